From an optimization exercise on the open Yosys and OpenROAD flow, aimed at small area and a short achievable clock period; shortcuts taken in it are not production practice. At most, simulation tests tie the RTL to the original design; equivalence was not proved. Runs are listed by start time; runs that overlapped did not see each other's results, and the first one shown may already differ from the original design. Not every run is shown, and edits may drop behaviour that the tests do not exercise. The RTL of runs 3 to 7 and 10 was laid out without a check of its function. Power figures rest on the tool's default switching activity, not on a simulated workload.

**config.mk**
```make
export PLATFORM = sky130hd
export DESIGN_NAME = video_subsystem
export DESIGN_NICKNAME = video_subsystem
export VERILOG_FILES = /design/flow/design.v
export SDC_FILE = /design/flow/constraint.sdc
export NUM_CORES = 4
export LEC_CHECK = 0
export CAP_MARGIN = 20
export CORE_MARGIN = 2
export CORE_UTILIZATION = 40
export SLEW_MARGIN = 20
```
**constraint.sdc**
```tcl
create_clock -name core_clock -period 5.0 [get_ports {cpu_clk_g}]
set_input_delay 1.0000 -clock core_clock [delete_from_list [all_inputs] [get_ports {cpu_clk_g}]]
set_output_delay 1.0000 -clock core_clock [all_outputs]
set_load 0.01 [all_outputs]
```
**design.v**
```verilog
package video_pkg;
   localparam int FRAME_SEL_W = 6;
   localparam int LINE_W      = 10;
   localparam int BEAT_W      = 8;
   localparam int ADDR_W      = 31;
   localparam int BEAT_BITS   = 128;
   typedef enum logic {
      MEM_WRITE = 1'b0,
      MEM_READ  = 1'b1
   } mem_op_t;
   typedef struct packed {
      mem_op_t                opcode;
      logic [ADDR_W-1:0]      addr;
      logic [BEAT_BITS-1:0]   wdata;
   } mem_cmd_t;
   typedef enum logic {
      FEED_IDLE  = 1'b0,
      FEED_FETCH = 1'b1
   } feeder_state_t;
   typedef enum logic [1:0] {
      FILL_IDLE = 2'd0,
      FILL_RUN  = 2'd1,
      FILL_DONE = 2'd2
   } fill_state_t;
   function automatic logic [ADDR_W-1:0] make_addr(
      input logic [FRAME_SEL_W-1:0] frame,
      input logic [LINE_W-1:0]      line,
      input logic [BEAT_W-1:0]      beat
   );
      make_addr = {6'b0, frame, line, beat, 1'b0};
   endfunction
endpackage
`timescale 1ns/1ps
module pixel_fifo #(
   parameter int FIFO_BEATS = 16
) (
   input  logic         cpu_clk_g,
   input  logic         rst,
   input  logic [127:0] din,
   input  logic         wr_en,
   input  logic         rd_en,
   output logic [31:0]  dout,
   output logic         empty,
   output logic         beat_done
);
   localparam int PTR_W = (FIFO_BEATS > 1) ? $clog2(FIFO_BEATS) : 1;
   localparam int CNT_W = $clog2(FIFO_BEATS + 1);
   logic [127:0]     mem [FIFO_BEATS];
   logic [PTR_W-1:0] wr_ptr;
   logic [PTR_W-1:0] rd_ptr;
   logic [CNT_W-1:0] count;
   logic [1:0]       pix_idx;
   assign dout      = mem[rd_ptr][pix_idx*32 +: 32];
   assign empty     = (count == '0);
   assign beat_done = rd_en && (pix_idx == 2'd3);
   always_ff @(posedge cpu_clk_g) begin
      if (wr_en) begin
         mem[wr_ptr] <= din;
      end
   end
   always_ff @(posedge cpu_clk_g) begin
      if (rst) begin
         wr_ptr  <= '0;
         rd_ptr  <= '0;
         count   <= '0;
         pix_idx <= '0;
      end else begin
         if (wr_en) begin
            wr_ptr <= (wr_ptr == PTR_W'(FIFO_BEATS - 1)) ? '0 : wr_ptr + PTR_W'(1);
         end
         if (rd_en) begin
            pix_idx <= pix_idx + 2'd1;
         end
         if (beat_done) begin
            rd_ptr <= (rd_ptr == PTR_W'(FIFO_BEATS - 1)) ? '0 : rd_ptr + PTR_W'(1);
         end
         count <= count + CNT_W'(wr_en) - CNT_W'(beat_done);
      end
   end
endmodule
`timescale 1ns/1ps
module pixel_feeder #(
   parameter int H_PIXELS   = 800,
   parameter int V_LINES    = 600,
   parameter int FIFO_BEATS = 16
) (
   input  logic                 cpu_clk_g,
   input  logic                 rst,
   output logic                 cmd_req,
   output video_pkg::mem_cmd_t  cmd,
   input  logic                 cmd_grant,
   input  logic                 rdf_valid,
   input  logic [127:0]         rdf_dout,
   output logic [23:0]          video,
   output logic                 video_valid,
   input  logic                 video_ready,
   input  logic [5:0]           gp_frame,
   input  logic                 gp_trigger,
   output logic                 frame_interrupt
);
   localparam int BW       = video_pkg::BEAT_W;
   localparam int LW       = video_pkg::LINE_W;
   localparam int CREDIT_W = $clog2(FIFO_BEATS + 1);
   video_pkg::feeder_state_t state;
   video_pkg::feeder_state_t state_nxt;
   logic [CREDIT_W-1:0] credit;
   logic [CREDIT_W-1:0] credit_nxt;
   logic [BW-1:0]       beat_cnt;
   logic [LW-1:0]       line_cnt;
   logic                last_beat;
   logic                last_line;
   logic                fetch_wrap;
   logic [5:0]          disp_frame;
   logic [5:0]          swap_frame;
   logic                swap_pend;
   logic [31:0]         fifo_dout;
   logic                fifo_empty;
   logic                pix_pop;
   logic                beat_done;
   assign last_beat  = (beat_cnt == BW'(H_PIXELS / 4 - 1));
   assign last_line  = (line_cnt == LW'(V_LINES - 1));
   assign fetch_wrap = cmd_grant && last_beat && last_line;
   assign credit_nxt = credit + CREDIT_W'(cmd_grant) - CREDIT_W'(beat_done);
   always_comb begin
      state_nxt = state;
      case (state)
         video_pkg::FEED_IDLE: begin
            if (credit_nxt < CREDIT_W'(FIFO_BEATS)) begin
               state_nxt = video_pkg::FEED_FETCH;
            end
         end
         video_pkg::FEED_FETCH: begin
            if (credit_nxt == CREDIT_W'(FIFO_BEATS)) begin
               state_nxt = video_pkg::FEED_IDLE;
            end
         end
         default: state_nxt = video_pkg::FEED_IDLE;
      endcase
   end
   assign cmd_req = (state == video_pkg::FEED_FETCH);
   always_comb begin
      cmd.opcode = video_pkg::MEM_READ;
      cmd.addr   = video_pkg::make_addr(disp_frame, line_cnt, beat_cnt);
      cmd.wdata  = '0;
   end
   always_ff @(posedge cpu_clk_g) begin
      if (rst) begin
         state           <= video_pkg::FEED_IDLE;
         credit          <= '0;
         beat_cnt        <= '0;
         line_cnt        <= '0;
         disp_frame      <= 6'd1;
         swap_pend       <= 1'b0;
         frame_interrupt <= 1'b0;
      end else begin
         state           <= state_nxt;
         credit          <= credit_nxt;
         frame_interrupt <= fetch_wrap;
         if (cmd_grant) begin
            beat_cnt <= last_beat ? '0 : beat_cnt + BW'(1);
            if (last_beat) begin
               line_cnt <= last_line ? '0 : line_cnt + LW'(1);
            end
         end
         if (fetch_wrap && swap_pend) begin
            disp_frame <= swap_frame;
            swap_pend  <= 1'b0;
         end
         if (gp_trigger) begin
            swap_pend <= 1'b1;
         end
      end
   end
   always_ff @(posedge cpu_clk_g) begin
      if (gp_trigger) begin
         swap_frame <= gp_frame;
      end
   end
   assign pix_pop     = video_valid && video_ready;
   assign video_valid = !fifo_empty;
   assign video       = fifo_dout[23:0];
   pixel_fifo #(
      .FIFO_BEATS (FIFO_BEATS)
   ) pixel_fifo_i (
      .cpu_clk_g (cpu_clk_g),
      .rst       (rst),
      .din       (rdf_dout),
      .wr_en     (rdf_valid),
      .rd_en     (pix_pop),
      .dout      (fifo_dout),
      .empty     (fifo_empty),
      .beat_done (beat_done)
   );
endmodule
`timescale 1ns/1ps
module fill_engine #(
   parameter int H_PIXELS = 800,
   parameter int V_LINES  = 600
) (
   input  logic                 cpu_clk_g,
   input  logic                 rst,
   input  logic                 fill_start,
   input  logic [5:0]           fill_frame,
   input  logic [23:0]          fill_color,
   output logic                 cmd_req,
   output video_pkg::mem_cmd_t  cmd,
   input  logic                 cmd_grant,
   output logic                 fill_done
);
   localparam int BW = video_pkg::BEAT_W;
   localparam int LW = video_pkg::LINE_W;
   video_pkg::fill_state_t state;
   logic [5:0]    frame_q;
   logic [23:0]   color_q;
   logic [BW-1:0] beat_cnt;
   logic [LW-1:0] line_cnt;
   logic          last_beat;
   logic          last_line;
   assign last_beat = (beat_cnt == BW'(H_PIXELS / 4 - 1));
   assign last_line = (line_cnt == LW'(V_LINES - 1));
   assign cmd_req   = (state == video_pkg::FILL_RUN);
   assign fill_done = (state == video_pkg::FILL_DONE);
   always_comb begin
      cmd.opcode = video_pkg::MEM_WRITE;
      cmd.addr   = video_pkg::make_addr(frame_q, line_cnt, beat_cnt);
      cmd.wdata  = {4{8'h00, color_q}};
   end
   always_ff @(posedge cpu_clk_g) begin
      if (rst) begin
         state    <= video_pkg::FILL_IDLE;
         beat_cnt <= '0;
         line_cnt <= '0;
      end else begin
         case (state)
            video_pkg::FILL_IDLE: begin
               if (fill_start) begin
                  beat_cnt <= '0;
                  line_cnt <= '0;
                  state    <= video_pkg::FILL_RUN;
               end
            end
            video_pkg::FILL_RUN: begin
               if (cmd_grant) begin
                  beat_cnt <= last_beat ? '0 : beat_cnt + BW'(1);
                  if (last_beat) begin
                     line_cnt <= last_line ? '0 : line_cnt + LW'(1);
                     if (last_line) begin
                        state <= video_pkg::FILL_DONE;
                     end
                  end
               end
            end
            default: state <= video_pkg::FILL_IDLE;
         endcase
      end
   end
   always_ff @(posedge cpu_clk_g) begin
      if (fill_start && (state == video_pkg::FILL_IDLE)) begin
         frame_q <= fill_frame;
         color_q <= fill_color;
      end
   end
endmodule
`timescale 1ns/1ps
module frame_mem_arbiter (
   input  logic                 cpu_clk_g,
   input  logic                 rst,
   input  logic                 feed_req,
   input  video_pkg::mem_cmd_t  feed_cmd,
   output logic                 feed_grant,
   input  logic                 fill_req,
   input  video_pkg::mem_cmd_t  fill_cmd,
   output logic                 fill_grant,
   input  logic                 af_full,
   output logic                 af_wr_en,
   output video_pkg::mem_cmd_t  af_cmd
);
   logic last_fill;
   logic pick_fill;
   assign pick_fill  = fill_req && (!feed_req || !last_fill);
   assign fill_grant = !af_full && pick_fill;
   assign feed_grant = !af_full && feed_req && !pick_fill;
   assign af_wr_en   = feed_grant || fill_grant;
   assign af_cmd     = pick_fill ? fill_cmd : feed_cmd;
   always_ff @(posedge cpu_clk_g) begin
      if (rst) begin
         last_fill <= 1'b0;
      end else if (af_wr_en) begin
         last_fill <= fill_grant;
      end
   end
endmodule
`timescale 1ns/1ps
module video_subsystem #(
   parameter int H_PIXELS   = 800,
   parameter int V_LINES    = 600,
   parameter int FIFO_BEATS = 16
) (
   input  logic               cpu_clk_g,
   input  logic               rst,
   input  logic               af_full,
   output logic               af_wr_en,
   output logic               af_op,
   output logic [30:0]        af_addr_din,
   output logic [127:0]       wdf_din,
   input  logic               rdf_valid,
   input  logic [127:0]       rdf_dout,
   output logic               rdf_rd_en,
   output logic [23:0]        video,
   output logic               video_valid,
   input  logic               video_ready,
   input  logic [5:0]         gp_frame,
   input  logic               gp_trigger,
   output logic               frame_interrupt,
   input  logic               fill_start,
   input  logic [5:0]         fill_frame,
   input  logic [23:0]        fill_color,
   output logic               fill_done
);
   video_pkg::mem_cmd_t feeder_cmd;
   video_pkg::mem_cmd_t fill_cmd;
   video_pkg::mem_cmd_t af_cmd;
   logic                feeder_req;
   logic                feeder_grant;
   logic                fill_req;
   logic                fill_grant;
   assign rdf_rd_en   = 1'b1;
   assign af_op       = af_cmd.opcode;
   assign af_addr_din = af_cmd.addr;
   assign wdf_din     = af_cmd.wdata;
   pixel_feeder #(
      .H_PIXELS   (H_PIXELS),
      .V_LINES    (V_LINES),
      .FIFO_BEATS (FIFO_BEATS)
   ) pixel_feeder_i (
      .cpu_clk_g       (cpu_clk_g),
      .rst             (rst),
      .cmd_req         (feeder_req),
      .cmd             (feeder_cmd),
      .cmd_grant       (feeder_grant),
      .rdf_valid       (rdf_valid),
      .rdf_dout        (rdf_dout),
      .video           (video),
      .video_valid     (video_valid),
      .video_ready     (video_ready),
      .gp_frame        (gp_frame),
      .gp_trigger      (gp_trigger),
      .frame_interrupt (frame_interrupt)
   );
   fill_engine #(
      .H_PIXELS (H_PIXELS),
      .V_LINES  (V_LINES)
   ) fill_engine_i (
      .cpu_clk_g  (cpu_clk_g),
      .rst        (rst),
      .fill_start (fill_start),
      .fill_frame (fill_frame),
      .fill_color (fill_color),
      .cmd_req    (fill_req),
      .cmd        (fill_cmd),
      .cmd_grant  (fill_grant),
      .fill_done  (fill_done)
   );
   frame_mem_arbiter frame_mem_arbiter_i (
      .cpu_clk_g  (cpu_clk_g),
      .rst        (rst),
      .feed_req   (feeder_req),
      .feed_cmd   (feeder_cmd),
      .feed_grant (feeder_grant),
      .fill_req   (fill_req),
      .fill_cmd   (fill_cmd),
      .fill_grant (fill_grant),
      .af_full    (af_full),
      .af_wr_en   (af_wr_en),
      .af_cmd     (af_cmd)
   );
endmodule
```
**run.sh**
```bash
#!/bin/bash
# synth_recipe.tcl (not shown) runs the flow's synth.tcl, then flattens the netlist and writes it again
# the make line also repeats each setting of config.mk as NAME=value (left out here)
make -C /OpenROAD-flow-scripts/flow DESIGN_CONFIG=/design/flow/config.mk WORK_HOME=/design/flow/orfs CLKGATE_MAP_FILE= SYNTH_SCRIPT=/design/flow/synth_recipe.tcl finish
```
==> results of run 1 <==
## cells by family (layout without fill, tap and decap cells)
kind of cell / Yosys count / count (layout) / share of synthesized area
flip-flops: 1644 / 1644 / 0.7555
multiplexers: 509 / 509 / 0.1441
AND/OR/NAND/NOR: 363 / 363 / 0.02884
AO/OA/AOI/OAI: 317 / 317 / 0.03278
buffers and inverters: 305 / 795 / 0.02899
XOR/XNOR: 37 / 37 / 0.005033
adder cells (fa/ha/maj): 23 / 23 / 0.004702
other: 2 / 46 / 0.0001166
## power breakdown
group          internal [mW]  switching (mW)  total [mW]
logic                  0.870            1.29        2.16
registers               15.3          0.0926        15.4
clock network           6.84            5.40        12.2
total                   23.0            6.79        29.8
## stage by stage
step | setup slack [ns] | hold WS (ns)
after floorplan | 0.4845 | 0.4313
after global placement | 0.5857 | 0.4501
after detailed placement | 0.5781 | 0.4526
after CTS | 0.004542 | 0.4422
after global routing | 0.003995 | 0.4830
final | 0.1144 | 0.4532
## worst max-delay path, stage by stage (launching register included)
cell             delay (ns)
dfxtp_4                0.51
buf_4                  0.26
buf_12                 0.22
buf_16                 0.22
mux4_2                 0.56
mux2_2                 0.30
o22ai_1                0.14
or4_1                  0.18
o31ai_2                0.14
clkdlybuf4s50_1        0.51
## flip-flops by register name, indices dropped and copies added, names as in the netlist, named ones only
register and flops:
fill_engine_i.beat_cnt 8, fill_engine_i.color_q 24, fill_engine_i.frame_q 6, fill_engine_i.line_cnt 10
fill_engine_i.state 2, frame_mem_arbiter_i.last_fill 1, pixel_feeder_i.beat_cnt 8, pixel_feeder_i.credit 5
pixel_feeder_i.disp_frame 6, pixel_feeder_i.frame_interrupt 1, pixel_feeder_i.line_cnt 10, pixel_feeder_i.pixel_fifo_i.count 5
pixel_feeder_i.pixel_fifo_i.mem 1536, pixel_feeder_i.pixel_fifo_i.pix_idx 2, pixel_feeder_i.pixel_fifo_i.rd_ptr 4, pixel_feeder_i.pixel_fifo_i.wr_ptr 4
pixel_feeder_i.state 1, pixel_feeder_i.swap_frame 6, pixel_feeder_i.swap_pend 1
## worst paths after layout
kind / slack (ns) / endpoint / cells after the start
min reg2reg: 0.45 / pixel_feeder_i.disp_frame[2] / 2
max reg2reg: 1.62 / pixel_feeder_i.state / 12
min: 0.45 / pixel_feeder_i.disp_frame[2] / 2
max: 0.11 / video[21] / 9
## layout make-up
class	instances	area, sq um	area share
diodes	6	15.01	0.0001976
repair buffers	455	4928	0.06486
multi-input cells	1289	14150	0.1863
clock buffers	220	4477	0.05892
flip-flops and latches	1644	48660	0.6404
well taps	2160	2703	0.03557
inverters	28	105.1	0.001383
clock inverters	92	940.9	0.01238
## placed cells by master (no fill, tap or decap), drive strengths merged, types with 12 or more instances in the layout
cell type	netlist	final
a21oi	39	39
a221oi	18	18
a22oi	25	25
a31oi	25	25
and2	17	17
and3	37	37
buf	209	168
clkbuf	68	220
clkdlybuf4s50	0	285
clkinv	1	69
conb	2	40
dfxtp	72	72
edfxtp	1572	1572
ha	21	21
inv	27	39
mux2	82	82
mux2i	101	101
mux4	326	326
nand2	114	114
nand3	25	25
nor2	69	69
nor2b	17	17
o21ai	45	45
o21bai	20	20
o22ai	76	76
o31ai	26	26
or4	21	21
xnor2	25	25
xor2	12	12
## routing by layer
metal,vias to the layer above,global-route usage
li1,13805,-
met1,17269,0.2771
met2,1204,0.3006
met3,221,0.04498
met4,20,0.05505
met5,-,0
## repair_timing
| action | 4_1_cts | 5_1_grt |
|---|---|---|
| gates cloned | 1 | 0 |
| hold endpoints to repair | 0 | 0 |
| endpoints found under the setup margin | 24 | 11 |
| setup buffers | 7 | 4 |
| gates resized for setup | 9 | 13 |
==> impl_metrics.yaml, run 1 <==
logic_synthesis:
  yosysUniqueCellTypes: 68
  yosysTopAreaCellShare: 0.7331
  ys.flop_type: "edfxtp_1"
  yosys_warnings: 4
  synth_edf_count: 1572
  yosysMostFrequentCell: "edfxtp_1"
  synthArstFlopShare: 0
  syn_avg_cell_area_sq_um: 20.12
  synth_area_leaders: "edfxtp_1 73%, mux4_2 11%, dfxtp_1 2.2%, buf_4 1.7%, mux2i_1 1.6%"
  ys_seq_area_frac: 0.7555
  yosys.area.top_type: "edfxtp_1"
  synth.ff_latch_count: 1644
  synthCells: 3200
  syn_area_sq_mm: 0.06439
  synth_common_cells: "1,572 x edfxtp_1, 326 x mux4_2, 142 x buf_4, 114 x nand2_1, 101 x mux2i_1"
cts:
  cts_tree: "built"
  clock_sinks: 1644
  cts_htree_levels: 4
  numCtsBuffers: 171
  clk_pin_slew_ns: 0.06
  ctsHoldBuffers: 0
  cts_root_buf: "clkbuf_16"
  clk_latency_ns: 0.83
  clk_path_buf_depth: 3
finish:
  area_delta_synth_final_pct: 18.00
  fin_area_sq_mm: 0.07598
  drive_gt1_frac: 0.2291
  fin_nets: 3783
  finalNonFillerCells: 5894
  num-fill-cells: 13189
  fin_util: 0.4743
detailed_routing:
  drtIter0Drc: 3485
  via_count: 32519
  dr.pass1.iters: 5
  met3_length_um: 12940
  wl_met2_um: 74540
  drtAntennaViolNets: 0
  wl_met1_um: 68550
  wl_um: 159700
  drt-wirelength-per-cell_um: 27.10
  drcViolationCount: 0
  via_per_inst: 5.517
  topRoutingLayerUsed: "met5"
global_routing:
  gr-usage-all-layers: 0.1947
  grt_pass1_vias: 32409
  antenna_found_initial: 26
  grt_pass1_wl_um: 230700
  grt_max_degree: 91
  grt_overflow_total: 0
worst_setup_path:
  r2r_start: "pixel_feeder_i.pixel_fifo_i.pix_idx[1]"
  critPathArrivalTime_ns: 3.89
  cp-start-kind: "flip-flop"
  critPathMaxFanout: 20
  critPathKind: "flip-flop to output port"
  required_ns: 4.00
  endpoint_kind: "output port"
pwr:
  ir_drop_mv: 0.3961
  p_leak_nw: 23.51
  powerDensity_mw_per_mm2: 391.7
  finalPower_mw: 29.77
status:
  status: "complete, no violations"
sta:
  tns_ns: 0
  fin_crit_ns: 4.886
  slew_violations: 0
  fin_crit_sh: 0.9771
  worst_pin_slew_ns: 1.165
  fmax_ghz: 0.2047
  finalSetupViolCount: 0
  final-hold-violation-count: 0
  slew_headroom: 0.2234
  rsz0062_at_grt: "false"
  finalClockSkew_ns: 0.04160
die:
  num_rows: 147
  dieArea_sq_mm: 0.1642
  initial_utilization: 0.4019
  die_w_um: 405.2
  core_area_sq_mm: 0.1602
  ioPinCount: 360
  die_h_um: 405.2
hold_path:
  worstHoldPathType: "flip-flop to flip-flop"
  worstHoldStart: "pixel_feeder_i.swap_frame[2]"
place:
  placed_area_sq_mm: 0.07023
  place_congestion: 0.7647
  port-buffer-count: 287
  dp_cells: 5564
  hpwl_um: 90180
job:
  drv_cap: 0
==> run 2, diff against run 1 <==
==> design.v (replaced) <==
package video_pkg;
   localparam int FRAME_SEL_W = 6;
   localparam int LINE_W      = 10;
   localparam int BEAT_W      = 8;
   localparam int ADDR_W      = 31;
   localparam int PIX_W       = 24;
endpackage
`timescale 1ns/1ps
module pixel_fifo #(
   parameter int FIFO_BEATS = 16
) (
   input  logic         cpu_clk_g,
   input  logic         rst,
   input  logic [127:0] din,
   input  logic         wr_en,
   input  logic         rd_en,
   output logic [23:0]  dout,
   output logic         valid,
   output logic         beat_done
);
   localparam int PTR_W = $clog2(FIFO_BEATS);
   localparam int CNT_W = $clog2(FIFO_BEATS + 1);
   localparam int PW    = video_pkg::PIX_W;
   logic [PW-1:0]      mem [4*FIFO_BEATS];
   logic [PTR_W-1:0]   wr_ptr;
   logic [CNT_W-1:0]   count;
   logic [PTR_W+1:0]   npos;
   logic [PW-1:0]      head_q;
   logic               valid_q;
   logic               full;
   logic               pop;
   logic               head_last;
   logic               one_left;
   logic [PW-1:0]      next_pix;
   assign full      = (count == CNT_W'(FIFO_BEATS));
   assign pop       = valid_q && rd_en;
   assign head_last = (npos[1:0] == 2'd0);
   assign beat_done = pop && head_last;
   assign one_left  = (count == CNT_W'(1)) && head_last;
   assign next_pix  = mem[npos];
   assign dout  = head_q;
   assign valid = valid_q;
   always_ff @(posedge cpu_clk_g) begin
      if (!full) begin
         for (int k = 0; k < 4; k++) begin
            mem[{wr_ptr, 2'(k)}] <= din[32*k +: PW];
         end
      end
   end
   always_ff @(posedge cpu_clk_g) begin
      if (pop) begin
         head_q <= one_left ? din[PW-1:0] : next_pix;
      end else if (!valid_q) begin
         head_q <= din[PW-1:0];
      end
   end
   always_ff @(posedge cpu_clk_g) begin
      if (rst) begin
         wr_ptr  <= '0;
         count   <= '0;
         npos    <= (PTR_W+2)'(1);
         valid_q <= 1'b0;
      end else begin
         if (wr_en) begin
            wr_ptr <= wr_ptr + PTR_W'(1);
         end
         if (pop) begin
            npos <= npos + (PTR_W+2)'(1);
         end
         count   <= count + CNT_W'(wr_en) - CNT_W'(beat_done);
         valid_q <= wr_en || !(count == '0 || (count == CNT_W'(1) && beat_done));
      end
   end
endmodule
`timescale 1ns/1ps
module pixel_feeder #(
   parameter int H_PIXELS   = 800,
   parameter int V_LINES    = 600,
   parameter int FIFO_BEATS = 16
) (
   input  logic                 cpu_clk_g,
   input  logic                 rst,
   output logic                 cmd_req,
   output logic [5:0]           frame,
   output logic [9:0]           line,
   output logic [7:0]           beat,
   input  logic                 cmd_grant,
   input  logic                 rdf_valid,
   input  logic [127:0]         rdf_dout,
   output logic [23:0]          video,
   output logic                 video_valid,
   input  logic                 video_ready,
   input  logic [5:0]           gp_frame,
   input  logic                 gp_trigger,
   output logic                 frame_interrupt
);
   localparam int BW       = video_pkg::BEAT_W;
   localparam int LW       = video_pkg::LINE_W;
   localparam int CREDIT_W = $clog2(FIFO_BEATS + 1);
   logic                fetch_q;
   logic [CREDIT_W-1:0] credit;
   logic                last_beat;
   logic                last_line;
   logic                fetch_wrap;
   logic [5:0]          swap_frame;
   logic                swap_pend;
   logic                beat_done;
   logic                at_max;
   logic                below_max;
   assign last_beat  = (beat == BW'(H_PIXELS / 4 - 1));
   assign last_line  = (line == LW'(V_LINES - 1));
   assign fetch_wrap = cmd_grant && last_beat && last_line;
   assign at_max     = (credit == CREDIT_W'(FIFO_BEATS));
   assign below_max  = (credit == CREDIT_W'(FIFO_BEATS - 1));
   assign cmd_req = fetch_q;
   always_ff @(posedge cpu_clk_g) begin
      if (rst) begin
         fetch_q         <= 1'b0;
         credit          <= '0;
         beat            <= '0;
         line            <= '0;
         frame           <= 6'd1;
         swap_pend       <= 1'b0;
         frame_interrupt <= 1'b0;
      end else begin
         fetch_q         <= beat_done || !(at_max || (below_max && cmd_grant));
         credit          <= credit + CREDIT_W'(cmd_grant) - CREDIT_W'(beat_done);
         frame_interrupt <= fetch_wrap;
         if (cmd_grant) begin
            beat <= last_beat ? '0 : beat + BW'(1);
            if (last_beat) begin
               line <= last_line ? '0 : line + LW'(1);
            end
         end
         if (fetch_wrap && swap_pend) begin
            frame <= swap_frame;
         end
         swap_pend <= gp_trigger || (swap_pend && !fetch_wrap);
      end
   end
   always_ff @(posedge cpu_clk_g) begin
      if (gp_trigger) begin
         swap_frame <= gp_frame;
      end
   end
   pixel_fifo #(
      .FIFO_BEATS (FIFO_BEATS)
   ) pixel_fifo_i (
      .cpu_clk_g (cpu_clk_g),
      .rst       (rst),
      .din       (rdf_dout),
      .wr_en     (rdf_valid),
      .rd_en     (video_ready),
      .dout      (video),
      .valid     (video_valid),
      .beat_done (beat_done)
   );
endmodule
`timescale 1ns/1ps
module fill_engine #(
   parameter int H_PIXELS = 800,
   parameter int V_LINES  = 600
) (
   input  logic                 cpu_clk_g,
   input  logic                 rst,
   input  logic                 fill_start,
   input  logic [5:0]           fill_frame,
   input  logic [23:0]          fill_color,
   output logic                 cmd_req,
   output logic [5:0]           frame,
   output logic [9:0]           line,
   output logic [7:0]           beat,
   output logic [23:0]          color,
   input  logic                 cmd_grant,
   output logic                 fill_done
);
   localparam int BW = video_pkg::BEAT_W;
   localparam int LW = video_pkg::LINE_W;
   logic          run_q;
   logic          done_q;
   logic          idle;
   logic          last_beat;
   logic          last_line;
   logic          fin;
   assign idle      = !run_q && !done_q;
   assign last_beat = (beat == BW'(H_PIXELS / 4 - 1));
   assign last_line = (line == LW'(V_LINES - 1));
   assign fin       = cmd_grant && last_beat && last_line;
   assign cmd_req   = run_q;
   assign fill_done = done_q;
   always_ff @(posedge cpu_clk_g) begin
      if (rst) begin
         run_q  <= 1'b0;
         done_q <= 1'b0;
         beat   <= '0;
         line   <= '0;
      end else begin
         run_q  <= run_q ? !fin : (idle && fill_start);
         done_q <= run_q && fin;
         if (cmd_grant) begin
            beat <= last_beat ? '0 : beat + BW'(1);
            if (last_beat) begin
               line <= last_line ? '0 : line + LW'(1);
            end
         end
      end
   end
   always_ff @(posedge cpu_clk_g) begin
      if (fill_start && idle) begin
         frame <= fill_frame;
         color <= fill_color;
      end
   end
endmodule
`timescale 1ns/1ps
module frame_mem_arbiter (
   input  logic        cpu_clk_g,
   input  logic        rst,
   input  logic        feed_req,
   output logic        feed_grant,
   input  logic        fill_req,
   output logic        fill_grant,
   input  logic        af_full,
   output logic        af_wr_en,
   output logic        pick_fill
);
   logic last_fill;
   assign pick_fill  = fill_req && !(feed_req && last_fill);
   assign fill_grant = !af_full && pick_fill;
   assign feed_grant = !af_full && feed_req && !pick_fill;
   assign af_wr_en   = !af_full && (feed_req || fill_req);
   always_ff @(posedge cpu_clk_g) begin
      if (rst) begin
         last_fill <= 1'b0;
      end else if (af_wr_en) begin
         last_fill <= pick_fill;
      end
   end
endmodule
`timescale 1ns/1ps
module video_subsystem #(
   parameter int H_PIXELS   = 800,
   parameter int V_LINES    = 600,
   parameter int FIFO_BEATS = 16
) (
   input  logic               cpu_clk_g,
   input  logic               rst,
   input  logic               af_full,
   output logic               af_wr_en,
   output logic               af_op,
   output logic [30:0]        af_addr_din,
   output logic [127:0]       wdf_din,
   input  logic               rdf_valid,
   input  logic [127:0]       rdf_dout,
   output logic               rdf_rd_en,
   output logic [23:0]        video,
   output logic               video_valid,
   input  logic               video_ready,
   input  logic [5:0]         gp_frame,
   input  logic               gp_trigger,
   output logic               frame_interrupt,
   input  logic               fill_start,
   input  logic [5:0]         fill_frame,
   input  logic [23:0]        fill_color,
   output logic               fill_done
);
   logic        feeder_req;
   logic        feeder_grant;
   logic [5:0]  feeder_frame;
   logic [9:0]  feeder_line;
   logic [7:0]  feeder_beat;
   logic        fill_req;
   logic        fill_grant;
   logic [5:0]  fill_frame_q;
   logic [9:0]  fill_line;
   logic [7:0]  fill_beat;
   logic [23:0] fill_color_q;
   logic        pick_fill;
   logic [23:0] wpix;
   assign rdf_rd_en   = 1'b1;
   assign af_op       = !pick_fill;
   assign af_addr_din = pick_fill ? {6'b0, fill_frame_q, fill_line, fill_beat, 1'b0}
                                  : {6'b0, feeder_frame, feeder_line, feeder_beat, 1'b0};
   assign wpix        = pick_fill ? fill_color_q : 24'd0;
   assign wdf_din     = {4{8'h00, wpix}};
   pixel_feeder #(
      .H_PIXELS   (H_PIXELS),
      .V_LINES    (V_LINES),
      .FIFO_BEATS (FIFO_BEATS)
   ) pixel_feeder_i (
      .cpu_clk_g       (cpu_clk_g),
      .rst             (rst),
      .cmd_req         (feeder_req),
      .frame           (feeder_frame),
      .line            (feeder_line),
      .beat            (feeder_beat),
      .cmd_grant       (feeder_grant),
      .rdf_valid       (rdf_valid),
      .rdf_dout        (rdf_dout),
      .video           (video),
      .video_valid     (video_valid),
      .video_ready     (video_ready),
      .gp_frame        (gp_frame),
      .gp_trigger      (gp_trigger),
      .frame_interrupt (frame_interrupt)
   );
   fill_engine #(
      .H_PIXELS (H_PIXELS),
      .V_LINES  (V_LINES)
   ) fill_engine_i (
      .cpu_clk_g  (cpu_clk_g),
      .rst        (rst),
      .fill_start (fill_start),
      .fill_frame (fill_frame),
      .fill_color (fill_color),
      .cmd_req    (fill_req),
      .frame      (fill_frame_q),
      .line       (fill_line),
      .beat       (fill_beat),
      .color      (fill_color_q),
      .cmd_grant  (fill_grant),
      .fill_done  (fill_done)
   );
   frame_mem_arbiter frame_mem_arbiter_i (
      .cpu_clk_g  (cpu_clk_g),
      .rst        (rst),
      .feed_req   (feeder_req),
      .feed_grant (feeder_grant),
      .fill_req   (fill_req),
      .fill_grant (fill_grant),
      .af_full    (af_full),
      .af_wr_en   (af_wr_en),
      .pick_fill  (pick_fill)
   );
endmodule
==> run 2 against run 1 <==
  * Setup slack improved by 0.86 ns
  * Sequential power rose by 4%
  * Fmax increased by 21%
  * Register-to-register slack got worse by 0.37 ns
  * Core utilization decreased by 0.86 points
  * Critical path type unchanged
  * Largest power group unchanged
  * Highest routed layer unchanged
==> impl_metrics.yaml, run 2 <==
logic_synthesis:
  yosysTopAreaCellShare: 0.7259
  yosysMostFrequentCell: "edfxtp_1"
  synth.ff_latch_count: 1671
  syn_area_sq_mm: 0.06603
  yosys.area_share.adder: 0.004586
  synthMuxAreaShare: 0.1296
  synthCells: 3711
  ys.flop_type: "edfxtp_1"
  synth_common_cells: "1,596 x edfxtp_1, 369 x mux2i_1, 288 x mux2_2, 169 x a22oi_1, 144 x o22ai_1"
  synthArstFlopShare: 0
  ys_seq_area_frac: 0.7486
  yosys.area.top_type: "edfxtp_1"
  syn_avg_cell_area_sq_um: 17.79
  synth_edf_count: 1596
  yosysUniqueCellTypes: 48
  synth_comb_area_leader: "multiplexers"
  synth_xor_area_frac: 0.005439
  yosys_warnings: 4
  synth_area_leaders: "edfxtp_1 73%, mux2i_1 5.6%, mux2_2 4.9%, mux4_2 2.5%, dfxtp_1 2.3%"
  synthSimpleGateAreaFrac: 0.02757
  synth_compound_area_frac: 0.05359
finish:
  num-fill-cells: 13932
  largest_reg_flops: 1536
  top_register: "pixel_feeder_i.pixel_fifo_i.mem"
  final_cell_mix: "1,596 x edfxtp_1, 369 x mux2i_1, 288 x mux2_2"
  drive_gt1_frac: 0.1774
  fin_area_sq_mm: 0.07657
  top_regs: "pixel_feeder_i.pixel_fifo_i.mem (1536), fill_engine_i.color (24), pixel_feeder_i.pixel_fifo_i.head_q (24)"
  finalNonFillerCells: 6313
  area_delta_synth_final_pct: 15.97
  fin_nets: 4181
  final_common_cell: "edfxtp_1"
  seqCellArea_sq_mm: 0.04944
  multi_input_area_sq_mm: 0.01497
cts:
  numCtsBuffers: 169
  clk_path_buf_depth: 3
  clock_sinks: 1671
  post_cts_resized: 0
  cts_setup_buffers: 0
  cts_root_buf: "clkbuf_16"
  clk_pin_slew_ns: 0.06
  clk_latency_ns: 0.81
  cts_htree_levels: 4
  ctsHoldBuffers: 0
  cts_tree: "built"
sta:
  finalClockSkew_ns: 0.02933
  finalSetupViolCount: 0
  final-hold-violation-count: 0
  layout_setup_ws_ns: 0.9752
  worst_pin_slew_ns: 1.075
  slew_violations: 0
  fmax_ghz: 0.2485
  slew_headroom: 0.2818
  fin_crit_sh: 0.8050
  fin_crit_ns: 4.025
  timing.hold.ws_ns: 0.4845
  rsz0062_at_grt: "false"
worst_setup_path:
  reg2reg_slack_ns: 1.25
  endpoint_kind: "output port"
  cp-start-kind: "flip-flop"
  critPathKind: "flip-flop to output port"
  critPathArrivalTime_ns: 3.02
  required_ns: 4.00
  critPathMaxFanout: 40
  crit_path_start: "fill_engine_i.run_q"
place:
  place_congestion: 0.7433
  dp_slack_ns: 1.325
  dp_cells: 6005
  placed_area_sq_mm: 0.07119
  port-buffer-count: 287
  hpwl_um: 90950
detailed_routing:
  drtIter0Drc: 3254
  drcViolationCount: 0
  dr.pass1.iters: 5
  wl_um: 166100
  via_per_inst: 5.512
  via_count: 34797
  drt-wirelength-per-cell_um: 26.31
  drtAntennaViolNets: 0
global_routing:
  grt_max_degree: 108
  antenna_found_initial: 21
  use_met1: 0.2713
  busiest_layer: "met2"
  grt_pass1_wl_um: 240400
  met3_usage: 0.03724
  grt_pass1_vias: 35007
  grt_util_met2: 0.3136
  grt_overflow_total: 0
  gr-usage-all-layers: 0.1942
pwr:
  intPower_mw: 23.90
  finalPower_mw: 30.85
  p_leak_nw: 23.83
  ir_drop_mv: 0.3051
  switching_share: 0.2252
  comb_power_share: 0.080
  share_seq_of_total_power: 0.520
  powerDensity_mw_per_mm2: 402.9
  p_switching_mw: 6.948
  p_clk_frac: 0.400
hold_path:
  worstHoldPathType: "flip-flop to flip-flop"
  worstHoldStart: "pixel_feeder_i.swap_frame[4]"
job:
  drv_cap: 0
die:
  die_w_um: 410.3
  die_h_um: 410.3
  core_area_sq_mm: 0.1644
  ioPinCount: 360
  initial_utilization: 0.4016
  num_rows: 149
  dieArea_sq_mm: 0.1683
status:
  status: "complete, no violations"
run 2: cell types whose count changed after synthesis, sizes merged, moves of 23 or more:
cell	delta
a22oi	+144
o22ai	+68
mux2i	+268
o21ai	+60
o211ai	+24
mux4	-254
mux2	+206
o31ai	-26
edfxtp	+24
nand4	+27
a221o	+23
buf	+25
run 2: cell families after synthesis:
logic type / count (synthesis)
flip-flops: 1671
multiplexers: 729
AO/OA/AOI/OAI: 538
AND/OR/NAND/NOR: 365
buffers and inverters: 342
XOR/XNOR: 41
adder cells (fa/ha/maj): 23
other: 2
run 2: area by class of cell:
type,instances,share of cell area
clock inverters,86,0.01041
diodes,3,0.00009804
repair buffers,386,0.05173
flip-flops and latches,1671,0.6456
clock buffers,219,0.05976
well taps,2189,0.03577
multi-input cells,1736,0.1955
inverters,23,0.001127
run 2: final timing paths:
| check | to | depth (start not counted) |
|---|---|---|
| max reg2reg | pixel_feeder_i.pixel_fifo_i.head_q[1] | 7 |
| min reg2reg | pixel_feeder_i.frame[4] | 2 |
| min | pixel_feeder_i.frame[4] | 2 |
| max | wdf_din[6] | 4 |
run 2: critical path, stage by stage (launching register included):
cell and delay, ns:
dfxtp_1 0.46, a21boi_4 0.46, buf_4 0.41, and2_1 0.27
clkdlybuf4s50_1 0.59
run 2: through the flow:
stage | util | setup TNS, ns
final | 0.4657 | 0
after global placement | 0.4330 | 0
after detailed placement | 0.4330 | 0
after floorplan | - | -464.60
after CTS | 0.4656 | 0
after global routing | 0.4656 | 0
run 2: layer usage:
metal / up-vias / wire (um)
li1: 15201 / -
met1: 18205 / 73170
met2: 1121 / 79270
met3: 246 / 10360
met4: 24 / 3161
met5: - / 149
run 2: power groups by stage:
stage | Combinational [mW] | Sequential (mW) | Clock [mW]
final | 2.47 | 16.0 | 12.4
after global routing | 2.66 | 16.1 | 13.1
after detailed placement | 2.48 | 16.3 | 0
after CTS | 2.49 | 16.0 | 12.6
after floorplan | 1.38 | 16.3 | 0
after global placement | 2.46 | 16.3 | 0
==> run 3, diff against run 2 <==
--- a/design.v
+++ b/design.v
@@ -38,5 +38,10 @@
    assign beat_done = pop && head_last;
    assign one_left  = (count == CNT_W'(1)) && head_last;
-   assign next_pix  = mem[npos];
+   always_comb begin
+      next_pix = '0;
+      for (int j = 0; j < 4*FIFO_BEATS; j++) begin
+         next_pix = next_pix | (mem[j] & {PW{npos == (PTR_W+2)'(j)}});
+      end
+   end
    assign dout  = head_q;
    assign valid = valid_q;
@@ -82,8 +87,7 @@
    input  logic                 rst,
    output logic                 cmd_req,
-   output logic [5:0]           frame,
-   output logic [9:0]           line,
-   output logic [7:0]           beat,
    input  logic                 cmd_grant,
+   output logic                 req_nx,
+   output logic [23:0]          addr_nx,
    input  logic                 rdf_valid,
    input  logic [127:0]         rdf_dout,
@@ -99,4 +103,10 @@
    localparam int CREDIT_W = $clog2(FIFO_BEATS + 1);
    logic                fetch_q;
+   logic [5:0]          frame;
+   logic [LW-1:0]       line;
+   logic [BW-1:0]       beat;
+   logic [5:0]          frame_nx;
+   logic [LW-1:0]       line_nx;
+   logic [BW-1:0]       beat_nx;
    logic [CREDIT_W-1:0] credit;
    logic                last_beat;
@@ -114,4 +124,17 @@
    assign below_max  = (credit == CREDIT_W'(FIFO_BEATS - 1));
    assign cmd_req = fetch_q;
+   assign req_nx  = beat_done || !(at_max || (below_max && cmd_grant));
+   always_comb begin
+      beat_nx = beat;
+      line_nx = line;
+      if (cmd_grant) begin
+         beat_nx = last_beat ? '0 : beat + BW'(1);
+         if (last_beat) begin
+            line_nx = last_line ? '0 : line + LW'(1);
+         end
+      end
+   end
+   assign frame_nx = (fetch_wrap && swap_pend) ? swap_frame : frame;
+   assign addr_nx  = {frame_nx, line_nx, beat_nx};
    always_ff @(posedge cpu_clk_g) begin
       if (rst) begin
@@ -124,16 +147,10 @@
          frame_interrupt <= 1'b0;
       end else begin
-         fetch_q         <= beat_done || !(at_max || (below_max && cmd_grant));
+         fetch_q         <= req_nx;
          credit          <= credit + CREDIT_W'(cmd_grant) - CREDIT_W'(beat_done);
          frame_interrupt <= fetch_wrap;
-         if (cmd_grant) begin
-            beat <= last_beat ? '0 : beat + BW'(1);
-            if (last_beat) begin
-               line <= last_line ? '0 : line + LW'(1);
-            end
-         end
-         if (fetch_wrap && swap_pend) begin
-            frame <= swap_frame;
-         end
+         beat            <= beat_nx;
+         line            <= line_nx;
+         frame           <= frame_nx;
          swap_pend <= gp_trigger || (swap_pend && !fetch_wrap);
       end
@@ -168,9 +185,8 @@
    input  logic [23:0]          fill_color,
    output logic                 cmd_req,
-   output logic [5:0]           frame,
-   output logic [9:0]           line,
-   output logic [7:0]           beat,
-   output logic [23:0]          color,
    input  logic                 cmd_grant,
+   output logic                 req_nx,
+   output logic [23:0]          addr_nx,
+   output logic [23:0]          color_nx,
    output logic                 fill_done
 );
@@ -180,8 +196,17 @@
    logic          done_q;
    logic          idle;
+   logic          start;
+   logic [5:0]    frame_q;
+   logic [23:0]   color_q;
+   logic [BW-1:0] beat;
+   logic [LW-1:0] line;
+   logic [BW-1:0] beat_nx;
+   logic [LW-1:0] line_nx;
+   logic [5:0]    frame_nx;
    logic          last_beat;
    logic          last_line;
    logic          fin;
    assign idle      = !run_q && !done_q;
+   assign start     = idle && fill_start;
    assign last_beat = (beat == BW'(H_PIXELS / 4 - 1));
    assign last_line = (line == LW'(V_LINES - 1));
@@ -189,4 +214,18 @@
    assign cmd_req   = run_q;
    assign fill_done = done_q;
+   always_comb begin
+      beat_nx = beat;
+      line_nx = line;
+      if (cmd_grant) begin
+         beat_nx = last_beat ? '0 : beat + BW'(1);
+         if (last_beat) begin
+            line_nx = last_line ? '0 : line + LW'(1);
+         end
+      end
+   end
+   assign frame_nx = start ? fill_frame : frame_q;
+   assign color_nx = start ? fill_color : color_q;
+   assign req_nx   = run_q ? !fin : start;
+   assign addr_nx  = {frame_nx, line_nx, beat_nx};
    always_ff @(posedge cpu_clk_g) begin
       if (rst) begin
@@ -196,45 +235,60 @@
          line   <= '0;
       end else begin
-         run_q  <= run_q ? !fin : (idle && fill_start);
+         run_q  <= req_nx;
          done_q <= run_q && fin;
-         if (cmd_grant) begin
-            beat <= last_beat ? '0 : beat + BW'(1);
-            if (last_beat) begin
-               line <= last_line ? '0 : line + LW'(1);
-            end
-         end
+         beat   <= beat_nx;
+         line   <= line_nx;
       end
    end
    always_ff @(posedge cpu_clk_g) begin
-      if (fill_start && idle) begin
-         frame <= fill_frame;
-         color <= fill_color;
-      end
+      frame_q <= frame_nx;
+      color_q <= color_nx;
    end
 endmodule
 `timescale 1ns/1ps
 module frame_mem_arbiter (
-   input  logic        cpu_clk_g,
-   input  logic        rst,
-   input  logic        feed_req,
-   output logic        feed_grant,
-   input  logic        fill_req,
-   output logic        fill_grant,
-   input  logic        af_full,
-   output logic        af_wr_en,
-   output logic        pick_fill
+   input  logic         cpu_clk_g,
+   input  logic         rst,
+   input  logic         feed_req,
+   input  logic         feed_req_nx,
+   input  logic [23:0]  feed_addr_nx,
+   output logic         feed_grant,
+   input  logic         fill_req,
+   input  logic         fill_req_nx,
+   input  logic [23:0]  fill_addr_nx,
+   input  logic [23:0]  fill_color_nx,
+   output logic         fill_grant,
+   input  logic         af_full,
+   output logic         af_wr_en,
+   output logic         af_op,
+   output logic [23:0]  af_addr,
+   output logic [23:0]  af_wpix
 );
    logic last_fill;
-   assign pick_fill  = fill_req && !(feed_req && last_fill);
-   assign fill_grant = !af_full && pick_fill;
-   assign feed_grant = !af_full && feed_req && !pick_fill;
-   assign af_wr_en   = !af_full && (feed_req || fill_req);
+   logic last_fill_nx;
+   logic pick_fill;
+   logic pick_fill_nx;
+   logic any_req;
+   assign fill_grant   = !af_full && pick_fill;
+   assign feed_grant   = !af_full && feed_req && !pick_fill;
+   assign af_wr_en     = !af_full && any_req;
+   assign last_fill_nx = (!af_full && (feed_req || fill_req)) ? pick_fill : last_fill;
+   assign pick_fill_nx = fill_req_nx && !(feed_req_nx && last_fill_nx);
    always_ff @(posedge cpu_clk_g) begin
       if (rst) begin
          last_fill <= 1'b0;
-      end else if (af_wr_en) begin
-         last_fill <= pick_fill;
+         pick_fill <= 1'b0;
+         any_req   <= 1'b0;
+      end else begin
+         last_fill <= last_fill_nx;
+         pick_fill <= pick_fill_nx;
+         any_req   <= feed_req_nx || fill_req_nx;
       end
    end
+   always_ff @(posedge cpu_clk_g) begin
+      af_op   <= !pick_fill_nx;
+      af_addr <= pick_fill_nx ? fill_addr_nx : feed_addr_nx;
+      af_wpix <= pick_fill_nx ? fill_color_nx : 24'd0;
+   end
 endmodule
 `timescale 1ns/1ps
@@ -266,21 +320,16 @@
 );
    logic        feeder_req;
+   logic        feeder_req_nx;
+   logic [23:0] feeder_addr_nx;
    logic        feeder_grant;
-   logic [5:0]  feeder_frame;
-   logic [9:0]  feeder_line;
-   logic [7:0]  feeder_beat;
    logic        fill_req;
+   logic        fill_req_nx;
+   logic [23:0] fill_addr_nx;
+   logic [23:0] fill_color_nx;
    logic        fill_grant;
-   logic [5:0]  fill_frame_q;
-   logic [9:0]  fill_line;
-   logic [7:0]  fill_beat;
-   logic [23:0] fill_color_q;
-   logic        pick_fill;
+   logic [23:0] addr;
    logic [23:0] wpix;
    assign rdf_rd_en   = 1'b1;
-   assign af_op       = !pick_fill;
-   assign af_addr_din = pick_fill ? {6'b0, fill_frame_q, fill_line, fill_beat, 1'b0}
-                                  : {6'b0, feeder_frame, feeder_line, feeder_beat, 1'b0};
-   assign wpix        = pick_fill ? fill_color_q : 24'd0;
+   assign af_addr_din = {6'b0, addr, 1'b0};
    assign wdf_din     = {4{8'h00, wpix}};
    pixel_feeder #(
@@ -292,8 +341,7 @@
       .rst             (rst),
       .cmd_req         (feeder_req),
-      .frame           (feeder_frame),
-      .line            (feeder_line),
-      .beat            (feeder_beat),
       .cmd_grant       (feeder_grant),
+      .req_nx          (feeder_req_nx),
+      .addr_nx         (feeder_addr_nx),
       .rdf_valid       (rdf_valid),
       .rdf_dout        (rdf_dout),
@@ -315,21 +363,27 @@
       .fill_color (fill_color),
       .cmd_req    (fill_req),
-      .frame      (fill_frame_q),
-      .line       (fill_line),
-      .beat       (fill_beat),
-      .color      (fill_color_q),
       .cmd_grant  (fill_grant),
+      .req_nx     (fill_req_nx),
+      .addr_nx    (fill_addr_nx),
+      .color_nx   (fill_color_nx),
       .fill_done  (fill_done)
    );
    frame_mem_arbiter frame_mem_arbiter_i (
-      .cpu_clk_g  (cpu_clk_g),
-      .rst        (rst),
-      .feed_req   (feeder_req),
-      .feed_grant (feeder_grant),
-      .fill_req   (fill_req),
-      .fill_grant (fill_grant),
-      .af_full    (af_full),
-      .af_wr_en   (af_wr_en),
-      .pick_fill  (pick_fill)
+      .cpu_clk_g     (cpu_clk_g),
+      .rst           (rst),
+      .feed_req      (feeder_req),
+      .feed_req_nx   (feeder_req_nx),
+      .feed_addr_nx  (feeder_addr_nx),
+      .feed_grant    (feeder_grant),
+      .fill_req      (fill_req),
+      .fill_req_nx   (fill_req_nx),
+      .fill_addr_nx  (fill_addr_nx),
+      .fill_color_nx (fill_color_nx),
+      .fill_grant    (fill_grant),
+      .af_full       (af_full),
+      .af_wr_en      (af_wr_en),
+      .af_op         (af_op),
+      .af_addr       (addr),
+      .af_wpix       (wpix)
    );
 endmodule
--- a/config.mk
+++ b/config.mk
@@ -9,3 +9,4 @@
 export CORE_MARGIN = 2
 export CORE_UTILIZATION = 40
+export SETUP_SLACK_MARGIN = 2.5
 export SLEW_MARGIN = 20
==> run 3 against run 2 <==
  * First-iteration DRC count increased by 140%
  * Sequential share of layout area decreased by 3.3 points
  * Sequential power increased by 3%
  * Sequential cell count increased by 45
  * Count of clock-buffer cells in the layout increased by 12
  * Routed wire length increased by 55%
  * Final cell count increased by 7.4%
  * Synthesized area decreased by 3.5%
  * Critical path depth increased by 7
  * Combinational power increased by 8.1%
  * Critical path type is now flip-flop to flip-flop
==> impl_metrics.yaml, run 3 <==
worst_setup_path:
  critPathMaxFanout: 7
  cp_cell_sequence: "inv_4 > ha_4 > buf_12 > nand3b_1 > nor2_4 > buf_16 > buf_16 > a22oi_2 > nand3_2 > or4_4 > o32a_1"
  cp-start-kind: "flip-flop"
  critPathKind: "flip-flop to flip-flop"
  critPathArrivalTime_ns: 3.52
  cpPeakStageDelay_ns: 0.57
  crit_slowest_cell: "or4_4"
  endpoint_kind: "flip-flop"
  crit_top_cell: "buf_16"
  required_ns: 5.56
die:
  dieArea_sq_mm: 0.1625
  die_w_um: 403.1
  core_area_sq_mm: 0.1584
  num_rows: 146
  die_h_um: 403.1
  ioPinCount: 360
  initial_utilization: 0.4023
global_routing:
  grt_pass1_vias: 40710
  antenna_found_initial: 12
  grt_overflow_total: 0
  grt_pass1_wl_um: 341100
  grt_max_degree: 97
  gr-usage-all-layers: 0.3051
place:
  hpwl_um: 139400
  place_congestion: 0.8568
  placed_area_sq_mm: 0.07012
  port-buffer-count: 287
  dp_slack_ns: 1.001
detailed_routing:
  drtAntennaViolNets: 0
  drcViolationCount: 0
  wl_um: 257200
  drtIter0Drc: 7697
  via_count: 44373
  drt-wirelength-per-cell_um: 37.94
  dr.pass1.iters: 6
  via_per_inst: 6.546
logic_synthesis:
  synth_comb_area_leader: "compound AO/OA/AOI/OAI gates"
  ys.flop_type: "edfxtp_1"
  synth_compound_area_frac: 0.1003
  syn_avg_cell_area_sq_um: 16.76
  synth_area_leaders: "edfxtp_1 74%, a22oi_1 6.8%, dfxtp_1 4.7%, buf_4 1.4%, nand4_1 1.1%"
  synth_common_cells: "1,566 x edfxtp_1, 575 x a22oi_1, 179 x nor2_1, 150 x dfxtp_1, 129 x nand2_1"
  yosysMostFrequentCell: "edfxtp_1"
  synth_edf_count: 1566
  ys_seq_area_frac: 0.7851
  synthCells: 3803
  synth_xor_area_frac: 0.004398
  yosys_warnings: 4
  yosys.area.top_type: "edfxtp_1"
  yosys.area_share.adder: 0.005537
  synth.ff_latch_count: 1716
  syn_area_sq_mm: 0.06372
  synthMuxAreaShare: 0.01453
  yosysUniqueCellTypes: 70
  synthArstFlopShare: 0
  yosysTopAreaCellShare: 0.7380
  synthSimpleGateAreaFrac: 0.06244
pwr:
  powerDensity_mw_per_mm2: 390.2
  p_leak_nw: 27.49
  ir_drop_mv: 0.3567
  p_switching_mw: 7.557
  p_clk_frac: 0.400
  share_seq_of_total_power: 0.516
  switching_share: 0.2370
  comb_power_share: 0.084
  intPower_mw: 24.32
  finalPower_mw: 31.88
finish:
  multi_input_area_sq_mm: 0.01442
  final_cell_mix: "1,566 x edfxtp_1, 502 x a22oi_1, 323 x buf_4"
  drive_gt1_frac: 0.2603
  fin_nets: 4757
  largest_reg_flops: 1536
  top_register: "pixel_feeder_i.pixel_fifo_i.mem"
  final_common_cell: "edfxtp_1"
  num-fill-cells: 12608
  area_delta_synth_final_pct: 28.23
  fin_area_sq_mm: 0.08171
  seqCellArea_sq_mm: 0.05008
cts:
  cts_htree_levels: 4
  clk_path_buf_depth: 3
  clk_latency_ns: 0.85
  cts_root_buf: "clkbuf_16"
  clk_pin_slew_ns: 0.07
  ctsHoldBuffers: 0
  clock_sinks: 1716
  cts_tree: "built"
  numCtsBuffers: 172
sta:
  final-hold-violation-count: 0
  fin_crit_ns: 2.953
  rsz0062_at_grt: "true"
  slew_violations: 0
  fmax_ghz: 0.3386
  layout_setup_ws_ns: 2.047
  fin_crit_sh: 0.5906
  tns_ns: 0
  finalClockSkew_ns: 0.07499
  timing.hold.ws_ns: 0.4671
  worst_pin_slew_ns: 1.042
  finalSetupViolCount: 0
  slew_headroom: 0.3032
hold_path:
  worstHoldPathType: "flip-flop to flip-flop"
status:
  status: "complete, no violations"
job:
  drv_cap: 0
[run 3: cell types whose count changed in the layout (fill, tap and decap cells not counted), moves of 77 or more]
cell and delta:
mux2i_1 -335, a22oi_1 +333, buf_4 +252, mux2_2 -236
clkdlybuf4s50_1 -150, o22ai_1 -142, dlygate4sd2_1 +110, buf_6 +98
o21ai_0 -85, buf_12 +77
[run 3: cell type report]
type	instances	share of cell area
Tap cell	2072	0.03173
Clock inverter	82	0.01133
Antenna cell	9	0.0002756
Multi-Input combinational cell	1798	0.1764
Clock buffer	231	0.05627
Sequential cell	1716	0.6129
Timing Repair Buffer	846	0.1098
Inverter	25	0.001271
[run 3: repair_timing]
action / in CTS / in global routing
pin swaps: 178 / 127
setup endpoints to repair: 438 / 264
gates resized for setup: 667 / 171
setup buffers: 299 / 63
gates cloned: 8 / 1
[run 3: layer usage]
layer | up-vias | wire length [um] | GRT usage
met1 | 22168 | 87860 | 0.3927
met4 | 10 | 18690 | 0.1796
li1 | 16819 | - | -
met2 | 4311 | 111400 | 0.4527
met5 | - | 233 | 0.001189
met3 | 1065 | 38980 | 0.09831
[run 3: logic make-up (layout without fill, tap and decap cells)]
group                    Yosys count  in the layout
flip-flops                      1716           1716
AND/OR/NAND/NOR                  759            761
adder cells (fa/ha/maj)           27             27
buffers and inverters            329           1184
other                              2             49
XOR/XNOR                          32             32
multiplexers                      86             86
AO/OA/AOI/OAI                    852            852
[run 3: power by group through the flow]
stage          logic, mW  clock network [mW]  registers [mW]
2_1_floorplan       1.03                   0            16.7
3_3_place_gp        2.25                   0            16.7
3_5_place_dp        2.27                   0            16.8
4_1_cts             2.47                12.8            16.5
5_1_grt             2.75                13.3            16.5
6_report            2.67                12.7            16.5
[run 3: stage by stage]
stage,cells,utilization
2_1_floorplan,3841,-
3_3_place_gp,6082,0.4421
3_5_place_dp,6086,0.4428
4_1_cts,6706,0.5072
5_1_grt,6770,0.5158
6_report,6779,0.5159
[run 3: path summary, 6_finish.rpt]
check                           depth (start not counted)                               endpoint  slack, ns                           startpoint
worst min register to register                          1               fill_engine_i.color_q[5]       0.47             fill_engine_i.color_q[5]
worst max-delay path                                   11  pixel_feeder_i.pixel_fifo_i.head_q[7]       2.05  pixel_feeder_i.pixel_fifo_i.npos[1]
worst max register to register                         11  pixel_feeder_i.pixel_fifo_i.head_q[7]       2.05  pixel_feeder_i.pixel_fifo_i.npos[1]
worst min-delay path                                    1               fill_engine_i.color_q[5]       0.47             fill_engine_i.color_q[5]
[run 3: worst max-delay path: cells and delay by family (launching register included)]
family                     cells  cell delay [ns]
AOI/OAI and AO/OA              2             0.58
adders and majority gates      1             0.21
buffers and inverters          4             0.53
DFF                            1             0.41
and+or+nand+nor                4             0.93
==> run 4, diff against run 3 <==
--- a/design.v
+++ b/design.v
@@ -25,5 +25,6 @@
    logic [PTR_W-1:0]   wr_ptr;
    logic [CNT_W-1:0]   count;
-   logic [PTR_W+1:0]   npos;
+   logic [4*FIFO_BEATS-1:0] rsel;
+   logic [1:0]         nlane;
    logic [PW-1:0]      head_q;
    logic               valid_q;
@@ -35,5 +36,5 @@
    assign full      = (count == CNT_W'(FIFO_BEATS));
    assign pop       = valid_q && rd_en;
-   assign head_last = (npos[1:0] == 2'd0);
+   assign head_last = (nlane == 2'd0);
    assign beat_done = pop && head_last;
    assign one_left  = (count == CNT_W'(1)) && head_last;
@@ -41,5 +42,5 @@
       next_pix = '0;
       for (int j = 0; j < 4*FIFO_BEATS; j++) begin
-         next_pix = next_pix | (mem[j] & {PW{npos == (PTR_W+2)'(j)}});
+         next_pix = next_pix | (mem[j] & {PW{rsel[j]}});
       end
    end
@@ -64,5 +65,6 @@
          wr_ptr  <= '0;
          count   <= '0;
-         npos    <= (PTR_W+2)'(1);
+         rsel    <= (4*FIFO_BEATS)'(2);
+         nlane   <= 2'd1;
          valid_q <= 1'b0;
       end else begin
@@ -71,5 +73,6 @@
          end
          if (pop) begin
-            npos <= npos + (PTR_W+2)'(1);
+            rsel  <= {rsel[4*FIFO_BEATS-2:0], rsel[4*FIFO_BEATS-1]};
+            nlane <= nlane + 2'd1;
          end
          count   <= count + CNT_W'(wr_en) - CNT_W'(beat_done);
@@ -148,5 +151,9 @@
       end else begin
          fetch_q         <= req_nx;
-         credit          <= credit + CREDIT_W'(cmd_grant) - CREDIT_W'(beat_done);
+         if (cmd_grant && !beat_done) begin
+            credit <= credit + CREDIT_W'(1);
+         end else if (!cmd_grant && beat_done) begin
+            credit <= credit - CREDIT_W'(1);
+         end
          frame_interrupt <= fetch_wrap;
          beat            <= beat_nx;
==> run 4 against run 3 <==
  * Largest power group unchanged
  * Count of clock-buffer cells in the layout shrank 8
  * Largest cell class unchanged
  * Fmax grew 12%
  * Die area grew 0.88%
==> impl_metrics.yaml, run 4 <==
status:
  status: "complete, no violations"
worst_setup_path:
  r2r_start: "pixel_feeder_i.pixel_fifo_i.count[3]"
  crit_path_end: "pixel_feeder_i.pixel_fifo_i.mem[6][8]"
  crit_path_start: "pixel_feeder_i.pixel_fifo_i.count[3]"
  critPathMaxFanout: 29
  critPathKind: "flip-flop to flip-flop"
  reg2reg_to: "pixel_feeder_i.pixel_fifo_i.mem[6][8]"
  r2r_cells: 7
  critPathArrivalTime_ns: 3.09
  cp-start-kind: "flip-flop"
  required_ns: 5.46
  endpoint_kind: "flip-flop"
  reg2reg_slack_ns: 2.37
global_routing:
  grt_overflow_total: 0
  grt_pass1_wl_um: 309000
  gr-usage-all-layers: 0.2731
  antenna_found_initial: 22
  grt_max_degree: 97
  grt_pass1_vias: 37560
place:
  placed_area_sq_mm: 0.06948
  hpwl_um: 119200
  port-buffer-count: 287
  place_congestion: 0.8111
  dp_cells: 5881
sta:
  fmax_ghz: 0.3801
  worst_pin_slew_ns: 1.079
  timing.hold.ws_ns: 0.4425
  slew_headroom: 0.2804
  final-hold-violation-count: 0
  tns_ns: 0
  fin_crit_ns: 2.631
  finalSetupViolCount: 0
  rsz0062_at_grt: "true"
  fin_crit_sh: 0.5261
  slew_violations: 0
  finalClockSkew_ns: 0.08263
detailed_routing:
  via_count: 40063
  wl_um: 229200
  via_per_inst: 6.431
  drtAntennaViolNets: 0
  dr.pass1.iters: 5
  drt-wirelength-per-cell_um: 36.79
  drtIter0Drc: 6063
  drcViolationCount: 0
finish:
  finalNonFillerCells: 6230
  largest_reg_flops: 1536
  top_regs: "pixel_feeder_i.pixel_fifo_i.mem (1536), pixel_feeder_i.pixel_fifo_i.rsel (64)"
  fin_area_sq_mm: 0.07544
  area_delta_synth_final_pct: 17.34
  top_register: "pixel_feeder_i.pixel_fifo_i.mem"
  final_cell_mix: "1,566 x edfxtp_1, 384 x a22o_1, 382 x a221oi_1"
  fin_nets: 4191
  drive_gt1_frac: 0.1307
  final_common_cell: "edfxtp_1"
logic_synthesis:
  synth_common_cells: "1,566 x edfxtp_1, 384 x a221oi_1, 384 x a22o_1, 253 x nand2_1, 235 x clkbuf_1"
  synthArstFlopShare: 0
  yosysUniqueCellTypes: 55
  ys_seq_area_frac: 0.7968
  synth_edf_count: 1566
  ys.flop_type: "edfxtp_1"
  yosysTopAreaCellShare: 0.7314
  synth_area_leaders: "edfxtp_1 73%, dfxtp_1 6.5%, a221oi_1 5.2%, a22o_1 5.2%, nand2_1 1.5%"
  yosys_warnings: 4
  synth.ff_latch_count: 1776
  yosys.area.top_type: "edfxtp_1"
  yosysMostFrequentCell: "edfxtp_1"
  syn_area_sq_mm: 0.06429
  syn_avg_cell_area_sq_um: 17.29
  synthCells: 3718
cts:
  ctsHoldBuffers: 0
  cts_htree_levels: 4
  numCtsBuffers: 175
  clk_path_buf_depth: 3
  cts_tree: "built"
  clk_pin_slew_ns: 0.06
  clk_latency_ns: 0.84
  clock_sinks: 1776
  cts_root_buf: "clkbuf_16"
die:
  die_w_um: 404.9
  initial_utilization: 0.4018
  core_area_sq_mm: 0.1600
  num_rows: 147
  dieArea_sq_mm: 0.1639
  die_h_um: 404.9
  ioPinCount: 360
pwr:
  ir_drop_mv: 0.3441
  powerDensity_mw_per_mm2: 414.5
  p_leak_nw: 24.78
  finalPower_mw: 31.27
hold_path:
  holdPathStages: 2
  worstHoldPathType: "flip-flop to flip-flop"
job:
  drv_cap: 0
run 4: changes by cell type after synthesis, sizes merged, moves of 70 or more:
cell	change
a22oi	-573
clkbuf	+121
a221oi	+357
a22o	+335
and3	-70
nor2	-104
nand2	+124
run 4: worst min-delay path by stage:
| stage | start | to | slack (ns) |
|---|---|---|---|
| after floorplan | fill_engine_i.color_q[0] | fill_engine_i.color_q[0] | 0.41 |
| after global placement | fill_engine_i.color_q[5] | fill_engine_i.color_q[5] | 0.42 |
| after detailed placement | fill_engine_i.color_q[13] | fill_engine_i.color_q[13] | 0.43 |
| after CTS | pixel_feeder_i.pixel_fifo_i.count[0] | pixel_feeder_i.pixel_fifo_i.valid_q | 0.44 |
| after global routing | fill_engine_i.color_q[14] | fill_engine_i.color_q[14] | 0.45 |
| final | fill_engine_i.color_q[7] | fill_engine_i.color_q[7] | 0.44 |
run 4: routing by layer:
layer	part of all wire	vias up	GRT usage	routed length (um)
li1	-	15604	-	-
met1	0.37	20773	0.3682	83860
met2	0.46	3093	0.4276	104600
met3	0.13	579	0.06332	30090
met4	0.046	14	0.1106	10520
met5	0.00041	-	0	94
run 4: what timing repair did:
action | in CTS | in global routing
cloned | 0 | 2
pin swaps | 7 | 4
setup buffers | 15 | 9
resized for setup | 314 | 62
setup endpoints to repair | 872 | 211
run 4: area by class of cell:
type / instances / area (sq um)
fill: 13521 / 84580
sequential: 1776 / 51410
multi-input combinational: 1601 / 11670
clock buffer: 223 / 4621
timing repair buffer: 422 / 4208
tap: 2086 / 2610
clock inverter: 93 / 812.0
inverter: 23 / 91.34
antenna: 6 / 15.01
run 4: power breakdown:
group          switching [mW]  internal (mW)
Sequential              0.213           16.7
Combinational            1.15          0.554
Clock                    5.75           6.90
Total                    7.11           24.2
run 4: cells by family after synthesis:
logic type | synth area share
muxes | 0.007045
xor gates and xnor gates | 0.003815
AOI/OAI and AO/OA | 0.1162
adders and majority gates | 0.004321
and+or+nand+nor | 0.04256
buffers and inverters | 0.02913
other | 0.0001168
DFF | 0.7968
run 4: through the flow:
step / util / worst slack (ns)
after CTS: 0.4697 / 2.130
after global placement: 0.4342 / 0.9627
final: 0.4715 / 2.369
after detailed placement: 0.4342 / 0.9697
after floorplan: - / 1.317
after global routing: 0.4714 / 2.348
run 4: critical path, cell delays in order, from the launching register on:
cell and delay [ns]:
dfxtp_2 0.34, inv_2 0.04, ha_2 0.16, nand4_1 0.18, nand2_1 0.45, nor2_4 0.24, buf_6 0.36, buf_6 0.43
==> run 5, diff against run 4 <==
--- a/config.mk
+++ b/config.mk
@@ -8,5 +8,6 @@
 export CAP_MARGIN = 20
 export CORE_MARGIN = 2
-export CORE_UTILIZATION = 40
+export CORE_UTILIZATION = 55
+export CTS_BUF_LIST = sky130_fd_sc_hd__clkbuf_4 sky130_fd_sc_hd__clkbuf_8
 export SETUP_SLACK_MARGIN = 2.5
 export SLEW_MARGIN = 20
==> run 5 against run 4 <==
  * Critical path type is now flip-flop to output port
  * Still clean on timing, DRC and antenna
  * Clock skew is 0.020 ns lower
  * Die area is 27% lower
  * Final cell count is 6.4% lower
==> impl_metrics.yaml, run 5 <==
status:
  status: "complete, no violations"
logic_synthesis:
  synth.ff_latch_count: 1776
  syn_area_sq_mm: 0.06429
  synth_xor_area_frac: 0.003814
  ys.flop_type: "edfxtp_1"
  yosysMostFrequentCell: "edfxtp_1"
  synth_comb_area_leader: "compound AO/OA/AOI/OAI gates"
  yosys.area_share.adder: 0.004320
  synth_common_cells: "1,566 x edfxtp_1, 384 x a221oi_1, 384 x a22o_1, 253 x nand2_1, 235 x clkbuf_1"
  yosys.area.top_type: "edfxtp_1"
  synth_edf_count: 1566
  synth_area_leaders: "edfxtp_1 73%, dfxtp_1 6.5%, a221oi_1 5.2%, a22o_1 5.2%, nand2_1 1.5%"
  ys_seq_area_frac: 0.7968
  yosys_warnings: 4
  synthMuxAreaShare: 0.007045
  synthSimpleGateAreaFrac: 0.04256
  synthArstFlopShare: 0
  synth_compound_area_frac: 0.1162
  yosysUniqueCellTypes: 55
  synthCells: 3718
  syn_avg_cell_area_sq_um: 17.29
  yosysTopAreaCellShare: 0.7314
finish:
  top_regs: "pixel_feeder_i.pixel_fifo_i.mem (1536), pixel_feeder_i.pixel_fifo_i.rsel (64)"
  largest_reg_flops: 1536
  final_common_cell: "edfxtp_1"
  final_cell_mix: "1,566 x edfxtp_1, 384 x a22o_1, 383 x a221oi_1"
  fin_nets: 4289
  top_register: "pixel_feeder_i.pixel_fifo_i.mem"
  finalNonFillerCells: 5829
  drive_gt1_frac: 0.1997
  area_delta_synth_final_pct: 15.95
  num-fill-cells: 8014
global_routing:
  antenna_found_initial: 16
  grt_overflow_total: 0
  grt_pass1_wl_um: 308600
  grt_pass1_vias: 39643
  met3_usage: 0.09838
  use_met1: 0.4994
  busiest_layer: "met2"
  gr-usage-all-layers: 0.3746
  grt_util_met2: 0.5818
  grt_max_degree: 97
detailed_routing:
  via_count: 41200
  drcViolationCount: 0
  wl_um: 227300
  drtAntennaViolNets: 0
  drt-wirelength-per-cell_um: 38.99
  via_per_inst: 7.068
  dr.pass1.iters: 6
  drtIter0Drc: 6456
sta:
  finalClockSkew_ns: 0.06216
  final-hold-violation-count: 0
  slew_headroom: 0.2846
  fin_crit_ns: 2.717
  tns_ns: 0
  fin_crit_sh: 0.5434
  worst_pin_slew_ns: 1.073
  rsz0062_at_grt: "true"
  finalSetupViolCount: 0
  fmax_ghz: 0.3680
  slew_violations: 0
cts:
  cts_tree: "built"
  clock_sinks: 1776
  numCtsBuffers: 296
  cts_htree_levels: 5
  clk_path_buf_depth: 4
  clk_latency_ns: 0.98
  clk_pin_slew_ns: 0.07
  cts_root_buf: "clkbuf_8"
  ctsHoldBuffers: 0
worst_setup_path:
  crit_buf_inv: 1
  required_ns: 4.00
  endpoint_kind: "output port"
  critPathMaxFanout: 1
  critPathArrivalTime_ns: 1.72
  cp-start-kind: "flip-flop"
  crit_slowest_cell: "edfxtp_1"
  critPathKind: "flip-flop to output port"
  cpPeakStageDelay_ns: 0.53
  crit_family: "flip-flops"
  cp_cell_sequence: "buf_2"
pwr:
  p_clk_frac: 0.393
  comb_power_share: 0.059
  ir_drop_mv: 0.2728
  switching_share: 0.2264
  intPower_mw: 23.85
  share_seq_of_total_power: 0.548
  powerDensity_mw_per_mm2: 413.7
  p_switching_mw: 6.983
  p_leak_nw: 24.86
place:
  hpwl_um: 107200
  place_congestion: 0.8372
  dp_cells: 5282
  port-buffer-count: 287
job:
  drv_cap: 0
die:
  dieArea_sq_mm: 0.1196
  num_rows: 125
  ioPinCount: 360
  die_h_um: 345.9
  initial_utilization: 0.5540
  die_w_um: 345.9
  core_area_sq_mm: 0.1160
hold_path:
  worstHoldPathType: "flip-flop to flip-flop"
run 5: cell counts after synthesis:
No cell type changed its count.
run 5: cells by family after synthesis:
kind of cell | Yosys count
xor gates and xnor gates | 28
muxes | 45
DFF | 1776
buffers and inverters | 381
adders and majority gates | 21
AOI/OAI and AO/OA | 903
other | 2
and+or+nand+nor | 562
run 5: worst register-to-register path: cells and delay by family, from the launching register on:
family                 cells  cell delay, ns
flip-flops                 1            0.66
AO/OA/AOI/OAI              3            0.60
AND/OR/NAND/NOR            2            0.56
buffers and inverters      1            0.42
run 5: repair_timing:
item	CTS	global route
setup endpoints to repair	378	281
pin swaps	3	3
gates cloned	1	1
setup buffers	25	14
resized for setup	741	71
run 5: path summary, 6_finish.rpt:
| check | cells after the start | slack, ns | to | from |
|---|---|---|---|---|
| setup reg to reg | 6 | 2.47 | pixel_feeder_i.pixel_fifo_i.head_q[3] | pixel_feeder_i.pixel_fifo_i.rsel[39] |
| setup / recovery | 1 | 2.28 | video[17] | pixel_feeder_i.pixel_fifo_i.head_q[17] |
| hold reg to reg | 2 | 0.44 | fill_engine_i.color_q[18] | fill_engine_i.color_q[18] |
| hold / removal | 2 | 0.44 | fill_engine_i.color_q[18] | fill_engine_i.color_q[18] |
run 5: cell type report:
type	count	area [sq um]	share of cell area
multi-input cells	1600	11640	0.1562
repair buffers	400	3919	0.05257
flip-flops and latches	1776	51510	0.6909
clock inverters	92	479.2	0.006428
well taps	1524	1907	0.02558
diodes	8	20.02	0.0002685
inverters	23	91.34	0.001225
clock buffers	406	4981	0.06682
run 5: metrics by stage:
step	setup slack (ns)	area [sq um]	hold WS, ns	utilization	power (mW)
after floorplan	1.317	64580	0.4115	-	18.01
final	2.283	74550	0.4391	0.6424	30.84
after global routing	2.231	74540	0.4611	0.6423	31.65
after detailed placement	1.036	68520	0.4270	0.5904	18.94
after CTS	2.260	74060	0.4415	0.6382	30.82
after global placement	0.9708	68490	0.4215	0.5902	18.88
run 5: power by group through the flow:
stage / clock network (mW) / logic (mW) / registers, mW
6_report: 12.1 / 1.82 / 16.9
5_1_grt: 12.8 / 1.91 / 16.9
4_1_cts: 12.2 / 1.73 / 16.9
3_5_place_dp: 0 / 1.73 / 17.2
3_3_place_gp: 0 / 1.69 / 17.2
2_1_floorplan: 0 / 0.816 / 17.2
run 5: per-layer routing:
layer,vias up,part of all wire
li1,15831,-
met1,20977,0.35
met2,3613,0.45
met3,763,0.14
met4,16,0.053
met5,-,0.00051
==> run 6, diff against run 5 <==
--- a/design.v
+++ b/design.v
@@ -23,16 +23,15 @@
    localparam int PW    = video_pkg::PIX_W;
    logic [PW-1:0]      mem [4*FIFO_BEATS];
-   logic [PTR_W-1:0]   wr_ptr;
+   logic [FIFO_BEATS-1:0] wsel;
    logic [CNT_W-1:0]   count;
+   logic               full_q;
    logic [4*FIFO_BEATS-1:0] rsel;
    logic [1:0]         nlane;
    logic [PW-1:0]      head_q;
    logic               valid_q;
-   logic               full;
    logic               pop;
    logic               head_last;
    logic               one_left;
    logic [PW-1:0]      next_pix;
-   assign full      = (count == CNT_W'(FIFO_BEATS));
    assign pop       = valid_q && rd_en;
    assign head_last = (nlane == 2'd0);
@@ -48,7 +47,9 @@
    assign valid = valid_q;
    always_ff @(posedge cpu_clk_g) begin
-      if (!full) begin
-         for (int k = 0; k < 4; k++) begin
-            mem[{wr_ptr, 2'(k)}] <= din[32*k +: PW];
+      for (int b = 0; b < FIFO_BEATS; b++) begin
+         if (wsel[b] && !full_q) begin
+            for (int k = 0; k < 4; k++) begin
+               mem[4*b+k] <= din[32*k +: PW];
+            end
          end
       end
@@ -63,6 +64,7 @@
    always_ff @(posedge cpu_clk_g) begin
       if (rst) begin
-         wr_ptr  <= '0;
+         wsel    <= FIFO_BEATS'(1);
          count   <= '0;
+         full_q  <= 1'b0;
          rsel    <= (4*FIFO_BEATS)'(2);
          nlane   <= 2'd1;
@@ -70,6 +72,7 @@
       end else begin
          if (wr_en) begin
-            wr_ptr <= wr_ptr + PTR_W'(1);
+            wsel <= {wsel[FIFO_BEATS-2:0], wsel[FIFO_BEATS-1]};
          end
+         full_q  <= beat_done ? 1'b0 : (full_q || (wr_en && count == CNT_W'(FIFO_BEATS - 1)));
          if (pop) begin
             rsel  <= {rsel[4*FIFO_BEATS-2:0], rsel[4*FIFO_BEATS-1]};
--- a/config.mk
+++ b/config.mk
@@ -9,5 +9,4 @@
 export CORE_MARGIN = 2
 export CORE_UTILIZATION = 55
-export CTS_BUF_LIST = sky130_fd_sc_hd__clkbuf_4 sky130_fd_sc_hd__clkbuf_8
 export SETUP_SLACK_MARGIN = 2.5
 export SLEW_MARGIN = 20
==> run 6 against run 5 <==
  * Synthesized area is 0.64% higher
  * Synthesized cell count is 0.91% higher
  * Combinational power fell by 26%
  * First-iteration DRC count fell by 0.28%
  * Clock skew decreased by 0.032 ns
  * Highest routed layer unchanged
  * Sequential share of layout area is 0.34 points higher
  * Via count shrank 1.8%
  * Worst hold slack better by 0.00068 ns
==> impl_metrics.yaml, run 6 <==
die:
  die_w_um: 347.0
  die_h_um: 347.0
  initial_utilization: 0.5560
  ioPinCount: 360
  core_area_sq_mm: 0.1164
  dieArea_sq_mm: 0.1204
  num_rows: 125
place:
  placed_area_sq_mm: 0.06890
  dp_cells: 5322
  hpwl_um: 110200
  place_congestion: 0.8471
  port-buffer-count: 287
worst_setup_path:
  r2r_start: "pixel_feeder_i.pixel_fifo_i.rsel[7]"
  critPathMaxFanout: 15
  endpoint_kind: "flip-flop"
  r2r_cells: 6
  reg2reg_to: "pixel_feeder_i.pixel_fifo_i.head_q[5]"
  cp-start-kind: "flip-flop"
  reg2reg_slack_ns: 2.48
  critPathKind: "flip-flop to flip-flop"
  required_ns: 5.53
  critPathArrivalTime_ns: 3.05
cts:
  cts_root_buf: "clkbuf_16"
  clk_latency_ns: 0.80
  cts_htree_levels: 4
  clk_pin_slew_ns: 0.06
  clock_sinks: 1789
  numCtsBuffers: 175
  clk_path_buf_depth: 3
  cts_tree: "built"
  ctsHoldBuffers: 0
logic_synthesis:
  synthArstFlopShare: 0
  syn_area_sq_mm: 0.06470
  syn_avg_cell_area_sq_um: 17.24
  yosys.area.top_type: "edfxtp_1"
  yosysTopAreaCellShare: 0.7268
  synth_edf_count: 1566
  synthCells: 3752
  synth.ff_latch_count: 1789
  yosysUniqueCellTypes: 55
  synth_common_cells: "1,566 x edfxtp_1, 373 x a221oi_1, 373 x a22o_1, 251 x nand2_1, 235 x clkbuf_1"
  ys.flop_type: "edfxtp_1"
  yosys_warnings: 5
  yosysMostFrequentCell: "edfxtp_1"
  ys_seq_area_frac: 0.7958
  synth_area_leaders: "edfxtp_1 73%, dfxtp_1 6.9%, a221oi_1 5.0%, a22o_1 5.0%, nand2_1 1.5%"
finish:
  fin_util: 0.6399
  largest_reg_flops: 1536
  num-fill-cells: 8174
  drive_gt1_frac: 0.1112
  fin_area_sq_mm: 0.07446
  final_cell_mix: "1,566 x edfxtp_1, 373 x a22o_1, 373 x a221oi_1"
  fin_nets: 4175
  top_regs: "pixel_feeder_i.pixel_fifo_i.mem (1536), pixel_feeder_i.pixel_fifo_i.rsel (64)"
  finalNonFillerCells: 5666
  top_register: "pixel_feeder_i.pixel_fifo_i.mem"
  final_common_cell: "edfxtp_1"
  area_delta_synth_final_pct: 15.08
status:
  status: "complete, no violations"
sta:
  rsz0062_at_grt: "false"
  finalSetupViolCount: 0
  final-hold-violation-count: 0
  slew_headroom: 0.2418
  finalClockSkew_ns: 0.03022
  worst_pin_slew_ns: 1.137
  slew_violations: 0
  fin_crit_sh: 0.5040
  tns_ns: 0
  fmax_ghz: 0.3968
  fin_crit_ns: 2.520
detailed_routing:
  drtAntennaViolNets: 0
  via_count: 40451
  dr.pass1.iters: 6
  drt-wirelength-per-cell_um: 40.09
  drcViolationCount: 0
  wl_um: 227200
  via_per_inst: 7.139
  drtIter0Drc: 6438
global_routing:
  grt_pass1_wl_um: 310600
  grt_max_degree: 97
  grt_pass1_vias: 38702
  antenna_found_initial: 10
  grt_overflow_total: 0
  gr-usage-all-layers: 0.3747
hold_path:
  worstHoldPathType: "flip-flop to flip-flop"
  holdPathEnd: "fill_engine_i.color_q[2]"
  worstHoldStart: "fill_engine_i.color_q[2]"
  holdPathStages: 2
pwr:
  finalPower_mw: 30.55
  powerDensity_mw_per_mm2: 410.3
  ir_drop_mv: 0.3009
  p_leak_nw: 24.82
job:
  drv_cap: 0
-- run 6: cell count changes after synthesis, sizes merged, moves of 4 or more --
cell    previous run  this run
a221oi           384       373
nor2b             29        46
a22oi              2        27
dfxtp            210       223
o21ai             29        35
mux2i             43        56
a22o             384       373
nor2              75        71
-- run 6: cell families after synthesis --
kind of cell,Yosys count,share of synthesized area
simple gates,573,0.04384
other cells,2,0.0001161
fa+ha+maj,18,0.003713
buf+inv,382,0.02920
mux,57,0.008896
xor+xnor,25,0.003384
compound gates,906,0.1150
flops,1789,0.7958
-- run 6: layout make-up --
type                            count  area, sq um  share of cell area
Antenna cell                        7        17.52           0.0002353
Inverter                           23        91.34            0.001227
Tap cell                         1524         1907             0.02561
Clock inverter                     98        668.1            0.008974
Clock buffer                      228         4735             0.06359
Timing Repair Buffer              376         3605             0.04841
Multi-Input combinational cell   1621        11740              0.1576
Sequential cell                  1789        51700              0.6943
-- run 6: worst max path at each step --
stage                                                start                                      end  slack, ns
global placement                                   af_full                 pixel_feeder_i.credit[4]       0.95
floorplan               pixel_feeder_i.pixel_fifo_i.full_q   pixel_feeder_i.pixel_fifo_i.mem[36][0]       1.64
global route        pixel_feeder_i.pixel_fifo_i.head_q[20]                                video[20]       2.50
finish                 pixel_feeder_i.pixel_fifo_i.rsel[7]    pixel_feeder_i.pixel_fifo_i.head_q[5]       2.48
CTS                     pixel_feeder_i.pixel_fifo_i.full_q  pixel_feeder_i.pixel_fifo_i.mem[28][13]       2.30
detailed placement                                 af_full                 pixel_feeder_i.credit[4]       0.96
-- run 6: metal layers --
| layer | vias up | wire length (um) | track usage |
|---|---|---|---|
| li1 | 15620 | - | - |
| met1 | 20870 | 80950 | 0.5074 |
| met2 | 3310 | 105100 | 0.5869 |
| met3 | 639 | 30240 | 0.08990 |
| met4 | 12 | 10830 | 0.1563 |
| met5 | - | 80 | 0 |
-- run 6: timing repair --
item | CTS | global route
cloned | 1 | 1
setup buffers | 8 | 1
pin swaps | 2 | 1
gates resized for setup | 224 | 28
setup endpoints to repair | 488 | 55
-- run 6: critical path, stage by stage, from the launching register on --
cell and delay, ns:
dfxtp_2 0.51, buf_4 0.38, a22o_1 0.27, a221oi_1 0.26, nand4_1 0.20, nor4_2 0.47
o21ai_0 0.14
-- run 6: where the power goes --
part	leakage, nW	total (mW)	switching [mW]	internal (mW)
sequential	16.1	16.7	0.173	16.5
combinational	6.05	1.34	0.862	0.479
clock	2.64	12.5	5.56	6.94
-- run 6: through the flow --
stage	hold slack (ns)	setup WS [ns]
5_1_grt	0.4560	2.500
4_1_cts	0.4420	2.304
3_3_place_gp	0.4207	0.9469
2_1_floorplan	0.4115	1.637
3_5_place_dp	0.4284	0.9616
6_report	0.4398	2.480
==> run 7, diff against run 6 <==
--- a/config.mk
+++ b/config.mk
@@ -9,4 +9,6 @@
 export CORE_MARGIN = 2
 export CORE_UTILIZATION = 55
+export CTS_CLUSTER_DIAMETER = 80
+export CTS_CLUSTER_SIZE = 24
 export SETUP_SLACK_MARGIN = 2.5
 export SLEW_MARGIN = 20
==> run 7 against run 6 <==
  * Clock skew rose by 0.0077 ns
  * Clock power down 37%
  * Synthesized area unchanged
  * Highest routed layer unchanged
==> impl_metrics.yaml, run 7 <==
status:
  status: "complete, no violations"
global_routing:
  gr-usage-all-layers: 0.3697
  grt_overflow_total: 0
  grt_pass1_wl_um: 307000
  grt_max_degree: 97
  grt_pass1_vias: 37721
  antenna_found_initial: 9
logic_synthesis:
  synthArstFlopShare: 0
  yosys_warnings: 5
  ys.flop_type: "edfxtp_1"
  yosys.area.top_type: "edfxtp_1"
  synth.ff_latch_count: 1789
  syn_avg_cell_area_sq_um: 17.24
  ys_seq_area_frac: 0.7958
  synthCells: 3752
  yosysMostFrequentCell: "edfxtp_1"
  syn_area_sq_mm: 0.06470
  yosysUniqueCellTypes: 55
  synth_common_cells: "1,566 x edfxtp_1, 373 x a221oi_1, 373 x a22o_1, 251 x nand2_1, 235 x clkbuf_1"
  yosysTopAreaCellShare: 0.7268
  synth_area_leaders: "edfxtp_1 73%, dfxtp_1 6.9%, a221oi_1 5.0%, a22o_1 5.0%, nand2_1 1.5%"
  synth_edf_count: 1566
cts:
  cts_htree_levels: 3
  clock_sinks: 1789
  clk_path_buf_depth: 3
  clk_pin_slew_ns: 0.10
  numCtsBuffers: 85
  cts_tree: "built"
  ctsHoldBuffers: 0
  clk_latency_ns: 0.72
  cts_root_buf: "clkbuf_16"
finish:
  final_cell_mix: "1,566 x edfxtp_1, 373 x a22o_1, 373 x a221oi_1"
  area_delta_synth_final_pct: 10.50
  top_register: "pixel_feeder_i.pixel_fifo_i.mem"
  drive_gt1_frac: 0.08131
  top_regs: "pixel_feeder_i.pixel_fifo_i.mem (1536), pixel_feeder_i.pixel_fifo_i.rsel (64)"
  final_common_cell: "edfxtp_1"
  largest_reg_flops: 1536
  fin_nets: 4084
pwr:
  p_leak_nw: 23.40
  finalPower_mw: 25.90
  powerDensity_mw_per_mm2: 362.2
  ir_drop_mv: 0.2658
die:
  initial_utilization: 0.5560
  core_area_sq_mm: 0.1164
  ioPinCount: 360
  dieArea_sq_mm: 0.1204
  die_h_um: 347.0
  num_rows: 125
  die_w_um: 347.0
place:
  hpwl_um: 110200
  place_congestion: 0.8471
  port-buffer-count: 287
worst_setup_path:
  cp-start-kind: "flip-flop"
  cp_cell_sequence: "buf_4 > a22oi_1 > nand4_1 > or4_1 > nor4_1 > o21ai_0"
  crit_slowest_cell: "dfxtp_4"
  crit_family: "simple AND/OR/NAND/NOR gates"
  reg2reg_slack_ns: 2.51
  cpPeakStageDelay_ns: 0.58
  critPathKind: "flip-flop to flip-flop"
  crit_path_start: "pixel_feeder_i.pixel_fifo_i.rsel[29]"
  critPathMaxFanout: 20
  critPathArrivalTime_ns: 2.93
  crit_buf_inv: 1
  r2r_start: "pixel_feeder_i.pixel_fifo_i.rsel[29]"
  endpoint_kind: "flip-flop"
  required_ns: 5.44
detailed_routing:
  drtAntennaViolNets: 0
  via_count: 39780
  dr.pass1.iters: 7
  drtIter0Drc: 6380
  via_per_inst: 7.266
  wl_um: 224600
  drcViolationCount: 0
  drt-wirelength-per-cell_um: 41.02
sta:
  tns_ns: 0
  fmax_ghz: 0.4018
  worst_pin_slew_ns: 1.150
  fin_crit_sh: 0.4978
  slew_headroom: 0.2336
  fin_crit_ns: 2.489
  finalSetupViolCount: 0
  final-hold-violation-count: 0
  slew_violations: 0
  rsz0062_at_grt: "true"
  finalClockSkew_ns: 0.03792
hold_path:
  worstHoldStart: "fill_engine_i.color_q[2]"
  worstHoldPathType: "flip-flop to flip-flop"
job:
  drv_cap: 0
==> run 7: changes by cell type in the layout (fill, tap and decap cells not counted), sizes merged <==
cell,change
clkdlybuf4s15,-16
dlygate4sd2,+17
diode,-4
inv,-7
buf,-1
bufinv,-5
clkbuf,-101
clkinvlp,-2
clkinv,-72
==> run 7: area by class of cell <==
cell class	instances	area, sq um
Clock inverter	12	95.09
Fill cell	8507	44860
Antenna cell	3	7.507
Timing Repair Buffer	375	3576
Tap cell	1524	1907
Sequential cell	1789	51700
Clock buffer	128	2362
Multi-Input combinational cell	1621	11760
Inverter	23	93.84
==> run 7: kinds of logic (layout without fill, tap and decap cells) <==
kind of cell    after synthesis  count (layout)  share of synthesized area
compound gates              906             907                     0.1150
xor+xnor                     25              25                   0.003384
fa+ha+maj                    18              18                   0.003713
buf+inv                     382             538                    0.02920
flops                      1789            1789                     0.7958
mux                          57              57                   0.008896
other cells                   2              43                  0.0001161
simple gates                573             574                    0.04384
==> run 7: path summary, 6_finish.rpt <==
| check | end | depth (start not counted) |
|---|---|---|
| worst max-delay path | pixel_feeder_i.pixel_fifo_i.head_q[14] | 6 |
| worst min-delay path | fill_engine_i.color_q[2] | 2 |
| worst max register to register | pixel_feeder_i.pixel_fifo_i.head_q[14] | 6 |
| worst min register to register | fill_engine_i.color_q[2] | 2 |
==> run 7: per-stage QoR <==
step	instances	area (sq um)	utilization	hold slack, ns	setup WS, ns
global route	5473	71490	0.6144	0.4628	2.496
detailed placement	5322	68900	0.5921	0.4284	0.9616
floorplan	3790	64930	-	0.4115	1.637
global placement	5321	68880	0.5919	0.4207	0.9469
finish	5475	71500	0.6144	0.4459	2.511
CTS	5467	71330	0.6130	0.4471	2.331
==> run 7: timing repair <==
item	CTS	global route
gates cloned	1	1
pin swaps	3	9
resized for setup	209	35
hold endpoints to repair	0	0
setup buffers	4	4
endpoints found under the setup margin	508	46
==> run 7: routing by layer <==
metal	share of wire	GRT usage	routed length [um]
met1	0.36	0.5060	79860
met2	0.47	0.5849	104400
met3	0.13	0.08331	29920
met4	0.046	0.1379	10250
met5	0.00044	0	99
==> run 7: report_power, final <==
| part | total (mW) | internal, mW | switching [mW] |
|---|---|---|---|
| clock | 7.87 | 3.32 | 4.56 |
| sequential | 16.7 | 16.5 | 0.171 |
| combinational | 1.34 | 0.480 | 0.864 |
==> run 7: worst reg2reg max path: stages (launching register included) <==
cell     delay (ns)
dfxtp_4        0.58
buf_4          0.32
a22oi_1        0.20
nand4_1        0.13
or4_1          0.54
nor4_1         0.28
o21ai_0        0.15
==> run 8, diff against run 7 <==
--- a/design.v
+++ b/design.v
@@ -5,4 +5,20 @@
    localparam int ADDR_W      = 31;
    localparam int PIX_W       = 24;
+   function automatic logic [4:0] inc5(input logic [4:0] v);
+      logic carry;
+      carry = 1'b1;
+      for (int i = 0; i < 5; i++) begin
+         inc5[i] = v[i] ^ carry;
+         carry   = carry & v[i];
+      end
+   endfunction
+   function automatic logic [4:0] dec5(input logic [4:0] v);
+      logic borrow;
+      borrow = 1'b1;
+      for (int i = 0; i < 5; i++) begin
+         dec5[i] = v[i] ^ borrow;
+         borrow  = borrow & !v[i];
+      end
+   endfunction
 endpackage
 `timescale 1ns/1ps
@@ -24,4 +40,7 @@
    logic [PW-1:0]      mem [4*FIFO_BEATS];
    logic [FIFO_BEATS-1:0] wsel;
+   logic [FIFO_BEATS-1:0] wsel_nx;
+   logic [FIFO_BEATS-1:0] wen;
+   logic                  full_nx;
    logic [CNT_W-1:0]   count;
    logic               full_q;
@@ -31,4 +50,9 @@
    logic               valid_q;
    logic               pop;
+   logic               hold;
+   logic               take_din;
+   logic               take_mem;
+   logic [CNT_W-1:0]   count_inc;
+   logic [CNT_W-1:0]   count_dec;
    logic               head_last;
    logic               one_left;
@@ -48,5 +72,5 @@
    always_ff @(posedge cpu_clk_g) begin
       for (int b = 0; b < FIFO_BEATS; b++) begin
-         if (wsel[b] && !full_q) begin
+         if (wen[b]) begin
             for (int k = 0; k < 4; k++) begin
                mem[4*b+k] <= din[32*k +: PW];
@@ -55,14 +79,19 @@
       end
    end
+   assign hold     = valid_q && !pop;
+   assign take_din = !valid_q || (pop && one_left);
+   assign take_mem = pop && !one_left;
    always_ff @(posedge cpu_clk_g) begin
-      if (pop) begin
-         head_q <= one_left ? din[PW-1:0] : next_pix;
-      end else if (!valid_q) begin
-         head_q <= din[PW-1:0];
-      end
+      head_q <= ({PW{hold}} & head_q) | ({PW{take_din}} & din[PW-1:0])
+              | ({PW{take_mem}} & next_pix);
    end
+   assign wsel_nx   = wr_en ? {wsel[FIFO_BEATS-2:0], wsel[FIFO_BEATS-1]} : wsel;
+   assign full_nx   = beat_done ? 1'b0 : (full_q || (wr_en && count == CNT_W'(FIFO_BEATS - 1)));
+   assign count_inc = video_pkg::inc5(count);
+   assign count_dec = video_pkg::dec5(count);
    always_ff @(posedge cpu_clk_g) begin
       if (rst) begin
          wsel    <= FIFO_BEATS'(1);
+         wen     <= FIFO_BEATS'(1);
          count   <= '0;
          full_q  <= 1'b0;
@@ -71,13 +100,16 @@
          valid_q <= 1'b0;
       end else begin
-         if (wr_en) begin
-            wsel <= {wsel[FIFO_BEATS-2:0], wsel[FIFO_BEATS-1]};
-         end
-         full_q  <= beat_done ? 1'b0 : (full_q || (wr_en && count == CNT_W'(FIFO_BEATS - 1)));
+         wsel    <= wsel_nx;
+         wen     <= wsel_nx & {FIFO_BEATS{!full_nx}};
+         full_q  <= full_nx;
          if (pop) begin
             rsel  <= {rsel[4*FIFO_BEATS-2:0], rsel[4*FIFO_BEATS-1]};
             nlane <= nlane + 2'd1;
          end
-         count   <= count + CNT_W'(wr_en) - CNT_W'(beat_done);
+         if (wr_en && !beat_done) begin
+            count <= count_inc;
+         end else if (!wr_en && beat_done) begin
+            count <= count_dec;
+         end
          valid_q <= wr_en || !(count == '0 || (count == CNT_W'(1) && beat_done));
       end
@@ -123,4 +155,6 @@
    logic                beat_done;
    logic                at_max;
+   logic [CREDIT_W-1:0] credit_inc;
+   logic [CREDIT_W-1:0] credit_dec;
    logic                below_max;
    assign last_beat  = (beat == BW'(H_PIXELS / 4 - 1));
@@ -129,4 +163,6 @@
    assign at_max     = (credit == CREDIT_W'(FIFO_BEATS));
    assign below_max  = (credit == CREDIT_W'(FIFO_BEATS - 1));
+   assign credit_inc = video_pkg::inc5(credit);
+   assign credit_dec = video_pkg::dec5(credit);
    assign cmd_req = fetch_q;
    assign req_nx  = beat_done || !(at_max || (below_max && cmd_grant));
@@ -155,7 +191,7 @@
          fetch_q         <= req_nx;
          if (cmd_grant && !beat_done) begin
-            credit <= credit + CREDIT_W'(1);
+            credit <= credit_inc;
          end else if (!cmd_grant && beat_done) begin
-            credit <= credit - CREDIT_W'(1);
+            credit <= credit_dec;
          end
          frame_interrupt <= fetch_wrap;
==> flow/run.sh (new file) <==
#!/bin/bash
# The standard layout (standard.sh), with the port buffers inserted as
# sky130_fd_sc_hd__buf_1 instead of the default delay-cell buffer. Every
# port still gets its own buffer; the resizer may upsize them later.
set -o pipefail
export BUFFER_PORTS_ARGS="-buffer_cell sky130_fd_sc_hd__buf_1"
bash standard.sh > standard.log 2>&1
==> standard.sh (new file) <==
#!/bin/bash
# synth_recipe.tcl (not shown) runs the flow's synth.tcl, then flattens the netlist and writes it again
# the make line also repeats each setting of config.mk as NAME=value (left out here)
make -C /OpenROAD-flow-scripts/flow DESIGN_CONFIG=/design/flow/config.mk WORK_HOME=/design/flow/orfs CLKGATE_MAP_FILE= SYNTH_SCRIPT=/design/flow/synth_recipe.tcl "${@:-finish}"
--- a/config.mk
+++ b/config.mk
@@ -11,4 +11,4 @@
 export CTS_CLUSTER_DIAMETER = 80
 export CTS_CLUSTER_SIZE = 24
-export SETUP_SLACK_MARGIN = 2.5
+export SETUP_SLACK_MARGIN = 2.7
 export SLEW_MARGIN = 20
removed: run.sh
==> run 8 against run 7 <==
  * Clock skew down 0.0035 ns
  * Still clean
  * Worst hold slack improved by 0.0031 ns
  * Synthesized cell count grew 0.43%
  * Non-clock buffer count up 7
  * Design area fell by 2.1%
  * Critical endpoint is now af_wr_en
  * Largest power group unchanged
  * Global-route usage rose by 0.12 points
==> impl_metrics.yaml, run 8 <==
logic_synthesis:
  synth_area_leaders: "edfxtp_1 71%, dfxtp_1 8.1%, a221oi_1 5.2%, a22o_1 5.2%, clkbuf_1 1.4%"
  synthCells: 3768
  synth.ff_latch_count: 1805
  yosysMostFrequentCell: "edfxtp_1"
  syn_area_sq_mm: 0.06478
  synth_edf_count: 1542
  yosys.area.top_type: "edfxtp_1"
  syn_avg_cell_area_sq_um: 17.19
  yosysUniqueCellTypes: 54
  ys_seq_area_frac: 0.7961
  synth_common_cells: "1,542 x edfxtp_1, 384 x a221oi_1, 384 x a22o_1, 263 x dfxtp_1, 235 x clkbuf_1"
  synthArstFlopShare: 0
  ys.flop_type: "edfxtp_1"
  yosys_warnings: 5
  yosysTopAreaCellShare: 0.7148
global_routing:
  grt_pass1_vias: 37860
  busiest_layer: "met2"
  grt_pass1_wl_um: 307600
  use_met1: 0.4943
  grt_util_met2: 0.5929
  antenna_found_initial: 15
  gr-usage-all-layers: 0.3709
  grt_max_degree: 97
  grt_overflow_total: 0
  met3_usage: 0.07886
cts:
  cts_root_buf: "clkbuf_16"
  clock_sinks: 1805
  clk_latency_ns: 0.71
  clk_path_buf_depth: 3
  cts_htree_levels: 3
  cts_tree: "built"
  clk_pin_slew_ns: 0.09
  numCtsBuffers: 85
  ctsHoldBuffers: 0
finish:
  final_common_cell: "edfxtp_1"
  largest_reg_flops: 1536
  final_cell_mix: "1,542 x edfxtp_1, 384 x a22o_1, 384 x a221oi_1"
  fin_nets: 4093
  finalNonFillerCells: 5513
  area_delta_synth_final_pct: 8.070
  top_regs: "pixel_feeder_i.pixel_fifo_i.mem (1536), pixel_feeder_i.pixel_fifo_i.rsel (64)"
  top_register: "pixel_feeder_i.pixel_fifo_i.mem"
  drive_gt1_frac: 0.08488
  fin_area_sq_mm: 0.07001
place:
  place_congestion: 0.8395
  port-buffer-count: 287
  hpwl_um: 111800
  dp_cells: 5330
  placed_area_sq_mm: 0.06703
job:
  drv_cap: 0
detailed_routing:
  drt-wirelength-per-cell_um: 41.06
  via_count: 40196
  via_per_inst: 7.291
  drcViolationCount: 0
  drtAntennaViolNets: 0
  wl_um: 226400
  dr.pass1.iters: 5
  drtIter0Drc: 6626
die:
  core_area_sq_mm: 0.1165
  num_rows: 125
  ioPinCount: 360
  dieArea_sq_mm: 0.1205
  die_w_um: 347.2
  die_h_um: 347.2
  initial_utilization: 0.5560
sta:
  finalSetupViolCount: 0
  finalClockSkew_ns: 0.03442
  fmax_ghz: 0.4240
  timing.hold.ws_ns: 0.4490
  worst_pin_slew_ns: 1.214
  final-hold-violation-count: 0
  fin_crit_ns: 2.358
  fin_crit_sh: 0.4717
  tns_ns: 0
  rsz0062_at_grt: "true"
  slew_violations: 0
  slew_headroom: 0.1906
pwr:
  powerDensity_mw_per_mm2: 367.0
  p_leak_nw: 22.16
  p_switching_mw: 5.514
  ir_drop_mv: 0.3718
  switching_share: 0.2146
  share_seq_of_total_power: 0.653
  intPower_mw: 20.18
  comb_power_share: 0.041
  finalPower_mw: 25.69
  p_clk_frac: 0.306
hold_path:
  worstHoldPathType: "flip-flop to flip-flop"
  holdPathEnd: "fill_engine_i.color_q[7]"
  worstHoldStart: "fill_engine_i.color_q[7]"
  holdPathStages: 2
worst_setup_path:
  critPathKind: "input port to output port"
  r2r_cells: 6
  endpoint_kind: "output port"
  cp_cell_sequence: "buf_8 > nor2b_1 > buf_2"
  required_ns: 4.00
  crit_path_start: "af_full"
  cpPeakStageDelay_ns: 0.15
  reg2reg_to: "pixel_feeder_i.pixel_fifo_i.head_q[1]"
  cp-start-kind: "input port"
  crit_slowest_cell: "buf_2"
  reg2reg_slack_ns: 2.69
  r2r_start: "pixel_feeder_i.pixel_fifo_i.rsel[20]"
  critPathArrivalTime_ns: 1.36
  critPathMaxFanout: 2
status:
  status: "complete, no violations"
-- run 8: kinds of logic (layout without fill, tap and decap cells) --
group                      after synthesis  count (layout)  share of synthesized area
other                                    2              47                  0.0001159
adders and majority gates                7               7                   0.001352
DFF                                   1805            1805                     0.7961
AOI/OAI and AO/OA                      938             941                     0.1190
buffers and inverters                  380             553                    0.02913
xor gates and xnor gates                28              28                   0.003786
and+or+nand+nor                        555             555                    0.04226
muxes                                   53              53                   0.008267
-- run 8: repair_timing --
action / 4_1_cts / 5_1_grt
setup buffers: 6 / 12
gates cloned: 2 / 1
hold endpoints to repair: 0 / 0
resized for setup: 61 / 41
pin swaps: 1 / 2
endpoints found under the setup margin: 105 / 62
-- run 8: worst max path at each step --
stage / to / slack [ns]
global route: frame_mem_arbiter_i.af_addr[17] / 2.62
detailed placement: frame_mem_arbiter_i.af_addr[12] / 1.90
CTS: af_wr_en / 2.64
finish: af_wr_en / 2.64
global placement: frame_mem_arbiter_i.af_addr[12] / 1.96
floorplan: frame_mem_arbiter_i.af_addr[12] / 2.38
-- run 8: worst max-delay path: cells and delay by family --
family        cells  cell delay, ns
buf+inv           2            0.25
simple gates      1            0.11
-- run 8: cell type report --
class	instances	area (sq um)
fill	8584	46510
sequential	1805	51860
tap	1524	1907
multi-input combinational	1624	11670
antenna	7	17.52
inverter	17	68.82
clock inverter	5	31.28
timing repair buffer	382	2048
clock buffer	149	2410
-- run 8: per-layer routing --
layer	up-vias	routed length, um	share of wire
met3	645	29640	0.13
met5	-	109	0.00048
met1	20656	78920	0.35
li1	15463	-	-
met2	3416	105400	0.47
met4	16	12280	0.054
-- run 8: stage by stage --
| step | utilization | setup slack (ns) |
|---|---|---|
| 6_report | 0.6008 | 2.642 |
| 5_1_grt | 0.6007 | 2.617 |
| 4_1_cts | 0.5984 | 2.640 |
| 3_5_place_dp | 0.5753 | 1.896 |
| 3_3_place_gp | 0.5753 | 1.957 |
| 2_1_floorplan | - | 2.383 |
-- run 8: power groups by stage --
| stage | sequential [mW] | combinational (mW) | clock (mW) |
|---|---|---|---|
| 6_report | 16.8 | 1.04 | 7.87 |
| 3_3_place_gp | 17.1 | 0.959 | 0 |
| 5_1_grt | 16.8 | 1.12 | 8.38 |
| 4_1_cts | 16.8 | 1.03 | 7.88 |
| 3_5_place_dp | 17.1 | 0.982 | 0 |
| 2_1_floorplan | 17.1 | 0.532 | 0 |
==> run 9, diff against run 8 <==
--- a/config.mk
+++ b/config.mk
@@ -11,4 +11,4 @@
 export CTS_CLUSTER_DIAMETER = 80
 export CTS_CLUSTER_SIZE = 24
-export SETUP_SLACK_MARGIN = 2.7
+export SETUP_SLACK_MARGIN = 2.85
 export SLEW_MARGIN = 20
==> run 9 against run 8 <==
  * Largest cell class unchanged
  * Highest routed layer unchanged
  * Global-route usage grew 0.57 points
  * Final cell count grew 2.0%
  * Fmax grew 0.20%
  * Synthesized area unchanged
  * Non-clock buffer count is 106 higher
  * Clock power up 2%
  * Sequential share of layout area is 2.6 points lower
  * Power grew 1.9%
  * Sequential power is essentially flat
  * Register-to-register slack better by 0.11 ns
  * Still clean
  * Combinational power grew 32%
  * Clock skew about the same
==> impl_metrics.yaml, run 9 <==
logic_synthesis:
  yosysMostFrequentCell: "edfxtp_1"
  synthArstFlopShare: 0
  yosysTopAreaCellShare: 0.7148
  synthSimpleGateAreaFrac: 0.04226
  synth.ff_latch_count: 1805
  synth_comb_area_leader: "compound AO/OA/AOI/OAI gates"
  ys_seq_area_frac: 0.7961
  synth_area_leaders: "edfxtp_1 71%, dfxtp_1 8.1%, a221oi_1 5.2%, a22o_1 5.2%, clkbuf_1 1.4%"
  syn_avg_cell_area_sq_um: 17.19
  synth_compound_area_frac: 0.1190
  yosys_warnings: 5
  yosysUniqueCellTypes: 54
  synth_common_cells: "1,542 x edfxtp_1, 384 x a221oi_1, 384 x a22o_1, 263 x dfxtp_1, 235 x clkbuf_1"
  yosys.area.top_type: "edfxtp_1"
  synthMuxAreaShare: 0.008267
  synth_edf_count: 1542
  syn_area_sq_mm: 0.06478
  ys.flop_type: "edfxtp_1"
  synthCells: 3768
  synth_xor_area_frac: 0.003786
  yosys.area_share.adder: 0.001352
die:
  core_area_sq_mm: 0.1165
  dieArea_sq_mm: 0.1205
  ioPinCount: 360
  die_h_um: 347.2
  initial_utilization: 0.5560
  num_rows: 125
  die_w_um: 347.2
pwr:
  p_leak_nw: 23.62
  powerDensity_mw_per_mm2: 360.0
  finalPower_mw: 26.18
  ir_drop_mv: 0.3299
finish:
  final_cell_mix: "1,542 x edfxtp_1, 384 x a22o_1, 377 x a221oi_1"
  area_delta_synth_final_pct: 12.27
  num-fill-cells: 8302
  fin_util: 0.6242
  top_register: "pixel_feeder_i.pixel_fifo_i.mem"
  finalNonFillerCells: 5624
  fin_nets: 4201
  final_common_cell: "edfxtp_1"
  top_regs: "pixel_feeder_i.pixel_fifo_i.mem (1536), pixel_feeder_i.pixel_fifo_i.rsel (64)"
  largest_reg_flops: 1536
  drive_gt1_frac: 0.1597
cts:
  clock_sinks: 1805
  numCtsBuffers: 86
  clk_pin_slew_ns: 0.09
  clk_latency_ns: 0.73
  cts_htree_levels: 3
  cts_root_buf: "clkbuf_16"
  clk_path_buf_depth: 3
  cts_tree: "built"
worst_setup_path:
  crit_buf_inv: 2
  cp_cell_sequence: "buf_12 > nor2b_4 > buf_6"
  critPathMaxFanout: 2
  endpoint_kind: "output port"
  crit_slowest_cell: "nor2b_4"
  crit_family: "buffers and inverters"
  required_ns: 4.00
  cp-start-kind: "input port"
  critPathKind: "input port to output port"
  cpPeakStageDelay_ns: 0.13
  critPathArrivalTime_ns: 1.35
status:
  status: "complete, no violations"
sta:
  finalSetupViolCount: 0
  fin_crit_ns: 2.354
  final-hold-violation-count: 0
  worst_pin_slew_ns: 1.173
  finalClockSkew_ns: 0.03481
  rsz0062_at_grt: "true"
  tns_ns: 0
  fin_crit_sh: 0.4707
  slew_violations: 0
  slew_headroom: 0.2180
  fmax_ghz: 0.4249
place:
  hpwl_um: 113000
  dp_cells: 5336
  place_congestion: 0.8312
  port-buffer-count: 287
detailed_routing:
  dr.pass1.iters: 7
  via_count: 41025
  drtAntennaViolNets: 0
  drcViolationCount: 0
  via_per_inst: 7.295
  wl_um: 234500
  drt-wirelength-per-cell_um: 41.70
  drtIter0Drc: 6949
global_routing:
  grt_pass1_vias: 38501
  grt_pass1_wl_um: 311900
  grt_overflow_total: 0
  gr-usage-all-layers: 0.3766
  antenna_found_initial: 22
  grt_max_degree: 97
job:
  drv_cap: 0
hold_path:
  worstHoldPathType: "input port to flip-flop"
[run 9: per-layer routing]
metal  GRT usage  routed length [um]  up-vias
met3     0.08936               32800      726
met4      0.1726               14010       16
met1      0.4922               79350    21029
li1            -                   -    15695
met2      0.6024              108200     3559
met5           0                 113        -
[run 9: final timing paths]
path                                                         endpoint                            startpoint  slack, ns  depth (start not counted)
worst max-delay path                                         af_wr_en                               af_full       2.65                          3
worst min-delay path                     pixel_feeder_i.swap_frame[4]                           gp_frame[4]       0.45                          1
worst max register to register  pixel_feeder_i.pixel_fifo_i.head_q[1]  pixel_feeder_i.pixel_fifo_i.rsel[53]       2.80                          5
worst min register to register               fill_engine_i.color_q[8]              fill_engine_i.color_q[8]       0.45                          2
[run 9: what timing repair did]
item	CTS	global route
pin swaps	7	16
endpoints found under the setup margin	234	235
hold buffers	0	0
resized for setup	459	80
cloned	2	2
setup buffers	59	60
[run 9: cell type report]
cell class	count	area, sq um	area share
Clock buffer	142	2409	0.03312
Inverter	17	68.82	0.0009462
Multi-Input combinational cell	1625	11920	0.1638
Timing Repair Buffer	488	4275	0.05878
Clock inverter	11	112.6	0.001548
Antenna cell	12	30.03	0.0004129
Tap cell	1524	1907	0.02622
Sequential cell	1805	52010	0.7151
[run 9: cell families (layout without fill, tap and decap cells)]
logic type / after synthesis / in the layout
flops: 1805 / 1805
compound gates: 938 / 942
simple gates: 555 / 555
buf+inv: 380 / 658
mux: 53 / 53
xor+xnor: 28 / 28
fa+ha+maj: 7 / 7
other cells: 2 / 52
[run 9: worst reg2reg max path, delay by kind of cell (launching register included)]
| kind | cells | cell delay, ns |
|---|---|---|
| compound gates | 3 | 0.75 |
| simple gates | 2 | 0.66 |
| flops | 1 | 0.65 |
[run 9: per-stage QoR]
| stage | cell area [sq um] | setup WS, ns | hold WS (ns) |
|---|---|---|---|
| after floorplan | 65020 | 2.383 | 0.4115 |
| after global placement | 67100 | 1.841 | 0.4233 |
| after detailed placement | 67130 | 1.830 | 0.4295 |
| after CTS | 71750 | 2.644 | 0.4215 |
| after global routing | 72700 | 2.642 | 0.4250 |
| final | 72730 | 2.646 | 0.4463 |
[run 9: where the power goes]
group / total [mW] / leakage, nW / internal, mW / switching, mW
Sequential: 16.8 / 16.2 / 16.6 / 0.213
Combinational: 1.37 / 6.16 / 0.536 / 0.830
Clock: 8.02 / 1.21 / 3.38 / 4.64
Total: 26.2 / 23.6 / 20.5 / 5.68
==> run 10, diff against run 9 <==
--- a/design.v
+++ b/design.v
@@ -39,7 +39,6 @@
    localparam int PW    = video_pkg::PIX_W;
    logic [PW-1:0]      mem [4*FIFO_BEATS];
-   logic [FIFO_BEATS-1:0] wsel;
-   logic [FIFO_BEATS-1:0] wsel_nx;
    logic [FIFO_BEATS-1:0] wen;
+   logic [FIFO_BEATS-1:0] freed;
    logic                  full_nx;
    logic [CNT_W-1:0]   count;
@@ -86,5 +85,9 @@
               | ({PW{take_mem}} & next_pix);
    end
-   assign wsel_nx   = wr_en ? {wsel[FIFO_BEATS-2:0], wsel[FIFO_BEATS-1]} : wsel;
+   always_comb begin
+      for (int b = 0; b < FIFO_BEATS; b++) begin
+         freed[b] = rsel[4*((b+1)%FIFO_BEATS)];
+      end
+   end
    assign full_nx   = beat_done ? 1'b0 : (full_q || (wr_en && count == CNT_W'(FIFO_BEATS - 1)));
    assign count_inc = video_pkg::inc5(count);
@@ -92,5 +95,4 @@
    always_ff @(posedge cpu_clk_g) begin
       if (rst) begin
-         wsel    <= FIFO_BEATS'(1);
          wen     <= FIFO_BEATS'(1);
          count   <= '0;
@@ -100,6 +102,11 @@
          valid_q <= 1'b0;
       end else begin
-         wsel    <= wsel_nx;
-         wen     <= wsel_nx & {FIFO_BEATS{!full_nx}};
+         if (full_nx) begin
+            wen <= '0;
+         end else if (full_q) begin
+            wen <= freed;
+         end else if (wr_en) begin
+            wen <= {wen[FIFO_BEATS-2:0], wen[FIFO_BEATS-1]};
+         end
          full_q  <= full_nx;
          if (pop) begin
--- a/config.mk
+++ b/config.mk
@@ -11,4 +11,4 @@
 export CTS_CLUSTER_DIAMETER = 80
 export CTS_CLUSTER_SIZE = 24
-export SETUP_SLACK_MARGIN = 2.85
+export SETUP_SLACK_MARGIN = 2.7
 export SLEW_MARGIN = 20
==> run 10 against run 9 <==
  * Still clean
  * Core utilization shrank 2.2 points
  * Register-to-register slack worse by 0.13 ns
  * Die area down 0.38%
  * Clock skew decreased by 0.0035 ns
==> impl_metrics.yaml, run 10 <==
sta:
  fin_crit_ns: 2.390
  fmax_ghz: 0.4185
  finalSetupViolCount: 0
  worst_pin_slew_ns: 1.139
  timing.hold.ws_ns: 0.4596
  rsz0062_at_grt: "true"
  slew_violations: 0
  slew_headroom: 0.2408
  tns_ns: 0
  fin_crit_sh: 0.4779
  finalClockSkew_ns: 0.03127
  final-hold-violation-count: 0
logic_synthesis:
  yosysTopAreaCellShare: 0.7175
  synthArstFlopShare: 0
  yosysUniqueCellTypes: 62
  syn_avg_cell_area_sq_um: 17.40
  ys_seq_area_frac: 0.7942
  synth_area_leaders: "edfxtp_1 72%, dfxtp_1 7.7%, a221oi_1 5.2%, a22o_1 5.2%, buf_4 1.3%"
  yosysMostFrequentCell: "edfxtp_1"
  yosys_warnings: 5
  synthCells: 3709
  yosys.area.top_type: "edfxtp_1"
  synth_common_cells: "1,542 x edfxtp_1, 384 x a221oi_1, 384 x a22o_1, 247 x dfxtp_1, 226 x clkbuf_1"
  syn_area_sq_mm: 0.06453
  synth_edf_count: 1542
  synth.ff_latch_count: 1789
  ys.flop_type: "edfxtp_1"
detailed_routing:
  drtIter0Drc: 6389
  wl_um: 226400
  drtAntennaViolNets: 0
  via_count: 39929
  drcViolationCount: 0
  drt-wirelength-per-cell_um: 41.59
  dr.pass1.iters: 6
  via_per_inst: 7.334
worst_setup_path:
  r2r_cells: 6
  crit_slowest_cell: "and2b_1"
  critPathArrivalTime_ns: 1.39
  endpoint_kind: "output port"
  required_ns: 4.00
  critPathMaxFanout: 2
  cp-start-kind: "input port"
  cpPeakStageDelay_ns: 0.18
  critPathKind: "input port to output port"
  cp_cell_sequence: "buf_8 > and2b_1 > buf_2"
cts:
  ctsHoldBuffers: 0
  clk_pin_slew_ns: 0.09
  numCtsBuffers: 86
  clk_latency_ns: 0.72
  cts_tree: "built"
  clock_sinks: 1789
  cts_root_buf: "clkbuf_16"
  clk_path_buf_depth: 3
  cts_htree_levels: 3
place:
  placed_area_sq_mm: 0.06687
  place_congestion: 0.8243
  hpwl_um: 109300
  port-buffer-count: 287
finish:
  largest_reg_flops: 1536
  top_register: "pixel_feeder_i.pixel_fifo_i.mem"
  top_regs: "pixel_feeder_i.pixel_fifo_i.mem (1536), pixel_feeder_i.pixel_fifo_i.rsel (64)"
  fin_nets: 4015
  drive_gt1_frac: 0.09854
  fin_area_sq_mm: 0.07002
  final_common_cell: "edfxtp_1"
  area_delta_synth_final_pct: 8.498
  final_cell_mix: "1,542 x edfxtp_1, 384 x a22o_1, 384 x a221oi_1"
job:
  drv_cap: 0
global_routing:
  use_met1: 0.5069
  met3_usage: 0.08745
  grt_max_degree: 99
  busiest_layer: "met2"
  grt_util_met2: 0.5801
  grt_pass1_vias: 37479
  grt_pass1_wl_um: 305900
  grt_overflow_total: 0
  gr-usage-all-layers: 0.3705
  antenna_found_initial: 15
status:
  status: "complete, no violations"
pwr:
  p_leak_nw: 22.10
  ir_drop_mv: 0.2892
  powerDensity_mw_per_mm2: 370.9
hold_path:
  holdPathStages: 2
  worstHoldPathType: "flip-flop to flip-flop"
die:
  dieArea_sq_mm: 0.1201
  die_h_um: 346.5
  initial_utilization: 0.5553
  core_area_sq_mm: 0.1162
  ioPinCount: 360
  num_rows: 125
  die_w_um: 346.5
-- run 10: cell count changes in the layout (fill, tap and decap cells not counted), moves of 21 or more --
cell      change
buf_1       +116
dfxtp_4      -35
buf_12       -26
mux2_2       +25
dfxtp_1      +23
buf_4        -79
clkbuf_2     +21
nand2_1      -74
buf_6       -138
nor3_1       -23
-- run 10: final cells by class --
class                      count  area [sq um]
sequential                  1789         51560
inverter                      14         57.56
clock inverter                 8         117.6
tap                         1524          1907
fill                        8436         46190
antenna                       13         32.53
multi-input combinational   1585         11870
clock buffer                 150          2550
timing repair buffer         361          1924
-- run 10: cell families after synthesis --
family / share of synthesized area
xor+xnor: 0.003665
other cells: 0.0001164
buf+inv: 0.02920
mux: 0.01274
flops: 0.7942
fa+ha+maj: 0.001357
compound gates: 0.1202
simple gates: 0.03855
-- run 10: layer usage --
| layer | vias to the layer above | part of all wire |
|---|---|---|
| li1 | 15289 | - |
| met1 | 20782 | 0.36 |
| met2 | 3284 | 0.46 |
| met3 | 560 | 0.14 |
| met4 | 14 | 0.046 |
| met5 | - | 0.00040 |
-- run 10: worst max-delay path, delay by kind of cell --
kind                   cells  cell delay (ns)
AND/OR/NAND/NOR            1             0.18
buffers and inverters      2             0.21
-- run 10: final timing paths --
check                                                     startpoint                                      to  slack (ns)
worst max-delay path                                         af_full                                af_wr_en        2.61
worst min-delay path            pixel_feeder_i.pixel_fifo_i.nlane[1]    pixel_feeder_i.pixel_fifo_i.nlane[1]        0.46
worst max register to register  pixel_feeder_i.pixel_fifo_i.rsel[56]  pixel_feeder_i.pixel_fifo_i.head_q[22]        2.67
worst min register to register  pixel_feeder_i.pixel_fifo_i.nlane[1]    pixel_feeder_i.pixel_fifo_i.nlane[1]        0.46
-- run 10: power by group --
group / internal, mW / switching [mW]
Sequential: 16.5 / 0.228
Clock: 3.58 / 4.63
Combinational: 0.327 / 0.751
-- run 10: repair_timing --
action / in CTS / in global routing
cloned: 2 / 1
setup buffers: 7 / 5
resized for setup: 54 / 60
pin swaps: 4 / 3
endpoints found under the setup margin: 100 / 124
-- run 10: metrics by stage --
stage / power (mW) / utilization / setup WS [ns] / cells
after floorplan: 17.58 / - / 2.050 / 3747
after global placement: 17.98 / 0.5754 / 1.857 / 5258
after detailed placement: 18.02 / 0.5754 / 1.766 / 5258
after CTS: 25.95 / 0.6005 / 2.617 / 5425
after global routing: 26.57 / 0.6023 / 2.596 / 5434
final: 25.97 / 0.6025 / 2.610 / 5444
==> run 11, diff against run 10 <==
--- a/design.v
+++ b/design.v
@@ -39,6 +39,7 @@
    localparam int PW    = video_pkg::PIX_W;
    logic [PW-1:0]      mem [4*FIFO_BEATS];
+   logic [FIFO_BEATS-1:0] wsel;
+   logic [FIFO_BEATS-1:0] wsel_nx;
    logic [FIFO_BEATS-1:0] wen;
-   logic [FIFO_BEATS-1:0] freed;
    logic                  full_nx;
    logic [CNT_W-1:0]   count;
@@ -85,9 +86,5 @@
               | ({PW{take_mem}} & next_pix);
    end
-   always_comb begin
-      for (int b = 0; b < FIFO_BEATS; b++) begin
-         freed[b] = rsel[4*((b+1)%FIFO_BEATS)];
-      end
-   end
+   assign wsel_nx   = wr_en ? {wsel[FIFO_BEATS-2:0], wsel[FIFO_BEATS-1]} : wsel;
    assign full_nx   = beat_done ? 1'b0 : (full_q || (wr_en && count == CNT_W'(FIFO_BEATS - 1)));
    assign count_inc = video_pkg::inc5(count);
@@ -95,4 +92,5 @@
    always_ff @(posedge cpu_clk_g) begin
       if (rst) begin
+         wsel    <= FIFO_BEATS'(1);
          wen     <= FIFO_BEATS'(1);
          count   <= '0;
@@ -102,11 +100,6 @@
          valid_q <= 1'b0;
       end else begin
-         if (full_nx) begin
-            wen <= '0;
-         end else if (full_q) begin
-            wen <= freed;
-         end else if (wr_en) begin
-            wen <= {wen[FIFO_BEATS-2:0], wen[FIFO_BEATS-1]};
-         end
+         wsel    <= wsel_nx;
+         wen     <= wsel_nx & {FIFO_BEATS{!full_nx}};
          full_q  <= full_nx;
          if (pop) begin
--- a/config.mk
+++ b/config.mk
@@ -8,5 +8,5 @@
 export CAP_MARGIN = 20
 export CORE_MARGIN = 2
-export CORE_UTILIZATION = 55
+export CORE_UTILIZATION = 70
 export CTS_CLUSTER_DIAMETER = 80
 export CTS_CLUSTER_SIZE = 24
==> run 11 against run 10 <==
  * Final cell count shrank 4.6%
  * Core utilization is 16 points higher
  * Sequential cell count grew 16
  * Register-to-register slack worse by 0.06 ns
==> impl_metrics.yaml, run 11 <==
detailed_routing:
  wl_um: 215700
  drtIter0Drc: 7925
  drtAntennaViolNets: 0
  drt-wirelength-per-cell_um: 41.52
  via_per_inst: 7.849
  dr.pass1.iters: 8
  drcViolationCount: 0
  via_count: 40768
die:
  initial_utilization: 0.7067
  core_area_sq_mm: 0.09166
  die_w_um: 308.2
  dieArea_sq_mm: 0.09499
  ioPinCount: 360
  num_rows: 111
  die_h_um: 308.2
global_routing:
  grt_max_degree: 97
  grt_pass1_wl_um: 292400
  grt_pass1_vias: 38075
  antenna_found_initial: 9
  gr-usage-all-layers: 0.4530
  grt_overflow_total: 0
pwr:
  powerDensity_mw_per_mm2: 369.3
  comb_power_share: 0.042
  p_clk_frac: 0.305
  ir_drop_mv: 0.3807
  switching_share: 0.2128
  share_seq_of_total_power: 0.653
  p_leak_nw: 22.32
  p_switching_mw: 5.473
  intPower_mw: 20.25
finish:
  multi_input_area_sq_mm: 0.01162
  seqCellArea_sq_mm: 0.05176
  drive_gt1_frac: 0.09384
  area_delta_synth_final_pct: 7.523
  top_register: "pixel_feeder_i.pixel_fifo_i.mem"
  num-fill-cells: 5318
  final_cell_mix: "1,542 x edfxtp_1, 384 x a22o_1, 383 x a221oi_1"
  fin_nets: 4108
  final_common_cell: "edfxtp_1"
  fin_util: 0.7599
  top_regs: "pixel_feeder_i.pixel_fifo_i.mem (1536), pixel_feeder_i.pixel_fifo_i.rsel (64)"
  largest_reg_flops: 1536
sta:
  slew_violations: 0
  fin_crit_ns: 2.390
  tns_ns: 0
  fin_crit_sh: 0.4779
  finalSetupViolCount: 0
  fmax_ghz: 0.4185
  final-hold-violation-count: 0
  rsz0062_at_grt: "true"
  worst_pin_slew_ns: 1.191
  slew_headroom: 0.2060
  finalClockSkew_ns: 0.03101
worst_setup_path:
  critPathMaxFanout: 14
  cpPeakStageDelay_ns: 0.53
  endpoint_kind: "flip-flop"
  cp_cell_sequence: "buf_4 > a22o_1 > a221oi_1 > nand4_1 > nor4_1 > o21ai_0"
  crit_slowest_cell: "dfxtp_2"
  critPathArrivalTime_ns: 2.94
  required_ns: 5.55
  cp-start-kind: "flip-flop"
  critPathKind: "flip-flop to flip-flop"
logic_synthesis:
  syn_avg_cell_area_sq_um: 17.19
  syn_area_sq_mm: 0.06478
  yosysMostFrequentCell: "edfxtp_1"
  synthArstFlopShare: 0
  synth_area_leaders: "edfxtp_1 71%, dfxtp_1 8.1%, a221oi_1 5.2%, a22o_1 5.2%, clkbuf_1 1.4%"
  yosysTopAreaCellShare: 0.7148
  ys.flop_type: "edfxtp_1"
  yosys.area.top_type: "edfxtp_1"
  synth_edf_count: 1542
  ys_seq_area_frac: 0.7961
  yosysUniqueCellTypes: 54
  synthCells: 3768
  synth_common_cells: "1,542 x edfxtp_1, 384 x a221oi_1, 384 x a22o_1, 263 x dfxtp_1, 235 x clkbuf_1"
  synth.ff_latch_count: 1805
  yosys_warnings: 5
cts:
  ctsHoldBuffers: 0
  clk_pin_slew_ns: 0.10
  clk_path_buf_depth: 3
  clk_latency_ns: 0.72
  clock_sinks: 1805
  numCtsBuffers: 85
  cts_htree_levels: 3
  cts_tree: "built"
  cts_root_buf: "clkbuf_16"
hold_path:
  worstHoldPathType: "flip-flop to flip-flop"
place:
  port-buffer-count: 287
  place_congestion: 0.8611
  hpwl_um: 109900
status:
  status: "complete, no violations"
job:
  drv_cap: 0
run 11: changes by cell type in the layout (fill, tap and decap cells not counted), moves of 24 or more:
cell,before,now
dfxtp_4,73,23
mux2_2,25,0
nor3_1,6,30
buf_4,46,79
dfxtp_2,26,80
nand2_1,150,223
run 11: layer usage:
metal / routed length [um] / part of all wire / track usage
met4: 15460 / 0.072 / 0.2532
met3: 36620 / 0.17 / 0.1376
met1: 67180 / 0.31 / 0.5956
met2: 96340 / 0.45 / 0.6843
met5: 69 / 0.00032 / 0
run 11: power by group through the flow:
stage,logic (mW),clock network [mW],registers (mW)
CTS,1.02,7.81,16.8
finish,1.07,7.85,16.8
global placement,0.956,0,17.1
floorplan,0.532,0,17.1
global route,1.13,8.27,16.8
detailed placement,0.980,0,17.1
run 11: layout make-up:
type	instances	area share
multi-input combinational	1623	0.1669
antenna	12	0.0004311
timing repair buffer	398	0.03160
tap	1186	0.02130
clock inverter	6	0.0009700
clock buffer	147	0.03479
inverter	17	0.0009880
sequential	1805	0.7431
run 11: critical path, delay by kind of cell (launching register included):
family | cells | cell delay, ns
buffers and inverters | 1 | 0.40
DFF | 1 | 0.53
AOI/OAI and AO/OA | 3 | 0.86
and+or+nand+nor | 2 | 0.44
run 11: path summary, 6_finish.rpt:
check	from	end	slack [ns]	cells past startpoint
max reg2reg	pixel_feeder_i.pixel_fifo_i.rsel[47]	pixel_feeder_i.pixel_fifo_i.head_q[18]	2.61	6
min reg2reg	fill_engine_i.color_q[0]	fill_engine_i.color_q[0]	0.44	2
max	pixel_feeder_i.pixel_fifo_i.rsel[47]	pixel_feeder_i.pixel_fifo_i.head_q[18]	2.61	6
min	fill_engine_i.color_q[0]	fill_engine_i.color_q[0]	0.44	2
run 11: per-stage QoR:
stage | area [sq um] | instances | hold slack [ns] | power, mW | setup slack (ns)
3_5_place_dp | 66710 | 5014 | 0.4249 | 18.11 | 1.899
3_3_place_gp | 66710 | 5014 | 0.4235 | 18.07 | 1.949
6_report | 69650 | 5194 | 0.4446 | 25.72 | 2.610
4_1_cts | 69360 | 5172 | 0.4452 | 25.62 | 2.675
5_1_grt | 69630 | 5183 | 0.4593 | 26.23 | 2.655
2_1_floorplan | 64990 | 3806 | 0.4115 | 17.65 | 2.383
run 11: logic make-up (layout without fill, tap and decap cells):
group | after synthesis | after routing | synth area share
mux | 53 | 53 | 0.008267
simple gates | 555 | 555 | 0.04226
buf+inv | 380 | 568 | 0.02913
other cells | 2 | 52 | 0.0001159
compound gates | 938 | 940 | 0.1190
xor+xnor | 28 | 28 | 0.003786
flops | 1805 | 1805 | 0.7961
fa+ha+maj | 7 | 7 | 0.001352
run 11: what timing repair did:
item,CTS,global route
gates cloned,2,0
setup endpoints to repair,88,85
pin swaps,1,0
setup buffers,3,9
hold endpoints to repair,0,0
resized for setup,39,65
==> run 12, diff against run 11 <==
==> run.sh (new file) <==
#!/bin/bash
# synth_recipe.tcl (not shown) runs the flow's synth.tcl, then flattens the netlist and writes it again
# the make line also repeats each setting of config.mk as NAME=value (left out here)
make -C /OpenROAD-flow-scripts/flow DESIGN_CONFIG=/design/flow/config.mk WORK_HOME=/design/flow/orfs CLKGATE_MAP_FILE= SYNTH_SCRIPT=/design/flow/synth_recipe.tcl finish
--- a/config.mk
+++ b/config.mk
@@ -8,5 +8,5 @@
 export CAP_MARGIN = 20
 export CORE_MARGIN = 2
-export CORE_UTILIZATION = 70
+export CORE_UTILIZATION = 55
 export CTS_CLUSTER_DIAMETER = 80
 export CTS_CLUSTER_SIZE = 24
removed: flow/run.sh
removed: standard.sh
==> run 12 against run 11 <==
  * Synthesized cell count stayed put
  * Clock power is 3.4% higher
  * Sequential cell count stayed put
  * Critical path type unchanged
  * Still clean on timing, DRC and antenna
  * Worst hold slack hardly changed
  * Power is 1.5% higher
  * Global-route usage is 7.9 points lower
  * First-iteration DRC count is 18% lower
  * Non-clock buffer count is 20 lower
  * Fmax is 1.6% higher
  * Largest cell class unchanged
  * Routed wire length is 5.6% higher
==> impl_metrics.yaml, run 12 <==
worst_setup_path:
  critPathMaxFanout: 19
  critPathKind: "flip-flop to flip-flop"
  required_ns: 5.58
  endpoint_kind: "flip-flop"
  r2r_cells: 6
  cp-start-kind: "flip-flop"
  critPathArrivalTime_ns: 2.93
pwr:
  ir_drop_mv: 0.2994
  finalPower_mw: 26.11
  comb_power_share: 0.045
  powerDensity_mw_per_mm2: 365.5
  intPower_mw: 20.53
  share_seq_of_total_power: 0.644
  p_leak_nw: 23.12
  p_clk_frac: 0.311
  switching_share: 0.2137
  p_switching_mw: 5.581
finish:
  fin_nets: 4089
  drive_gt1_frac: 0.1245
  area_delta_synth_final_pct: 10.29
  final_common_cell: "edfxtp_1"
  largest_reg_flops: 1536
  final_cell_mix: "1,542 x edfxtp_1, 384 x a22o_1, 384 x a221oi_1"
  top_regs: "pixel_feeder_i.pixel_fifo_i.mem (1536), pixel_feeder_i.pixel_fifo_i.rsel (64)"
  top_register: "pixel_feeder_i.pixel_fifo_i.mem"
  num-fill-cells: 8433
die:
  initial_utilization: 0.5560
  die_w_um: 347.2
  ioPinCount: 360
  num_rows: 125
  die_h_um: 347.2
  core_area_sq_mm: 0.1165
  dieArea_sq_mm: 0.1205
sta:
  rsz0062_at_grt: "true"
  slew_headroom: 0.1845
  fmax_ghz: 0.4253
  finalClockSkew_ns: 0.03609
  fin_crit_ns: 2.351
  tns_ns: 0
  finalSetupViolCount: 0
  worst_pin_slew_ns: 1.223
  slew_violations: 0
  final-hold-violation-count: 0
  fin_crit_sh: 0.4703
global_routing:
  grt_pass1_vias: 37623
  grt_pass1_wl_um: 308400
  antenna_found_initial: 12
  grt_overflow_total: 0
  grt_max_degree: 97
  gr-usage-all-layers: 0.3739
detailed_routing:
  drtIter0Drc: 6495
  drtAntennaViolNets: 0
  wl_um: 227800
  via_count: 39952
  drt-wirelength-per-cell_um: 41.33
  dr.pass1.iters: 7
  via_per_inst: 7.248
  drcViolationCount: 0
place:
  port-buffer-count: 287
  place_congestion: 0.8327
  hpwl_um: 112200
job:
  drv_cap: 0
logic_synthesis:
  ys_seq_area_frac: 0.7961
  syn_avg_cell_area_sq_um: 17.19
  synthCells: 3768
  syn_area_sq_mm: 0.06478
  synth.ff_latch_count: 1805
  yosysUniqueCellTypes: 54
  synth_edf_count: 1542
  ys.flop_type: "edfxtp_1"
  yosys.area.top_type: "edfxtp_1"
  synth_common_cells: "1,542 x edfxtp_1, 384 x a221oi_1, 384 x a22o_1, 263 x dfxtp_1, 235 x clkbuf_1"
  yosysMostFrequentCell: "edfxtp_1"
  yosysTopAreaCellShare: 0.7148
  synthArstFlopShare: 0
  yosys_warnings: 5
  synth_area_leaders: "edfxtp_1 71%, dfxtp_1 8.1%, a221oi_1 5.2%, a22o_1 5.2%, clkbuf_1 1.4%"
cts:
  clk_latency_ns: 0.72
  numCtsBuffers: 86
  ctsHoldBuffers: 0
  cts_root_buf: "clkbuf_16"
  cts_htree_levels: 3
  clk_pin_slew_ns: 0.09
  clock_sinks: 1805
  cts_tree: "built"
  clk_path_buf_depth: 3
hold_path:
  holdPathStages: 2
  worstHoldPathType: "flip-flop to flip-flop"
status:
  status: "complete, no violations"
run 12: final cells by class:
type	count	area, sq um	area share
diodes	5	12.51	0.0001751
inverters	17	68.82	0.0009632
clock inverters	9	107.6	0.001506
clock buffers	151	2502	0.03503
well taps	1524	1907	0.02669
flip-flops and latches	1805	51910	0.7267
repair buffers	378	3288	0.04603
multi-input cells	1623	11640	0.1629
run 12: path summary, 6_finish.rpt:
check / start / end / slack (ns)
worst max register to register: pixel_feeder_i.pixel_fifo_i.rsel[60] / pixel_feeder_i.pixel_fifo_i.head_q[10] / 2.65
worst min register to register: fill_engine_i.color_q[1] / fill_engine_i.color_q[1] / 0.44
worst min-delay path: fill_engine_i.color_q[1] / fill_engine_i.color_q[1] / 0.44
worst max-delay path: pixel_feeder_i.pixel_fifo_i.rsel[60] / pixel_feeder_i.pixel_fifo_i.head_q[10] / 2.65
run 12: logic make-up after synthesis:
kind of cell / share of synthesized area
compound gates: 0.1190
xor+xnor: 0.003786
fa+ha+maj: 0.001352
buf+inv: 0.02913
flops: 0.7961
mux: 0.008267
other cells: 0.0001159
simple gates: 0.04226
run 12: repair_timing:
| action | 4_1_cts | 5_1_grt |
|---|---|---|
| pin swaps | 2 | 0 |
| setup buffers | 16 | 2 |
| setup endpoints to repair | 257 | 77 |
| gates resized for setup | 630 | 71 |
| cloned | 2 | 0 |
run 12: worst max-delay path, stage by stage, from the launching register on:
cell	delay, ns
dfxtp_2	0.48
buf_4	0.39
a22o_1	0.28
a221oi_1	0.30
nand4_1	0.16
nor4_1	0.44
o21ai_0	0.14
run 12: power by group through the flow:
| stage | clock (mW) | sequential [mW] | combinational [mW] |
|---|---|---|---|
| finish | 8.12 | 16.8 | 1.18 |
| global route | 8.68 | 16.8 | 1.26 |
| CTS | 8.18 | 16.8 | 1.18 |
| detailed placement | 0 | 17.1 | 1.23 |
| global placement | 0 | 17.1 | 1.20 |
| floorplan | 0 | 17.1 | 0.532 |
run 12: metal layers:
layer | global-route usage | vias to the layer above | share of wire
met5 | 0 | - | 0.00032
met4 | 0.1484 | 12 | 0.049
met3 | 0.09011 | 621 | 0.14
met2 | 0.5975 | 3329 | 0.46
met1 | 0.4981 | 20556 | 0.35
li1 | - | 15434 | -
run 12: metrics by stage:
| step | hold slack, ns | util | area [sq um] | setup WS, ns | std cells |
|---|---|---|---|---|---|
| floorplan | 0.4115 | - | 64990 | 2.383 | 3806 |
| global placement | 0.4245 | 0.5911 | 68870 | 1.592 | 5326 |
| detailed placement | 0.4246 | 0.5914 | 68910 | 1.570 | 5327 |
| CTS | 0.4465 | 0.6129 | 71410 | 2.580 | 5505 |
| global route | 0.4679 | 0.6131 | 71430 | 2.620 | 5508 |
| finish | 0.4444 | 0.6131 | 71440 | 2.649 | 5512 |
==> run 13, diff against run 12 <==
==> flow/run.sh (new file) <==
#!/bin/bash
# The standard layout (standard.sh), with the port buffers inserted as
# sky130_fd_sc_hd__buf_1 instead of the default delay-cell buffer. Every
# port still gets its own buffer; the resizer may upsize them later.
set -o pipefail
export BUFFER_PORTS_ARGS="-buffer_cell sky130_fd_sc_hd__buf_1"
bash standard.sh > standard.log 2>&1
==> standard.sh (new file) <==
#!/bin/bash
# synth_recipe.tcl (not shown) runs the flow's synth.tcl, then flattens the netlist and writes it again
# the make line also repeats each setting of config.mk as NAME=value (left out here)
make -C /OpenROAD-flow-scripts/flow DESIGN_CONFIG=/design/flow/config.mk WORK_HOME=/design/flow/orfs CLKGATE_MAP_FILE= SYNTH_SCRIPT=/design/flow/synth_recipe.tcl "${@:-finish}"
--- a/config.mk
+++ b/config.mk
@@ -13,2 +13,3 @@
 export SETUP_SLACK_MARGIN = 2.7
 export SLEW_MARGIN = 20
+export TNS_END_PERCENT = 20
removed: run.sh
==> run 13 against run 12 <==
  * Register-to-register slack about the same
  * Non-clock buffer count down 1
  * Synthesized area unchanged
  * Global-route usage down 0.38 points
  * Count of clock-buffer cells in the layout down 9
  * Routed wire length down 1.1%
  * Sequential cell count unchanged
  * Critical path type unchanged
  * Critical endpoint is now pixel_feeder_i.pixel_fifo_i.head_q[5]
==> impl_metrics.yaml, run 13 <==
status:
  status: "complete, no violations"
finish:
  final_common_cell: "edfxtp_1"
  fin_area_sq_mm: 0.06986
  top_register: "pixel_feeder_i.pixel_fifo_i.mem"
  final_cell_mix: "1,542 x edfxtp_1, 384 x a22o_1, 384 x a221oi_1"
  drive_gt1_frac: 0.07601
  top_regs: "pixel_feeder_i.pixel_fifo_i.mem (1536), pixel_feeder_i.pixel_fifo_i.rsel (64)"
  area_delta_synth_final_pct: 7.838
  largest_reg_flops: 1536
  fin_nets: 4088
sta:
  timing.hold.ws_ns: 0.4452
  final-hold-violation-count: 0
  finalClockSkew_ns: 0.02951
  rsz0062_at_grt: "true"
  finalSetupViolCount: 0
  tns_ns: 0
  slew_violations: 0
  fin_crit_ns: 2.351
  fmax_ghz: 0.4253
  worst_pin_slew_ns: 1.237
  slew_headroom: 0.1751
  fin_crit_sh: 0.4703
  layout_setup_ws_ns: 2.649
die:
  dieArea_sq_mm: 0.1205
  initial_utilization: 0.5560
  die_w_um: 347.2
  ioPinCount: 360
  core_area_sq_mm: 0.1165
  die_h_um: 347.2
  num_rows: 125
detailed_routing:
  dr.pass1.iters: 6
  via_count: 40149
  drtIter0Drc: 6680
  drt-wirelength-per-cell_um: 40.95
  drcViolationCount: 0
  wl_um: 225400
  drtAntennaViolNets: 0
  via_per_inst: 7.295
place:
  placed_area_sq_mm: 0.06704
  hpwl_um: 113600
  dp_slack_ns: 1.677
  place_congestion: 0.8339
  port-buffer-count: 287
worst_setup_path:
  crit_buf_inv: 1
  cpPeakStageDelay_ns: 0.50
  critPathKind: "flip-flop to flip-flop"
  required_ns: 5.57
  critPathMaxFanout: 17
  cp-start-kind: "flip-flop"
  endpoint_kind: "flip-flop"
  crit_slowest_cell: "dfxtp_2"
  critPathArrivalTime_ns: 2.92
  r2r_start: "pixel_feeder_i.pixel_fifo_i.rsel[43]"
  crit_path_start: "pixel_feeder_i.pixel_fifo_i.rsel[43]"
  cp_cell_sequence: "buf_6 > a22o_1 > a221oi_1 > nand4_1 > nor4_2 > o21ai_0"
  crit_family: "compound AO/OA/AOI/OAI gates"
cts:
  clk_path_buf_depth: 3
  cts_htree_levels: 3
  clk_pin_slew_ns: 0.09
  clk_latency_ns: 0.72
  cts_tree: "built"
  numCtsBuffers: 86
  cts_root_buf: "clkbuf_16"
  clock_sinks: 1805
  ctsHoldBuffers: 0
logic_synthesis:
  yosysMostFrequentCell: "edfxtp_1"
  syn_avg_cell_area_sq_um: 17.19
  synth.ff_latch_count: 1805
  synthArstFlopShare: 0
  synth_edf_count: 1542
  ys.flop_type: "edfxtp_1"
  synthCells: 3768
  synth_common_cells: "1,542 x edfxtp_1, 384 x a221oi_1, 384 x a22o_1, 263 x dfxtp_1, 235 x clkbuf_1"
  syn_area_sq_mm: 0.06478
  ys_seq_area_frac: 0.7961
  yosysTopAreaCellShare: 0.7148
  synth_area_leaders: "edfxtp_1 71%, dfxtp_1 8.1%, a221oi_1 5.2%, a22o_1 5.2%, clkbuf_1 1.4%"
  yosysUniqueCellTypes: 54
  yosys_warnings: 5
  yosys.area.top_type: "edfxtp_1"
global_routing:
  antenna_found_initial: 14
  gr-usage-all-layers: 0.3701
  grt_pass1_wl_um: 307100
  grt_overflow_total: 0
  grt_max_degree: 97
  grt_pass1_vias: 37824
pwr:
  finalPower_mw: 25.77
  ir_drop_mv: 0.3266
  p_leak_nw: 22.09
  powerDensity_mw_per_mm2: 368.9
job:
  drv_cap: 0
hold_path:
  worstHoldStart: "fill_engine_i.color_q[4]"
  worstHoldPathType: "flip-flop to flip-flop"
-- run 13: cell types whose count changed in the layout (fill, tap and decap cells not counted), moves of 17 or more --
cell / previous run / this run
dfxtp_2: 63 / 27
buf_2: 119 / 1
clkdlybuf4s50_1: 135 / 0
buf_6: 31 / 14
buf_1: 0 / 279
dfxtp_1: 129 / 179
-- run 13: kinds of logic after synthesis --
group / after synthesis / synth area share
AOI/OAI and AO/OA: 938 / 0.1190
xor gates and xnor gates: 28 / 0.003786
adders and majority gates: 7 / 0.001352
buffers and inverters: 380 / 0.02913
DFF: 1805 / 0.7961
muxes: 53 / 0.008267
other: 2 / 0.0001159
and+or+nand+nor: 555 / 0.04226
-- run 13: worst register-to-register path, cell delays in order, from the launching register on --
cell,delay [ns]
dfxtp_2,0.50
buf_6,0.34
a22o_1,0.29
a221oi_1,0.31
nand4_1,0.22
nor4_2,0.44
o21ai_0,0.13
-- run 13: area by class of cell --
| cell class | count | area (sq um) |
|---|---|---|
| diodes | 7 | 17.52 |
| flip-flops and latches | 1805 | 51820 |
| well taps | 1524 | 1907 |
| repair buffers | 377 | 1981 |
| inverters | 17 | 68.82 |
| multi-input cells | 1623 | 11590 |
| clock buffers | 142 | 2384 |
| fillers | 8576 | 46660 |
| clock inverters | 9 | 87.58 |
-- run 13: stage by stage --
step                cells    util
finish               5504  0.5995
global route         5498  0.5994
CTS                  5496  0.5983
detailed placement   5336  0.5754
global placement     5336  0.5753
floorplan            3806       -
-- run 13: where the power goes --
group          total, mW  internal [mW]  switching (mW)
combinational       1.06          0.287           0.777
clock               7.93           3.36            4.57
sequential          16.8           16.6           0.193
total               25.8           20.2            5.54
-- run 13: metal layers --
| metal | wire length (um) | track usage | vias up |
|---|---|---|---|
| li1 | - | - | 15426 |
| met1 | 79190 | 0.4988 | 20749 |
| met4 | 10910 | 0.1462 | 18 |
| met5 | 119 | 0 | - |
| met2 | 105900 | 0.5990 | 3349 |
| met3 | 29320 | 0.07141 | 607 |
-- run 13: worst paths after layout --
path,slack (ns),end,cells past startpoint
min,0.45,fill_engine_i.color_q[4],2
max,2.65,pixel_feeder_i.pixel_fifo_i.head_q[5],6
max reg2reg,2.65,pixel_feeder_i.pixel_fifo_i.head_q[5],6
min reg2reg,0.45,fill_engine_i.color_q[4],2
-- run 13: repair_timing --
item | CTS | global route
cloned | 2 | 0
gates resized for setup | 25 | 42
pin swaps | 2 | 0
setup buffers | 7 | 1
setup endpoints to repair | 125 | 93
==> run 14, diff against run 13 <==
--- a/config.mk
+++ b/config.mk
@@ -9,7 +9,6 @@
 export CORE_MARGIN = 2
 export CORE_UTILIZATION = 55
-export CTS_CLUSTER_DIAMETER = 80
-export CTS_CLUSTER_SIZE = 24
+export CTS_CLUSTER_DIAMETER = 100
+export CTS_CLUSTER_SIZE = 30
 export SETUP_SLACK_MARGIN = 2.7
 export SLEW_MARGIN = 20
-export TNS_END_PERCENT = 20
==> run 14 against run 13 <==
  * Still clean on timing, DRC and antenna
  * Global-route usage is essentially flat
  * Register-to-register slack gained 0.06 ns
  * Clock power fell by 8.7%
  * Synthesized area did not move
  * Clock skew is 0.0021 ns higher
  * Via count about the same
  * Worst hold slack improved by 0.0058 ns
  * Critical path type is now input port to output port
  * Largest power group unchanged
==> impl_metrics.yaml, run 14 <==
cts:
  cts_htree_levels: 3
  clk_pin_slew_ns: 0.11
  ctsHoldBuffers: 0
  clock_sinks: 1805
  clk_path_buf_depth: 3
  numCtsBuffers: 70
  cts_root_buf: "clkbuf_16"
  clk_latency_ns: 0.71
  cts_tree: "built"
finish:
  final_cell_mix: "1,542 x edfxtp_1, 384 x a22o_1, 384 x a221oi_1"
  drive_gt1_frac: 0.07940
  top_register: "pixel_feeder_i.pixel_fifo_i.mem"
  final_common_cell: "edfxtp_1"
  area_delta_synth_final_pct: 7.301
  largest_reg_flops: 1536
  top_regs: "pixel_feeder_i.pixel_fifo_i.mem (1536), pixel_feeder_i.pixel_fifo_i.rsel (64)"
  fin_area_sq_mm: 0.06951
  fin_nets: 4072
worst_setup_path:
  cpPeakStageDelay_ns: 0.15
  required_ns: 4.00
  crit_buf_inv: 2
  crit_path_start: "af_full"
  critPathMaxFanout: 2
  critPathArrivalTime_ns: 1.36
  endpoint_kind: "output port"
  crit_family: "buffers and inverters"
  r2r_start: "pixel_feeder_i.pixel_fifo_i.rsel[0]"
  cp_cell_sequence: "buf_8 > nor2b_1 > buf_2"
  critPathKind: "input port to output port"
  crit_slowest_cell: "buf_2"
  cp-start-kind: "input port"
logic_synthesis:
  yosys_warnings: 5
  syn_area_sq_mm: 0.06478
  synth_area_leaders: "edfxtp_1 71%, dfxtp_1 8.1%, a221oi_1 5.2%, a22o_1 5.2%, clkbuf_1 1.4%"
  ys.flop_type: "edfxtp_1"
  synth_common_cells: "1,542 x edfxtp_1, 384 x a221oi_1, 384 x a22o_1, 263 x dfxtp_1, 235 x clkbuf_1"
  yosysUniqueCellTypes: 54
  synth_edf_count: 1542
  yosysTopAreaCellShare: 0.7148
  synth.ff_latch_count: 1805
  yosysMostFrequentCell: "edfxtp_1"
  syn_avg_cell_area_sq_um: 17.19
  ys_seq_area_frac: 0.7961
  synthCells: 3768
  synthArstFlopShare: 0
  yosys.area.top_type: "edfxtp_1"
pwr:
  ir_drop_mv: 0.3275
  p_leak_nw: 21.92
  powerDensity_mw_per_mm2: 360.6
detailed_routing:
  drt-wirelength-per-cell_um: 41.44
  via_count: 40136
  drcViolationCount: 0
  dr.pass1.iters: 7
  drtIter0Drc: 6529
  wl_um: 226700
  via_per_inst: 7.337
  drtAntennaViolNets: 0
sta:
  finalSetupViolCount: 0
  finalClockSkew_ns: 0.03156
  fmax_ghz: 0.4240
  tns_ns: 0
  slew_violations: 0
  worst_pin_slew_ns: 1.235
  fin_crit_sh: 0.4717
  slew_headroom: 0.1763
  rsz0062_at_grt: "true"
  fin_crit_ns: 2.359
  final-hold-violation-count: 0
global_routing:
  gr-usage-all-layers: 0.3704
  grt_pass1_wl_um: 306800
  grt_max_degree: 97
  grt_overflow_total: 0
  grt_pass1_vias: 37711
  antenna_found_initial: 17
place:
  port-buffer-count: 287
  place_congestion: 0.8395
  placed_area_sq_mm: 0.06703
  hpwl_um: 111800
hold_path:
  worstHoldStart: "fill_engine_i.color_q[7]"
  worstHoldPathType: "flip-flop to flip-flop"
die:
  die_w_um: 347.2
  dieArea_sq_mm: 0.1205
  die_h_um: 347.2
  core_area_sq_mm: 0.1165
  initial_utilization: 0.5560
  ioPinCount: 360
  num_rows: 125
status:
  status: "complete, no violations"
job:
  drv_cap: 0
## run 14: cell counts after synthesis
No cell type changed its count.
## run 14: metrics by stage
step	util	hold WS, ns	setup WS, ns	power [mW]	instances
after floorplan	-	0.4115	2.383	17.65	3806
after global placement	0.5753	0.4246	1.957	18.07	5330
final	0.5966	0.4511	2.641	25.06	5470
after CTS	0.5949	0.4454	2.640	25.08	5458
after global routing	0.5965	0.4698	2.631	25.64	5468
after detailed placement	0.5753	0.4270	1.896	18.11	5330
## run 14: kinds of logic (layout without fill, tap and decap cells)
kind of cell / count (synthesis) / count (layout) / share of synthesized area
AO/OA/AOI/OAI: 938 / 941 / 0.1190
XOR/XNOR: 28 / 28 / 0.003786
adder cells (fa/ha/maj): 7 / 7 / 0.001352
buffers and inverters: 380 / 513 / 0.02913
flip-flops: 1805 / 1805 / 0.7961
multiplexers: 53 / 53 / 0.008267
other: 2 / 44 / 0.0001159
AND/OR/NAND/NOR: 555 / 555 / 0.04226
## run 14: what timing repair did
action,in CTS,in global routing
gates cloned,2,1
pin swaps,1,2
endpoints found under the hold margin,0,0
setup buffers,6,6
gates resized for setup,65,31
endpoints found under the setup margin,111,57
## run 14: worst paths after layout
path	end	slack, ns	cells past startpoint
setup / recovery	af_wr_en	2.64	3
hold / removal	fill_engine_i.color_q[7]	0.45	2
setup reg to reg	pixel_feeder_i.pixel_fifo_i.head_q[15]	2.71	6
hold reg to reg	fill_engine_i.color_q[7]	0.45	2
## run 14: worst min-delay path, stage by stage (launching register included)
cell and delay [ns]:
dfxtp_1 0.31, nand2_1 0.05, nand2_1 0.05
## run 14: area by class of cell
| cell class | instances | area, sq um |
|---|---|---|
| Clock inverter | 2 | 32.53 |
| Tap cell | 1524 | 1907 |
| Inverter | 17 | 68.82 |
| Clock buffer | 118 | 1996 |
| Timing Repair Buffer | 376 | 1978 |
| Fill cell | 8586 | 47010 |
| Multi-Input combinational cell | 1624 | 11660 |
| Antenna cell | 4 | 10.01 |
| Sequential cell | 1805 | 51860 |
## run 14: report_power, final
part	leakage (nW)	total (mW)	switching, mW	internal [mW]
clock	0.967	7.24	4.44	2.80
sequential	16.2	16.8	0.207	16.6
combinational	4.72	1.04	0.751	0.289
total	21.9	25.1	5.40	19.7
## run 14: routing by layer
layer  up-vias  wire length (um)  share of wire  GRT usage
met4        16             12440          0.055     0.1570
met2      3376            105200           0.46     0.5949
li1      15368                 -              -          -
met1     20720             78420           0.35     0.4898
met5         -               104        0.00046          0
met3       656             30530           0.13    0.08438
==> run 15, diff against run 14 <==
==> flow/run.sh (replaced) <==
#!/bin/bash
# The standard layout (standard.sh), with two changes: the port buffers
# are inserted as sky130_fd_sc_hd__buf_1 instead of the default delay-cell
# buffer (every port still gets its own buffer; the resizer may upsize it),
# and clock tree synthesis adds no dummy loads.
set -o pipefail
export BUFFER_PORTS_ARGS="-buffer_cell sky130_fd_sc_hd__buf_1"
export CTS_ARGS="-sink_clustering_enable -repair_clock_nets -sink_clustering_size 24 -sink_clustering_max_diameter 80 -dont_use_dummy_load"
bash standard.sh > standard.log 2>&1
--- a/config.mk
+++ b/config.mk
@@ -9,6 +9,6 @@
 export CORE_MARGIN = 2
 export CORE_UTILIZATION = 55
-export CTS_CLUSTER_DIAMETER = 100
-export CTS_CLUSTER_SIZE = 30
+export CTS_CLUSTER_DIAMETER = 80
+export CTS_CLUSTER_SIZE = 24
 export SETUP_SLACK_MARGIN = 2.7
 export SLEW_MARGIN = 20
==> run 15 against run 14 <==
  * Still clean
  * Sequential share of layout area shrank 0.17 points
  * First-iteration DRC count up 1.2%
  * Global-route usage about the same
  * Design area grew 0.23%
  * Die area did not move
  * Core utilization rose by 0.13 points
  * Setup slack lost 0.0019 ns
  * Combinational power hardly changed
  * Synthesized area stayed put
  * Worst hold slack got worse by 0.0029 ns
  * Synthesized cell count unchanged
  * Clock power is 3.0% higher
  * Critical endpoint unchanged
  * Largest cell class unchanged
  * Highest routed layer unchanged
==> impl_metrics.yaml, run 15 <==
status:
  status: "complete, no violations"
worst_setup_path:
  critPathArrivalTime_ns: 1.36
  required_ns: 4.00
  cp-start-kind: "input port"
  reg2reg_to: "pixel_feeder_i.pixel_fifo_i.mem[20][18]"
  endpoint_kind: "output port"
  critPathMaxFanout: 2
  r2r_start: "pixel_feeder_i.pixel_fifo_i.wen[5]"
  r2r_cells: 1
  critPathKind: "input port to output port"
  reg2reg_slack_ns: 2.69
cts:
  clk_path_buf_depth: 3
  clk_pin_slew_ns: 0.09
  numCtsBuffers: 85
  cts_tree: "built"
  cts_root_buf: "clkbuf_16"
  cts_htree_levels: 3
  clock_sinks: 1805
  clk_latency_ns: 0.71
sta:
  tns_ns: 0
  fmax_ghz: 0.4236
  fin_crit_sh: 0.4721
  fin_crit_ns: 2.361
  finalSetupViolCount: 0
  rsz0062_at_grt: "true"
  timing.hold.ws_ns: 0.4482
  slew_violations: 0
  finalClockSkew_ns: 0.05247
  final-hold-violation-count: 0
  worst_pin_slew_ns: 1.227
  slew_headroom: 0.1819
finish:
  seqCellArea_sq_mm: 0.05185
  top_register: "pixel_feeder_i.pixel_fifo_i.mem"
  fin_util: 0.5979
  drive_gt1_frac: 0.08184
  final_cell_mix: "1,542 x edfxtp_1, 384 x a22o_1, 384 x a221oi_1"
  largest_reg_flops: 1536
  final_common_cell: "edfxtp_1"
  top_regs: "pixel_feeder_i.pixel_fifo_i.mem (1536), pixel_feeder_i.pixel_fifo_i.rsel (64)"
  fin_nets: 4090
  num-fill-cells: 8570
  multi_input_area_sq_mm: 0.01166
  area_delta_synth_final_pct: 7.542
  finalNonFillerCells: 5442
die:
  ioPinCount: 360
  initial_utilization: 0.5560
  dieArea_sq_mm: 0.1205
  die_w_um: 347.2
  num_rows: 125
  die_h_um: 347.2
  core_area_sq_mm: 0.1165
logic_synthesis:
  syn_area_sq_mm: 0.06478
  synth_area_leaders: "edfxtp_1 71%, dfxtp_1 8.1%, a221oi_1 5.2%, a22o_1 5.2%, clkbuf_1 1.4%"
  yosys.area.top_type: "edfxtp_1"
  synthCells: 3768
  syn_avg_cell_area_sq_um: 17.19
  synthArstFlopShare: 0
  yosysTopAreaCellShare: 0.7148
  ys.flop_type: "edfxtp_1"
  synth.ff_latch_count: 1805
  synth_common_cells: "1,542 x edfxtp_1, 384 x a221oi_1, 384 x a22o_1, 263 x dfxtp_1, 235 x clkbuf_1"
  yosysMostFrequentCell: "edfxtp_1"
  yosysUniqueCellTypes: 54
  synth_edf_count: 1542
  ys_seq_area_frac: 0.7961
  yosys_warnings: 5
detailed_routing:
  wl_um: 225900
  drtAntennaViolNets: 0
  via_count: 39918
  drcViolationCount: 0
  drtIter0Drc: 6610
  dr.pass1.iters: 5
  via_per_inst: 7.335
  drt-wirelength-per-cell_um: 41.51
global_routing:
  grt_pass1_vias: 37777
  grt_pass1_wl_um: 307200
  antenna_found_initial: 18
  grt_overflow_total: 0
  gr-usage-all-layers: 0.3706
  grt_max_degree: 97
hold_path:
  worstHoldStart: "fill_engine_i.color_q[7]"
  holdPathEnd: "fill_engine_i.color_q[7]"
  holdPathStages: 2
  worstHoldPathType: "flip-flop to flip-flop"
place:
  place_congestion: 0.8395
  dp_cells: 5330
  hpwl_um: 111800
  port-buffer-count: 287
pwr:
  switching_share: 0.2123
  share_seq_of_total_power: 0.664
  p_switching_mw: 5.367
  p_leak_nw: 22.01
  intPower_mw: 19.91
  powerDensity_mw_per_mm2: 362.8
  ir_drop_mv: 0.3665
  finalPower_mw: 25.27
  p_clk_frac: 0.295
  comb_power_share: 0.041
job:
  drv_cap: 0
[run 15: area by class of cell]
type                            count  share of cell area
Antenna cell                        8           0.0002874
Inverter                           17           0.0009878
Multi-Input combinational cell   1623              0.1674
Clock buffer                       85             0.03053
Sequential cell                  1805              0.7443
Timing Repair Buffer              380             0.02910
Tap cell                         1524             0.02737
[run 15: per-stage QoR]
step	worst slack, ns	area, sq um
after floorplan	2.383	64990
after detailed placement	1.896	67030
after global routing	2.630	69660
final	2.639	69670
after CTS	2.640	69410
after global placement	1.957	67030
[run 15: what timing repair did]
action | 4_1_cts | 5_1_grt
cloned | 2 | 0
hold buffers | 0 | 0
setup endpoints to repair | 90 | 58
setup buffers | 5 | 11
pin swaps | 1 | 2
resized for setup | 59 | 34
[run 15: layer usage]
layer | wire length (um) | up-vias | GRT usage
met3 | 29630 | 641 | 0.08084
met2 | 105900 | 3328 | 0.5936
met5 | 101 | - | 0
met1 | 78510 | 20556 | 0.4911
met4 | 11740 | 16 | 0.1642
li1 | - | 15377 | -
[run 15: worst max path at each step]
stage | startpoint | end | slack [ns] | depth (start not counted)
after global placement | af_full | frame_mem_arbiter_i.af_addr[12] | 1.96 | 7
after global routing | af_full | af_wr_en | 2.63 | 3
after detailed placement | af_full | frame_mem_arbiter_i.af_addr[12] | 1.90 | 7
final | af_full | af_wr_en | 2.64 | 3
after floorplan | af_full | frame_mem_arbiter_i.af_addr[12] | 2.38 | 8
after CTS | af_full | af_wr_en | 2.64 | 3
[run 15: power groups by stage]
stage	clock, mW	sequential (mW)	combinational, mW
floorplan	0	17.1	0.532
global placement	0	17.1	0.959
detailed placement	0	17.1	0.982
CTS	7.47	16.8	1.02
global route	7.96	16.8	1.11
finish	7.46	16.8	1.04
[run 15: critical path, cell delays in order]
cell and delay [ns]:
buf_8 0.10, nor2b_1 0.11, buf_2 0.15
[run 15: kinds of logic after synthesis]
group / Yosys count / synth area share
AO/OA/AOI/OAI: 938 / 0.1190
other: 2 / 0.0001159
XOR/XNOR: 28 / 0.003786
adder cells (fa/ha/maj): 7 / 0.001352
multiplexers: 53 / 0.008267
buffers and inverters: 380 / 0.02913
AND/OR/NAND/NOR: 555 / 0.04226
flip-flops: 1805 / 0.7961
==> run 16, diff against run 15 <==
--- a/config.mk
+++ b/config.mk
@@ -11,4 +11,4 @@
 export CTS_CLUSTER_DIAMETER = 80
 export CTS_CLUSTER_SIZE = 24
-export SETUP_SLACK_MARGIN = 2.7
+export SETUP_SLACK_MARGIN = 2.65
 export SLEW_MARGIN = 20
==> run 16 against run 15 <==
  * Still clean on timing, DRC and antenna
  * Routed wire length about the same
  * Synthesized area unchanged
  * Sequential cell count unchanged
  * Via count about the same
  * Count of clock-buffer cells in the layout up 2
  * Fmax down 0.50%
  * Clock power up 0.7%
  * Highest routed layer unchanged
==> impl_metrics.yaml, run 16 <==
pwr:
  powerDensity_mw_per_mm2: 364.7
  ir_drop_mv: 0.2775
  p_leak_nw: 21.94
  finalPower_mw: 25.35
global_routing:
  antenna_found_initial: 13
  grt_max_degree: 97
  gr-usage-all-layers: 0.3687
  grt_overflow_total: 0
  grt_pass1_wl_um: 305100
  grt_pass1_vias: 37392
cts:
  cts_htree_levels: 3
  cts_root_buf: "clkbuf_16"
  numCtsBuffers: 87
  clk_latency_ns: 0.70
  clk_path_buf_depth: 3
  cts_tree: "built"
  clk_pin_slew_ns: 0.09
  clock_sinks: 1805
  ctsHoldBuffers: 0
detailed_routing:
  drt-wirelength-per-cell_um: 41.58
  drtAntennaViolNets: 0
  via_per_inst: 7.349
  via_count: 39906
  drcViolationCount: 0
  dr.pass1.iters: 6
  wl_um: 225800
  drtIter0Drc: 6619
worst_setup_path:
  cpPeakStageDelay_ns: 0.64
  worst-path-stages: 6
  reg2reg_to: "pixel_feeder_i.pixel_fifo_i.head_q[6]"
  reg2reg_slack_ns: 2.63
  cp_cell_sequence: "buf_4 > a22o_1 > a221oi_1 > nand4_1 > nor4_2 > o21ai_0"
  required_ns: 5.58
  critPathArrivalTime_ns: 2.95
  crit_buf_inv: 1
  crit_slowest_cell: "dfxtp_2"
  r2r_cells: 6
  r2r_start: "pixel_feeder_i.pixel_fifo_i.rsel[28]"
  crit_family: "flip-flops"
  endpoint_kind: "flip-flop"
  cp-start-kind: "flip-flop"
  crit_path_start: "pixel_feeder_i.pixel_fifo_i.rsel[28]"
  critPathMaxFanout: 16
  critPathKind: "flip-flop to flip-flop"
  crit_path_end: "pixel_feeder_i.pixel_fifo_i.head_q[6]"
logic_synthesis:
  syn_avg_cell_area_sq_um: 17.19
  yosysTopAreaCellShare: 0.7148
  yosys_warnings: 5
  syn_area_sq_mm: 0.06478
  synth_common_cells: "1,542 x edfxtp_1, 384 x a221oi_1, 384 x a22o_1, 263 x dfxtp_1, 235 x clkbuf_1"
  synth_area_leaders: "edfxtp_1 71%, dfxtp_1 8.1%, a221oi_1 5.2%, a22o_1 5.2%, clkbuf_1 1.4%"
  ys.flop_type: "edfxtp_1"
  yosysUniqueCellTypes: 54
  ys_seq_area_frac: 0.7961
  synthArstFlopShare: 0
  synth_edf_count: 1542
  synthCells: 3768
  synth.ff_latch_count: 1805
  yosysMostFrequentCell: "edfxtp_1"
  yosys.area.top_type: "edfxtp_1"
sta:
  slew_violations: 0
  worst_pin_slew_ns: 1.228
  finalSetupViolCount: 0
  finalClockSkew_ns: 0.05142
  final-hold-violation-count: 0
  tns_ns: 0
  fin_crit_ns: 2.372
  fmax_ghz: 0.4215
  slew_headroom: 0.1813
  rsz0062_at_grt: "true"
  fin_crit_sh: 0.4745
place:
  hpwl_um: 112200
  dp_cells: 5327
  port-buffer-count: 287
  place_congestion: 0.8267
  placed_area_sq_mm: 0.06705
finish:
  fin_area_sq_mm: 0.06951
  finalNonFillerCells: 5430
  num-fill-cells: 8545
  final_cell_mix: "1,542 x edfxtp_1, 384 x a22o_1, 384 x a221oi_1"
  largest_reg_flops: 1536
  final_common_cell: "edfxtp_1"
  top_regs: "pixel_feeder_i.pixel_fifo_i.mem (1536), pixel_feeder_i.pixel_fifo_i.rsel (64)"
  top_register: "pixel_feeder_i.pixel_fifo_i.mem"
  fin_nets: 4081
  area_delta_synth_final_pct: 7.295
  drive_gt1_frac: 0.07331
hold_path:
  worstHoldStart: "fill_engine_i.color_q[4]"
  worstHoldPathType: "flip-flop to flip-flop"
  holdPathStages: 2
die:
  core_area_sq_mm: 0.1165
  num_rows: 125
  initial_utilization: 0.5560
  die_w_um: 347.2
  dieArea_sq_mm: 0.1205
  ioPinCount: 360
  die_h_um: 347.2
status:
  status: "complete, no violations"
job:
  drv_cap: 0
==> run 16: worst reg2reg max path, cell delays in order (launching register included) <==
cell,delay [ns]
dfxtp_2,0.64
buf_4,0.42
a22o_1,0.27
a221oi_1,0.25
nand4_1,0.20
nor4_2,0.39
o21ai_0,0.12
==> run 16: cells by family (layout without fill, tap and decap cells) <==
family,after synthesis,count (layout),share of synthesized area
compound gates,938,940,0.1190
flops,1805,1805,0.7961
fa+ha+maj,7,7,0.001352
other cells,2,45,0.0001159
buf+inv,380,473,0.02913
simple gates,555,555,0.04226
xor+xnor,28,28,0.003786
mux,53,53,0.008267
==> run 16: cell type report <==
| cell class | count | area [sq um] | area share |
|---|---|---|---|
| inverter | 17 | 68.82 | 0.0009901 |
| timing repair buffer | 369 | 1917 | 0.02758 |
| antenna | 5 | 12.51 | 0.0001800 |
| multi-input combinational | 1623 | 11610 | 0.1671 |
| sequential | 1805 | 51810 | 0.7454 |
| clock buffer | 87 | 2177 | 0.03132 |
| tap | 1524 | 1907 | 0.02743 |
==> run 16: report_power, final <==
group | total (mW) | switching (mW) | internal [mW]
Clock | 7.51 | 4.40 | 3.11
Sequential | 16.8 | 0.210 | 16.6
Combinational | 1.05 | 0.759 | 0.289
==> run 16: how the worst min path moves through the flow <==
stage	end
6_report	fill_engine_i.color_q[4]
5_1_grt	fill_engine_i.frame_q[1]
4_1_cts	fill_engine_i.color_q[22]
3_5_place_dp	fill_engine_i.color_q[1]
3_3_place_gp	fill_engine_i.color_q[21]
2_1_floorplan	fill_engine_i.color_q[0]
==> run 16: routing by layer <==
layer,part of all wire,global-route usage,vias up
li1,-,-,15340
met1,0.36,0.5086,20640
met2,0.45,0.5753,3303
met3,0.14,0.08320,613
met4,0.050,0.1450,10
met5,0.00035,0,-
==> run 16: timing repair <==
item / 4_1_cts / 5_1_grt
pin swaps: 1 / 0
gates resized for setup: 23 / 19
gates cloned: 2 / 0
setup buffers: 4 / 5
endpoints found under the setup margin: 70 / 43
==> run 16: per-stage QoR <==
step,setup WS (ns),utilization,hold slack [ns]
global placement,1.919,0.5751,0.4241
CTS,2.649,0.5952,0.4495
floorplan,2.383,-,0.4115
global route,2.582,0.5965,0.4692
finish,2.628,0.5965,0.4482
detailed placement,1.810,0.5754,0.4270
==> run 17, diff against run 16 <==
--- a/config.mk
+++ b/config.mk
@@ -11,4 +11,5 @@
 export CTS_CLUSTER_DIAMETER = 80
 export CTS_CLUSTER_SIZE = 24
-export SETUP_SLACK_MARGIN = 2.65
+export GPL_TIMING_DRIVEN = 0
+export SETUP_SLACK_MARGIN = 2.7
 export SLEW_MARGIN = 20
==> run 17 against run 16 <==
  * Still clean on timing, DRC and antenna
  * Design area is 11% higher
  * Sequential share of layout area fell by 7.5 points
  * Non-clock buffer count up 450
  * Synthesized cell count did not move
  * Highest routed layer unchanged
  * Final cell count up 8.6%
==> impl_metrics.yaml, run 17 <==
logic_synthesis:
  syn_area_sq_mm: 0.06478
  synth_area_leaders: "edfxtp_1 71%, dfxtp_1 8.1%, a221oi_1 5.2%, a22o_1 5.2%, clkbuf_1 1.4%"
  yosysMostFrequentCell: "edfxtp_1"
  synth_common_cells: "1,542 x edfxtp_1, 384 x a221oi_1, 384 x a22o_1, 263 x dfxtp_1, 235 x clkbuf_1"
  synthArstFlopShare: 0
  synthCells: 3768
  syn_avg_cell_area_sq_um: 17.19
  synth_edf_count: 1542
  ys_seq_area_frac: 0.7961
  yosysUniqueCellTypes: 54
  yosys.area.top_type: "edfxtp_1"
  yosys_warnings: 5
  synth.ff_latch_count: 1805
  yosysTopAreaCellShare: 0.7148
  ys.flop_type: "edfxtp_1"
finish:
  final_cell_mix: "1,542 x edfxtp_1, 384 x a22o_1, 323 x a221oi_1"
  final_common_cell: "edfxtp_1"
  drive_gt1_frac: 0.1897
  fin_util: 0.6626
  finalNonFillerCells: 5896
  area_delta_synth_final_pct: 19.17
  top_regs: "pixel_feeder_i.pixel_fifo_i.mem (1536), pixel_feeder_i.pixel_fifo_i.rsel (64)"
  top_register: "pixel_feeder_i.pixel_fifo_i.mem"
  largest_reg_flops: 1536
  fin_nets: 4529
cts:
  cts_root_buf: "clkbuf_16"
  numCtsBuffers: 87
  clk_pin_slew_ns: 0.09
  cts_htree_levels: 3
  cts_tree: "built"
  clk_path_buf_depth: 3
  clock_sinks: 1805
  clk_latency_ns: 0.75
die:
  ioPinCount: 360
  dieArea_sq_mm: 0.1205
  die_h_um: 347.2
  core_area_sq_mm: 0.1165
  die_w_um: 347.2
  initial_utilization: 0.5560
  num_rows: 125
global_routing:
  antenna_found_initial: 35
  gr-usage-all-layers: 0.4511
  grt_pass1_wl_um: 358200
  grt_pass1_vias: 38931
  grt_overflow_total: 0
  grt_max_degree: 39
place:
  hpwl_um: 177100
  place_congestion: 0.9061
  port-buffer-count: 287
  dp_cells: 5757
worst_setup_path:
  required_ns: 5.61
  cp-start-kind: "flip-flop"
  reg2reg_to: "pixel_feeder_i.pixel_fifo_i.head_q[21]"
  r2r_cells: 8
  critPathArrivalTime_ns: 3.00
  critPathMaxFanout: 10
  reg2reg_slack_ns: 2.61
  endpoint_kind: "flip-flop"
  r2r_start: "pixel_feeder_i.pixel_fifo_i.rsel[4]"
  critPathKind: "flip-flop to flip-flop"
detailed_routing:
  drt-wirelength-per-cell_um: 46.68
  via_count: 44178
  drtIter0Drc: 9581
  drtAntennaViolNets: 0
  wl_um: 275200
  drcViolationCount: 0
  via_per_inst: 7.493
  dr.pass1.iters: 8
pwr:
  powerDensity_mw_per_mm2: 337.4
  p_leak_nw: 25.63
  finalPower_mw: 26.04
  ir_drop_mv: 0.2881
sta:
  tns_ns: 0
  fin_crit_ns: 2.389
  worst_pin_slew_ns: 1.129
  slew_violations: 0
  slew_headroom: 0.2471
  fin_crit_sh: 0.4778
  finalSetupViolCount: 0
  rsz0062_at_grt: "true"
  fmax_ghz: 0.4186
  final-hold-violation-count: 0
  finalClockSkew_ns: 0.04945
hold_path:
  holdPathStages: 2
  worstHoldPathType: "flip-flop to flip-flop"
  worstHoldStart: "fill_engine_i.color_q[3]"
  holdPathEnd: "fill_engine_i.color_q[3]"
status:
  status: "complete, no violations"
job:
  drv_cap: 0
[run 17: cell counts after synthesis]
Identical to the previous run, type by type.
[run 17: logic make-up after synthesis]
family	after synthesis	share of synthesized area
compound gates	938	0.1190
xor+xnor	28	0.003786
fa+ha+maj	7	0.001352
simple gates	555	0.04226
buf+inv	380	0.02913
mux	53	0.008267
other cells	2	0.0001159
flops	1805	0.7961
[run 17: worst max-delay path, cell delays in order, from the launching register on]
cell and delay [ns]:
dfxtp_1 0.31, clkbuf_4 0.25, buf_16 0.21, clkbuf_8 0.25, a22o_1 0.27, a221oi_1 0.27, nand4_1 0.28, nor4_4 0.29
o21ai_0 0.12
[run 17: layout make-up]
cell class	instances	area (sq um)
inverters	17	68.82
diodes	23	57.56
plain buffers	363	3670
repair buffers	456	5360
clock buffers	87	2177
multi-input cells	1621	12220
fillers	7887	39320
well taps	1524	1907
flip-flops and latches	1805	51740
[run 17: layer usage]
metal  up-vias  share of wire  GRT usage
li1      16317              -          -
met1     22079           0.33     0.5844
met2      4786           0.42     0.6315
met3       960           0.17     0.1786
met4        36          0.079     0.2965
met5         -         0.0016          0
[run 17: worst max path at each step]
stage | start | to | cells after the start
global route | pixel_feeder_i.pixel_fifo_i.rsel[34] | pixel_feeder_i.pixel_fifo_i.head_q[10] | 8
CTS | pixel_feeder_i.pixel_fifo_i.rsel[31] | pixel_feeder_i.pixel_fifo_i.head_q[4] | 8
detailed placement | pixel_feeder_i.pixel_fifo_i.rsel[49] | pixel_feeder_i.pixel_fifo_i.head_q[4] | 7
finish | pixel_feeder_i.pixel_fifo_i.rsel[4] | pixel_feeder_i.pixel_fifo_i.head_q[21] | 8
floorplan | af_full | frame_mem_arbiter_i.af_addr[12] | 8
global placement | pixel_feeder_i.pixel_fifo_i.rsel[8] | pixel_feeder_i.pixel_fifo_i.head_q[4] | 7
[run 17: timing repair]
action                                 in CTS  in global routing
resized for setup                         579                215
setup buffers                               3                 26
pin swaps                                  24                 41
endpoints found under the hold margin       0                  0
setup endpoints to repair                 139                136
hold buffers                                0                  0
[run 17: report_power, final]
group          internal (mW)  switching [mW]  leakage (nW)
logic                  0.589           0.913          8.36
registers               16.6           0.178          16.2
clock network           3.12            4.65          1.07
total                   20.3            5.74          25.6
[run 17: through the flow]
step / hold slack [ns] / instance area [sq um] / worst slack [ns]
6_report: 0.4456 / 77200 / 2.611
5_1_grt: 0.4311 / 77150 / 2.630
4_1_cts: 0.4458 / 76250 / 2.651
3_5_place_dp: 0.4253 / 71680 / 1.312
3_3_place_gp: 0.4208 / 67970 / -0.4249
2_1_floorplan: 0.4115 / 64990 / 2.383

[separate check: timing with driven ports]
Ports are ideal in the flow. The routed layouts listed here were re-timed in OpenROAD.
Step 1 assumes that a clkbuf_16 drives the clock port and a buf_2 every other input.
Step 2 adds t to the input delays and takes it off the output delays; t is the mean of the earliest and latest rising clock arrival at the registers after step 1. Input paths then give back, and output paths get back, about the clock's delay inside the block.
Three values: no drivers, after step 1, after step 2; two values: the first two.
run | t, ns | setup slack, ns | hold WS [ns] | worst slew at a driven data input, ns | pins driven straight from the clock port
run 1 | 0.881 | 0.114 / 0.034 / 0.915 | 0.453 / 0.453 / 0.453 | 0.20 | 1
run 2 | 0.891 | 0.975 / 0.883 / 1.253 | 0.485 / 0.470 / 0.485 | 0.18 | 1
run 3 | 0.891 | 2.047 / 2.047 / 1.292 | 0.467 / 0.467 / 0.467 | 0.12 | 1
run 4 | 0.879 | 2.369 / 2.369 / 1.749 | 0.442 / 0.442 / 0.442 | 0.14 | 1
run 5 | 1.018 | 2.283 / 2.213 / 1.589 | 0.439 / 0.439 / 0.439 | 0.10 | 1
run 6 | 0.868 | 2.480 / 2.443 / 1.771 | 0.440 / 0.440 / 0.440 | 0.10 | 1
run 7 | 0.790 | 2.511 / 2.469 / 1.797 | 0.446 / 0.446 / 0.446 | 0.10 | 1
run 8 | 0.772 | 2.642 / 2.598 / 2.040 | 0.449 / 0.420 / 0.449 | 0.14 | 1
run 9 | 0.798 | 2.646 / 2.601 / 1.964 | 0.446 / 0.397 / 0.450 | 0.11 | 1
run 10 | 0.776 | 2.610 / 2.570 / 1.995 | 0.460 / 0.444 / 0.460 | 0.12 | 1
run 11 | 0.775 | 2.610 / 2.610 / 1.953 | 0.445 / 0.435 / 0.445 | 0.12 | 1
run 12 | 0.786 | 2.649 / 2.617 / 2.140 | 0.444 / 0.444 / 0.444 | 0.13 | 1
run 13 | 0.780 | 2.649 / 2.608 / 1.971 | 0.445 / 0.433 / 0.445 | 0.13 | 1
run 14 | 0.770 | 2.641 / 2.598 / 2.048 | 0.451 / 0.428 / 0.451 | 0.13 | 1
run 15 | 0.764 | 2.639 / 2.596 / 1.972 | 0.448 / 0.436 / 0.448 | 0.13 | 1
run 16 | 0.762 | 2.628 / 2.593 / 2.001 | 0.448 / 0.443 / 0.448 | 0.13 | 1
run 17 | 0.804 | 2.611 / 2.600 / 1.972 | 0.446 / 0.404 / 0.446 | 0.14 | 1
After both steps setup and hold are still met in every run listed. The setup slack of run 3, which loses most, moves by 0.000 ns with the drivers and by -0.755 ns with both steps.
